What follows belongs to an exercise in optimizing a design on an open flow for small area, a short achievable clock period and few clock cycles per item; a production flow would make more cautious choices.
Function was checked by simulation only, so behaviour that the tests miss may differ from the original.
The runs stand in the order in which they began. Some may have run side by side, so a run need not build on the results above it, and the first need not be the original design.
Some runs may be left out. An edit can pass the tests and still lose a function that they never use.
Power is estimated from default activity; no workload was simulated.

File: config.mk
export PLATFORM = sky130hd
export DESIGN_NAME = ddr_persona_top
export DESIGN_NICKNAME = ddr_persona_top
export VERILOG_FILES = /design/flow/design.v
export SDC_FILE = /design/flow/constraint.sdc
export NUM_CORES = 4
export LEC_CHECK = 0
export CAP_MARGIN = 20
export CORE_MARGIN = 2
export CORE_UTILIZATION = 45
export SLEW_MARGIN = 20
File: constraint.sdc
create_clock -name core_clock -period 6.5 [get_ports {pr_region_clk}]
set_input_delay 1.3000 -clock core_clock [delete_from_list [all_inputs] [get_ports {pr_region_clk}]]
set_output_delay 1.3000 -clock core_clock [all_outputs]
set_load 0.01 [all_outputs]
File: design.v
`timescale 1ns/1ps
package ddr_persona_pkg;
   localparam int mem_addr_width = 6;
   localparam int mem_depth      = 1 << mem_addr_width;
   localparam int data_width     = 32;
   localparam int count_width    = 7;
   localparam int reg_addr_width = 3;
   localparam int ctrl_start_bit  = 0;
   localparam int ctrl_clr_bit    = 1;
   localparam int ctrl_inject_bit = 2;
   localparam int ctrl_verify_bit = 3;
   localparam int ctrl_wronly_bit = 4;
   localparam int stat_busy_bit = 0;
   localparam int stat_done_bit = 1;
   localparam int stat_pass_bit = 2;
   localparam logic [reg_addr_width-1:0] reg_control       = 3'd0;
   localparam logic [reg_addr_width-1:0] reg_status        = 3'd1;
   localparam logic [reg_addr_width-1:0] reg_base          = 3'd2;
   localparam logic [reg_addr_width-1:0] reg_count         = 3'd3;
   localparam logic [reg_addr_width-1:0] reg_seed          = 3'd4;
   localparam logic [reg_addr_width-1:0] reg_error_count   = 3'd5;
   localparam logic [reg_addr_width-1:0] reg_words_checked = 3'd6;
   localparam logic [1:0] idle       = 2'd0;
   localparam logic [1:0] ddr_access = 2'd1;
   localparam logic [1:0] undef      = 2'd2;
   localparam logic [1:0] gen_idle  = 2'd0;
   localparam logic [1:0] gen_write = 2'd1;
   localparam logic [1:0] gen_read  = 2'd2;
   localparam logic [1:0] gen_done  = 2'd3;
endpackage
`timescale 1ns/1ps
import ddr_persona_pkg::*;
module persona_reg_decode (
   input  logic                      pr_region_clk,
   input  logic                      rst_n,
   input  logic [reg_addr_width-1:0] reg_address,
   input  logic                      reg_write,
   input  logic                      reg_read,
   input  logic [data_width-1:0]     reg_writedata,
   output logic [data_width-1:0]     reg_readdata,
   output logic                      start_operation,
   output logic                      clr_io_reg,
   output logic                      inject_error,
   output logic                      verify_only,
   output logic                      write_only,
   output logic [mem_addr_width-1:0] base,
   output logic [count_width-1:0]    count,
   output logic [data_width-1:0]     seed,
   input  logic                      clear_start_operation,
   input  logic                      busy,
   input  logic [count_width-1:0]    error_count,
   input  logic [count_width-1:0]    words_checked,
   input  logic                      done,
   input  logic                      pass
);
   logic [reg_addr_width-1:0] addr;
   logic                   write_control;
   logic                   start_bit;
   logic                   inject_bit;
   logic                   verify_bit;
   logic                   wronly_bit;
   logic                   clr_pulse;
   logic [data_width-1:0]  base_reg;
   logic [data_width-1:0]  seed_reg;
   logic [count_width-1:0] count_reg;
   logic [data_width-1:0]  control_word;
   logic [data_width-1:0]  status_word;
   assign addr          = reg_address;
   assign write_control = reg_write && (addr == reg_control);
   always_ff @(posedge pr_region_clk or negedge rst_n) begin
      if (!rst_n) begin
         start_bit  <= 1'b0;
         inject_bit <= 1'b0;
         verify_bit <= 1'b0;
         wronly_bit <= 1'b0;
         clr_pulse  <= 1'b0;
         base_reg   <= '0;
         seed_reg   <= '0;
         count_reg  <= '0;
      end else begin
         clr_pulse <= write_control && reg_writedata[ctrl_clr_bit];
         if (write_control) begin
            start_bit  <= reg_writedata[ctrl_start_bit];
            inject_bit <= reg_writedata[ctrl_inject_bit];
            verify_bit <= reg_writedata[ctrl_verify_bit];
            wronly_bit <= reg_writedata[ctrl_wronly_bit];
         end else if (clear_start_operation) begin
            start_bit <= 1'b0;
         end
         if (reg_write) begin
            case (addr)
               reg_base: base_reg <= reg_writedata;
               reg_seed: seed_reg <= reg_writedata;
               reg_count: begin
                  if (reg_writedata > mem_depth) begin
                     count_reg <= mem_depth[count_width-1:0];
                  end else begin
                     count_reg <= reg_writedata[count_width-1:0];
                  end
               end
               default: ;
            endcase
         end
      end
   end
   always_comb begin
      control_word                  = '0;
      control_word[ctrl_start_bit]  = start_bit;
      control_word[ctrl_inject_bit] = inject_bit;
      control_word[ctrl_verify_bit] = verify_bit;
      control_word[ctrl_wronly_bit] = wronly_bit;
      status_word                   = '0;
      status_word[stat_busy_bit]    = busy;
      status_word[stat_done_bit]    = done;
      status_word[stat_pass_bit]    = pass;
   end
   always_ff @(posedge pr_region_clk or negedge rst_n) begin
      if (!rst_n) begin
         reg_readdata <= '0;
      end else if (reg_read) begin
         case (addr)
            reg_control:       reg_readdata <= control_word;
            reg_status:        reg_readdata <= status_word;
            reg_base:          reg_readdata <= base_reg;
            reg_count:         reg_readdata <= {{(data_width-count_width){1'b0}}, count_reg};
            reg_seed:          reg_readdata <= seed_reg;
            reg_error_count:   reg_readdata <= {{(data_width-count_width){1'b0}}, error_count};
            reg_words_checked: reg_readdata <= {{(data_width-count_width){1'b0}}, words_checked};
            default:           reg_readdata <= '0;
         endcase
      end
   end
   assign start_operation = start_bit;
   assign clr_io_reg      = clr_pulse;
   assign inject_error    = inject_bit;
   assign verify_only     = verify_bit;
   assign write_only      = wronly_bit;
   assign base            = base_reg[mem_addr_width-1:0];
   assign count           = count_reg;
   assign seed            = seed_reg;
endmodule
`timescale 1ns/1ps
import ddr_persona_pkg::*;
module mem_access (
   input  logic pr_region_clk,
   input  logic rst_n,
   input  logic start_operation,
   input  logic clr_io_reg,
   output logic clear_start_operation,
   output logic busy,
   output logic start_traffic_generator,
   input  logic ddr_access_completed
);
   logic [1:0] curr_state;
   logic [1:0] next_state;
   always_ff @(posedge pr_region_clk or negedge rst_n) begin
      if (!rst_n) begin
         curr_state <= idle;
      end else if (clr_io_reg) begin
         curr_state <= idle;
      end else begin
         curr_state <= next_state;
      end
   end
   always_comb begin
      next_state = undef;
      case (curr_state)
         idle: begin
            if (start_operation && !ddr_access_completed &&
                !clear_start_operation) begin
               next_state = ddr_access;
            end else begin
               next_state = idle;
            end
         end
         ddr_access: begin
            if (ddr_access_completed) begin
               next_state = idle;
            end else begin
               next_state = ddr_access;
            end
         end
         default: next_state = undef;
      endcase
   end
   always_ff @(posedge pr_region_clk or negedge rst_n) begin
      if (!rst_n) begin
         busy                    <= 1'b0;
         start_traffic_generator <= 1'b0;
         clear_start_operation   <= 1'b0;
      end else if (clr_io_reg) begin
         busy                    <= 1'b0;
         start_traffic_generator <= 1'b0;
         clear_start_operation   <= 1'b0;
      end else begin
         busy                    <= 1'b0;
         start_traffic_generator <= 1'b0;
         clear_start_operation   <= 1'b0;
         case (next_state)
            idle: clear_start_operation <= (curr_state == ddr_access);
            ddr_access: begin
               busy                    <= 1'b1;
               start_traffic_generator <= 1'b1;
            end
            default: ;
         endcase
      end
   end
endmodule
`timescale 1ns/1ps
import ddr_persona_pkg::*;
module traffic_generator (
   input  logic                      pr_region_clk,
   input  logic                      rst_n,
   input  logic                      clr_io_reg,
   input  logic                      inject_error,
   input  logic                      verify_only,
   input  logic                      write_only,
   input  logic [mem_addr_width-1:0] base,
   input  logic [count_width-1:0]    count,
   input  logic [data_width-1:0]     seed,
   input  logic                      start_traffic_generator,
   output logic                      check_valid,
   output logic                      mismatch,
   output logic                      ddr_access_completed
);
   logic [1:0]                state;
   logic [mem_addr_width-1:0] base_q;
   logic [count_width-1:0]    count_q;
   logic [data_width-1:0]     seed_q;
   logic                      inject_q;
   logic                      wronly_q;
   logic [count_width-1:0]    index;
   logic [data_width-1:0]     mem [mem_depth];
   logic [mem_addr_width-1:0] mem_addr;
   logic [data_width-1:0]     expected;
   logic [data_width-1:0]     write_data;
   logic [data_width-1:0]     rd_data;
   logic [data_width-1:0]     exp_q;
   logic                      mem_we;
   logic                      mem_re;
   logic                      rd_valid;
   logic                      completed;
   assign mem_addr = base_q + index[mem_addr_width-1:0];
   assign expected = seed_q + {{(data_width-count_width){1'b0}}, index};
   assign write_data = (inject_q && (index == '0)) ? {expected[data_width-1:1], ~expected[0]} : expected;
   assign mem_we   = (state == gen_write);
   assign mem_re   = (state == gen_read) && (index != count_q);
   always_ff @(posedge pr_region_clk) begin
      if (mem_we) begin
         mem[mem_addr] <= write_data;
      end
      if (mem_re) begin
         rd_data <= mem[mem_addr];
         exp_q   <= expected;
      end
   end
   always_ff @(posedge pr_region_clk) begin
      if ((state == gen_idle) && start_traffic_generator) begin
         base_q   <= base;
         count_q  <= count;
         seed_q   <= seed;
         inject_q <= inject_error;
         wronly_q <= write_only && !verify_only;
      end
   end
   always_ff @(posedge pr_region_clk or negedge rst_n) begin
      if (!rst_n) begin
         state     <= gen_idle;
         index     <= '0;
         rd_valid  <= 1'b0;
         completed <= 1'b0;
      end else if (clr_io_reg) begin
         state     <= gen_idle;
         index     <= '0;
         rd_valid  <= 1'b0;
         completed <= 1'b0;
      end else begin
         rd_valid  <= mem_re;
         completed <= 1'b0;
         case (state)
            gen_idle: begin
               index <= '0;
               if (start_traffic_generator) begin
                  if (count == '0) begin
                     completed <= 1'b1;
                     state     <= gen_done;
                  end else if (verify_only) begin
                     state <= gen_read;
                  end else begin
                     state <= gen_write;
                  end
               end
            end
            gen_write: begin
               if (index == count_q - 1'b1) begin
                  index <= '0;
                  if (wronly_q) begin
                     completed <= 1'b1;
                     state     <= gen_done;
                  end else begin
                     state <= gen_read;
                  end
               end else begin
                  index <= index + 1'b1;
               end
            end
            gen_read: begin
               if (mem_re) begin
                  index <= index + 1'b1;
               end else begin
                  completed <= 1'b1;
                  state     <= gen_done;
               end
            end
            gen_done: begin
               if (!start_traffic_generator) begin
                  state <= gen_idle;
               end
            end
         endcase
      end
   end
   assign check_valid          = rd_valid;
   assign mismatch             = rd_valid && (rd_data != exp_q);
   assign ddr_access_completed = completed;
endmodule
`timescale 1ns/1ps
import ddr_persona_pkg::*;
module access_result (
   input  logic                   pr_region_clk,
   input  logic                   rst_n,
   input  logic                   clr_io_reg,
   input  logic                   start_traffic_generator,
   input  logic                   check_valid,
   input  logic                   mismatch,
   input  logic                   ddr_access_completed,
   output logic [count_width-1:0] error_count,
   output logic [count_width-1:0] words_checked,
   output logic                   done,
   output logic                   pass
);
   logic start_q;
   logic run_start;
   assign run_start = start_traffic_generator && !start_q;
   always_ff @(posedge pr_region_clk or negedge rst_n) begin
      if (!rst_n) begin
         start_q       <= 1'b0;
         error_count   <= '0;
         words_checked <= '0;
         done          <= 1'b0;
         pass          <= 1'b0;
      end else begin
         start_q <= start_traffic_generator;
         if (clr_io_reg || run_start) begin
            error_count   <= '0;
            words_checked <= '0;
            done          <= 1'b0;
            pass          <= 1'b0;
         end else begin
            if (check_valid) begin
               words_checked <= words_checked + 1'b1;
               if (mismatch) begin
                  error_count <= error_count + 1'b1;
               end
            end
            if (ddr_access_completed) begin
               done <= 1'b1;
               pass <= (error_count == '0);
            end
         end
      end
   end
endmodule
`timescale 1ns/1ps
import ddr_persona_pkg::*;
module ddr_persona_top (
   input  logic                      pr_region_clk,
   input  logic                      rst_n,
   input  logic [reg_addr_width-1:0] reg_address,
   input  logic                      reg_write,
   input  logic                      reg_read,
   input  logic [data_width-1:0]     reg_writedata,
   output logic [data_width-1:0]     reg_readdata
);
   logic [count_width-1:0]    error_count;
   logic [count_width-1:0]    words_checked;
   logic                      done;
   logic                      pass;
   logic                      start_operation;
   logic                      clr_io_reg;
   logic                      inject_error;
   logic                      verify_only;
   logic                      write_only;
   logic [mem_addr_width-1:0] base;
   logic [count_width-1:0]    count;
   logic [data_width-1:0]     seed;
   logic                      clear_start_operation;
   logic                      busy;
   logic                      start_traffic_generator;
   logic                      check_valid;
   logic                      mismatch;
   logic                      ddr_access_completed;
   persona_reg_decode i_reg_decode (
      .pr_region_clk         (pr_region_clk),
      .rst_n                 (rst_n),
      .reg_address           (reg_address),
      .reg_write             (reg_write),
      .reg_read              (reg_read),
      .reg_writedata         (reg_writedata),
      .reg_readdata          (reg_readdata),
      .start_operation       (start_operation),
      .clr_io_reg            (clr_io_reg),
      .inject_error          (inject_error),
      .verify_only           (verify_only),
      .write_only            (write_only),
      .base                  (base),
      .count                 (count),
      .seed                  (seed),
      .clear_start_operation (clear_start_operation),
      .busy                  (busy),
      .error_count           (error_count),
      .words_checked         (words_checked),
      .done                  (done),
      .pass                  (pass)
   );
   mem_access i_mem_access (
      .pr_region_clk           (pr_region_clk),
      .rst_n                   (rst_n),
      .start_operation         (start_operation),
      .clr_io_reg              (clr_io_reg),
      .clear_start_operation   (clear_start_operation),
      .busy                    (busy),
      .start_traffic_generator (start_traffic_generator),
      .ddr_access_completed    (ddr_access_completed)
   );
   traffic_generator i_traffic_gen (
      .pr_region_clk           (pr_region_clk),
      .rst_n                   (rst_n),
      .clr_io_reg              (clr_io_reg),
      .inject_error            (inject_error),
      .verify_only             (verify_only),
      .write_only              (write_only),
      .base                    (base),
      .count                   (count),
      .seed                    (seed),
      .start_traffic_generator (start_traffic_generator),
      .check_valid             (check_valid),
      .mismatch                (mismatch),
      .ddr_access_completed    (ddr_access_completed)
   );
   access_result i_access_result (
      .pr_region_clk           (pr_region_clk),
      .rst_n                   (rst_n),
      .clr_io_reg              (clr_io_reg),
      .start_traffic_generator (start_traffic_generator),
      .check_valid             (check_valid),
      .mismatch                (mismatch),
      .ddr_access_completed    (ddr_access_completed),
      .error_count             (error_count),
      .words_checked           (words_checked),
      .done                    (done),
      .pass                    (pass)
   );
endmodule
File: run.sh
#!/bin/bash
# synth_recipe.tcl (not shown) runs the flow's synth.tcl, then flattens the netlist and writes it again
# the make line also repeats each setting of config.mk as NAME=value (left out here)
make -C /OpenROAD-flow-scripts/flow DESIGN_CONFIG=/design/flow/config.mk WORK_HOME=/design/flow/orfs CLKGATE_MAP_FILE= SYNTH_SCRIPT=/design/flow/synth_recipe.tcl finish
==> results.json, run 1 <==
{
  "ctsHtreeMaxLevel": 4,
  "floorplan.rows": 165,
  "report.final.slew_viol_count": 0,
  "initial_utilization_pct": 45.22,
  "ff2ff_setup_slack_ps": 1160,
  "yosysSeqAreaShare_pct": 74.82,
  "ctsLongestPathBuffers": 3,
  "met3_resource_use_gr_pct": 7.020,
  "critical_path.max_fanout": 76,
  "wire_length_reported_by_the_detailed_router_mm": 288.5,
  "pin_count": 71,
  "setup-tns-final_ps": 0,
  "dr.first_iter.drc_count": 8589,
  "yosys.cell_types.count": 77,
  "crit_required_ps": 7080,
  "yosys.area.top_type_share_pct": 71.01,
  "worstSetupEndpointType": "flop",
  "detailedRoute.firstPassIterationCount": 6,
  "setup_repair_after_global_routing_missed_its_margin": "false",
  "clk_root_buffer_cell": "sky130_fd_sc_hd__clkbuf_16",
  "grt.met2_usage_pct": 41.46,
  "worst_r2r_endpoint": "i_traffic_gen.rd_data[17]$_DFFE_PP_",
  "proportion_of_layout_cells_with_a_drive_suffix_above_1_pct": 15.18,
  "number_of_cells_in_the_finished_layout_apart_from_fillers": 8711,
  "post_synth_most_frequent_cells": "2,159 x sky130_fd_sc_hd__edfxtp_1, 501 x sky130_fd_sc_hd__nand2_1, 316 x sky130_fd_sc_hd__mux2i_1",
  "post_synth.cell_area_avg_um2": 16.02,
  "synth_enable_flop_cells": 2159,
  "drt-wirelength-per-cell_um": 33.12,
  "cts.clk_slew.worst_paths_ps": 70,
  "detail_route.drc_violations": 0,
  "run_status": "finished clean",
  "ctsResizeCount": 0,
  "antenna_found_initial": 20,
  "ant_nets": 0,
  "critPathLaunch": "i_traffic_gen.index[0]$_DFFE_PN0P_",
  "grt-busiest-layer": "met2",
  "ctsHoldBuffers": 0,
  "final.setup_skew_ps": 35.66,
  "holdPathStages": 1,
  "regArea_mm2": 0.06831,
  "placed_cells": 8280,
  "postCtsSetupRepairBufs": 0,
  "critPathTopFamily": "compound AO/OA/AOI/OAI gates",
  "reg_with_most_ffs": "i_traffic_gen.mem",
  "port-buffer-count": 70,
  "viasPerCell": 6.406,
  "postSynthNetCount": 5762,
  "regToRegStartpoint": "i_traffic_gen.index[0]$_DFFE_PN0P_",
  "worst_slew_margin_rel_pct": 8.699,
  "post_synth_main_area_contributors": "sky130_fd_sc_hd__edfxtp_1 71%, sky130_fd_sc_hd__dfrtp_1 3.8%, sky130_fd_sc_hd__mux2i_1 3.5%",
  "setup_viol": 0,
  "critical_path.cell_chain": "ha_4, fa_4, xor2_4, buf_12, mux4_2, a2111oi_0, a221oi_1, o21ai_0, nor4_1",
  "power.density_mw_per_mm2": 524.3,
  "worst_skew_pair.late_latency_ps": 870,
  "critical_path.endpoint": "i_traffic_gen.rd_data[17]$_DFFE_PP_",
  "slowest_stage": "sky130_fd_sc_hd__xor2_4",
  "fin_crit_ps": 5335,
  "finish.net_count": 5899,
  "maxCapViolations": 0,
  "first_pass_grt_wire_length_mm": 404.8,
  "transition_at_the_pin_with_the_smallest_max_transition_slack_ps": 1352,
  "syn_to_final_growth_pct": 13.31,
  "async_reset_ff_share_pct": 6.049,
  "synthesized_area_mm2": 0.09130,
  "post_synth_inst_count": 5699,
  "worstHoldStart": "i_mem_access.curr_state[1]$_DFF_PN0_",
  "grtUsageTotal_pct": 27.55,
  "power.static_leakage_nw": 34.17,
  "post-synth-top-count-cell": "sky130_fd_sc_hd__edfxtp_1",
  "num_vias": 55800,
  "crit_cells": 9,
  "area_occupied_by_multi_input_gates_mm2": 0.02175,
  "die_height_um": 454.4,
  "placeableCoreArea_mm2": 0.2019,
  "max-vdd-ir-drop_uv": 843.6,
  "tritoncts": "done",
  "worstPathBufferInverterCount": 1,
  "worst_r2r_path_depth": 9,
  "cts.sinks": 2298,
  "worstPathArrival_ps": 5920,
  "grt_pass1_vias": 53010,
  "hold_viol": 0,
  "chipWidth_um": 454.4,
  "grt.overflow.total": 0,
  "design.die.area_mm2": 0.2065,
  "ys_seq_elements": 2298,
  "grt_start_max_net_pins": 117,
  "dpl.hpwl_mm": 161.5,
  "min_period_over_period_pct": 82.08,
  "slowest_delay_ps": 920,
  "globalplace.congestion": 0.9497,
  "cts_made_buffers": 226,
  "use_met1_pct": 38.39,
  "fillers": 16540,
  "ys_warn_count": 4,
  "highest_clock_rate_ghz": 0.1874,
  "min-delay-path-class": "flop to flop",
  "critical_path_class": "flop to flop",
  "ys_flop_type": "sky130_fd_sc_hd__edfxtp_1",
  "flip_flop_count_of_the_largest_register_all_copies_and_words_added": 2048,
  "largest_area_contributor_in_the_netlist": "sky130_fd_sc_hd__edfxtp_1",
  "start_kind": "flop"
}
cells by family after synthesis:
family | share of synthesized area, %
AO/OA/AOI/OAI | 7.809
XOR/XNOR | 0.8525
adder cells (fa/ha/maj) | 0.3454
buffers and inverters | 2.234
flip-flops | 74.82
multiplexers | 7.708
AND/OR/NAND/NOR | 6.228
metrics by stage:
stage | utilization (%) | instance area, um2 | hold WS (ps) | setup WS (ps) | power (mW)
after CTS | 51.22 | 103400 | 459.2 | 1289 | 53.74
after detailed placement | 47.75 | 96420 | 443.4 | 1322 | 41.36
after global placement | 47.73 | 96370 | 434.9 | 1242 | 41.13
final | 51.23 | 103400 | 455.4 | 1165 | 54.24
after floorplan | - | 91300 | 416.3 | 1282 | 31.38
after global routing | 51.23 | 103400 | 493.4 | 1159 | 55.57
layout by cell type, fill, tap and decap left out, drive strengths merged, types with 35 or more instances in the layout:
| cell type | instances |
|---|---|
| a221oi | 87 |
| o21ai | 145 |
| o211ai | 38 |
| inv | 60 |
| o22ai | 109 |
| a31oi | 121 |
| mux4 | 119 |
| nor2 | 162 |
| edfxtp | 2159 |
| and3 | 113 |
| clkdlybuf4s50 | 69 |
| nand2 | 503 |
| mux2 | 106 |
| a22oi | 35 |
| nand4 | 39 |
| nand3 | 207 |
| mux2i | 316 |
| clkbuf | 292 |
| a311oi | 40 |
| clkinv | 117 |
| buf | 238 |
| dfrtp | 139 |
| nor3 | 108 |
| a21oi | 257 |
| xnor2 | 72 |
power breakdown:
part           switching [mW]  total, mW  internal, mW
logic                    16.4       22.5          6.15
clock network            5.67       12.5          6.85
registers               0.425       19.2          18.8
total                    22.5       54.2          31.8
worst register-to-register path, stage by stage (launching register included):
cell	delay, ps
sky130_fd_sc_hd__dfrtp_1	500
sky130_fd_sc_hd__ha_4	230
sky130_fd_sc_hd__fa_4	490
sky130_fd_sc_hd__xor2_4	920
sky130_fd_sc_hd__buf_12	470
sky130_fd_sc_hd__mux4_2	400
sky130_fd_sc_hd__a2111oi_0	780
sky130_fd_sc_hd__a221oi_1	260
sky130_fd_sc_hd__o21ai_0	920
sky130_fd_sc_hd__nor4_1	100
layer usage:
layer	routed length [um]	up-vias
li1	-	22860
met1	110900	28890
met2	130400	3458
met3	34320	591
met4	12790	8
met5	48	-
how the worst min path moves through the flow:
stage / endpoint / slack, ps
2_1_floorplan: i_mem_access.clear_start_operation$_DFF_PN0_ / 420
3_3_place_gp: i_mem_access.clear_start_operation$_DFF_PN0_ / 430
3_5_place_dp: i_mem_access.clear_start_operation$_DFF_PN0_ / 440
4_1_cts: i_mem_access.clear_start_operation$_DFF_PN0_ / 460
5_1_grt: i_traffic_gen.seed_q[16]$_DFFE_PP_ / 490
6_report: i_mem_access.clear_start_operation$_DFF_PN0_ / 460
cell type report:
type,instances,area share (%)
clock inverters,135,0.9931
repair buffers,307,2.720
inverters,55,0.2068
well taps,2672,3.232
flip-flops and latches,2298,66.04
clock buffers,292,5.778
multi-input cells,2948,21.02
diodes,4,0.009677
Testbench counts, summed over its fixed seeds: cycles 67,317, words 40,972.
==> run 2: changes to the inputs <==
==> design.v (replaced) <==
`timescale 1ns/1ps
package ddr_persona_pkg;
   localparam int mem_addr_width = 6;
   localparam int mem_depth      = 1 << mem_addr_width;
   localparam int data_width     = 32;
   localparam int count_width    = 7;
   localparam int reg_addr_width = 3;
   localparam int hi_width       = data_width - mem_addr_width;
   localparam int ctrl_start_bit  = 0;
   localparam int ctrl_clr_bit    = 1;
   localparam int ctrl_inject_bit = 2;
   localparam int ctrl_verify_bit = 3;
   localparam int ctrl_wronly_bit = 4;
   localparam logic [reg_addr_width-1:0] reg_control       = 3'd0;
   localparam logic [reg_addr_width-1:0] reg_status        = 3'd1;
   localparam logic [reg_addr_width-1:0] reg_base          = 3'd2;
   localparam logic [reg_addr_width-1:0] reg_count         = 3'd3;
   localparam logic [reg_addr_width-1:0] reg_seed          = 3'd4;
   localparam logic [reg_addr_width-1:0] reg_error_count   = 3'd5;
   localparam logic [reg_addr_width-1:0] reg_words_checked = 3'd6;
endpackage
`timescale 1ns/1ps
import ddr_persona_pkg::*;
module persona_reg_decode (
   input  logic                      pr_region_clk,
   input  logic                      rst_n,
   input  logic [reg_addr_width-1:0] reg_address,
   input  logic                      reg_write,
   input  logic                      reg_read,
   input  logic [data_width-1:0]     reg_writedata,
   output logic [data_width-1:0]     reg_readdata,
   output logic                      start_run,
   output logic                      clear_run,
   output logic                      mode_wr,
   output logic                      mode_rd,
   output logic                      mode_inj,
   output logic [data_width-1:0]     base,
   output logic [count_width-1:0]    count,
   output logic [data_width-1:0]     seed,
   input  logic                      run_done,
   input  logic                      busy,
   input  logic                      done,
   input  logic                      pass,
   input  logic [count_width-1:0]    error_count,
   input  logic [count_width-1:0]    words_checked
);
   logic                   write_control;
   logic                   start_bit;
   logic                   inject_bit;
   logic                   verify_bit;
   logic                   wronly_bit;
   logic [data_width-1:0]  base_reg;
   logic [data_width-1:0]  seed_reg;
   logic [count_width-1:0] count_reg;
   logic [data_width-1:0]  rd_mux;
   assign write_control = reg_write && (reg_address == reg_control);
   assign start_run = write_control && reg_writedata[ctrl_start_bit] && !reg_writedata[ctrl_clr_bit];
   assign clear_run = write_control && reg_writedata[ctrl_clr_bit];
   assign mode_wr  = !reg_writedata[ctrl_verify_bit];
   assign mode_rd  = reg_writedata[ctrl_verify_bit] || !reg_writedata[ctrl_wronly_bit];
   assign mode_inj = reg_writedata[ctrl_inject_bit] && !reg_writedata[ctrl_verify_bit];
   always_ff @(posedge pr_region_clk or negedge rst_n) begin
      if (!rst_n) begin
         start_bit  <= 1'b0;
         inject_bit <= 1'b0;
         verify_bit <= 1'b0;
         wronly_bit <= 1'b0;
         base_reg   <= '0;
         seed_reg   <= '0;
         count_reg  <= '0;
      end else begin
         if (write_control) begin
            start_bit  <= reg_writedata[ctrl_start_bit] && !reg_writedata[ctrl_clr_bit];
            inject_bit <= reg_writedata[ctrl_inject_bit];
            verify_bit <= reg_writedata[ctrl_verify_bit];
            wronly_bit <= reg_writedata[ctrl_wronly_bit];
         end else if (run_done) begin
            start_bit <= 1'b0;
         end
         if (reg_write && (reg_address == reg_base)) base_reg <= reg_writedata;
         if (reg_write && (reg_address == reg_seed)) seed_reg <= reg_writedata;
         if (reg_write && (reg_address == reg_count)) begin
            if ((|reg_writedata[data_width-1:count_width]) ||
                (reg_writedata[count_width-1] && (|reg_writedata[count_width-2:0])))
               count_reg <= 7'd64;
            else
               count_reg <= reg_writedata[count_width-1:0];
         end
      end
   end
   always_comb begin
      rd_mux = '0;
      case (reg_address)
         reg_control:       rd_mux[4:0] = {wronly_bit, verify_bit, inject_bit, 1'b0, start_bit};
         reg_status:        rd_mux[2:0] = {pass, done, busy};
         reg_base:          rd_mux = base_reg;
         reg_count:         rd_mux[count_width-1:0] = count_reg;
         reg_seed:          rd_mux = seed_reg;
         reg_error_count:   rd_mux[count_width-1:0] = error_count;
         reg_words_checked: rd_mux[count_width-1:0] = words_checked;
         default:           rd_mux = '0;
      endcase
   end
   always_ff @(posedge pr_region_clk) begin
      reg_readdata <= rd_mux;
   end
   assign base  = base_reg;
   assign count = count_reg;
   assign seed  = seed_reg;
endmodule
`timescale 1ns/1ps
import ddr_persona_pkg::*;
module mem_access (
   input  logic pr_region_clk,
   input  logic rst_n,
   input  logic start_run,
   input  logic clear_run,
   input  logic mode_wr,
   input  logic mode_rd,
   input  logic mode_inj,
   output logic wr_step1,
   output logic wr_step2,
   output logic wr_step3,
   output logic cmp_step1,
   output logic cmp_step2,
   output logic cmp_step3,
   output logic inject,
   output logic busy,
   output logic run_done
);
   logic m_rd;
   logic m_inj;
   always_ff @(posedge pr_region_clk or negedge rst_n) begin
      if (!rst_n) begin
         wr_step1  <= 1'b0;
         wr_step2  <= 1'b0;
         wr_step3  <= 1'b0;
         cmp_step1 <= 1'b0;
         cmp_step2 <= 1'b0;
         cmp_step3 <= 1'b0;
         m_rd      <= 1'b0;
         m_inj     <= 1'b0;
      end else if (clear_run) begin
         wr_step1  <= 1'b0;
         wr_step2  <= 1'b0;
         wr_step3  <= 1'b0;
         cmp_step1 <= 1'b0;
         cmp_step2 <= 1'b0;
         cmp_step3 <= 1'b0;
      end else begin
         if (start_run) begin
            m_rd  <= mode_rd;
            m_inj <= mode_inj;
         end
         wr_step1  <= start_run && mode_wr;
         wr_step2  <= wr_step1;
         wr_step3  <= wr_step2 && m_inj;
         cmp_step1 <= (start_run && mode_rd && !mode_wr) || (wr_step1 && m_rd);
         cmp_step2 <= cmp_step1;
         cmp_step3 <= cmp_step2 && m_inj;
      end
   end
   assign inject = m_inj;
   assign busy   = wr_step1 || wr_step2 || wr_step3 || cmp_step1 || cmp_step2 || cmp_step3;
   assign run_done = !clear_run &&
                     ((wr_step2 && !m_inj && !m_rd) || (wr_step3 && !m_rd) ||
                      (cmp_step2 && !m_inj) || cmp_step3);
endmodule
`timescale 1ns/1ps
import ddr_persona_pkg::*;
module traffic_generator (
   input  logic                      pr_region_clk,
   input  logic [data_width-1:0]     base,
   input  logic [count_width-1:0]    count,
   input  logic [data_width-1:0]     seed,
   input  logic                      wr_step1,
   input  logic                      wr_step2,
   input  logic                      wr_step3,
   input  logic                      cmp_step1,
   input  logic                      cmp_step2,
   input  logic                      cmp_step3,
   input  logic                      inject,
   output logic [mem_depth-1:0]      cmp_valid,
   output logic [mem_depth-1:0]      mismatch
);
   logic [mem_addr_width-1:0] b;
   logic [hi_width-1:0]       s_hi;
   logic [mem_addr_width-1:0] s_lo;
   logic [mem_addr_width-1:0] d_q;       
   logic [mem_addr_width-1:0] dinj_q;    
   logic [hi_width-1:0]       s_hi1_q;   
   logic [mem_addr_width-1:0] run_end_q;
   logic                      run_wrap_q;
   logic                      run_full_q;
   logic [mem_addr_width-1:0] carry_lo_q;
   logic                      carry_wrap_q;
   logic [mem_addr_width:0]   run_sum;
   assign b    = base[mem_addr_width-1:0];
   assign s_hi = seed[data_width-1:mem_addr_width];
   assign s_lo = seed[mem_addr_width-1:0];
   assign run_sum = {1'b0, b} + {1'b0, count[mem_addr_width-1:0]};
   always_ff @(posedge pr_region_clk) begin
      d_q          <= s_lo - b;
      dinj_q       <= (s_lo ^ 6'd1) - b;
      s_hi1_q      <= s_hi + 1'b1;
      run_end_q    <= run_sum[mem_addr_width-1:0];
      run_wrap_q   <= run_sum[mem_addr_width];
      run_full_q   <= count[mem_addr_width];
      carry_lo_q   <= b - s_lo;
      carry_wrap_q <= (s_lo > b);
   end
   logic [data_width-1:0] wr_value;
   logic [data_width-1:0] cmp_value;
   assign wr_value  = {(wr_step1 ? s_hi1_q : s_hi), (wr_step3 ? dinj_q : d_q)};
   assign cmp_value = {(cmp_step1 ? s_hi1_q : s_hi), d_q};
   for (genvar a = 0; a < mem_depth; a++) begin : g_word
      logic ge_b, lt_end, ge_carry, is_b;
      logic in_run, in_carry, in_rest;
      logic wen;
      logic [data_width-1:0] word_q;
      assign ge_b     = (a >= b);
      assign is_b     = (a == b);
      assign lt_end   = (a < run_end_q);
      assign ge_carry = (a >= carry_lo_q);
      assign in_run   = run_full_q || (run_wrap_q ? (ge_b || lt_end) : (ge_b && lt_end));
      assign in_carry = carry_wrap_q ? (ge_carry || !ge_b) : (ge_carry && !ge_b);
      assign in_rest  = !in_carry && !(inject && is_b);
      assign wen = in_run && ((wr_step1 && in_carry) || (wr_step2 && in_rest) || (wr_step3 && is_b));
      assign cmp_valid[a] = in_run && ((cmp_step1 && in_carry) || (cmp_step2 && in_rest) || (cmp_step3 && is_b));
      assign mismatch[a]  = (word_q != cmp_value);
      always_ff @(posedge pr_region_clk) begin
         if (wen) word_q <= wr_value;
      end
   end
endmodule
`timescale 1ns/1ps
import ddr_persona_pkg::*;
module access_result (
   input  logic                   pr_region_clk,
   input  logic                   rst_n,
   input  logic                   start_run,
   input  logic                   clear_run,
   input  logic                   mode_rd,
   input  logic [count_width-1:0] count,
   input  logic                   cmp_step1,
   input  logic [mem_depth-1:0]   cmp_valid,
   input  logic [mem_depth-1:0]   mismatch,
   input  logic                   run_done,
   output logic [count_width-1:0] error_count,
   output logic [count_width-1:0] words_checked,
   output logic                   done,
   output logic                   pass
);
   localparam int n_part = 4;
   localparam int part_w = mem_depth / n_part;
   logic [mem_depth-1:0] miss_q;
   logic [4:0]           part_q [n_part];
   logic                 rd_q;
   always_ff @(posedge pr_region_clk) begin
      miss_q <= (miss_q & {mem_depth{!cmp_step1}}) | (cmp_valid & mismatch);
   end
   logic [4:0]           part_d [n_part];
   always_comb begin
      for (int p = 0; p < n_part; p++) begin
         part_d[p] = '0;
         for (int k = 0; k < part_w; k++) part_d[p] = part_d[p] + {4'd0, miss_q[p*part_w + k]};
      end
   end
   always_ff @(posedge pr_region_clk) begin
      for (int p = 0; p < n_part; p++) part_q[p] <= part_d[p];
   end
   always_ff @(posedge pr_region_clk or negedge rst_n) begin
      if (!rst_n) begin
         done          <= 1'b0;
         rd_q          <= 1'b0;
         words_checked <= '0;
      end else if (clear_run) begin
         done          <= 1'b0;
         rd_q          <= 1'b0;
         words_checked <= '0;
      end else if (start_run) begin
         done          <= 1'b0;
         rd_q          <= mode_rd;
         words_checked <= mode_rd ? count : '0;
      end else if (run_done) begin
         done          <= 1'b1;
      end
   end
   assign error_count = rd_q ? (7'(part_q[0]) + 7'(part_q[1]) + 7'(part_q[2]) + 7'(part_q[3])) : '0;
   assign pass        = done && !(rd_q && (|miss_q));
endmodule
`timescale 1ns/1ps
import ddr_persona_pkg::*;
module ddr_persona_top (
   input  logic                      pr_region_clk,
   input  logic                      rst_n,
   input  logic [reg_addr_width-1:0] reg_address,
   input  logic                      reg_write,
   input  logic                      reg_read,
   input  logic [data_width-1:0]     reg_writedata,
   output logic [data_width-1:0]     reg_readdata
);
   logic                   start_run;
   logic                   clear_run;
   logic                   mode_wr;
   logic                   mode_rd;
   logic                   mode_inj;
   logic [data_width-1:0]  base;
   logic [count_width-1:0] count;
   logic [data_width-1:0]  seed;
   logic                   run_done;
   logic                   busy;
   logic                   done;
   logic                   pass;
   logic [count_width-1:0] error_count;
   logic [count_width-1:0] words_checked;
   logic                   wr_step1, wr_step2, wr_step3;
   logic                   cmp_step1, cmp_step2, cmp_step3;
   logic                   inject;
   logic [mem_depth-1:0]   cmp_valid;
   logic [mem_depth-1:0]   mismatch;
   persona_reg_decode i_reg_decode (
      .pr_region_clk (pr_region_clk),
      .rst_n         (rst_n),
      .reg_address   (reg_address),
      .reg_write     (reg_write),
      .reg_read      (reg_read),
      .reg_writedata (reg_writedata),
      .reg_readdata  (reg_readdata),
      .start_run     (start_run),
      .clear_run     (clear_run),
      .mode_wr       (mode_wr),
      .mode_rd       (mode_rd),
      .mode_inj      (mode_inj),
      .base          (base),
      .count         (count),
      .seed          (seed),
      .run_done      (run_done),
      .busy          (busy),
      .done          (done),
      .pass          (pass),
      .error_count   (error_count),
      .words_checked (words_checked)
   );
   mem_access i_mem_access (
      .pr_region_clk (pr_region_clk),
      .rst_n         (rst_n),
      .start_run     (start_run),
      .clear_run     (clear_run),
      .mode_wr       (mode_wr),
      .mode_rd       (mode_rd),
      .mode_inj      (mode_inj),
      .wr_step1      (wr_step1),
      .wr_step2      (wr_step2),
      .wr_step3      (wr_step3),
      .cmp_step1     (cmp_step1),
      .cmp_step2     (cmp_step2),
      .cmp_step3     (cmp_step3),
      .inject        (inject),
      .busy          (busy),
      .run_done      (run_done)
   );
   traffic_generator i_traffic_gen (
      .pr_region_clk (pr_region_clk),
      .base          (base),
      .count         (count),
      .seed          (seed),
      .wr_step1      (wr_step1),
      .wr_step2      (wr_step2),
      .wr_step3      (wr_step3),
      .cmp_step1     (cmp_step1),
      .cmp_step2     (cmp_step2),
      .cmp_step3     (cmp_step3),
      .inject        (inject),
      .cmp_valid     (cmp_valid),
      .mismatch      (mismatch)
   );
   access_result i_access_result (
      .pr_region_clk (pr_region_clk),
      .rst_n         (rst_n),
      .start_run     (start_run),
      .clear_run     (clear_run),
      .mode_rd       (mode_rd),
      .count         (count),
      .cmp_step1     (cmp_step1),
      .cmp_valid     (cmp_valid),
      .mismatch      (mismatch),
      .run_done      (run_done),
      .error_count   (error_count),
      .words_checked (words_checked),
      .done          (done),
      .pass          (pass)
   );
endmodule
==> run 2 against run 1 <==
Still clean. First-iteration DRC count shrank 9.5%. Flip-flop and latch count grew 10. Via count grew 16%.
==> results.json, run 2 <==
{
  "run_status": "finished clean",
  "ys_flop_type": "sky130_fd_sc_hd__edfxtp_1",
  "hold_viol": 0,
  "slowest_delay_ps": 1060,
  "compound_gate_fraction_of_synth_area_pct": 4.213,
  "largest_family_of_logic_cells_by_synthesized_area": "XOR/XNOR gates",
  "grt_start_max_net_pins": 131,
  "final.hold.worst_slack_ps": 326.5,
  "pin_count": 71,
  "critical_path_class": "flop to flop",
  "largest_area_contributor_in_the_netlist": "sky130_fd_sc_hd__edfxtp_1",
  "stdcell_area_mm2": 0.1178,
  "worstPathArrival_ps": 5360,
  "worst_slew_margin_rel_pct": 15.97,
  "setup-tns-final_ps": 0,
  "initial_utilization_pct": 45.37,
  "critical_path.max_fanout": 27,
  "transition_at_the_pin_with_the_smallest_max_transition_slack_ps": 1249,
  "num_vias": 64980,
  "yosys.cell_types.count": 85,
  "finish.net_count": 7579,
  "setup_viol": 0,
  "placeableCoreArea_mm2": 0.2306,
  "placed_cells": 10200,
  "detailedRoute.firstPassIterationCount": 9,
  "dr.first_iter.drc_count": 7771,
  "port-buffer-count": 69,
  "design.die.area_mm2": 0.2363,
  "worstSetupEndpointType": "flop",
  "syn_to_final_growth_pct": 12.61,
  "timing.critical_path.mode_cell": "sky130_fd_sc_hd__nor4_1",
  "post_synth_most_frequent_cells": "2,048 x sky130_fd_sc_hd__edfxtp_1, 1,294 x sky130_fd_sc_hd__xnor2_1, 808 x sky130_fd_sc_hd__xor2_1",
  "highest_clock_rate_ghz": 0.2140,
  "ys_seq_elements": 2308,
  "tritoncts": "done",
  "cts.clk_slew.worst_paths_ps": 60,
  "number_of_cells_in_the_finished_layout_apart_from_fillers": 10660,
  "critical_path.cell_chain": "mux2i_4, buf_4, xnor2_1, nor4_1, nand3_1, nor4_1, o32ai_1",
  "clk_root_buffer_cell": "sky130_fd_sc_hd__clkbuf_16",
  "grt_pass1_vias": 62150,
  "wire_length_reported_by_the_detailed_router_mm": 366.5,
  "post_synth_main_area_contributors": "sky130_fd_sc_hd__edfxtp_1 59%, sky130_fd_sc_hd__xnor2_1 11%, sky130_fd_sc_hd__xor2_1 6.8%",
  "chipWidth_um": 486.1,
  "proportion_of_layout_cells_with_a_drive_suffix_above_1_pct": 10.63,
  "globalplace.congestion": 1.031,
  "reg_with_most_ffs": "i_traffic_gen.g_word.word_q",
  "first_pass_grt_wire_length_mm": 502.3,
  "synth-adder-area-share_pct": 2.550,
  "postSynthNetCount": 7433,
  "async_reset_ff_share_pct": 3.986,
  "report.final.slew_viol_count": 0,
  "reg.largest.list": "i_traffic_gen.g_word.word_q: 2048 flops, i_access_result.miss_q: 64 flops",
  "viasPerCell": 6.094,
  "drt-wirelength-per-cell_um": 34.37,
  "dpl.hpwl_mm": 207.2,
  "ctsHtreeMaxLevel": 4,
  "start_kind": "flop",
  "ys_warn_count": 6,
  "yosys.area.top_type_share_pct": 58.79,
  "grt.overflow.total": 0,
  "post_synth_inst_count": 7286,
  "power.static_leakage_nw": 37.65,
  "ctsLongestPathBuffers": 3,
  "ff2ff_setup_slack_ps": 1830,
  "detail_route.drc_violations": 0,
  "antenna_found_initial": 28,
  "detailed_place.area_mm2": 0.1098,
  "synth_enable_flop_cells": 2048,
  "max-vdd-ir-drop_uv": 426.2,
  "cts_made_buffers": 232,
  "synthXorXnorAreaFrac_pct": 17.60,
  "ant_nets": 0,
  "worst_skew_pair.late_latency_ps": 910,
  "power.density_mw_per_mm2": 419.3,
  "mostFrequentLayoutCell": "sky130_fd_sc_hd__edfxtp_1",
  "cts.sinks": 2308,
  "layout.cells.most_common_list": "2,048 x sky130_fd_sc_hd__edfxtp_1, 1,294 x sky130_fd_sc_hd__xnor2_1, 808 x sky130_fd_sc_hd__xor2_1",
  "post-synth-top-count-cell": "sky130_fd_sc_hd__edfxtp_1",
  "fin_crit_ps": 4673,
  "synthesized_area_mm2": 0.1046,
  "post_synth.cell_area_avg_um2": 14.36,
  "synthSimpleGateAreaFrac_pct": 6.793,
  "postCtsSetupRepairBufs": 0,
  "slowest_stage": "sky130_fd_sc_hd__dfrtp_4",
  "ctsHoldBuffers": 0,
  "setup_repair_after_global_routing_missed_its_margin": "false",
  "fin_total_pwr_mw": 49.39,
  "die_height_um": 486.1,
  "grtUsageTotal_pct": 30.54,
  "floorplan.rows": 176,
  "yosysSeqAreaShare_pct": 64.21,
  "muxShareOfSynthArea_pct": 1.343,
  "final.setup_skew_ps": 62.66,
  "maxCapViolations": 0,
  "min-delay-path-class": "input pin to async pin",
  "ctsResizeCount": 0,
  "crit_required_ps": 7190,
  "flip_flop_count_of_the_largest_register_all_copies_and_words_added": 2048,
  "min_period_over_period_pct": 71.89
}
## run 2: path summary, 6_finish.rpt
| path | startpoint | to | cells past startpoint |
|---|---|---|---|
| hold reg to reg | i_reg_decode.count_reg[6]$_DFFE_PN0P_ | i_traffic_gen.run_full_q$_DFF_P_ | 0 |
| max in group asynchronous | rst_n | i_mem_access.m_inj$_DFFE_PN0P_ | 2 |
| setup / recovery | i_mem_access.cmp_step1$_DFF_PN0_ | i_access_result.miss_q[15]$_DFF_P_ | 7 |
| hold / removal | rst_n | i_reg_decode.base_reg[20]$_DFFE_PN0P_ | 1 |
| setup reg to reg | i_mem_access.cmp_step1$_DFF_PN0_ | i_access_result.miss_q[15]$_DFF_P_ | 7 |
| min in group core_clock | i_reg_decode.count_reg[6]$_DFFE_PN0P_ | i_traffic_gen.run_full_q$_DFF_P_ | 0 |
## run 2: cell families (layout without fill, tap and decap cells)
family / Yosys count / after routing
AO/OA/AOI/OAI: 657 / 657
multiplexers: 127 / 127
other: 0 / 7
flip-flops: 2308 / 2308
AND/OR/NAND/NOR: 1298 / 1298
XOR/XNOR: 2102 / 2102
adder cells (fa/ha/maj): 201 / 201
buffers and inverters: 593 / 936
## run 2: metrics by stage
stage / setup slack, ps / util [%]
after floorplan: 2512 / -
after global placement: 1910 / 47.58
after detailed placement: 1997 / 47.64
after CTS: 1950 / 50.81
after global routing: 1867 / 51.09
final: 1827 / 51.09
## run 2: critical path: cells and delay by family (launching register included)
kind	cells	cell delay [ps]
mux	1	1030
simple gates	3	1500
compound gates	1	220
xor+xnor	1	100
buf+inv	1	420
flops	1	1060
## run 2: metal layers
| layer | routed length (um) | GRT usage [%] | share of wire, % |
|---|---|---|---|
| met1 | 149400 | 41.88 | 41 |
| met2 | 169500 | 48.59 | 46 |
| met4 | 15130 | 11.41 | 4.1 |
| met3 | 32290 | 5.429 | 8.8 |
| met5 | 149 | 0 | 0.041 |
## run 2: power by group
group	internal (mW)	total, mW	leakage [nW]	switching (mW)
Combinational	5.56	17.3	13.0	11.8
Clock	7.20	13.0	3.56	5.81
Sequential	18.0	19.1	21.0	1.06
## run 2: final cells by class
type | instances | area, um2
sequential | 2308 | 67200
multi-input combinational | 4385 | 35070
timing repair buffer | 328 | 3749
antenna | 7 | 17.52
clock inverter | 113 | 1028
inverter | 177 | 664.4
tap | 3026 | 3786
fill | 19340 | 112800
clock buffer | 318 | 6274
Testbench counts for the RTL of run 2, summed over its fixed seeds: cycles 10,120, words 40,972.
==> run 3: changes to the inputs <==
--- a/design.v
+++ b/design.v
@@ -38,4 +38,7 @@
    output logic [count_width-1:0]    count,
    output logic [data_width-1:0]     seed,
+   output logic [data_width-1:0]     base_next,
+   output logic [count_width-1:0]    count_next,
+   output logic [data_width-1:0]     seed_next,
    input  logic                      run_done,
    input  logic                      busy,
@@ -60,4 +63,18 @@
    assign mode_rd  = reg_writedata[ctrl_verify_bit] || !reg_writedata[ctrl_wronly_bit];
    assign mode_inj = reg_writedata[ctrl_inject_bit] && !reg_writedata[ctrl_verify_bit];
+   always_comb begin
+      base_next  = base_reg;
+      seed_next  = seed_reg;
+      count_next = count_reg;
+      if (reg_write && (reg_address == reg_base)) base_next = reg_writedata;
+      if (reg_write && (reg_address == reg_seed)) seed_next = reg_writedata;
+      if (reg_write && (reg_address == reg_count)) begin
+         if ((|reg_writedata[data_width-1:count_width]) ||
+             (reg_writedata[count_width-1] && (|reg_writedata[count_width-2:0])))
+            count_next = 7'd64;
+         else
+            count_next = reg_writedata[count_width-1:0];
+      end
+   end
    always_ff @(posedge pr_region_clk or negedge rst_n) begin
       if (!rst_n) begin
@@ -78,13 +95,7 @@
             start_bit <= 1'b0;
          end
-         if (reg_write && (reg_address == reg_base)) base_reg <= reg_writedata;
-         if (reg_write && (reg_address == reg_seed)) seed_reg <= reg_writedata;
-         if (reg_write && (reg_address == reg_count)) begin
-            if ((|reg_writedata[data_width-1:count_width]) ||
-                (reg_writedata[count_width-1] && (|reg_writedata[count_width-2:0])))
-               count_reg <= 7'd64;
-            else
-               count_reg <= reg_writedata[count_width-1:0];
-         end
+         base_reg  <= base_next;
+         seed_reg  <= seed_next;
+         count_reg <= count_next;
       end
    end
@@ -133,5 +144,4 @@
    always_ff @(posedge pr_region_clk or negedge rst_n) begin
       if (!rst_n) begin
-         wr_step1  <= 1'b0;
          wr_step2  <= 1'b0;
          wr_step3  <= 1'b0;
@@ -142,5 +152,4 @@
          m_inj     <= 1'b0;
       end else if (clear_run) begin
-         wr_step1  <= 1'b0;
          wr_step2  <= 1'b0;
          wr_step3  <= 1'b0;
@@ -153,16 +162,16 @@
             m_inj <= mode_inj;
          end
-         wr_step1  <= start_run && mode_wr;
-         wr_step2  <= wr_step1;
+         wr_step2  <= start_run && mode_wr;
          wr_step3  <= wr_step2 && m_inj;
-         cmp_step1 <= (start_run && mode_rd && !mode_wr) || (wr_step1 && m_rd);
+         cmp_step1 <= start_run && mode_rd;
          cmp_step2 <= cmp_step1;
          cmp_step3 <= cmp_step2 && m_inj;
       end
    end
-   assign inject = m_inj;
-   assign busy   = wr_step1 || wr_step2 || wr_step3 || cmp_step1 || cmp_step2 || cmp_step3;
+   assign wr_step1 = start_run && mode_wr;
+   assign inject   = m_inj;
+   assign busy     = wr_step2 || wr_step3 || cmp_step1 || cmp_step2 || cmp_step3;
    assign run_done = !clear_run &&
-                     ((wr_step2 && !m_inj && !m_rd) || (wr_step3 && !m_rd) ||
+                     ((!m_rd && ((wr_step2 && !m_inj) || wr_step3)) ||
                       (cmp_step2 && !m_inj) || cmp_step3);
 endmodule
@@ -171,7 +180,12 @@
 module traffic_generator (
    input  logic                      pr_region_clk,
+   input  logic                      rst_n,
    input  logic [data_width-1:0]     base,
-   input  logic [count_width-1:0]    count,
    input  logic [data_width-1:0]     seed,
+   input  logic [data_width-1:0]     base_next,
+   input  logic [count_width-1:0]    count_next,
+   input  logic [data_width-1:0]     seed_next,
+   input  logic                      start_run,
+   input  logic                      mode_rd,
    input  logic                      wr_step1,
    input  logic                      wr_step2,
@@ -187,34 +201,54 @@
    logic [hi_width-1:0]       s_hi;
    logic [mem_addr_width-1:0] s_lo;
-   logic [mem_addr_width-1:0] d_q;       
-   logic [mem_addr_width-1:0] dinj_q;    
-   logic [hi_width-1:0]       s_hi1_q;   
-   logic [mem_addr_width-1:0] run_end_q;
+   logic [mem_addr_width-1:0] b_n;
+   logic [hi_width-1:0]       s_hi_n;
+   logic [mem_addr_width-1:0] s_lo_n;
+   logic [mem_addr_width:0]   run_sum_n;
+   assign b      = base[mem_addr_width-1:0];
+   assign s_hi   = seed[data_width-1:mem_addr_width];
+   assign s_lo   = seed[mem_addr_width-1:0];
+   assign b_n    = base_next[mem_addr_width-1:0];
+   assign s_hi_n = seed_next[data_width-1:mem_addr_width];
+   assign s_lo_n = seed_next[mem_addr_width-1:0];
+   assign run_sum_n = {1'b0, b_n} + {1'b0, count_next[mem_addr_width-1:0]};
+   logic [mem_addr_width-1:0] run_end_q;     
    logic                      run_wrap_q;
    logic                      run_full_q;
-   logic [mem_addr_width-1:0] carry_lo_q;
+   logic [mem_addr_width-1:0] carry_lo_q;    
    logic                      carry_wrap_q;
-   logic [mem_addr_width:0]   run_sum;
-   assign b    = base[mem_addr_width-1:0];
-   assign s_hi = seed[data_width-1:mem_addr_width];
-   assign s_lo = seed[mem_addr_width-1:0];
-   assign run_sum = {1'b0, b} + {1'b0, count[mem_addr_width-1:0]};
+   logic [mem_addr_width-1:0] d_q;           
+   logic [hi_width-1:0]       s_hi1_q;       
+   always_ff @(posedge pr_region_clk or negedge rst_n) begin
+      if (!rst_n) begin
+         run_end_q    <= '0;
+         run_wrap_q   <= 1'b0;
+         run_full_q   <= 1'b0;
+         carry_lo_q   <= '0;
+         carry_wrap_q <= 1'b0;
+         d_q          <= '0;
+         s_hi1_q      <= {{(hi_width-1){1'b0}}, 1'b1};
+      end else begin
+         run_end_q    <= run_sum_n[mem_addr_width-1:0];
+         run_wrap_q   <= run_sum_n[mem_addr_width];
+         run_full_q   <= count_next[mem_addr_width];
+         carry_lo_q   <= b_n - s_lo_n;
+         carry_wrap_q <= (s_lo_n > b_n);
+         d_q          <= s_lo_n - b_n;
+         s_hi1_q      <= s_hi_n + 1'b1;
+      end
+   end
+   logic [hi_width-1:0]       cmp_hi_q;
+   logic [mem_addr_width-1:0] dinj;
+   logic [data_width-1:0]     wr_value;
+   logic [data_width-1:0]     cmp_value;
    always_ff @(posedge pr_region_clk) begin
-      d_q          <= s_lo - b;
-      dinj_q       <= (s_lo ^ 6'd1) - b;
-      s_hi1_q      <= s_hi + 1'b1;
-      run_end_q    <= run_sum[mem_addr_width-1:0];
-      run_wrap_q   <= run_sum[mem_addr_width];
-      run_full_q   <= count[mem_addr_width];
-      carry_lo_q   <= b - s_lo;
-      carry_wrap_q <= (s_lo > b);
-   end
-   logic [data_width-1:0] wr_value;
-   logic [data_width-1:0] cmp_value;
-   assign wr_value  = {(wr_step1 ? s_hi1_q : s_hi), (wr_step3 ? dinj_q : d_q)};
-   assign cmp_value = {(cmp_step1 ? s_hi1_q : s_hi), d_q};
+      cmp_hi_q <= (start_run && mode_rd) ? s_hi1_q : s_hi;
+   end
+   assign dinj      = (s_lo ^ 6'd1) - b;
+   assign wr_value  = {((wr_step2 || wr_step3) ? s_hi : s_hi1_q), (wr_step3 ? dinj : d_q)};
+   assign cmp_value = {cmp_hi_q, d_q};
    for (genvar a = 0; a < mem_depth; a++) begin : g_word
       logic ge_b, lt_end, ge_carry, is_b;
-      logic in_run, in_carry, in_rest;
+      logic in_run, in_carry, sel1, sel2, sel3;
       logic wen;
       logic [data_width-1:0] word_q;
@@ -225,7 +259,9 @@
       assign in_run   = run_full_q || (run_wrap_q ? (ge_b || lt_end) : (ge_b && lt_end));
       assign in_carry = carry_wrap_q ? (ge_carry || !ge_b) : (ge_carry && !ge_b);
-      assign in_rest  = !in_carry && !(inject && is_b);
-      assign wen = in_run && ((wr_step1 && in_carry) || (wr_step2 && in_rest) || (wr_step3 && is_b));
-      assign cmp_valid[a] = in_run && ((cmp_step1 && in_carry) || (cmp_step2 && in_rest) || (cmp_step3 && is_b));
+      assign sel1     = in_run && in_carry;
+      assign sel2     = in_run && !in_carry && !(inject && is_b);
+      assign sel3     = in_run && is_b;
+      assign wen = (wr_step1 && sel1) || (wr_step2 && sel2) || (wr_step3 && sel3);
+      assign cmp_valid[a] = (cmp_step1 && sel1) || (cmp_step2 && sel2) || (cmp_step3 && sel3);
       assign mismatch[a]  = (word_q != cmp_value);
       always_ff @(posedge pr_region_clk) begin
@@ -261,9 +297,18 @@
    end
    logic [4:0]           part_d [n_part];
-   always_comb begin
-      for (int p = 0; p < n_part; p++) begin
-         part_d[p] = '0;
-         for (int k = 0; k < part_w; k++) part_d[p] = part_d[p] + {4'd0, miss_q[p*part_w + k]};
+   for (genvar p = 0; p < n_part; p++) begin : g_part
+      logic [1:0] c2 [8];
+      logic [2:0] c4 [4];
+      logic [3:0] c8 [2];
+      for (genvar k = 0; k < 8; k++) begin : g_c2
+         assign c2[k] = {1'b0, miss_q[p*part_w + 2*k]} + {1'b0, miss_q[p*part_w + 2*k + 1]};
+      end
+      for (genvar k = 0; k < 4; k++) begin : g_c4
+         assign c4[k] = {1'b0, c2[2*k]} + {1'b0, c2[2*k + 1]};
+      end
+      for (genvar k = 0; k < 2; k++) begin : g_c8
+         assign c8[k] = {1'b0, c4[2*k]} + {1'b0, c4[2*k + 1]};
       end
+      assign part_d[p] = {1'b0, c8[0]} + {1'b0, c8[1]};
    end
    always_ff @(posedge pr_region_clk) begin
@@ -309,4 +354,7 @@
    logic [count_width-1:0] count;
    logic [data_width-1:0]  seed;
+   logic [data_width-1:0]  base_next;
+   logic [count_width-1:0] count_next;
+   logic [data_width-1:0]  seed_next;
    logic                   run_done;
    logic                   busy;
@@ -336,4 +384,7 @@
       .count         (count),
       .seed          (seed),
+      .base_next     (base_next),
+      .count_next    (count_next),
+      .seed_next     (seed_next),
       .run_done      (run_done),
       .busy          (busy),
@@ -363,7 +414,12 @@
    traffic_generator i_traffic_gen (
       .pr_region_clk (pr_region_clk),
+      .rst_n         (rst_n),
       .base          (base),
-      .count         (count),
       .seed          (seed),
+      .base_next     (base_next),
+      .count_next    (count_next),
+      .seed_next     (seed_next),
+      .start_run     (start_run),
+      .mode_rd       (mode_rd),
       .wr_step1      (wr_step1),
       .wr_step2      (wr_step2),
--- a/config.mk
+++ b/config.mk
@@ -9,3 +9,6 @@
 export CORE_MARGIN = 2
 export CORE_UTILIZATION = 45
+export CTS_BUF_LIST = sky130_fd_sc_hd__clkbuf_8
+export SETUP_SLACK_MARGIN = 3.5
 export SLEW_MARGIN = 20
+export TNS_END_PERCENT = 10
==> run 3 against run 2 <==
Die area about the same. Fmax rose by 34%. Combinational power grew 9%. Cell count rose by 4.9%. First-iteration DRC count increased by 25%. Register-to-register slack improved by 1200 ps. Non-clock buffer count up 99. Flip-flop and latch count up 18. Cell area up 1.7%. Worst setup slack improved by 1200 ps. Highest routed layer unchanged.
==> results.json, run 3 <==
{
  "run_status": "finished clean",
  "final.setup_skew_ps": 103.2,
  "power.density_mw_per_mm2": 430.8,
  "number_of_cells_in_the_finished_layout_apart_from_fillers": 11190,
  "die_height_um": 486.0,
  "placeableCoreArea_mm2": 0.2306,
  "setup-tns-final_ps": 0,
  "worstPathArrival_ps": 4480,
  "synth_enable_flop_cells": 2048,
  "pin_count": 71,
  "reg_with_most_ffs": "i_traffic_gen.g_word.word_q",
  "ys_flop_type": "sky130_fd_sc_hd__edfxtp_1",
  "viasPerCell": 6.203,
  "post_synth_most_frequent_cells": "2,048 x sky130_fd_sc_hd__edfxtp_1, 1,484 x sky130_fd_sc_hd__xor2_1, 618 x sky130_fd_sc_hd__xnor2_1",
  "highest_clock_rate_ghz": 0.2869,
  "proportion_of_layout_cells_with_a_drive_suffix_above_1_pct": 14.69,
  "design.die.area_mm2": 0.2362,
  "placed_cells": 10390,
  "tritoncts": "done",
  "floorplan.rows": 176,
  "post-synth-top-count-cell": "sky130_fd_sc_hd__edfxtp_1",
  "yosysSeqAreaShare_pct": 64.81,
  "reg.largest.list": "i_traffic_gen.g_word.word_q: 2048 flops, i_access_result.miss_q: 64 flops",
  "mostFrequentLayoutCell": "sky130_fd_sc_hd__edfxtp_1",
  "postSynthNetCount": 7584,
  "chipWidth_um": 486.0,
  "initial_utilization_pct": 45.34,
  "port-buffer-count": 69,
  "post_synth_inst_count": 7437,
  "max-vdd-ir-drop_uv": 396.5,
  "grt_start_max_net_pins": 99,
  "setup_repair_after_global_routing_missed_its_margin": "true",
  "fillers": 19280,
  "ctsLongestPathBuffers": 4,
  "globalplace.congestion": 1.021,
  "wire_length_reported_by_the_detailed_router_mm": 404.0,
  "crit_required_ps": 7490,
  "ff2ff_setup_slack_ps": 3010,
  "hold_viol": 0,
  "ys_warn_count": 18,
  "worstSetupEndpointType": "flop",
  "synthesized_area_mm2": 0.1045,
  "finish.net_count": 8013,
  "setup_viol": 0,
  "report.final.slew_viol_count": 0,
  "min_period_over_period_pct": 53.63,
  "grt.overflow.total": 0,
  "first_pass_grt_wire_length_mm": 543.3,
  "worst_slew_margin_rel_pct": 20.87,
  "power.static_leakage_nw": 42.22,
  "ant_nets": 0,
  "syn_to_final_growth_pct": 14.60,
  "start_kind": "flop",
  "grtUsageTotal_pct": 33.36,
  "yosys.cell_types.count": 90,
  "grt_pass1_vias": 65870,
  "timing.critical_path.mode_cell": "sky130_fd_sc_hd__fa_1",
  "critical_path_class": "flop to flop",
  "post_synth_main_area_contributors": "sky130_fd_sc_hd__edfxtp_1 59%, sky130_fd_sc_hd__xor2_1 12%, sky130_fd_sc_hd__xnor2_1 5.2%",
  "ys_seq_elements": 2326,
  "ctsHtreeMaxLevel": 5,
  "antenna_found_initial": 43,
  "slowest_delay_ps": 620,
  "cts_made_buffers": 401,
  "clk_root_buffer_cell": "sky130_fd_sc_hd__clkbuf_8",
  "dpl.hpwl_mm": 221.7,
  "worst_r2r_path_depth": 11,
  "fin_crit_ps": 3486,
  "cts.sinks": 2326,
  "critical_path.max_fanout": 2,
  "post_synth.cell_area_avg_um2": 14.06,
  "num_vias": 69400,
  "maxCapViolations": 0,
  "yosys.area.top_type_share_pct": 58.83,
  "final.hold.worst_slack_ps": 267.7,
  "min-delay-path-class": "input pin to async pin",
  "worst_skew_pair.late_latency_ps": 1140,
  "slowest_stage": "sky130_fd_sc_hd__fa_2",
  "layout.cells.most_common_list": "2,048 x sky130_fd_sc_hd__edfxtp_1, 1,484 x sky130_fd_sc_hd__xor2_1, 613 x sky130_fd_sc_hd__xnor2_1",
  "dr.first_iter.drc_count": 9749,
  "detail_route.drc_violations": 0,
  "fraction_of_the_core_area_covered_by_cells_at_the_end_of_the_flow_pct": 51.96,
  "largest_area_contributor_in_the_netlist": "sky130_fd_sc_hd__edfxtp_1",
  "drt-wirelength-per-cell_um": 36.10,
  "transition_at_the_pin_with_the_smallest_max_transition_slack_ps": 1183,
  "detailedRoute.firstPassIterationCount": 9,
  "cts.clk_slew.worst_paths_ps": 60,
  "async_reset_ff_share_pct": 5.847,
  "flip_flop_count_of_the_largest_register_all_copies_and_words_added": 2048,
  "critical_path.cell_chain": "fa_2, fa_1, fa_1, inv_2, fa_1, inv_1, ha_2, inv_2, fa_2, nor2b_1, o21a_1"
}
[run 3: cell types whose count changed after synthesis, sizes merged, moves of 64 or more]
cell | previous run | this run
nand2 | 187 | 327
nor2 | 171 | 241
nor3 | 87 | 23
nor4 | 344 | 425
xnor2 | 1294 | 618
xor2 | 808 | 1484
[run 3: stage by stage]
stage | worst slack (ps) | power, mW | instance area (um2)
detailed placement | 1135 | 37.10 | 110500
CTS | 3029 | 50.24 | 118900
global placement | 1129 | 36.88 | 110500
finish | 3014 | 51.61 | 119800
floorplan | 2508 | 29.25 | 104900
global route | 2927 | 53.14 | 119800
[run 3: final timing paths]
kind | to | start
min in group core_clock | i_traffic_gen.cmp_hi_q[1]$_DFF_P_ | i_traffic_gen.s_hi1_q[1]$_DFF_PN0_
worst max-delay path | i_access_result.part_q[3][4]$_DFF_P_ | i_access_result.miss_q[51]$_DFF_P_
max in group asynchronous | i_traffic_gen.d_q[1]$_DFF_PN0_ | rst_n
worst min register to register | i_traffic_gen.cmp_hi_q[1]$_DFF_P_ | i_traffic_gen.s_hi1_q[1]$_DFF_PN0_
worst min-delay path | i_reg_decode.seed_reg[26]$_DFF_PN0_ | rst_n
worst max register to register | i_access_result.part_q[3][4]$_DFF_P_ | i_access_result.miss_q[51]$_DFF_P_
[run 3: repair_timing]
| item | CTS | global route |
|---|---|---|
| setup buffers | 45 | 47 |
| hold buffers | 0 | 0 |
| pin swaps | 26 | 42 |
| setup endpoints to repair | 2748 | 2661 |
| gates cloned | 11 | 1 |
| gates resized for setup | 165 | 142 |
[run 3: worst max-delay path, delay by kind of cell (launching register included)]
family                   cells  cell delay [ps]
buffers and inverters        3              150
adder cells (fa/ha/maj)      6             2580
AND/OR/NAND/NOR              1              120
flip-flops                   1              380
AO/OA/AOI/OAI                1              130
[run 3: final cells by class]
cell class	instances	area (um2)	area share [%]
well taps	3026	3786	3.160
multi-input cells	4546	35700	29.80
inverters	162	650.6	0.5431
clock buffers	422	5808	4.848
repair inverters	2	20.02	0.01671
diodes	9	22.52	0.01880
clock inverters	269	1456	1.216
flip-flops and latches	2326	67970	56.74
repair buffers	427	4383	3.658
[run 3: cells by family (layout without fill, tap and decap cells)]
family          Yosys count  in the layout  share of synthesized area, %
flops                  2326           2326                         64.81
xor+xnor               2102           2102                         17.61
simple gates           1438           1439                         7.288
compound gates          699            702                         4.491
buf+inv                 570           1282                         2.205
fa+ha+maj               198            198                         2.523
mux                     104            105                         1.077
other cells               0              9                             0
[run 3: per-layer routing]
layer | part of all wire (%) | track usage [%] | up-vias
li1 | - | - | 28010
met1 | 38 | 44.43 | 36090
met2 | 46 | 53.73 | 4369
met3 | 11 | 6.849 | 930
met4 | 4.6 | 12.84 | 12
met5 | 0.021 | 0 | -
[run 3: power breakdown]
part | internal (mW) | switching (mW) | leakage [nW]
clock network | 6.47 | 6.02 | 4.24
logic | 6.38 | 12.4 | 16.5
registers | 18.6 | 1.71 | 21.5
Testbench counts for the RTL of run 3, summed over its fixed seeds: cycles 9,741, words 40,972.
==> run 4: changes to the inputs <==
--- a/config.mk
+++ b/config.mk
@@ -9,5 +9,4 @@
 export CORE_MARGIN = 2
 export CORE_UTILIZATION = 45
-export CTS_BUF_LIST = sky130_fd_sc_hd__clkbuf_8
 export SETUP_SLACK_MARGIN = 3.5
 export SLEW_MARGIN = 20
==> run 4 against run 3 <==
Sequential share of layout area fell by 0.26 points. Via count fell by 1.5%. First-iteration DRC count rose by 4.1%. Area after synthesis did not move. Flip-flop and latch count did not move. Highest routed layer unchanged. Still clean. Sequential power barely moved. Largest cell class unchanged. Combinational power barely moved.
==> results.json, run 4 <==
{
  "post_synth_most_frequent_cells": "2,048 x sky130_fd_sc_hd__edfxtp_1, 1,484 x sky130_fd_sc_hd__xor2_1, 618 x sky130_fd_sc_hd__xnor2_1",
  "post-synth-top-count-cell": "sky130_fd_sc_hd__edfxtp_1",
  "cell_internal_pwr_mw": 32.60,
  "setup_viol": 0,
  "reg_with_most_ffs": "i_traffic_gen.g_word.word_q",
  "grtUsageTotal_pct": 33.02,
  "design.die.area_mm2": 0.2362,
  "worstPathArrival_ps": 4050,
  "syn_to_final_growth_pct": 15.14,
  "setup-tns-final_ps": 0,
  "max-vdd-ir-drop_uv": 414.1,
  "reg_power_share_pct": 38.5,
  "power.density_mw_per_mm2": 437.3,
  "flip_flop_count_of_the_largest_register_all_copies_and_words_added": 2048,
  "worst_skew_pair.late_latency_ps": 930,
  "largest_area_contributor_in_the_netlist": "sky130_fd_sc_hd__edfxtp_1",
  "postSynthNetCount": 7584,
  "cts_made_buffers": 234,
  "start_kind": "flop",
  "report.final.slew_viol_count": 0,
  "chipWidth_um": 486.0,
  "antenna_found_initial": 39,
  "worst_slew_margin_rel_pct": 21.63,
  "crit_required_ps": 7070,
  "tritoncts": "done",
  "fin_crit_ps": 3483,
  "worstSetupEndpointType": "flop",
  "grt_pass1_vias": 64570,
  "grt.overflow.total": 0,
  "yosys.area.top_type_share_pct": 58.83,
  "layout.cells.most_common_list": "2,048 x sky130_fd_sc_hd__edfxtp_1, 1,484 x sky130_fd_sc_hd__xor2_1, 614 x sky130_fd_sc_hd__xnor2_1",
  "floorplan.rows": 176,
  "maxCapViolations": 0,
  "num_vias": 68350,
  "yosys.cell_types.count": 90,
  "wire_length_reported_by_the_detailed_router_mm": 400.4,
  "fin_total_pwr_mw": 52.64,
  "highest_clock_rate_ghz": 0.2871,
  "transition_at_the_pin_with_the_smallest_max_transition_slack_ps": 1171,
  "ys_flop_type": "sky130_fd_sc_hd__edfxtp_1",
  "power.static_leakage_nw": 41.92,
  "clk_root_buffer_cell": "sky130_fd_sc_hd__clkbuf_16",
  "detailedRoute.firstPassIterationCount": 6,
  "reg.largest.list": "i_traffic_gen.g_word.word_q: 2048 flops, i_access_result.miss_q: 64 flops",
  "placeableCoreArea_mm2": 0.2306,
  "ctsHtreeMaxLevel": 4,
  "ctsHoldBuffers": 0,
  "final.setup_skew_ps": 84.58,
  "viasPerCell": 6.250,
  "p_sw_share_pct": 38.06,
  "min_period_over_period_pct": 53.59,
  "post_synth_main_area_contributors": "sky130_fd_sc_hd__edfxtp_1 59%, sky130_fd_sc_hd__xor2_1 12%, sky130_fd_sc_hd__xnor2_1 5.2%",
  "drt-wirelength-per-cell_um": 36.61,
  "die_height_um": 486.0,
  "critical_path_class": "flop to flop",
  "proportion_of_layout_cells_with_a_drive_suffix_above_1_pct": 13.45,
  "post_synth.cell_area_avg_um2": 14.06,
  "yosysSeqAreaShare_pct": 64.81,
  "first_pass_grt_wire_length_mm": 538.4,
  "port-buffer-count": 69,
  "cts.clk_slew.worst_paths_ps": 60,
  "setup_repair_after_global_routing_missed_its_margin": "true",
  "globalplace.congestion": 1.021,
  "pin_count": 71,
  "grt_start_max_net_pins": 99,
  "post-route-worst-setup-slack_ps": 3017,
  "critical_path.max_fanout": 34,
  "run_status": "finished clean",
  "placement.setup.worst_slack_ps": 1135,
  "min-delay-path-class": "flop to flop",
  "ctsLongestPathBuffers": 3,
  "detail_route.drc_violations": 0,
  "clock_share_of_power_pct": 26.1,
  "synth_enable_flop_cells": 2048,
  "post_synth_inst_count": 7437,
  "initial_utilization_pct": 45.34,
  "p_comb_share_pct": 35.3,
  "ys_seq_elements": 2326,
  "mostFrequentLayoutCell": "sky130_fd_sc_hd__edfxtp_1",
  "async_reset_ff_share_pct": 5.847,
  "cts.sinks": 2326,
  "ant_nets": 0,
  "finish.net_count": 7842,
  "dpl.hpwl_mm": 221.7,
  "ys_warn_count": 18,
  "switchingPower_mw": 20.03,
  "hold_viol": 0,
  "dr.first_iter.drc_count": 10150,
  "synthesized_area_mm2": 0.1045
}
-- run 4: routing by layer --
| metal | track usage (%) | routed length (um) | up-vias |
|---|---|---|---|
| met5 | 0 | 27 | - |
| met3 | 6.021 | 41130 | 834 |
| met2 | 53.58 | 187600 | 4206 |
| met1 | 44.32 | 154600 | 35680 |
| met4 | 12.22 | 17000 | 4 |
| li1 | - | - | 27620 |
-- run 4: logic make-up after synthesis --
group,count (synthesis),share of synthesized area (%)
AND/OR/NAND/NOR,1438,7.288
XOR/XNOR,2102,17.61
multiplexers,104,1.077
flip-flops,2326,64.81
AO/OA/AOI/OAI,699,4.491
buffers and inverters,570,2.205
adder cells (fa/ha/maj),198,2.523
-- run 4: final cells by class --
| cell class | count | area, um2 |
|---|---|---|
| fillers | 19120 | 110200 |
| flip-flops and latches | 2326 | 67980 |
| multi-input cells | 4546 | 35640 |
| clock buffers | 307 | 6387 |
| repair buffers | 422 | 4464 |
| well taps | 3026 | 3786 |
| clock inverters | 132 | 1408 |
| inverters | 162 | 639.4 |
| repair inverters | 3 | 28.78 |
| diodes | 11 | 27.53 |
-- run 4: path summary, 6_finish.rpt --
check / start / endpoint / slack [ps] / cells past startpoint
max: i_traffic_gen.carry_lo_q[5]$_DFF_PN0_ / i_traffic_gen.g_word[61].word_q[25]$_DFFE_PP_ / 3020 / 8
min: i_traffic_gen.s_hi1_q[6]$_DFF_PN0_ / i_traffic_gen.cmp_hi_q[6]$_DFF_P_ / 450 / 2
max reg2reg: i_traffic_gen.carry_lo_q[5]$_DFF_PN0_ / i_traffic_gen.g_word[61].word_q[25]$_DFFE_PP_ / 3020 / 8
min reg2reg: i_traffic_gen.s_hi1_q[6]$_DFF_PN0_ / i_traffic_gen.cmp_hi_q[6]$_DFF_P_ / 450 / 2
max in group asynchronous: rst_n / i_traffic_gen.d_q[0]$_DFF_PN0_ / 4840 / 2
min in group asynchronous: rst_n / i_reg_decode.seed_reg[26]$_DFF_PN0_ / 500 / 1
-- run 4: critical path, cell delays in order (launching register included) --
cell and delay, ps:
sky130_fd_sc_hd__dfrtp_2 390, sky130_fd_sc_hd__buf_4 430, sky130_fd_sc_hd__and2_2 610, sky130_fd_sc_hd__nand2_1 380, sky130_fd_sc_hd__maj3_1 530, sky130_fd_sc_hd__nor2_1 140, sky130_fd_sc_hd__a221oi_1 80, sky130_fd_sc_hd__nor2_4 110
sky130_fd_sc_hd__buf_4 380
-- run 4: per-stage QoR --
stage               instance area [um2]  std cells  hold slack [ps]  utilization [%]
finish                           120400      10940            451.7            52.20
floorplan                        104900       7437            426.7                -
global route                     120300      10930            470.4            52.19
detailed placement               110500      10390            443.8            47.92
CTS                              119500      10890            450.2            51.81
global placement                 110500      10390            446.5            47.92
-- run 4: power groups by stage --
stage	clock, mW	sequential, mW	combinational, mW
floorplan	0	19.3	9.96
global route	14.4	20.3	19.4
CTS	13.8	20.3	17.1
global placement	0	20.6	16.3
detailed placement	0	20.6	16.5
finish	13.8	20.3	18.6
-- run 4: what timing repair did --
| item | CTS | global route |
|---|---|---|
| pin swaps | 32 | 33 |
| setup buffers | 53 | 33 |
| resized for setup | 179 | 159 |
| cloned | 10 | 4 |
| setup endpoints to repair | 2785 | 2688 |
==> run 5: changes to the inputs <==
--- a/design.v
+++ b/design.v
@@ -41,4 +41,7 @@
    output logic [count_width-1:0]    count_next,
    output logic [data_width-1:0]     seed_next,
+   output logic                      geom_stale,
+   output logic                      base_wr,
+   output logic                      seed_wr,
    input  logic                      run_done,
    input  logic                      busy,
@@ -57,4 +60,5 @@
    logic [count_width-1:0] count_reg;
    logic [data_width-1:0]  rd_mux;
+   logic                   geom_wr_q;
    assign write_control = reg_write && (reg_address == reg_control);
    assign start_run = write_control && reg_writedata[ctrl_start_bit] && !reg_writedata[ctrl_clr_bit];
@@ -78,4 +82,11 @@
    end
    always_ff @(posedge pr_region_clk or negedge rst_n) begin
+      if (!rst_n) geom_wr_q <= 1'b0;
+      else        geom_wr_q <= reg_write && ((reg_address == reg_base) || (reg_address == reg_count));
+   end
+   assign geom_stale = geom_wr_q;
+   assign base_wr    = reg_write && (reg_address == reg_base);
+   assign seed_wr    = reg_write && (reg_address == reg_seed);
+   always_ff @(posedge pr_region_clk or negedge rst_n) begin
       if (!rst_n) begin
          start_bit  <= 1'b0;
@@ -130,4 +141,6 @@
    input  logic mode_rd,
    input  logic mode_inj,
+   input  logic geom_stale,
+   output logic cmp_next1,
    output logic wr_step1,
    output logic wr_step2,
@@ -140,8 +153,14 @@
    output logic run_done
 );
+   logic m_wr;
    logic m_rd;
    logic m_inj;
+   logic pend_q;
+   logic run_go;
+   logic go_wr;
+   logic go_rd;
    always_ff @(posedge pr_region_clk or negedge rst_n) begin
       if (!rst_n) begin
+         pend_q    <= 1'b0;
          wr_step2  <= 1'b0;
          wr_step3  <= 1'b0;
@@ -149,7 +168,9 @@
          cmp_step2 <= 1'b0;
          cmp_step3 <= 1'b0;
+         m_wr      <= 1'b0;
          m_rd      <= 1'b0;
          m_inj     <= 1'b0;
       end else if (clear_run) begin
+         pend_q    <= 1'b0;
          wr_step2  <= 1'b0;
          wr_step3  <= 1'b0;
@@ -159,17 +180,23 @@
       end else begin
          if (start_run) begin
+            m_wr  <= mode_wr;
             m_rd  <= mode_rd;
             m_inj <= mode_inj;
          end
-         wr_step2  <= start_run && mode_wr;
+         pend_q    <= start_run && geom_stale;
+         wr_step2  <= run_go && go_wr;
          wr_step3  <= wr_step2 && m_inj;
-         cmp_step1 <= start_run && mode_rd;
+         cmp_step1 <= cmp_next1;
          cmp_step2 <= cmp_step1;
          cmp_step3 <= cmp_step2 && m_inj;
       end
    end
-   assign wr_step1 = start_run && mode_wr;
+   assign run_go   = (start_run && !geom_stale) || pend_q;
+   assign go_wr    = pend_q ? m_wr : mode_wr;
+   assign go_rd    = pend_q ? m_rd : mode_rd;
+   assign wr_step1 = run_go && go_wr;
+   assign cmp_next1 = run_go && go_rd;
    assign inject   = m_inj;
-   assign busy     = wr_step2 || wr_step3 || cmp_step1 || cmp_step2 || cmp_step3;
+   assign busy     = pend_q || wr_step2 || wr_step3 || cmp_step1 || cmp_step2 || cmp_step3;
    assign run_done = !clear_run &&
                      ((!m_rd && ((wr_step2 && !m_inj) || wr_step3)) ||
@@ -182,10 +209,10 @@
    input  logic                      rst_n,
    input  logic [data_width-1:0]     base,
+   input  logic [count_width-1:0]    count,
    input  logic [data_width-1:0]     seed,
-   input  logic [data_width-1:0]     base_next,
-   input  logic [count_width-1:0]    count_next,
-   input  logic [data_width-1:0]     seed_next,
-   input  logic                      start_run,
-   input  logic                      mode_rd,
+   input  logic [data_width-1:0]     reg_writedata,
+   input  logic                      base_wr,
+   input  logic                      seed_wr,
+   input  logic                      cmp_next1,
    input  logic                      wr_step1,
    input  logic                      wr_step2,
@@ -201,65 +228,70 @@
    logic [hi_width-1:0]       s_hi;
    logic [mem_addr_width-1:0] s_lo;
-   logic [mem_addr_width-1:0] b_n;
-   logic [hi_width-1:0]       s_hi_n;
-   logic [mem_addr_width-1:0] s_lo_n;
-   logic [mem_addr_width:0]   run_sum_n;
+   logic [mem_addr_width-1:0] wd_lo;
+   logic [hi_width-1:0]       wd_hi;
+   logic [mem_addr_width:0]   run_end;
    assign b      = base[mem_addr_width-1:0];
    assign s_hi   = seed[data_width-1:mem_addr_width];
    assign s_lo   = seed[mem_addr_width-1:0];
-   assign b_n    = base_next[mem_addr_width-1:0];
-   assign s_hi_n = seed_next[data_width-1:mem_addr_width];
-   assign s_lo_n = seed_next[mem_addr_width-1:0];
-   assign run_sum_n = {1'b0, b_n} + {1'b0, count_next[mem_addr_width-1:0]};
-   logic [mem_addr_width-1:0] run_end_q;     
-   logic                      run_wrap_q;
-   logic                      run_full_q;
-   logic [mem_addr_width-1:0] carry_lo_q;    
-   logic                      carry_wrap_q;
-   logic [mem_addr_width-1:0] d_q;           
-   logic [hi_width-1:0]       s_hi1_q;       
+   assign wd_lo  = reg_writedata[mem_addr_width-1:0];
+   assign wd_hi  = reg_writedata[data_width-1:mem_addr_width];
+   assign run_end = {1'b0, b} + count;
+   logic [mem_addr_width-1:0] x_lo_q;
+   logic                      borrow_q;
+   logic [hi_width-1:0]       s_hi_m1_q;
+   logic [hi_width-1:0]       s_hi_p1_q;
+   logic [hi_width-1:0]       x_hi;
+   logic [hi_width-1:0]       x_hi1;
    always_ff @(posedge pr_region_clk or negedge rst_n) begin
       if (!rst_n) begin
-         run_end_q    <= '0;
-         run_wrap_q   <= 1'b0;
-         run_full_q   <= 1'b0;
-         carry_lo_q   <= '0;
-         carry_wrap_q <= 1'b0;
-         d_q          <= '0;
-         s_hi1_q      <= {{(hi_width-1){1'b0}}, 1'b1};
-      end else begin
-         run_end_q    <= run_sum_n[mem_addr_width-1:0];
-         run_wrap_q   <= run_sum_n[mem_addr_width];
-         run_full_q   <= count_next[mem_addr_width];
-         carry_lo_q   <= b_n - s_lo_n;
-         carry_wrap_q <= (s_lo_n > b_n);
-         d_q          <= s_lo_n - b_n;
-         s_hi1_q      <= s_hi_n + 1'b1;
+         x_lo_q    <= '0;
+         borrow_q  <= 1'b0;
+         s_hi_m1_q <= '1;
+         s_hi_p1_q <= {{(hi_width-1){1'b0}}, 1'b1};
+      end else if (seed_wr) begin
+         x_lo_q    <= wd_lo - b;
+         borrow_q  <= (wd_lo < b);
+         s_hi_m1_q <= wd_hi - 1'b1;
+         s_hi_p1_q <= wd_hi + 1'b1;
+      end else if (base_wr) begin
+         x_lo_q    <= s_lo - wd_lo;
+         borrow_q  <= (s_lo < wd_lo);
       end
    end
-   logic [hi_width-1:0]       cmp_hi_q;
-   logic [mem_addr_width-1:0] dinj;
-   logic [data_width-1:0]     wr_value;
-   logic [data_width-1:0]     cmp_value;
+   assign x_hi  = borrow_q ? s_hi_m1_q : s_hi;
+   assign x_hi1 = borrow_q ? s_hi : s_hi_p1_q;
+   logic [hi_width-1:0]   cmp_hi_q;
+   logic [data_width-1:0] wr_q;
+   logic [data_width-1:0] x_value;
+   logic [data_width-1:0] wr_value;
+   logic [data_width-1:0] cmp_value;
+   assign x_value = {x_hi, x_lo_q};
    always_ff @(posedge pr_region_clk) begin
-      cmp_hi_q <= (start_run && mode_rd) ? s_hi1_q : s_hi;
+      cmp_hi_q <= cmp_next1 ? x_hi1 : x_hi;
+      wr_q     <= wr_step2 ? (seed[0] ? x_value - 1'b1 : x_value + 1'b1) : x_value;
    end
-   assign dinj      = (s_lo ^ 6'd1) - b;
-   assign wr_value  = {((wr_step2 || wr_step3) ? s_hi : s_hi1_q), (wr_step3 ? dinj : d_q)};
-   assign cmp_value = {cmp_hi_q, d_q};
+   assign wr_value  = (wr_step2 || wr_step3) ? wr_q : {x_hi1, x_lo_q};
+   assign cmp_value = {cmp_hi_q, x_lo_q};
    for (genvar a = 0; a < mem_depth; a++) begin : g_word
-      logic ge_b, lt_end, ge_carry, is_b;
-      logic in_run, in_carry, sel1, sel2, sel3;
+      logic ge_b, lt_end;
+      logic below_q, above_q;
+      logic is_b, sel1, sel2, sel3;
       logic wen;
       logic [data_width-1:0] word_q;
-      assign ge_b     = (a >= b);
-      assign is_b     = (a == b);
-      assign lt_end   = (a < run_end_q);
-      assign ge_carry = (a >= carry_lo_q);
-      assign in_run   = run_full_q || (run_wrap_q ? (ge_b || lt_end) : (ge_b && lt_end));
-      assign in_carry = carry_wrap_q ? (ge_carry || !ge_b) : (ge_carry && !ge_b);
-      assign sel1     = in_run && in_carry;
-      assign sel2     = in_run && !in_carry && !(inject && is_b);
-      assign sel3     = in_run && is_b;
+      assign ge_b   = (a >= b);
+      assign lt_end = (a < run_end[mem_addr_width-1:0]);
+      always_ff @(posedge pr_region_clk or negedge rst_n) begin
+         if (!rst_n) begin
+            below_q <= 1'b0;
+            above_q <= 1'b0;
+         end else begin
+            below_q <= !ge_b && run_end[mem_addr_width] && lt_end;
+            above_q <= ge_b && (run_end[mem_addr_width] || lt_end);
+         end
+      end
+      assign is_b = (a == b);
+      assign sel1 = below_q;
+      assign sel2 = above_q && !(inject && is_b);
+      assign sel3 = above_q && is_b;
       assign wen = (wr_step1 && sel1) || (wr_step2 && sel2) || (wr_step3 && sel3);
       assign cmp_valid[a] = (cmp_step1 && sel1) || (cmp_step2 && sel2) || (cmp_step3 && sel3);
@@ -288,31 +320,255 @@
    output logic                   pass
 );
-   localparam int n_part = 4;
-   localparam int part_w = mem_depth / n_part;
    logic [mem_depth-1:0] miss_q;
-   logic [4:0]           part_q [n_part];
    logic                 rd_q;
+   logic [12:0]          cs_q;
+   logic s1;
+   logic k2;
+   logic s3;
+   logic k4;
+   logic s5;
+   logic k6;
+   logic s7;
+   logic k8;
+   logic s9;
+   logic k10;
+   logic s11;
+   logic k12;
+   logic s13;
+   logic k14;
+   logic s15;
+   logic k16;
+   logic s17;
+   logic k18;
+   logic s19;
+   logic k20;
+   logic s21;
+   logic k22;
+   logic s23;
+   logic k24;
+   logic s25;
+   logic k26;
+   logic s27;
+   logic k28;
+   logic s29;
+   logic k30;
+   logic s31;
+   logic k32;
+   logic s33;
+   logic k34;
+   logic s35;
+   logic k36;
+   logic s37;
+   logic k38;
+   logic s39;
+   logic k40;
+   logic s41;
+   logic k42;
+   logic s43;
+   logic k44;
+   logic s45;
+   logic k46;
+   logic s47;
+   logic k48;
+   logic s49;
+   logic k50;
+   logic s51;
+   logic k52;
+   logic s53;
+   logic k54;
+   logic s55;
+   logic k56;
+   logic s57;
+   logic k58;
+   logic s59;
+   logic k60;
+   logic s61;
+   logic k62;
+   logic s63;
+   logic k64;
+   logic s65;
+   logic k66;
+   logic s67;
+   logic k68;
+   logic s69;
+   logic k70;
+   logic s71;
+   logic k72;
+   logic s73;
+   logic k74;
+   logic s75;
+   logic k76;
+   logic s77;
+   logic k78;
+   logic s79;
+   logic k80;
+   logic s81;
+   logic k82;
+   logic s83;
+   logic k84;
+   logic s85;
+   logic k86;
+   logic s87;
+   logic k88;
+   logic s89;
+   logic k90;
+   logic s91;
+   logic k92;
+   logic s93;
+   logic k94;
+   logic s95;
+   logic k96;
+   logic s97;
+   logic k98;
+   logic s99;
+   logic k100;
+   logic s101;
+   logic k102;
+   logic s103;
+   logic k104;
+   logic s105;
+   logic k106;
+   logic s107;
+   logic k108;
+   logic s109;
+   logic k110;
+   logic s111;
+   logic k112;
+   logic s113;
+   logic k114;
    always_ff @(posedge pr_region_clk) begin
       miss_q <= (miss_q & {mem_depth{!cmp_step1}}) | (cmp_valid & mismatch);
    end
-   logic [4:0]           part_d [n_part];
-   for (genvar p = 0; p < n_part; p++) begin : g_part
-      logic [1:0] c2 [8];
-      logic [2:0] c4 [4];
-      logic [3:0] c8 [2];
-      for (genvar k = 0; k < 8; k++) begin : g_c2
-         assign c2[k] = {1'b0, miss_q[p*part_w + 2*k]} + {1'b0, miss_q[p*part_w + 2*k + 1]};
-      end
-      for (genvar k = 0; k < 4; k++) begin : g_c4
-         assign c4[k] = {1'b0, c2[2*k]} + {1'b0, c2[2*k + 1]};
-      end
-      for (genvar k = 0; k < 2; k++) begin : g_c8
-         assign c8[k] = {1'b0, c4[2*k]} + {1'b0, c4[2*k + 1]};
-      end
-      assign part_d[p] = {1'b0, c8[0]} + {1'b0, c8[1]};
-   end
+   assign s1 = miss_q[0] ^ miss_q[1] ^ miss_q[2];
+   assign k2 = miss_q[0] ? (miss_q[1] | miss_q[2]) : (miss_q[1] & miss_q[2]);
+   assign s3 = miss_q[3] ^ miss_q[4] ^ miss_q[5];
+   assign k4 = miss_q[3] ? (miss_q[4] | miss_q[5]) : (miss_q[4] & miss_q[5]);
+   assign s5 = miss_q[6] ^ miss_q[7] ^ miss_q[8];
+   assign k6 = miss_q[6] ? (miss_q[7] | miss_q[8]) : (miss_q[7] & miss_q[8]);
+   assign s7 = miss_q[9] ^ miss_q[10] ^ miss_q[11];
+   assign k8 = miss_q[9] ? (miss_q[10] | miss_q[11]) : (miss_q[10] & miss_q[11]);
+   assign s9 = miss_q[12] ^ miss_q[13] ^ miss_q[14];
+   assign k10 = miss_q[12] ? (miss_q[13] | miss_q[14]) : (miss_q[13] & miss_q[14]);
+   assign s11 = miss_q[15] ^ miss_q[16] ^ miss_q[17];
+   assign k12 = miss_q[15] ? (miss_q[16] | miss_q[17]) : (miss_q[16] & miss_q[17]);
+   assign s13 = miss_q[18] ^ miss_q[19] ^ miss_q[20];
+   assign k14 = miss_q[18] ? (miss_q[19] | miss_q[20]) : (miss_q[19] & miss_q[20]);
+   assign s15 = miss_q[21] ^ miss_q[22] ^ miss_q[23];
+   assign k16 = miss_q[21] ? (miss_q[22] | miss_q[23]) : (miss_q[22] & miss_q[23]);
+   assign s17 = miss_q[24] ^ miss_q[25] ^ miss_q[26];
+   assign k18 = miss_q[24] ? (miss_q[25] | miss_q[26]) : (miss_q[25] & miss_q[26]);
+   assign s19 = miss_q[27] ^ miss_q[28] ^ miss_q[29];
+   assign k20 = miss_q[27] ? (miss_q[28] | miss_q[29]) : (miss_q[28] & miss_q[29]);
+   assign s21 = miss_q[30] ^ miss_q[31] ^ miss_q[32];
+   assign k22 = miss_q[30] ? (miss_q[31] | miss_q[32]) : (miss_q[31] & miss_q[32]);
+   assign s23 = miss_q[33] ^ miss_q[34] ^ miss_q[35];
+   assign k24 = miss_q[33] ? (miss_q[34] | miss_q[35]) : (miss_q[34] & miss_q[35]);
+   assign s25 = miss_q[36] ^ miss_q[37] ^ miss_q[38];
+   assign k26 = miss_q[36] ? (miss_q[37] | miss_q[38]) : (miss_q[37] & miss_q[38]);
+   assign s27 = miss_q[39] ^ miss_q[40] ^ miss_q[41];
+   assign k28 = miss_q[39] ? (miss_q[40] | miss_q[41]) : (miss_q[40] & miss_q[41]);
+   assign s29 = miss_q[42] ^ miss_q[43] ^ miss_q[44];
+   assign k30 = miss_q[42] ? (miss_q[43] | miss_q[44]) : (miss_q[43] & miss_q[44]);
+   assign s31 = miss_q[45] ^ miss_q[46] ^ miss_q[47];
+   assign k32 = miss_q[45] ? (miss_q[46] | miss_q[47]) : (miss_q[46] & miss_q[47]);
+   assign s33 = miss_q[48] ^ miss_q[49] ^ miss_q[50];
+   assign k34 = miss_q[48] ? (miss_q[49] | miss_q[50]) : (miss_q[49] & miss_q[50]);
+   assign s35 = miss_q[51] ^ miss_q[52] ^ miss_q[53];
+   assign k36 = miss_q[51] ? (miss_q[52] | miss_q[53]) : (miss_q[52] & miss_q[53]);
+   assign s37 = miss_q[54] ^ miss_q[55] ^ miss_q[56];
+   assign k38 = miss_q[54] ? (miss_q[55] | miss_q[56]) : (miss_q[55] & miss_q[56]);
+   assign s39 = miss_q[57] ^ miss_q[58] ^ miss_q[59];
+   assign k40 = miss_q[57] ? (miss_q[58] | miss_q[59]) : (miss_q[58] & miss_q[59]);
+   assign s41 = miss_q[60] ^ miss_q[61] ^ miss_q[62];
+   assign k42 = miss_q[60] ? (miss_q[61] | miss_q[62]) : (miss_q[61] & miss_q[62]);
+   assign s43 = s1 ^ s3 ^ s5;
+   assign k44 = s1 ? (s3 | s5) : (s3 & s5);
+   assign s45 = s7 ^ s9 ^ s11;
+   assign k46 = s7 ? (s9 | s11) : (s9 & s11);
+   assign s47 = s13 ^ s15 ^ s17;
+   assign k48 = s13 ? (s15 | s17) : (s15 & s17);
+   assign s49 = s19 ^ s21 ^ s23;
+   assign k50 = s19 ? (s21 | s23) : (s21 & s23);
+   assign s51 = s25 ^ s27 ^ s29;
+   assign k52 = s25 ? (s27 | s29) : (s27 & s29);
+   assign s53 = s31 ^ s33 ^ s35;
+   assign k54 = s31 ? (s33 | s35) : (s33 & s35);
+   assign s55 = s37 ^ s39 ^ s41;
+   assign k56 = s37 ? (s39 | s41) : (s39 & s41);
+   assign s57 = k2 ^ k4 ^ k6;
+   assign k58 = k2 ? (k4 | k6) : (k4 & k6);
+   assign s59 = k8 ^ k10 ^ k12;
+   assign k60 = k8 ? (k10 | k12) : (k10 & k12);
+   assign s61 = k14 ^ k16 ^ k18;
+   assign k62 = k14 ? (k16 | k18) : (k16 & k18);
+   assign s63 = k20 ^ k22 ^ k24;
+   assign k64 = k20 ? (k22 | k24) : (k22 & k24);
+   assign s65 = k26 ^ k28 ^ k30;
+   assign k66 = k26 ? (k28 | k30) : (k28 & k30);
+   assign s67 = k32 ^ k34 ^ k36;
+   assign k68 = k32 ? (k34 | k36) : (k34 & k36);
+   assign s69 = k38 ^ k40 ^ k42;
+   assign k70 = k38 ? (k40 | k42) : (k40 & k42);
+   assign s71 = s43 ^ s45 ^ s47;
+   assign k72 = s43 ? (s45 | s47) : (s45 & s47);
+   assign s73 = s49 ^ s51 ^ s53;
+   assign k74 = s49 ? (s51 | s53) : (s51 & s53);
+   assign s75 = k44 ^ k46 ^ k48;
+   assign k76 = k44 ? (k46 | k48) : (k46 & k48);
+   assign s77 = k50 ^ k52 ^ k54;
+   assign k78 = k50 ? (k52 | k54) : (k52 & k54);
+   assign s79 = k56 ^ s57 ^ s59;
+   assign k80 = k56 ? (s57 | s59) : (s57 & s59);
+   assign s81 = s61 ^ s63 ^ s65;
+   assign k82 = s61 ? (s63 | s65) : (s63 & s65);
+   assign s83 = k58 ^ k60 ^ k62;
+   assign k84 = k58 ? (k60 | k62) : (k60 & k62);
+   assign s85 = k64 ^ k66 ^ k68;
+   assign k86 = k64 ? (k66 | k68) : (k66 & k68);
+   assign s87 = s71 ^ s73 ^ s55;
+   assign k88 = s71 ? (s73 | s55) : (s73 & s55);
+   assign s89 = k72 ^ k74 ^ s75;
+   assign k90 = k72 ? (k74 | s75) : (k74 & s75);
+   assign s91 = s77 ^ s79 ^ s81;
+   assign k92 = s77 ? (s79 | s81) : (s79 & s81);
+   assign s93 = k76 ^ k78 ^ k80;
+   assign k94 = k76 ? (k78 | k80) : (k78 & k80);
+   assign s95 = k82 ^ s83 ^ s85;
+   assign k96 = k82 ? (s83 | s85) : (s83 & s85);
+   assign s97 = k88 ^ s89 ^ s91;
+   assign k98 = k88 ? (s89 | s91) : (s89 & s91);
+   assign s99 = k90 ^ k92 ^ s93;
+   assign k100 = k90 ? (k92 | s93) : (k92 & s93);
+   assign s101 = k94 ^ k96 ^ k84;
+   assign k102 = k94 ? (k96 | k84) : (k96 & k84);
    always_ff @(posedge pr_region_clk) begin
-      for (int p = 0; p < n_part; p++) part_q[p] <= part_d[p];
-   end
+      cs_q[0] <= s87;
+      cs_q[1] <= miss_q[63];
+      cs_q[2] <= s97;
+      cs_q[3] <= s67;
+      cs_q[4] <= s69;
+      cs_q[5] <= k98;
+      cs_q[6] <= s99;
+      cs_q[7] <= s95;
+      cs_q[8] <= k70;
+      cs_q[9] <= k100;
+      cs_q[10] <= s101;
+      cs_q[11] <= k86;
+      cs_q[12] <= k102;
+   end
+   assign s103 = cs_q[2] ^ cs_q[3] ^ cs_q[4];
+   assign k104 = cs_q[2] ? (cs_q[3] | cs_q[4]) : (cs_q[3] & cs_q[4]);
+   assign s105 = cs_q[5] ^ cs_q[6] ^ cs_q[7];
+   assign k106 = cs_q[5] ? (cs_q[6] | cs_q[7]) : (cs_q[6] & cs_q[7]);
+   assign s107 = cs_q[9] ^ cs_q[10] ^ cs_q[11];
+   assign k108 = cs_q[9] ? (cs_q[10] | cs_q[11]) : (cs_q[10] & cs_q[11]);
+   assign s109 = k104 ^ s105 ^ cs_q[8];
+   assign k110 = k104 ? (s105 | cs_q[8]) : (s105 & cs_q[8]);
+   assign s111 = k110 ^ k106 ^ s107;
+   assign k112 = k110 ? (k106 | s107) : (k106 & s107);
+   assign s113 = k112 ^ k108 ^ cs_q[12];
+   assign k114 = k112 ? (k108 | cs_q[12]) : (k108 & cs_q[12]);
+   logic [count_width-1:0] err_sum;
+   assign err_sum = {1'b0, k114, s113, s111, s109, s103, cs_q[0]} + {1'b0, 1'b0, 1'b0, 1'b0, 1'b0, 1'b0, cs_q[1]};
    always_ff @(posedge pr_region_clk or negedge rst_n) begin
       if (!rst_n) begin
@@ -332,5 +588,5 @@
       end
    end
-   assign error_count = rd_q ? (7'(part_q[0]) + 7'(part_q[1]) + 7'(part_q[2]) + 7'(part_q[3])) : '0;
+   assign error_count = rd_q ? err_sum : '0;
    assign pass        = done && !(rd_q && (|miss_q));
 endmodule
@@ -366,4 +622,8 @@
    logic                   cmp_step1, cmp_step2, cmp_step3;
    logic                   inject;
+   logic                   geom_stale;
+   logic                   base_wr;
+   logic                   seed_wr;
+   logic                   cmp_next1;
    logic [mem_depth-1:0]   cmp_valid;
    logic [mem_depth-1:0]   mismatch;
@@ -387,4 +647,7 @@
       .count_next    (count_next),
       .seed_next     (seed_next),
+      .geom_stale    (geom_stale),
+      .base_wr       (base_wr),
+      .seed_wr       (seed_wr),
       .run_done      (run_done),
       .busy          (busy),
@@ -402,4 +665,6 @@
       .mode_rd       (mode_rd),
       .mode_inj      (mode_inj),
+      .geom_stale    (geom_stale),
+      .cmp_next1     (cmp_next1),
       .wr_step1      (wr_step1),
       .wr_step2      (wr_step2),
@@ -416,10 +681,10 @@
       .rst_n         (rst_n),
       .base          (base),
+      .count         (count),
       .seed          (seed),
-      .base_next     (base_next),
-      .count_next    (count_next),
-      .seed_next     (seed_next),
-      .start_run     (start_run),
-      .mode_rd       (mode_rd),
+      .reg_writedata (reg_writedata),
+      .base_wr       (base_wr),
+      .seed_wr       (seed_wr),
+      .cmp_next1     (cmp_next1),
       .wr_step1      (wr_step1),
       .wr_step2      (wr_step2),
==> flow/run.sh (new file) <==
#!/bin/bash
# The standard layout, with the port buffers made of buf_4 cells instead of
# the default delay-buffer cells, so the register-to-output and
# input-to-register paths do not carry a slow buffer.
set -euo pipefail
bash standard.sh "BUFFER_PORTS_ARGS=-buffer_cell sky130_fd_sc_hd__buf_4" finish > standard_flow.log 2>&1
==> standard.sh (new file) <==
#!/bin/bash
# synth_recipe.tcl (not shown) runs the flow's synth.tcl, then flattens the netlist and writes it again
# the make line also repeats each setting of config.mk as NAME=value (left out here)
make -C /OpenROAD-flow-scripts/flow DESIGN_CONFIG=/design/flow/config.mk WORK_HOME=/design/flow/orfs CLKGATE_MAP_FILE= SYNTH_SCRIPT=/design/flow/synth_recipe.tcl "${@:-finish}"
--- a/config.mk
+++ b/config.mk
@@ -8,6 +8,8 @@
 export CAP_MARGIN = 20
 export CORE_MARGIN = 2
-export CORE_UTILIZATION = 45
-export SETUP_SLACK_MARGIN = 3.5
+export CORE_UTILIZATION = 55
+export CTS_CLUSTER_DIAMETER = 70
+export CTS_CLUSTER_SIZE = 20
+export SETUP_SLACK_MARGIN = 3.8
 export SLEW_MARGIN = 20
 export TNS_END_PERCENT = 10
removed: run.sh
==> run 5 against run 4 <==
Sequential share of layout area rose by 1.6 points. Area after synthesis rose by 4.4%. Largest cell class unchanged. Utilization rose by 11 points. First-iteration DRC count rose by 5.3%. Worst setup slack improved by 230 ps. Clock-buffer cell count fell by 104. Fmax rose by 7.0%. Critical path depth rose by 5. Flip-flop and latch count rose by 168. Still clean on timing, DRC and antenna. Synthesized cell count rose by 5.1%. Clock skew fell by 46 ps.
==> results.json, run 5 <==
{
  "critical_path_class": "flop to flop",
  "run_status": "finished clean",
  "mostFrequentLayoutCell": "sky130_fd_sc_hd__xor2_1",
  "min-delay-path-class": "input pin to async pin",
  "syn_to_final_growth_pct": 13.64,
  "viasPerCell": 6.564,
  "cts_made_buffers": 157,
  "flip_flop_count_of_the_largest_register_all_copies_and_words_added": 2048,
  "slowest_stage": "sky130_fd_sc_hd__dfrtp_4",
  "highest_clock_rate_ghz": 0.3072,
  "layout.cells.most_common_list": "2,102 x sky130_fd_sc_hd__xor2_1, 2,048 x sky130_fd_sc_hd__edfxtp_1, 530 x sky130_fd_sc_hd__nor4_1",
  "ys_flop_type": "sky130_fd_sc_hd__edfxtp_1",
  "num_vias": 70930,
  "max-vdd-ir-drop_uv": 1295,
  "synth_enable_flop_cells": 2048,
  "fin_crit_ps": 3256,
  "floorplan.rows": 163,
  "transition_at_the_pin_with_the_smallest_max_transition_slack_ps": 1132,
  "grt_start_max_net_pins": 140,
  "dpl.hpwl_mm": 197.1,
  "synthesized_area_mm2": 0.1092,
  "timing.critical_path.mode_cell": "sky130_fd_sc_hd__a31oi_4",
  "die_height_um": 449.5,
  "ant_nets": 0,
  "wire_length_reported_by_the_detailed_router_mm": 394.8,
  "post_synth_main_area_contributors": "sky130_fd_sc_hd__edfxtp_1 56%, sky130_fd_sc_hd__xor2_1 17%, sky130_fd_sc_hd__dfrtp_1 5.8%",
  "start_kind": "flop",
  "cts.clk_slew.worst_paths_ps": 80,
  "min_period_over_period_pct": 50.09,
  "power.density_mw_per_mm2": 399.9,
  "setup-tns-final_ps": 0,
  "largest_family_of_logic_cells_by_synthesized_area": "XOR/XNOR gates",
  "design.die.area_mm2": 0.2021,
  "crit_required_ps": 7240,
  "clk_root_buffer_cell": "sky130_fd_sc_hd__clkbuf_16",
  "port-buffer-count": 69,
  "pin_count": 71,
  "antenna_found_initial": 25,
  "regArea_mm2": 0.07201,
  "drt-wirelength-per-cell_um": 36.54,
  "slowest_delay_ps": 550,
  "post-route-worst-setup-slack_ps": 3244,
  "critical_path.cell_chain": "buf_6, mux2_4, ha_4, a21oi_4, a21boi_1, o211ai_1, a31oi_4, o2111ai_2, nand3_2, a31oi_4, o21ai_2, a211o_1, o211a_1",
  "critical_path.max_fanout": 6,
  "dr.first_iter.drc_count": 10680,
  "yosys.cell_types.count": 70,
  "maxCapViolations": 0,
  "worstSetupEndpointType": "flop",
  "grt.overflow.total": 0,
  "fillers": 14850,
  "cts.sinks": 2494,
  "reg_with_most_ffs": "i_traffic_gen.g_word.word_q",
  "fin_total_pwr_mw": 49.60,
  "ctsLongestPathBuffers": 3,
  "chipWidth_um": 449.5,
  "area_occupied_by_multi_input_gates_mm2": 0.03840,
  "yosysSeqAreaShare_pct": 65.82,
  "ctsHtreeMaxLevel": 4,
  "tritoncts": "done",
  "post_synth.cell_area_avg_um2": 13.97,
  "synthXorXnorAreaFrac_pct": 17.96,
  "initial_utilization_pct": 55.35,
  "largest_area_contributor_in_the_netlist": "sky130_fd_sc_hd__edfxtp_1",
  "synthSimpleGateAreaFrac_pct": 7.140,
  "grt_pass1_vias": 65590,
  "setup_repair_after_global_routing_missed_its_margin": "true",
  "report.final.slew_viol_count": 0,
  "yosys.area.top_type_share_pct": 56.34,
  "post_synth_inst_count": 7816,
  "finish.net_count": 8166,
  "worst_skew_pair.late_latency_ps": 870,
  "proportion_of_layout_cells_with_a_drive_suffix_above_1_pct": 14.49,
  "reg.largest.list": "i_traffic_gen.g_word.word_q: 2048 flops, i_access_result.miss_q: 64 flops, i_traffic_gen.g_word.above_q: 64 flops",
  "placeableCoreArea_mm2": 0.1972,
  "detail_route.drc_violations": 0,
  "worst_slew_margin_rel_pct": 23.72,
  "ctsHoldBuffers": 0,
  "worst_r2r_path_depth": 13,
  "postSynthNetCount": 7922,
  "ys_seq_elements": 2494,
  "hold_viol": 0,
  "muxShareOfSynthArea_pct": 0.9318,
  "compound_gate_fraction_of_synth_area_pct": 5.303,
  "detailedRoute.firstPassIterationCount": 6,
  "post_synth_most_frequent_cells": "2,105 x sky130_fd_sc_hd__xor2_1, 2,048 x sky130_fd_sc_hd__edfxtp_1, 535 x sky130_fd_sc_hd__nor4_1",
  "placement.setup.worst_slack_ps": 2110,
  "async_reset_ff_share_pct": 11.19,
  "grtUsageTotal_pct": 37.48,
  "worstPathArrival_ps": 3990,
  "setup_viol": 0,
  "first_pass_grt_wire_length_mm": 525.0,
  "power.static_leakage_nw": 45.58,
  "globalplace.congestion": 0.9958,
  "final.setup_skew_ps": 39.06,
  "synth-adder-area-share_pct": 1.054,
  "ys_warn_count": 4,
  "post-synth-top-count-cell": "sky130_fd_sc_hd__xor2_1"
}
==> run 5: routing by layer <==
metal	part of all wire, %	track usage (%)	vias to the layer above
met5	0.012	0	-
met4	4.4	13.84	8
met3	12	6.801	851
met2	45	57.70	4693
met1	39	53.47	36450
li1	-	-	28940
==> run 5: area by class of cell <==
| class | count | share of cell area [%] |
|---|---|---|
| sequential | 2494 | 58.05 |
| tap | 2640 | 2.663 |
| antenna | 12 | 0.02421 |
| multi-input combinational | 4848 | 30.95 |
| clock inverter | 51 | 0.4055 |
| clock buffer | 203 | 3.502 |
| inverter | 101 | 0.3187 |
| timing repair buffer | 458 | 4.083 |
==> run 5: where the power goes <==
group	leakage, nW	total, mW	switching [mW]	internal (mW)
clock network	2.38	10.5	5.54	4.92
registers	23.5	20.5	1.28	19.2
logic	19.7	18.7	12.6	6.02
==> run 5: what timing repair did <==
action	CTS	global route
cloned	32	24
setup endpoints to repair	4401	4237
pin swaps	82	93
resized for setup	332	241
setup buffers	65	142
==> run 5: kinds of logic after synthesis <==
kind of cell / after synthesis
compound gates: 866
xor+xnor: 2239
fa+ha+maj: 95
buf+inv: 515
flops: 2494
mux: 94
simple gates: 1513
==> run 5: critical path, delay by kind of cell (launching register included) <==
kind | cells | cell delay [ps]
AOI/OAI and AO/OA | 9 | 1690
adders and majority gates | 1 | 250
buffers and inverters | 1 | 170
DFF | 1 | 550
muxes | 1 | 330
and+or+nand+nor | 1 | 140
==> run 5: per-stage QoR <==
step / cell area, um2 / hold slack, ps / instances / util, %
finish: 124100 / 446.2 / 10810 / 62.90
CTS: 121400 / 453.7 / 10630 / 61.56
global placement: 113900 / 460.8 / 10280 / 57.74
global route: 124000 / 491.3 / 10800 / 62.89
detailed placement: 113900 / 462.8 / 10280 / 57.74
floorplan: 109400 / 350.6 / 7816 / -
==> run 5: path summary, 6_finish.rpt <==
check	from	slack [ps]	endpoint
worst max-delay path	i_traffic_gen.borrow_q$_DFFE_PN0P_	3240	i_traffic_gen.wr_q[30]$_DFF_P_
worst min register to register	i_traffic_gen.s_hi_p1_q[1]$_DFFE_PN0P_	480	i_traffic_gen.s_hi_p1_q[1]$_DFFE_PN0P_
max in group asynchronous	rst_n	4660	i_traffic_gen.g_word[54].above_q$_DFF_PN0_
worst min-delay path	rst_n	450	i_reg_decode.base_reg[16]$_DFFE_PN0P_
min in group core_clock	i_traffic_gen.s_hi_p1_q[1]$_DFFE_PN0P_	480	i_traffic_gen.s_hi_p1_q[1]$_DFFE_PN0P_
worst max register to register	i_traffic_gen.borrow_q$_DFFE_PN0P_	3240	i_traffic_gen.wr_q[30]$_DFF_P_
Testbench counts for the RTL of run 5, summed over its fixed seeds: cycles 9,741, words 40,972.
==> run 6: changes to the inputs <==
--- a/design.v
+++ b/design.v
@@ -41,6 +41,6 @@
    output logic [count_width-1:0]    count_next,
    output logic [data_width-1:0]     seed_next,
-   output logic                      geom_stale,
    output logic                      base_wr,
+   output logic                      count_wr,
    output logic                      seed_wr,
    input  logic                      run_done,
@@ -60,5 +60,4 @@
    logic [count_width-1:0] count_reg;
    logic [data_width-1:0]  rd_mux;
-   logic                   geom_wr_q;
    assign write_control = reg_write && (reg_address == reg_control);
    assign start_run = write_control && reg_writedata[ctrl_start_bit] && !reg_writedata[ctrl_clr_bit];
@@ -81,10 +80,6 @@
       end
    end
-   always_ff @(posedge pr_region_clk or negedge rst_n) begin
-      if (!rst_n) geom_wr_q <= 1'b0;
-      else        geom_wr_q <= reg_write && ((reg_address == reg_base) || (reg_address == reg_count));
-   end
-   assign geom_stale = geom_wr_q;
    assign base_wr    = reg_write && (reg_address == reg_base);
+   assign count_wr   = reg_write && (reg_address == reg_count);
    assign seed_wr    = reg_write && (reg_address == reg_seed);
    always_ff @(posedge pr_region_clk or negedge rst_n) begin
@@ -141,5 +136,4 @@
    input  logic mode_rd,
    input  logic mode_inj,
-   input  logic geom_stale,
    output logic cmp_next1,
    output logic wr_step1,
@@ -153,14 +147,8 @@
    output logic run_done
 );
-   logic m_wr;
    logic m_rd;
    logic m_inj;
-   logic pend_q;
-   logic run_go;
-   logic go_wr;
-   logic go_rd;
    always_ff @(posedge pr_region_clk or negedge rst_n) begin
       if (!rst_n) begin
-         pend_q    <= 1'b0;
          wr_step2  <= 1'b0;
          wr_step3  <= 1'b0;
@@ -168,9 +156,7 @@
          cmp_step2 <= 1'b0;
          cmp_step3 <= 1'b0;
-         m_wr      <= 1'b0;
          m_rd      <= 1'b0;
          m_inj     <= 1'b0;
       end else if (clear_run) begin
-         pend_q    <= 1'b0;
          wr_step2  <= 1'b0;
          wr_step3  <= 1'b0;
@@ -180,10 +166,8 @@
       end else begin
          if (start_run) begin
-            m_wr  <= mode_wr;
             m_rd  <= mode_rd;
             m_inj <= mode_inj;
          end
-         pend_q    <= start_run && geom_stale;
-         wr_step2  <= run_go && go_wr;
+         wr_step2  <= wr_step1;
          wr_step3  <= wr_step2 && m_inj;
          cmp_step1 <= cmp_next1;
@@ -192,11 +176,8 @@
       end
    end
-   assign run_go   = (start_run && !geom_stale) || pend_q;
-   assign go_wr    = pend_q ? m_wr : mode_wr;
-   assign go_rd    = pend_q ? m_rd : mode_rd;
-   assign wr_step1 = run_go && go_wr;
-   assign cmp_next1 = run_go && go_rd;
-   assign inject   = m_inj;
-   assign busy     = pend_q || wr_step2 || wr_step3 || cmp_step1 || cmp_step2 || cmp_step3;
+   assign wr_step1  = start_run && mode_wr;
+   assign cmp_next1 = start_run && mode_rd;
+   assign inject    = m_inj;
+   assign busy      = wr_step2 || wr_step3 || cmp_step1 || cmp_step2 || cmp_step3;
    assign run_done = !clear_run &&
                      ((!m_rd && ((wr_step2 && !m_inj) || wr_step3)) ||
@@ -213,4 +194,5 @@
    input  logic [data_width-1:0]     reg_writedata,
    input  logic                      base_wr,
+   input  logic                      count_wr,
    input  logic                      seed_wr,
    input  logic                      cmp_next1,
@@ -230,5 +212,5 @@
    logic [mem_addr_width-1:0] wd_lo;
    logic [hi_width-1:0]       wd_hi;
-   logic [mem_addr_width:0]   run_end;
+   logic [mem_addr_width:0]   run_end_q;
    assign b      = base[mem_addr_width-1:0];
    assign s_hi   = seed[data_width-1:mem_addr_width];
@@ -236,5 +218,15 @@
    assign wd_lo  = reg_writedata[mem_addr_width-1:0];
    assign wd_hi  = reg_writedata[data_width-1:mem_addr_width];
-   assign run_end = {1'b0, b} + count;
+   logic count_clamp;
+   assign count_clamp = (|wd_hi[hi_width-1:1]) || (reg_writedata[count_width-1] && (|wd_lo));
+   always_ff @(posedge pr_region_clk or negedge rst_n) begin
+      if (!rst_n) begin
+         run_end_q <= '0;
+      end else if (count_wr) begin
+         run_end_q <= count_clamp ? {1'b1, b} : {1'b0, b} + reg_writedata[count_width-1:0];
+      end else if (base_wr) begin
+         run_end_q <= {1'b0, wd_lo} + count;
+      end
+   end
    logic [mem_addr_width-1:0] x_lo_q;
    logic                      borrow_q;
@@ -261,37 +253,34 @@
    assign x_hi  = borrow_q ? s_hi_m1_q : s_hi;
    assign x_hi1 = borrow_q ? s_hi : s_hi_p1_q;
-   logic [hi_width-1:0]   cmp_hi_q;
-   logic [data_width-1:0] wr_q;
-   logic [data_width-1:0] x_value;
-   logic [data_width-1:0] wr_value;
-   logic [data_width-1:0] cmp_value;
-   assign x_value = {x_hi, x_lo_q};
+   logic [hi_width-1:0]       cmp_hi_q;
+   logic [mem_addr_width-1:0] cmp_lo_q;
+   logic [data_width-1:0]     wr_q;
+   logic [mem_addr_width-1:0] inj_lo;
+   logic                      inj_borrow;
+   logic [data_width-1:0]     wr_value;
+   logic [data_width-1:0]     cmp_value;
+   assign inj_lo     = (s_lo ^ 6'd1) - b;
+   assign inj_borrow = ((s_lo ^ 6'd1) < b);
    always_ff @(posedge pr_region_clk) begin
       cmp_hi_q <= cmp_next1 ? x_hi1 : x_hi;
-      wr_q     <= wr_step2 ? (seed[0] ? x_value - 1'b1 : x_value + 1'b1) : x_value;
+      cmp_lo_q <= x_lo_q;
+      wr_q     <= wr_step2 ? {(inj_borrow ? s_hi_m1_q : s_hi), inj_lo} : {x_hi, x_lo_q};
    end
    assign wr_value  = (wr_step2 || wr_step3) ? wr_q : {x_hi1, x_lo_q};
-   assign cmp_value = {cmp_hi_q, x_lo_q};
+   assign cmp_value = {cmp_hi_q, cmp_lo_q};
    for (genvar a = 0; a < mem_depth; a++) begin : g_word
       logic ge_b, lt_end;
-      logic below_q, above_q;
+      logic below, above;
       logic is_b, sel1, sel2, sel3;
       logic wen;
       logic [data_width-1:0] word_q;
       assign ge_b   = (a >= b);
-      assign lt_end = (a < run_end[mem_addr_width-1:0]);
-      always_ff @(posedge pr_region_clk or negedge rst_n) begin
-         if (!rst_n) begin
-            below_q <= 1'b0;
-            above_q <= 1'b0;
-         end else begin
-            below_q <= !ge_b && run_end[mem_addr_width] && lt_end;
-            above_q <= ge_b && (run_end[mem_addr_width] || lt_end);
-         end
-      end
+      assign lt_end = (a < run_end_q[mem_addr_width-1:0]);
+      assign below  = !ge_b && run_end_q[mem_addr_width] && lt_end;
+      assign above  = ge_b && (run_end_q[mem_addr_width] || lt_end);
       assign is_b = (a == b);
-      assign sel1 = below_q;
-      assign sel2 = above_q && !(inject && is_b);
-      assign sel3 = above_q && is_b;
+      assign sel1 = below;
+      assign sel2 = above && !(inject && is_b);
+      assign sel3 = above && is_b;
       assign wen = (wr_step1 && sel1) || (wr_step2 && sel2) || (wr_step3 && sel3);
       assign cmp_valid[a] = (cmp_step1 && sel1) || (cmp_step2 && sel2) || (cmp_step3 && sel3);
@@ -622,6 +611,6 @@
    logic                   cmp_step1, cmp_step2, cmp_step3;
    logic                   inject;
-   logic                   geom_stale;
    logic                   base_wr;
+   logic                   count_wr;
    logic                   seed_wr;
    logic                   cmp_next1;
@@ -647,6 +636,6 @@
       .count_next    (count_next),
       .seed_next     (seed_next),
-      .geom_stale    (geom_stale),
       .base_wr       (base_wr),
+      .count_wr      (count_wr),
       .seed_wr       (seed_wr),
       .run_done      (run_done),
@@ -665,5 +654,4 @@
       .mode_rd       (mode_rd),
       .mode_inj      (mode_inj),
-      .geom_stale    (geom_stale),
       .cmp_next1     (cmp_next1),
       .wr_step1      (wr_step1),
@@ -685,4 +673,5 @@
       .reg_writedata (reg_writedata),
       .base_wr       (base_wr),
+      .count_wr      (count_wr),
       .seed_wr       (seed_wr),
       .cmp_next1     (cmp_next1),
--- a/config.mk
+++ b/config.mk
@@ -11,5 +11,5 @@
 export CTS_CLUSTER_DIAMETER = 70
 export CTS_CLUSTER_SIZE = 20
-export SETUP_SLACK_MARGIN = 3.8
+export SETUP_SLACK_MARGIN = 3.7
 export SLEW_MARGIN = 20
-export TNS_END_PERCENT = 10
+export TNS_END_PERCENT = 50
==> run 6 against run 5 <==
First-iteration DRC count barely moved. Largest cell class unchanged. Combinational power rose by 9%. Die area fell by 3.0%. Highest routed layer unchanged. Utilization rose by 0.27 points.
==> results.json, run 6 <==
{
  "run_status": "finished clean",
  "worst_slew_margin_rel_pct": 30.10,
  "syn_to_final_growth_pct": 14.46,
  "clk_root_buffer_cell": "sky130_fd_sc_hd__clkbuf_16",
  "largest_family_of_logic_cells_by_synthesized_area": "XOR/XNOR gates",
  "die_height_um": 442.7,
  "crit_required_ps": 7050,
  "critical_path_class": "flop to flop",
  "grt_pass1_vias": 65070,
  "ys_seq_elements": 2377,
  "layout.cells.most_common_list": "2,048 x sky130_fd_sc_hd__edfxtp_1, 1,764 x sky130_fd_sc_hd__xor2_1, 464 x sky130_fd_sc_hd__nor4_1",
  "post_synth.cell_area_avg_um2": 13.92,
  "reg.largest.list": "i_traffic_gen.g_word.word_q: 2048 flops, i_access_result.miss_q: 64 flops",
  "ctsHoldBuffers": 0,
  "muxShareOfSynthArea_pct": 1.050,
  "yosys.area.top_type_share_pct": 58.11,
  "cts.clk_slew.worst_paths_ps": 90,
  "yosys.cell_types.count": 88,
  "critical_path.max_fanout": 37,
  "hold_viol": 0,
  "async_reset_ff_share_pct": 6.563,
  "reg_with_most_ffs": "i_traffic_gen.g_word.word_q",
  "worstSetupEndpointType": "flop",
  "max-vdd-ir-drop_uv": 867.2,
  "cts_made_buffers": 149,
  "globalplace.congestion": 1.054,
  "critPathTopFamily": "buffers and inverters",
  "compound_gate_fraction_of_synth_area_pct": 4.726,
  "post_synth_most_frequent_cells": "2,048 x sky130_fd_sc_hd__edfxtp_1, 1,764 x sky130_fd_sc_hd__xor2_1, 470 x sky130_fd_sc_hd__nor4_1",
  "final.setup_skew_ps": 50.80,
  "grtUsageTotal_pct": 39.82,
  "crit_cells": 7,
  "clock_share_of_power_pct": 19.9,
  "ant_nets": 0,
  "min-delay-path-class": "flop to flop",
  "setup_viol": 0,
  "switchingPower_mw": 20.22,
  "highest_clock_rate_ghz": 0.3367,
  "transition_at_the_pin_with_the_smallest_max_transition_slack_ps": 1039,
  "synthesized_area_mm2": 0.1058,
  "post_synth_inst_count": 7602,
  "initial_utilization_pct": 55.19,
  "start_kind": "flop",
  "detail_route.drc_violations": 0,
  "reg_power_share_pct": 39.5,
  "timing.critical_path.mode_cell": "sky130_fd_sc_hd__buf_4",
  "holdPathStages": 0,
  "synthSimpleGateAreaFrac_pct": 7.727,
  "num_vias": 70230,
  "largest_area_contributor_in_the_netlist": "sky130_fd_sc_hd__edfxtp_1",
  "synth-adder-area-share_pct": 1.121,
  "synth_enable_flop_cells": 2048,
  "pin_count": 71,
  "slowest_stage": "sky130_fd_sc_hd__buf_6",
  "ys_warn_count": 4,
  "viasPerCell": 6.674,
  "mostFrequentLayoutCell": "sky130_fd_sc_hd__edfxtp_1",
  "ys_flop_type": "sky130_fd_sc_hd__edfxtp_1",
  "first_pass_grt_wire_length_mm": 535.6,
  "worstPathArrival_ps": 3520,
  "postSynthNetCount": 7691,
  "detailedRoute.firstPassIterationCount": 5,
  "post-route-worst-setup-slack_ps": 3530,
  "cell_internal_pwr_mw": 29.85,
  "dr.first_iter.drc_count": 10690,
  "chipWidth_um": 442.7,
  "antenna_found_initial": 31,
  "yosysSeqAreaShare_pct": 65.10,
  "setup_repair_after_global_routing_missed_its_margin": "true",
  "fin_crit_ps": 2970,
  "placement.setup.worst_slack_ps": 1905,
  "setup-tns-final_ps": 0,
  "placeableCoreArea_mm2": 0.1918,
  "ff2ff_setup_slack_ps": 3530,
  "p_sw_share_pct": 40.39,
  "cts.sinks": 2377,
  "min_period_over_period_pct": 45.69,
  "synthXorXnorAreaFrac_pct": 18.42,
  "port-buffer-count": 69,
  "maxCapViolations": 0,
  "critical_path.cell_chain": "buf_4, nor2_4, buf_12, buf_4, nor2_1, a21oi_4, buf_6",
  "flip_flop_count_of_the_largest_register_all_copies_and_words_added": 2048,
  "worstPathBufferInverterCount": 4,
  "tritoncts": "done",
  "design.die.area_mm2": 0.1960,
  "wire_length_reported_by_the_detailed_router_mm": 405.5,
  "worst_skew_pair.late_latency_ps": 880,
  "dpl.hpwl_mm": 214.3,
  "proportion_of_layout_cells_with_a_drive_suffix_above_1_pct": 15.12,
  "drt-wirelength-per-cell_um": 38.54,
  "post-synth-top-count-cell": "sky130_fd_sc_hd__edfxtp_1",
  "grt_start_max_net_pins": 157,
  "grt.overflow.total": 0,
  "power.static_leakage_nw": 42.20,
  "worst_r2r_path_depth": 7,
  "slowest_delay_ps": 580,
  "ctsHtreeMaxLevel": 4,
  "post_synth_main_area_contributors": "sky130_fd_sc_hd__edfxtp_1 58%, sky130_fd_sc_hd__xor2_1 15%, sky130_fd_sc_hd__xnor2_1 3.4%",
  "floorplan.rows": 161,
  "finish.net_count": 7984,
  "report.final.slew_viol_count": 0,
  "power.density_mw_per_mm2": 413.3,
  "p_comb_share_pct": 40.6,
  "ctsLongestPathBuffers": 3
}
[run 6: cell count changes after synthesis, sizes merged, moves of 65 or more]
cell   previous run  this run
xor2           2105      1764
xnor2           134       408
dfrtp           253       130
nand4           138       206
nor4            536       471
a22o            204        64
[run 6: final timing paths]
check	from	endpoint
worst max-delay path	i_mem_access.wr_step3$_DFF_PN0_	i_traffic_gen.g_word[59].word_q[26]$_DFFE_PP_
worst min-delay path	i_traffic_gen.x_lo_q[3]$_DFFE_PN0P_	i_traffic_gen.cmp_lo_q[3]$_DFF_P_
worst max register to register	i_mem_access.wr_step3$_DFF_PN0_	i_traffic_gen.g_word[59].word_q[26]$_DFFE_PP_
worst min register to register	i_traffic_gen.x_lo_q[3]$_DFFE_PN0P_	i_traffic_gen.cmp_lo_q[3]$_DFF_P_
max in group asynchronous	rst_n	i_reg_decode.base_reg[1]$_DFFE_PN0P_
min in group asynchronous	rst_n	i_reg_decode.base_reg[30]$_DFFE_PN0P_
[run 6: worst reg2reg max path, cell delays in order, from the launching register on]
cell	delay [ps]
sky130_fd_sc_hd__dfrtp_1	380
sky130_fd_sc_hd__buf_4	340
sky130_fd_sc_hd__nor2_4	220
sky130_fd_sc_hd__buf_12	180
sky130_fd_sc_hd__buf_4	410
sky130_fd_sc_hd__nor2_1	150
sky130_fd_sc_hd__a21oi_4	280
sky130_fd_sc_hd__buf_6	590
[run 6: cell type report]
cell class	count	area [um2]
Timing Repair inverter	3	17.52
Sequential cell	2377	69060
Antenna cell	14	35.03
Tap cell	2526	3161
Multi-Input combinational cell	4743	37720
Timing Repair Buffer	537	6090
Clock buffer	196	4116
Fill cell	14270	70630
Inverter	84	432.9
Clock inverter	42	509.2
[run 6: logic make-up (layout without fill, tap and decap cells)]
family / count (synthesis) / count (layout)
simple gates: 1553 / 1561
mux: 103 / 103
fa+ha+maj: 102 / 102
other cells: 0 / 14
xor+xnor: 2193 / 2193
compound gates: 761 / 784
buf+inv: 513 / 862
flops: 2377 / 2377
[run 6: repair_timing]
action | in CTS | in global routing
pin swaps | 60 | 36
gates resized for setup | 238 | 179
endpoints found under the setup margin | 3970 | 2490
gates cloned | 28 | 13
setup buffers | 114 | 140
[run 6: power by group through the flow]
stage                     Clock, mW  Combinational (mW)  Sequential (mW)
after floorplan                   0                10.7             19.1
after global routing           10.5                20.7             19.8
after global placement            0                17.0             20.8
final                          9.96                20.3             19.8
after CTS                      9.99                18.0             20.4
after detailed placement          0                17.2             20.8
[run 6: metal layers]
metal / global-route usage (%) / up-vias / part of all wire (%)
li1: - / 28320 / -
met3: 7.046 / 945 / 12
met5: 0 / - / 0.0091
met4: 16.28 / 6 / 5.4
met2: 62.68 / 4795 / 45
met1: 55.11 / 36160 / 37
[run 6: through the flow]
step	area, um2	power, mW	hold slack, ps	util [%]	cells
after floorplan	106800	29.84	351.3	-	7602
after detailed placement	111300	38.03	413.5	58.04	9975
after global placement	111200	37.77	406.0	58.01	9973
after CTS	118700	48.34	435.7	61.89	10360
final	121100	50.07	440.3	63.17	10520
after global routing	121100	50.98	466.7	63.15	10510
Testbench counts for the RTL of run 6, summed over its fixed seeds: cycles 9,741, words 40,972.
==> run 7: changes to the inputs <==
--- a/design.v
+++ b/design.v
@@ -220,11 +220,15 @@
    logic count_clamp;
    assign count_clamp = (|wd_hi[hi_width-1:1]) || (reg_writedata[count_width-1] && (|wd_lo));
+   logic full_q;
    always_ff @(posedge pr_region_clk or negedge rst_n) begin
       if (!rst_n) begin
          run_end_q <= '0;
+         full_q    <= 1'b0;
       end else if (count_wr) begin
-         run_end_q <= count_clamp ? {1'b1, b} : {1'b0, b} + reg_writedata[count_width-1:0];
+         run_end_q <= {1'b0, b} + reg_writedata[count_width-1:0];
+         full_q    <= count_clamp;
       end else if (base_wr) begin
          run_end_q <= {1'b0, wd_lo} + count;
+         full_q    <= 1'b0;
       end
    end
@@ -272,15 +276,17 @@
       logic ge_b, lt_end;
       logic below, above;
-      logic is_b, sel1, sel2, sel3;
+      logic is_b_q, sel1, sel2, sel3;
       logic wen;
       logic [data_width-1:0] word_q;
       assign ge_b   = (a >= b);
       assign lt_end = (a < run_end_q[mem_addr_width-1:0]);
-      assign below  = !ge_b && run_end_q[mem_addr_width] && lt_end;
-      assign above  = ge_b && (run_end_q[mem_addr_width] || lt_end);
-      assign is_b = (a == b);
+      assign below  = !ge_b && (full_q || (run_end_q[mem_addr_width] && lt_end));
+      assign above  = ge_b && (full_q || run_end_q[mem_addr_width] || lt_end);
+      always_ff @(posedge pr_region_clk) begin
+         is_b_q <= (a == b);
+      end
       assign sel1 = below;
-      assign sel2 = above && !(inject && is_b);
-      assign sel3 = above && is_b;
+      assign sel2 = above && !(inject && is_b_q);
+      assign sel3 = above && is_b_q;
       assign wen = (wr_step1 && sel1) || (wr_step2 && sel2) || (wr_step3 && sel3);
       assign cmp_valid[a] = (cmp_step1 && sel1) || (cmp_step2 && sel2) || (cmp_step3 && sel3);
==> run 7 against run 6 <==
Largest power group unchanged. Die area grew 0.96%. Critical path type unchanged. Hold slack lost 30 ps. Clock skew shrank 4.8 ps. Critical path depth grew 1.
==> results.json, run 7 <==
{
  "transition_at_the_pin_with_the_smallest_max_transition_slack_ps": 1218,
  "worst_skew_pair.late_latency_ps": 870,
  "placeableCoreArea_mm2": 0.1928,
  "grt.overflow.total": 0,
  "ys_flop_type": "sky130_fd_sc_hd__edfxtp_1",
  "detailed_place.area_mm2": 0.1122,
  "ff2ff_setup_slack_ps": 3520,
  "final.hold.worst_slack_ps": 409.9,
  "critical_path_class": "flop to flop",
  "power.density_mw_per_mm2": 417.5,
  "yosysSeqAreaShare_pct": 65.69,
  "detail_route.drc_violations": 0,
  "first_pass_grt_wire_length_mm": 543.9,
  "grt_pass1_vias": 65650,
  "syn_to_final_growth_pct": 14.97,
  "worstSetupEndpointType": "flop",
  "post_synth_inst_count": 7695,
  "final.setup_skew_ps": 45.96,
  "hold_viol": 0,
  "post_synth_main_area_contributors": "sky130_fd_sc_hd__edfxtp_1 58%, sky130_fd_sc_hd__xor2_1 15%, sky130_fd_sc_hd__dfxtp_1 4.4%",
  "reg.largest.list": "i_traffic_gen.g_word.word_q: 2048 flops, i_access_result.miss_q: 64 flops, i_traffic_gen.g_word.is_b_q: 64 flops",
  "wire_length_reported_by_the_detailed_router_mm": 409.5,
  "stdcell_area_mm2": 0.1229,
  "critical_path.max_fanout": 7,
  "maxCapViolations": 0,
  "post-synth-top-count-cell": "sky130_fd_sc_hd__edfxtp_1",
  "globalplace.congestion": 1.033,
  "tritoncts": "done",
  "viasPerCell": 6.672,
  "antenna_found_initial": 31,
  "setup_repair_after_global_routing_missed_its_margin": "true",
  "slowest_delay_ps": 630,
  "min_period_over_period_pct": 45.84,
  "cts.sinks": 2442,
  "yosys.cell_types.count": 78,
  "highest_clock_rate_ghz": 0.3356,
  "async_reset_ff_share_pct": 6.429,
  "post_synth_most_frequent_cells": "2,048 x sky130_fd_sc_hd__edfxtp_1, 1,771 x sky130_fd_sc_hd__xor2_1, 472 x sky130_fd_sc_hd__nor4_1",
  "worstPathArrival_ps": 3650,
  "ys_warn_count": 4,
  "reg_with_most_ffs": "i_traffic_gen.g_word.word_q",
  "pin_count": 71,
  "drt-wirelength-per-cell_um": 38.27,
  "design.die.area_mm2": 0.1979,
  "ctsHtreeMaxLevel": 4,
  "fin_crit_ps": 2980,
  "ctsLongestPathBuffers": 3,
  "slowest_stage": "sky130_fd_sc_hd__o21ai_2",
  "dr.first_iter.drc_count": 10910,
  "worst_slew_margin_rel_pct": 18.81,
  "largest_area_contributor_in_the_netlist": "sky130_fd_sc_hd__edfxtp_1",
  "start_kind": "flop",
  "proportion_of_layout_cells_with_a_drive_suffix_above_1_pct": 15.33,
  "layout.cells.most_common_list": "2,048 x sky130_fd_sc_hd__edfxtp_1, 1,771 x sky130_fd_sc_hd__xor2_1, 471 x sky130_fd_sc_hd__nor4_1",
  "chipWidth_um": 444.8,
  "area_occupied_by_multi_input_gates_mm2": 0.03741,
  "flip_flop_count_of_the_largest_register_all_copies_and_words_added": 2048,
  "floorplan.rows": 161,
  "regArea_mm2": 0.07035,
  "clk_root_buffer_cell": "sky130_fd_sc_hd__clkbuf_16",
  "setup_viol": 0,
  "use_met1_pct": 55.20,
  "finish.net_count": 8153,
  "postSynthNetCount": 7784,
  "critical_path.cell_chain": "clkinvlp_4, buf_12, buf_4, nand3_1, o21ai_2, o22ai_1, o21ai_1, o21ai_0",
  "crit_required_ps": 7170,
  "cts.clk_slew.worst_paths_ps": 90,
  "power.static_leakage_nw": 42.64,
  "port-buffer-count": 69,
  "mostFrequentLayoutCell": "sky130_fd_sc_hd__edfxtp_1",
  "met3_resource_use_gr_pct": 7.827,
  "setup-tns-final_ps": 0,
  "grt_start_max_net_pins": 118,
  "post_synth.cell_area_avg_um2": 13.89,
  "grt.met2_usage_pct": 62.48,
  "min-delay-path-class": "flop to flop",
  "initial_utilization_pct": 55.44,
  "dpl.hpwl_mm": 213.6,
  "report.final.slew_viol_count": 0,
  "grt-busiest-layer": "met2",
  "num_vias": 71390,
  "fillers": 14390,
  "run_status": "finished clean",
  "ys_seq_elements": 2442,
  "yosys.area.top_type_share_pct": 57.55,
  "ant_nets": 0,
  "fraction_of_the_core_area_covered_by_cells_at_the_end_of_the_flow_pct": 63.73,
  "synthesized_area_mm2": 0.1069,
  "die_height_um": 444.8,
  "detailedRoute.firstPassIterationCount": 7,
  "cts_made_buffers": 155,
  "max-vdd-ir-drop_uv": 545.8,
  "grtUsageTotal_pct": 40.24,
  "synth_enable_flop_cells": 2048
}
[run 7: cell types whose count changed after synthesis, moves of 12 or more]
cell / delta
sky130_fd_sc_hd__nand2_1: +93
sky130_fd_sc_hd__a222oi_1: -13
sky130_fd_sc_hd__dfxtp_1: +64
sky130_fd_sc_hd__maj3_1: -15
sky130_fd_sc_hd__nor2b_1: -16
sky130_fd_sc_hd__xnor2_1: +23
sky130_fd_sc_hd__a22oi_1: +42
sky130_fd_sc_hd__nand3_1: +16
sky130_fd_sc_hd__o21ai_0: +102
sky130_fd_sc_hd__nor2_1: -62
sky130_fd_sc_hd__xnor3_1: -16
sky130_fd_sc_hd__a21oi_1: -52
sky130_fd_sc_hd__o22ai_1: +15
sky130_fd_sc_hd__o2bb2ai_1: -12
[run 7: where the power goes]
group	total (mW)	internal, mW	switching, mW
clock	10.4	4.95	5.48
sequential	20.2	19.1	1.11
combinational	20.7	6.63	14.0
total	51.3	30.7	20.6
[run 7: final timing paths]
kind | from | to | cells after the start
setup / recovery | i_traffic_gen.full_q$_DFFE_PN0P_ | i_access_result.miss_q[52]$_DFF_P_ | 8
hold / removal | i_access_result.miss_q[63]$_DFF_P_ | i_access_result.cs_q[1]$_DFF_P_ | 0
setup reg to reg | i_traffic_gen.full_q$_DFFE_PN0P_ | i_access_result.miss_q[52]$_DFF_P_ | 8
hold reg to reg | i_access_result.miss_q[63]$_DFF_P_ | i_access_result.cs_q[1]$_DFF_P_ | 0
max in group asynchronous | rst_n | i_mem_access.m_inj$_DFFE_PN0P_ | 2
min in group asynchronous | rst_n | i_reg_decode.base_reg[23]$_DFFE_PN0P_ | 1
[run 7: critical path: cells and delay by family, from the launching register on]
kind,cells,cell delay [ps]
AO/OA/AOI/OAI,4,1380
flip-flops,1,490
buffers and inverters,3,470
AND/OR/NAND/NOR,1,460
[run 7: cell families after synthesis]
group | synth area share, %
xor+xnor | 18.25
fa+ha+maj | 1.033
simple gates | 7.348
compound gates | 4.897
mux | 0.9811
buf+inv | 1.804
flops | 65.69
[run 7: cell type report]
type                       instances  share of cell area (%)
tap                             2526                   2.572
clock inverter                    46                  0.4185
clock buffer                     212                   3.553
multi-input combinational       4779                   30.45
timing repair buffer             600                   5.429
sequential                      2442                   57.26
antenna                           10                 0.02037
inverter                          86                  0.3004
[run 7: per-layer routing]
metal	part of all wire, %	vias up
li1	-	28750
met3	12	955
met1	37	36800
met5	0.011	-
met2	45	4881
met4	5.5	6
[run 7: stage by stage]
step                      instances  power (mW)  setup slack, ps
final                         10700       51.30             3520
after global routing          10690       52.25             3519
after CTS                     10510       49.53             3406
after global placement        10080       38.19             1457
after floorplan                7695       30.32             2800
after detailed placement      10080       38.40             1394
[run 7: timing repair]
action	in CTS	in global routing
setup endpoints to repair	4030	1801
gates cloned	33	6
gates resized for setup	239	160
pin swaps	68	18
setup buffers	142	170
hold buffers	0	0
Testbench counts for the RTL of run 7, summed over its fixed seeds: cycles 9,741, words 40,972.
==> run 8: changes to the inputs <==
--- a/design.v
+++ b/design.v
@@ -220,15 +220,11 @@
    logic count_clamp;
    assign count_clamp = (|wd_hi[hi_width-1:1]) || (reg_writedata[count_width-1] && (|wd_lo));
-   logic full_q;
    always_ff @(posedge pr_region_clk or negedge rst_n) begin
       if (!rst_n) begin
          run_end_q <= '0;
-         full_q    <= 1'b0;
       end else if (count_wr) begin
-         run_end_q <= {1'b0, b} + reg_writedata[count_width-1:0];
-         full_q    <= count_clamp;
+         run_end_q <= count_clamp ? {1'b1, b} : {1'b0, b} + reg_writedata[count_width-1:0];
       end else if (base_wr) begin
          run_end_q <= {1'b0, wd_lo} + count;
-         full_q    <= 1'b0;
       end
    end
@@ -276,17 +272,15 @@
       logic ge_b, lt_end;
       logic below, above;
-      logic is_b_q, sel1, sel2, sel3;
+      logic is_b, sel1, sel2, sel3;
       logic wen;
       logic [data_width-1:0] word_q;
       assign ge_b   = (a >= b);
       assign lt_end = (a < run_end_q[mem_addr_width-1:0]);
-      assign below  = !ge_b && (full_q || (run_end_q[mem_addr_width] && lt_end));
-      assign above  = ge_b && (full_q || run_end_q[mem_addr_width] || lt_end);
-      always_ff @(posedge pr_region_clk) begin
-         is_b_q <= (a == b);
-      end
+      assign below  = !ge_b && run_end_q[mem_addr_width] && lt_end;
+      assign above  = ge_b && (run_end_q[mem_addr_width] || lt_end);
+      assign is_b = (a == b);
       assign sel1 = below;
-      assign sel2 = above && !(inject && is_b_q);
-      assign sel3 = above && is_b_q;
+      assign sel2 = above && !(inject && is_b);
+      assign sel3 = above && is_b;
       assign wen = (wr_step1 && sel1) || (wr_step2 && sel2) || (wr_step3 && sel3);
       assign cmp_valid[a] = (cmp_step1 && sel1) || (cmp_step2 && sel2) || (cmp_step3 && sel3);
--- a/config.mk
+++ b/config.mk
@@ -11,5 +11,5 @@
 export CTS_CLUSTER_DIAMETER = 70
 export CTS_CLUSTER_SIZE = 20
-export SETUP_SLACK_MARGIN = 3.7
+export SETUP_SLACK_MARGIN = 4.0
 export SLEW_MARGIN = 20
 export TNS_END_PERCENT = 50
==> run 8 against run 7 <==
Cell count increased by 2.4%. Largest cell class unchanged. Worst setup slack improved by 130 ps. Routed wire length increased by 9.1%. Die area decreased by 0.96%. Fmax increased by 4.6%.
==> results.json, run 8 <==
{
  "run_status": "finished clean",
  "worst_r2r_path_depth": 9,
  "grt_pass1_vias": 67880,
  "slowest_delay_ps": 1030,
  "cell_internal_pwr_mw": 31.78,
  "ctsHtreeMaxLevel": 4,
  "proportion_of_layout_cells_with_a_drive_suffix_above_1_pct": 23.63,
  "design.die.area_mm2": 0.1960,
  "async_reset_ff_share_pct": 6.563,
  "holdPathStages": 0,
  "first_pass_grt_wire_length_mm": 577.5,
  "power.density_mw_per_mm2": 411.2,
  "critical_path.cell_chain": "buf_12, or2_4, nor3_4, buf_12, nand2_2, o211ai_1, a21oi_1, a222oi_1, o22ai_1",
  "setup_viol": 0,
  "ys_seq_elements": 2377,
  "num_vias": 74560,
  "critical_path.max_fanout": 6,
  "detailedRoute.firstPassIterationCount": 9,
  "wire_length_reported_by_the_detailed_router_mm": 446.9,
  "drt-wirelength-per-cell_um": 40.79,
  "maxCapViolations": 0,
  "synthesized_area_mm2": 0.1058,
  "min-delay-path-class": "flop to flop",
  "highest_clock_rate_ghz": 0.3509,
  "detail_route.drc_violations": 0,
  "worst_skew_pair.late_latency_ps": 870,
  "placeableCoreArea_mm2": 0.1918,
  "cts_made_buffers": 149,
  "largest_area_contributor_in_the_netlist": "sky130_fd_sc_hd__edfxtp_1",
  "globalplace.congestion": 1.012,
  "post_synth.cell_area_avg_um2": 13.92,
  "fin_total_pwr_mw": 53.58,
  "clock_share_of_power_pct": 18.7,
  "post_synth_inst_count": 7602,
  "synth_enable_flop_cells": 2048,
  "setup_repair_after_global_routing_missed_its_margin": "true",
  "postSynthNetCount": 7691,
  "mostFrequentLayoutCell": "sky130_fd_sc_hd__edfxtp_1",
  "ctsHoldBuffers": 0,
  "finish.net_count": 8422,
  "ys_flop_type": "sky130_fd_sc_hd__edfxtp_1",
  "start_kind": "flop",
  "worst_slew_margin_rel_pct": 20.84,
  "worstPathArrival_ps": 3530,
  "tritoncts": "done",
  "power.static_leakage_nw": 46.38,
  "hold_viol": 0,
  "detailed_place.area_mm2": 0.1114,
  "stdcell_area_mm2": 0.1303,
  "layout.cells.most_common_list": "2,048 x sky130_fd_sc_hd__edfxtp_1, 1,758 x sky130_fd_sc_hd__xor2_1, 453 x sky130_fd_sc_hd__nor4_1",
  "timing.critical_path.mode_cell": "sky130_fd_sc_hd__buf_12",
  "grt.overflow.total": 0,
  "cts.clk_slew.worst_paths_ps": 90,
  "die_height_um": 442.7,
  "critical_path_class": "flop to flop",
  "slowest_stage": "sky130_fd_sc_hd__a222oi_1",
  "crit_required_ps": 7180,
  "yosys.cell_types.count": 88,
  "transition_at_the_pin_with_the_smallest_max_transition_slack_ps": 1187,
  "report.final.slew_viol_count": 0,
  "post-synth-top-count-cell": "sky130_fd_sc_hd__edfxtp_1",
  "ctsLongestPathBuffers": 3,
  "ff2ff_setup_slack_ps": 3650,
  "ys_warn_count": 4,
  "switchingPower_mw": 21.80,
  "min_period_over_period_pct": 43.84,
  "final.hold.worst_slack_ps": 434.3,
  "final.setup_skew_ps": 36.19,
  "grtUsageTotal_pct": 43.43,
  "yosys.area.top_type_share_pct": 58.11,
  "floorplan.rows": 161,
  "dpl.hpwl_mm": 211.5,
  "worstSetupEndpointType": "flop",
  "yosysSeqAreaShare_pct": 65.10,
  "max-vdd-ir-drop_uv": 886.7,
  "viasPerCell": 6.805,
  "reg_with_most_ffs": "i_traffic_gen.g_word.word_q",
  "antenna_found_initial": 37,
  "post_synth_main_area_contributors": "sky130_fd_sc_hd__edfxtp_1 58%, sky130_fd_sc_hd__xor2_1 15%, sky130_fd_sc_hd__xnor2_1 3.4%",
  "initial_utilization_pct": 55.19,
  "post_synth_most_frequent_cells": "2,048 x sky130_fd_sc_hd__edfxtp_1, 1,764 x sky130_fd_sc_hd__xor2_1, 470 x sky130_fd_sc_hd__nor4_1",
  "dr.first_iter.drc_count": 12580,
  "setup-tns-final_ps": 0,
  "flip_flop_count_of_the_largest_register_all_copies_and_words_added": 2048,
  "clk_root_buffer_cell": "sky130_fd_sc_hd__clkbuf_16",
  "port-buffer-count": 69,
  "ant_nets": 0,
  "chipWidth_um": 442.7,
  "p_comb_share_pct": 45.1,
  "fin_crit_ps": 2850,
  "reg_power_share_pct": 36.2,
  "reg.largest.list": "i_traffic_gen.g_word.word_q: 2048 flops, i_access_result.miss_q: 64 flops",
  "grt_start_max_net_pins": 112,
  "placement.setup.worst_slack_ps": 1931,
  "pin_count": 71,
  "p_sw_share_pct": 40.69,
  "syn_to_final_growth_pct": 23.10,
  "post-route-worst-setup-slack_ps": 3650,
  "cts.sinks": 2377
}
-- run 8: cell count changes in the layout (fill, tap and decap cells not counted), moves of 74 or more --
| cell | before | now |
|---|---|---|
| sky130_fd_sc_hd__nand2_1 | 440 | 300 |
| sky130_fd_sc_hd__dfxtp_1 | 205 | 98 |
| sky130_fd_sc_hd__buf_12 | 138 | 239 |
| sky130_fd_sc_hd__buf_6 | 57 | 145 |
| sky130_fd_sc_hd__o21ai_0 | 195 | 117 |
| sky130_fd_sc_hd__a22oi_1 | 105 | 31 |
-- run 8: per-stage QoR --
| step | cells | utilization [%] |
|---|---|---|
| after floorplan | 7602 | - |
| after global placement | 9970 | 58.06 |
| after detailed placement | 9972 | 58.09 |
| after CTS | 10700 | 65.19 |
| after global routing | 10940 | 67.93 |
| final | 10960 | 67.94 |
-- run 8: cells by family after synthesis --
logic type,after synthesis,share of synthesized area (%)
compound gates,761,4.726
xor+xnor,2193,18.42
fa+ha+maj,102,1.121
buf+inv,513,1.857
flops,2377,65.10
mux,103,1.050
simple gates,1553,7.727
-- run 8: metal layers --
| metal | global-route usage [%] | vias to the layer above | wire length (um) |
|---|---|---|---|
| li1 | - | 29300 | - |
| met1 | 57.33 | 37940 | 157500 |
| met2 | 66.36 | 5929 | 196400 |
| met3 | 10.57 | 1374 | 61900 |
| met4 | 24.00 | 20 | 30880 |
| met5 | 0 | - | 127 |
-- run 8: final timing paths --
check,start,end
hold / removal,i_traffic_gen.x_lo_q[3]$_DFFE_PN0P_,i_traffic_gen.cmp_lo_q[3]$_DFF_P_
hold reg to reg,i_traffic_gen.x_lo_q[3]$_DFFE_PN0P_,i_traffic_gen.cmp_lo_q[3]$_DFF_P_
setup / recovery,i_reg_decode.base_reg[2]$_DFFE_PN0P_,i_access_result.miss_q[24]$_DFF_P_
max in group asynchronous,rst_n,i_reg_decode.base_reg[30]$_DFFE_PN0P_
setup reg to reg,i_reg_decode.base_reg[2]$_DFFE_PN0P_,i_access_result.miss_q[24]$_DFF_P_
min in group asynchronous,rst_n,i_reg_decode.base_reg[31]$_DFFE_PN0P_
-- run 8: what timing repair did --
item,4_1_cts,5_1_grt
setup buffers,419,186
pin swaps,146,179
cloned,77,54
endpoints found under the setup margin,4335,2655
resized for setup,665,614
-- run 8: worst max-delay path: cells and delay by family (launching register included) --
family	cells	cell delay, ps
compound gates	4	1410
flops	1	410
simple gates	3	540
buf+inv	2	310
-- run 8: area by class of cell --
cell class                 count  area [um2]
fill                       13320       61480
timing repair buffer         933       12240
antenna                       16       40.04
multi-input combinational   4782       40560
sequential                  2377       69140
clock buffer                 187        4091
inverter                      84       445.4
clock inverter                45       549.3
timing repair inverter         6       70.07
tap                         2526        3161
-- run 8: power groups by stage --
stage / combinational (mW) / sequential, mW / clock [mW]
floorplan: 10.7 / 19.1 / 0
global placement: 17.2 / 20.7 / 0
detailed placement: 17.4 / 20.7 / 0
CTS: 21.1 / 19.4 / 10.0
global route: 24.4 / 19.4 / 10.5
finish: 24.2 / 19.4 / 10.0
Testbench counts for the RTL of run 8, summed over its fixed seeds: cycles 9,741, words 40,972.
==> run 9: changes to the inputs <==
--- a/config.mk
+++ b/config.mk
@@ -8,8 +8,8 @@
 export CAP_MARGIN = 20
 export CORE_MARGIN = 2
-export CORE_UTILIZATION = 55
+export CORE_UTILIZATION = 65
 export CTS_CLUSTER_DIAMETER = 70
 export CTS_CLUSTER_SIZE = 20
-export SETUP_SLACK_MARGIN = 4.0
+export SETUP_SLACK_MARGIN = 3.7
 export SLEW_MARGIN = 20
 export TNS_END_PERCENT = 50
==> run 9 against run 8 <==
Clock-buffer cell count is 4 higher. Cell area shrank 7.3%. Global-route usage is 3.2 points higher. Fmax is 6.8% lower. Via count fell by 3.8%. Hold slack improved by 13 ps. Routed wire length is 12% lower. Non-clock buffer count down 368.
==> results.json, run 9 <==
{
  "grt_start_max_net_pins": 95,
  "hold_viol": 0,
  "viasPerCell": 7.046,
  "slowest_delay_ps": 570,
  "post-synth-top-count-cell": "sky130_fd_sc_hd__edfxtp_1",
  "dpl.hpwl_mm": 204.7,
  "detailedRoute.firstPassIterationCount": 9,
  "power.density_mw_per_mm2": 409.3,
  "proportion_of_layout_cells_with_a_drive_suffix_above_1_pct": 15.30,
  "slowest_stage": "sky130_fd_sc_hd__dfrtp_2",
  "initial_utilization_pct": 65.25,
  "maxCapViolations": 0,
  "ys_warn_count": 4,
  "clk_root_buffer_cell": "sky130_fd_sc_hd__clkbuf_16",
  "min-delay-path-class": "flop to flop",
  "fillers": 10230,
  "setup-tns-final_ps": 0,
  "ctsHtreeMaxLevel": 4,
  "synth_enable_flop_cells": 2048,
  "globalplace.congestion": 1.090,
  "worst_skew_pair.late_latency_ps": 850,
  "run_status": "finished clean",
  "worst_r2r_endpoint": "i_traffic_gen.g_word[41].word_q[1]$_DFFE_PP_",
  "worst_r2r_path_depth": 8,
  "critical_path.cell_chain": "buf_4, nor2_4, nor2b_1, o21ai_1, nor2_2, a21oi_4, a21oi_4, buf_4",
  "pin_count": 71,
  "reg_with_most_ffs": "i_traffic_gen.g_word.word_q",
  "chipWidth_um": 407.5,
  "postSynthNetCount": 7691,
  "largest_area_contributor_in_the_netlist": "sky130_fd_sc_hd__edfxtp_1",
  "cts.clk_slew.worst_paths_ps": 90,
  "min_period_over_period_pct": 47.04,
  "yosys.cell_types.count": 88,
  "ys_seq_elements": 2377,
  "grt.overflow.total": 0,
  "final.hold.worst_slack_ps": 447.3,
  "use_met1_pct": 60.79,
  "worstPathBufferInverterCount": 2,
  "highest_clock_rate_ghz": 0.3271,
  "post_synth_inst_count": 7602,
  "yosys.area.top_type_share_pct": 58.11,
  "grt_pass1_vias": 67200,
  "drt-wirelength-per-cell_um": 38.82,
  "setup_repair_after_global_routing_missed_its_margin": "true",
  "ctsLongestPathBuffers": 3,
  "holdPathStages": 0,
  "critPathTopFamily": "simple AND/OR/NAND/NOR gates",
  "tritoncts": "done",
  "grt-busiest-layer": "met2",
  "grt.met2_usage_pct": 68.87,
  "worstSetupEndpointType": "flop",
  "regToRegStartpoint": "i_traffic_gen.run_end_q[1]$_DFFE_PN0P_",
  "met3_resource_use_gr_pct": 13.73,
  "design.die.area_mm2": 0.1661,
  "post_synth.cell_area_avg_um2": 13.92,
  "reg.largest.list": "i_traffic_gen.g_word.word_q: 2048 flops, i_access_result.miss_q: 64 flops",
  "area_occupied_by_multi_input_gates_mm2": 0.03793,
  "flip_flop_count_of_the_largest_register_all_copies_and_words_added": 2048,
  "ff2ff_setup_slack_ps": 3440,
  "start_kind": "flop",
  "num_vias": 71700,
  "fin_crit_ps": 3057,
  "cts_made_buffers": 145,
  "whs_endpoint": "i_traffic_gen.cmp_lo_q[3]$_DFF_P_",
  "first_pass_grt_wire_length_mm": 530.8,
  "dr.first_iter.drc_count": 12290,
  "worst_slew_margin_rel_pct": 19.83,
  "port-buffer-count": 69,
  "post_synth_most_frequent_cells": "2,048 x sky130_fd_sc_hd__edfxtp_1, 1,764 x sky130_fd_sc_hd__xor2_1, 470 x sky130_fd_sc_hd__nor4_1",
  "fraction_of_the_core_area_covered_by_cells_at_the_end_of_the_flow_pct": 74.45,
  "placeableCoreArea_mm2": 0.1622,
  "wire_length_reported_by_the_detailed_router_mm": 395.1,
  "die_height_um": 407.5,
  "ys_flop_type": "sky130_fd_sc_hd__edfxtp_1",
  "max-vdd-ir-drop_uv": 745.6,
  "yosysSeqAreaShare_pct": 65.10,
  "critical_path.max_fanout": 11,
  "antenna_found_initial": 26,
  "detail_route.drc_violations": 0,
  "final.setup_skew_ps": 29.14,
  "layout.cells.most_common_list": "2,048 x sky130_fd_sc_hd__edfxtp_1, 1,764 x sky130_fd_sc_hd__xor2_1, 463 x sky130_fd_sc_hd__nor4_1",
  "power.static_leakage_nw": 42.26,
  "transition_at_the_pin_with_the_smallest_max_transition_slack_ps": 1194,
  "critical_path_class": "flop to flop",
  "report.final.slew_viol_count": 0,
  "finish.net_count": 8014,
  "crit_required_ps": 7060,
  "floorplan.rows": 148,
  "setup_viol": 0,
  "synthesized_area_mm2": 0.1058,
  "mostFrequentLayoutCell": "sky130_fd_sc_hd__edfxtp_1",
  "ant_nets": 0,
  "async_reset_ff_share_pct": 6.563,
  "cts.sinks": 2377,
  "post_synth_main_area_contributors": "sky130_fd_sc_hd__edfxtp_1 58%, sky130_fd_sc_hd__xor2_1 15%, sky130_fd_sc_hd__xnor2_1 3.4%",
  "syn_to_final_growth_pct": 14.11,
  "worstPathArrival_ps": 3610,
  "grtUsageTotal_pct": 46.59,
  "regArea_mm2": 0.06905,
  "worstHoldStart": "i_traffic_gen.x_lo_q[3]$_DFFE_PN0P_"
}
run 9: cell counts after synthesis:
Identical to the previous run, type by type.
run 9: what timing repair did:
| action | CTS | global route |
|---|---|---|
| setup endpoints to repair | 3417 | 2346 |
| hold buffers | 0 | 0 |
| gates cloned | 33 | 17 |
| pin swaps | 56 | 36 |
| resized for setup | 263 | 179 |
| setup buffers | 146 | 139 |
run 9: cells by family (layout without fill, tap and decap cells):
family / count (synthesis) / after routing / synth area share, %
AOI/OAI and AO/OA: 761 / 788 / 4.726
and+or+nand+nor: 1553 / 1562 / 7.727
xor gates and xnor gates: 2193 / 2193 / 18.42
other: 0 / 8 / 0
DFF: 2377 / 2377 / 65.10
muxes: 103 / 103 / 1.050
adders and majority gates: 102 / 102 / 1.121
buffers and inverters: 513 / 868 / 1.857
run 9: how the worst max path moves through the flow:
stage | startpoint | endpoint | slack (ps) | cells past startpoint
after floorplan | reg_address[2] | i_traffic_gen.g_word[15].word_q[0]$_DFFE_PP_ | 2710 | 4
after global placement | reg_writedata[1] | i_traffic_gen.g_word[39].word_q[2]$_DFFE_PP_ | 1700 | 8
after detailed placement | reg_writedata[1] | i_traffic_gen.g_word[39].word_q[22]$_DFFE_PP_ | 1650 | 8
after CTS | reg_writedata[1] | i_traffic_gen.run_end_q[4]$_DFFE_PN0P_ | 3240 | 7
after global routing | reg_writedata[8] | i_traffic_gen.run_end_q[5]$_DFFE_PN0P_ | 3460 | 10
final | i_traffic_gen.run_end_q[1]$_DFFE_PN0P_ | i_traffic_gen.g_word[41].word_q[1]$_DFFE_PP_ | 3440 | 8
run 9: final cells by class:
class                      instances  share of cell area [%]
sequential                      2377                   57.17
multi-input combinational       4748                   31.41
timing repair buffer             565                   5.306
clock buffer                     191                   3.225
tap                             2175                   2.253
inverter                          84                  0.3419
clock inverter                    24                  0.2497
timing repair inverter             4                 0.02694
antenna                            8                 0.01658
run 9: report_power, final:
| part | total [mW] | internal [mW] | switching (mW) |
|---|---|---|---|
| Sequential | 19.7 | 18.5 | 1.20 |
| Combinational | 20.4 | 6.68 | 13.7 |
| Clock | 9.37 | 4.31 | 5.05 |
| Total | 49.4 | 29.5 | 20.0 |
run 9: per-stage QoR:
step / total power, mW / worst slack (ps) / std cells / area (um2)
after floorplan: 29.84 / 2710 / 7602 / 106800
after global placement: 37.21 / 1701 / 9614 / 110600
after detailed placement: 37.57 / 1648 / 9617 / 110600
after CTS: 47.85 / 3240 / 10010 / 118300
after global routing: 50.09 / 3460 / 10170 / 120800
final: 49.44 / 3443 / 10180 / 120800
run 9: metal layers:
layer | part of all wire (%) | vias up | wire (um)
li1 | - | 28320 | -
met1 | 34 | 35740 | 132800
met2 | 43 | 6102 | 171000
met3 | 15 | 1526 | 59450
met4 | 8.0 | 18 | 31720
met5 | 0.029 | - | 113

-- port drivers added, routing unchanged --
No port has a modelled driver above. Below, the same layouts with a new extraction and two added sets of constraints.
Step 1 (the two cells are an assumption about what drives the block):
set clk [get_ports {pr_region_clk}]
set_driving_cell -lib_cell sky130_fd_sc_hd__clkbuf_16 $clk
set_driving_cell -lib_cell sky130_fd_sc_hd__buf_2 [delete_from_list [all_inputs] $clk]
Step 2 moves the port delays by t, midway between the first and last clock arrival at a register: inputs arrive t later, outputs are due t later. That takes back most of the time a late clock gives input paths.
a / b / c = ideal / step 1 / step 2; a / b = the first two.
run | t, ns | slack for setup (ns) | latest minus earliest clock arrival (ns)
run 1 | 0.942 | 1.165 / 1.165 / 1.165 | 0.037 / 0.037
run 2 | 0.974 | 1.827 / 1.827 / 1.827 | 0.064 / 0.063
run 3 | 1.192 | 3.014 / 3.014 / 2.210 | 0.128 / 0.129
run 4 | 0.988 | 3.017 / 3.017 / 2.364 | 0.098 / 0.099
run 5 | 0.951 | 3.244 / 3.244 / 2.741 | 0.039 / 0.039
run 6 | 0.950 | 3.530 / 3.530 / 2.673 | 0.050 / 0.051
run 7 | 0.948 | 3.520 / 3.520 / 2.725 | 0.047 / 0.047
run 8 | 0.951 | 3.650 / 3.650 / 2.775 | 0.037 / 0.037
run 9 | 0.931 | 3.443 / 3.443 / 2.629 | 0.035 / 0.035
After both steps every run listed still meets setup and hold. For run 8, which loses most, drivers alone change the setup slack by 0.000 ns; drivers and shift together by -0.875 ns.
